From an optimization exercise on the open Yosys and OpenROAD flow, aimed at small area; shortcuts taken in it are not production practice.
In this exercise RTL edits were held to simulation tests only and were not proved equivalent to the original.
Runs are listed by start time; runs that overlapped did not see each other's results, and the first one shown may already differ from the original design.
Not every run is shown, and edits may drop behaviour that the tests do not exercise.
Power is estimated from default activity; no workload was simulated. The flow treats the clock pin as an ideal source, which a real chip does not have.

==> flow/constraint.sdc <==
create_clock -name core_clock -period 10.0 [get_ports {clk}]
set_input_delay 2.0000 -clock core_clock [delete_from_list [all_inputs] [get_ports {clk}]]
set_output_delay 2.0000 -clock core_clock [all_outputs]
set_load 0.01 [all_outputs]
==> flow/run.sh <==
#!/bin/bash
# synth_recipe.tcl (not shown) runs the flow's synth.tcl, then flattens the netlist and writes it again
# the make line also repeats each setting of config.mk as NAME=value (left out here)
make -C /OpenROAD-flow-scripts/flow DESIGN_CONFIG=/design/flow/config.mk WORK_HOME=/design/flow/orfs CLKGATE_MAP_FILE= SYNTH_SCRIPT=/design/flow/synth_recipe.tcl finish
==> flow/config.mk <==
export PLATFORM = sky130hd
export DESIGN_NAME = cpu_cfg_regs
export DESIGN_NICKNAME = cpu_cfg_regs
export VERILOG_FILES = /design/flow/design.v
export SDC_FILE = /design/flow/constraint.sdc
export NUM_CORES = 8
export LEC_CHECK = 0
export CAP_MARGIN = 20
export CORE_MARGIN = 2
export CORE_UTILIZATION = 30
export PLACE_DENSITY = 0.45
export SLEW_MARGIN = 20
==> flow/design.v <==
package data_pkg;
   localparam int NUM_CFG = 256;
   typedef struct packed {
      logic [3:0]  FWD;
      logic [11:0] VPI;
   } CellCfgType;
   typedef struct packed {
      logic valid;
      logic write;
   } bus_req_t;
   function automatic bus_req_t decode_req(input logic bus_mode,
                                           input logic sel,
                                           input logic rd_ds,
                                           input logic wr_rw);
      bus_req_t r;
      r = '0;
      if (!sel) begin
         if (bus_mode) begin
            r.valid = rd_ds ^ wr_rw;
            r.write = !wr_rw;
         end else begin
            r.valid = !rd_ds;
            r.write = !wr_rw;
         end
      end
      decode_req = r;
   endfunction
   function automatic logic strobe_held(input logic bus_mode,
                                        input logic write,
                                        input logic sel,
                                        input logic rd_ds,
                                        input logic wr_rw);
      logic held;
      held = 1'b0;
      if (!sel) begin
         if (bus_mode && write) held = !wr_rw;
         else                   held = !rd_ds;
      end
      strobe_held = held;
   endfunction
endpackage
module cfg_mem
#(
   parameter int DEPTH = data_pkg::NUM_CFG,
   parameter int AW    = $clog2(DEPTH)
) (
   input  logic          clk,
   input  logic          rst,
   input  logic          we,
   input  logic [AW-1:0] waddr,
   input  data_pkg::CellCfgType    wdata,
   input  logic          cpu_re,
   input  logic [AW-1:0] cpu_raddr,
   output data_pkg::CellCfgType    cpu_rdata,
   input  logic [AW-1:0] lut_raddr,
   output data_pkg::CellCfgType    lut_rdata
);
   logic [DEPTH-1:0][15:0] mem;
   always_ff @(posedge clk) begin
      if (rst) begin
         mem <= '0;
      end else if (we) begin
         mem[waddr] <= wdata;
      end
   end
   always_ff @(posedge clk) begin
      if (rst) begin
         cpu_rdata <= '0;
         lut_rdata <= '0;
      end else begin
         if (cpu_re) cpu_rdata <= mem[cpu_raddr];
         lut_rdata <= mem[lut_raddr];
      end
   end
endmodule
module cpu_cfg_regs
#(
   parameter int DEPTH = data_pkg::NUM_CFG,
   parameter int AW    = $clog2(DEPTH)
) (
   input  logic                          clk,
   input  logic                          rst,
   input  logic                          BusMode,
   input  logic [11:0]                   Addr,
   input  logic                          Sel,
   input  logic [15:0]                   DataIn,
   input  logic                          Rd_DS,
   input  logic                          Wr_RW,
   output logic [15:0]                   DataOut,
   output logic                          Rdy_Dtack,
   input  logic [AW-1:0]                 lut_addr,
   output logic [15:0]                   lut_data
);
   typedef enum logic [1:0] {
      ST_IDLE,
      ST_ACCESS,
      ST_ACK
   } state_t;
   localparam logic [12:0] DEPTH_L = 13'(DEPTH);
   state_t        state;
   logic [AW-1:0] addr_q;
   data_pkg::CellCfgType    data_q;
   logic          wr_q;
   logic          mode_q;
   logic          in_range_q;
   logic          rd_ack_q;
   logic          rdy_q;
   data_pkg::bus_req_t      req;
   logic          held;
   logic          addr_in_range;
   logic          mem_we;
   logic          mem_re;
   data_pkg::CellCfgType    cpu_rdata;
   data_pkg::CellCfgType    lut_rdata;
   assign req           = data_pkg::decode_req(BusMode, Sel, Rd_DS, Wr_RW);
   assign held          = data_pkg::strobe_held(mode_q, wr_q, Sel, Rd_DS, Wr_RW);
   assign addr_in_range = {1'b0, Addr} < DEPTH_L;
   assign mem_we = (state == ST_ACCESS) && wr_q && in_range_q;
   assign mem_re = (state == ST_ACCESS);
   always_ff @(posedge clk) begin
      if (rst) begin
         state      <= ST_IDLE;
         addr_q     <= '0;
         data_q     <= '0;
         wr_q       <= 1'b0;
         mode_q     <= 1'b0;
         in_range_q <= 1'b0;
         rd_ack_q   <= 1'b0;
         rdy_q      <= 1'b1;
      end else begin
         case (state)
            ST_IDLE: begin
               if (req.valid) begin
                  state      <= ST_ACCESS;
                  addr_q     <= Addr[AW-1:0];
                  data_q     <= DataIn;
                  wr_q       <= req.write;
                  mode_q     <= BusMode;
                  in_range_q <= addr_in_range;
               end
            end
            ST_ACCESS: begin
               state    <= ST_ACK;
               rdy_q    <= 1'b0;
               rd_ack_q <= !wr_q && in_range_q;
            end
            ST_ACK: begin
               if (!held) begin
                  state    <= ST_IDLE;
                  rdy_q    <= 1'b1;
                  rd_ack_q <= 1'b0;
               end
            end
            default: begin
               state    <= ST_IDLE;
               rdy_q    <= 1'b1;
               rd_ack_q <= 1'b0;
            end
         endcase
      end
   end
   cfg_mem #(
      .DEPTH (DEPTH),
      .AW    (AW)
   ) u_cfg_mem (
      .clk       (clk),
      .rst       (rst),
      .we        (mem_we),
      .waddr     (addr_q),
      .wdata     (data_q),
      .cpu_re    (mem_re),
      .cpu_raddr (addr_q),
      .cpu_rdata (cpu_rdata),
      .lut_raddr (lut_addr),
      .lut_rdata (lut_rdata)
   );
   assign DataOut   = rd_ack_q ? cpu_rdata : '0;
   assign Rdy_Dtack = rdy_q;
   assign lut_data      = lut_rdata;
endmodule
==> metrics.log, run 1 <==
[metrics] crit path buf inv count: 3
[metrics] buffers added on ports: 74
[metrics] TritonCTS clock tree: built
[metrics] unrepaired setup endpoints after global routing: no
[metrics] aggregate negative setup slack: 0 ns
[metrics] global-route wire length before repair: 1479000 µm
[metrics] cell types occupying the most area after synthesis: sky130_fd_sc_hd__dfxtp_1 39%, sky130_fd_sc_hd__mux4_2 21%, sky130_fd_sc_hd__nand2_1 9.7%
[metrics] leakage power: about 78 nW
[metrics] Max transition margin: 4.420%
[metrics] Setup crit start kind: flop
[metrics] WL final: 1090000 µm
[metrics] width of the die: 846.6 µm
[metrics] CP max stage delay: between 1 and 1.5 ns
[metrics] number of synthesized register bits: 4159
[metrics] final standard cell utilization of the core: 33.85%
[metrics] Layout Skew: 0.1211 ns
[metrics] Critical Path Sink Type: flop
[metrics] combined area of all synthesized cells: ~0.21 mm²
[metrics] required time reported for the critical path endpoint: roughly 11 ns
[metrics] time the worst path needs with I/O delays and setup: 6.628 ns
[metrics] estimated wirelength of the detail-placed design: 703400 µm
[metrics] most used cell along the critical path: sky130_fd_sc_hd__buf_4
[metrics] Unique masters post-synth: 97
[metrics] slowest cell on the critical path: sky130_fd_sc_hd__nor3_1
[metrics] vias after detailed routing: 187200
[metrics] DRC violation total after the first TritonRoute iteration: 25790
[metrics] vertical die dimension: roughly 850 µm
[metrics] CTS resizes: 0
[metrics] cell area power density: ~160 mW/mm²
[metrics] depth of the critical timing path with buffers and inverters included: 9
[metrics] hold violation count in the final report: 0
[metrics] class of the most critical setup path: flop to flop
[metrics] placeable core region: 0.7075 mm²
[metrics] Synth-to-Final Area Change: 12.45%
[metrics] Worst Hold Path Cells: 2
[metrics] Post-Syn Instances: 22510
[metrics] peak clock frequency supported by timing: roughly 0.15 GHz
[metrics] routed wire length per instance: 34.79 µm
[metrics] Max Cap Viol: 0
[metrics] number of nets with antenna violations after routing: 0
[metrics] share of synthesized area occupied by flip-flops and latches: around two fifths
[metrics] weighted congestion reported at the end of routability-driven placement: ~1
[metrics] length of the first detailed-routing pass in iterations: 7
[metrics] deepest clock path buffer count: 4
[metrics] vias in the first global route: 171700
[metrics] number of sinks on the clock net: slightly above 4000
[metrics] ports placed on the boundary: 75
[metrics] CTS root buf: sky130_fd_sc_hd__clkbuf_16
[metrics] H-tree depth: 5
[metrics] worst-path fanout max: 38
[metrics] worst voltage drop across the vdd grid: about 0.17 mV
[metrics] floorplan die area: 0.7166 mm²
[metrics] count of standard-cell rows: 309
[metrics] total DRC errors in the routed layout: 0
[metrics] post-route fraction of the period consumed by the critical path: 66.28%
[metrics] CP delay by family, top: simple AND/OR/NAND/NOR gates
[metrics] predominant post-synthesis flop cell: sky130_fd_sc_hd__dfxtp_1
[metrics] latest clock arrival within the worst-skew pair: between 1 and 1.5 ns
[metrics] depth of the worst register-to-register path: 9
[metrics] cell type with the highest aggregate area in the netlist: sky130_fd_sc_hd__dfxtp_1
[metrics] Syn Nets: 22560
[metrics] initial core utilization: 30.10%
[metrics] share of post-route cells with drive strength above 1: 17.82%
[metrics] synthesized area divided by synthesized cell count: 9.459 µm²
[metrics] sum of overflow across all layers after global routing: 0
[metrics] Cell Chain, Critical Path: buf_4 -> buf_4 -> buf_4 -> mux4_2 -> nand2_1 -> a31oi_1 -> nand4_1 -> nor3_1 -> a311o_1
[metrics] clock transition time at the flip-flop clock pins of the worst setup and hold paths: 0.06 ns
[metrics] Async S/R FF share, synth: 0%
[metrics] final setup fails: 0
[metrics] run status: complete, no violations
[metrics] transition time of the tightest slew-check pin: 1.428 ns
[metrics] Final nets: 21560
[metrics] GR Util All Layers: 29.09%
[metrics] Data arrival, critical path: 7.71 ns
[metrics] via density per instance: 5.975
[metrics] Yosys warnings: 2
[metrics] TritonCTS Buffers: 467
[metrics] number of antenna violations at the first check in global routing: 106
[metrics] Post CTS Setup Buffer Count: 0
[metrics] class of the most critical hold timing path: flop to flop
[metrics] count of flip-flops with a built-in enable after synthesis: 0
[metrics] hold_buf cts: 0
[metrics] pins over their slew limit: 0
[metrics] maximum number of pins on one net before global-route repair: between 150 and 200
[metrics] share of Yosys cell area claimed by the top area cell type: around two fifths
==> routing by layer <==
metal / up-vias / track usage, % / routed length (µm)
li1: 78680 / - / -
met1: 95880 / 37.57 / 430700
met2: 10370 / 42.18 / 459500
met3: 2244 / 8.764 / 116900
met4: 46 / 18.77 / 82320
met5: - / 0.09256 / 535
==> cells in the final DEF (no fill, tap or decap), types with 68 or more instances in the layout <==
cell type                         count
sky130_fd_sc_hd__o22ai_1            183
sky130_fd_sc_hd__buf_4              699
sky130_fd_sc_hd__a22o_1              84
sky130_fd_sc_hd__o221ai_1           145
sky130_fd_sc_hd__clkdlybuf4s50_1     68
sky130_fd_sc_hd__clkbuf_1           128
sky130_fd_sc_hd__nor2_1            1397
sky130_fd_sc_hd__a22oi_1            298
sky130_fd_sc_hd__a21oi_1           2962
sky130_fd_sc_hd__diode_2            101
sky130_fd_sc_hd__clkbuf_8           116
sky130_fd_sc_hd__nand2_1           5469
sky130_fd_sc_hd__nand3_1            456
sky130_fd_sc_hd__mux2i_1           1802
sky130_fd_sc_hd__clkinv_2            69
sky130_fd_sc_hd__o21ai_0            229
sky130_fd_sc_hd__clkbuf_16          473
sky130_fd_sc_hd__mux4_2            1949
sky130_fd_sc_hd__dfxtp_1           4136
sky130_fd_sc_hd__a211oi_1            78
==> cells in the mapped netlist, types with 11 or more instances <==
master / count
sky130_fd_sc_hd__nand2_1: 5480
sky130_fd_sc_hd__dfxtp_1: 4159
sky130_fd_sc_hd__a21oi_1: 2969
sky130_fd_sc_hd__mux4_2: 1949
sky130_fd_sc_hd__mux2i_1: 1808
sky130_fd_sc_hd__nor2_1: 1430
sky130_fd_sc_hd__clkbuf_1: 1419
sky130_fd_sc_hd__buf_2: 509
sky130_fd_sc_hd__nand3_1: 475
sky130_fd_sc_hd__a22oi_1: 298
sky130_fd_sc_hd__o21ai_0: 244
sky130_fd_sc_hd__buf_1: 225
sky130_fd_sc_hd__o22ai_1: 186
sky130_fd_sc_hd__o221ai_1: 145
sky130_fd_sc_hd__buf_4: 143
sky130_fd_sc_hd__a22o_1: 84
sky130_fd_sc_hd__a211oi_1: 82
sky130_fd_sc_hd__nor3_1: 80
sky130_fd_sc_hd__nor3_2: 62
sky130_fd_sc_hd__nor2b_1: 51
sky130_fd_sc_hd__or3_1: 50
sky130_fd_sc_hd__mux2_2: 46
sky130_fd_sc_hd__nor2_2: 45
sky130_fd_sc_hd__a2111oi_0: 38
sky130_fd_sc_hd__and2_1: 38
sky130_fd_sc_hd__nand4_1: 37
sky130_fd_sc_hd__nor3_4: 28
sky130_fd_sc_hd__nor4_1: 24
sky130_fd_sc_hd__a31oi_1: 23
sky130_fd_sc_hd__a221oi_1: 18
sky130_fd_sc_hd__and3_1: 18
sky130_fd_sc_hd__nand3_2: 17
sky130_fd_sc_hd__nand2b_1: 16
sky130_fd_sc_hd__o41ai_1: 16
sky130_fd_sc_hd__o2111ai_1: 15
sky130_fd_sc_hd__o22a_1: 15
sky130_fd_sc_hd__nand3b_1: 14
sky130_fd_sc_hd__o2bb2ai_1: 13
sky130_fd_sc_hd__o32ai_1: 12
sky130_fd_sc_hd__a211o_1: 11
sky130_fd_sc_hd__buf_6: 11
sky130_fd_sc_hd__nor4_4: 11
==> final timing paths <==
check / startpoint / endpoint / slack, ns
setup / recovery: addr_q[1]$_SDFFE_PP0P_ / u_cfg_mem.cpu_rdata[14]$_SDFFE_PP0P_ / 3.37
hold / removal: u_cfg_mem.mem[54]$_SDFFE_PP0P_ / u_cfg_mem.mem[54]$_SDFFE_PP0P_ / 0.46
hold reg to reg: u_cfg_mem.mem[54]$_SDFFE_PP0P_ / u_cfg_mem.mem[54]$_SDFFE_PP0P_ / 0.46
setup reg to reg: addr_q[1]$_SDFFE_PP0P_ / u_cfg_mem.cpu_rdata[14]$_SDFFE_PP0P_ / 3.37
==> through the flow <==
step / hold WS [ns] / area [µm²] / total power [W] / instances / setup slack, ns
after floorplan: 0.4385 / 213000 / 0.01877 / 22510 / 5.438
after global placement: 0.4472 / 223100 / 0.02039 / 30370 / 3.223
after detailed placement: 0.4543 / 223400 / 0.02038 / 30380 / 3.178
after CTS: 0.4626 / 239100 / 0.03836 / 31230 / 3.971
after global routing: 0.4783 / 239400 / 0.03910 / 31300 / 3.667
final: 0.4637 / 239500 / 0.03834 / 31340 / 3.372
==> final cells by class <==
type | instances | area, µm²
Antenna cell | 101 | 252.7
Clock buffer | 717 | 13910
Clock inverter | 138 | 1802
Fill cell | 72360 | 468000
Inverter | 11 | 51.30
Multi-Input combinational cell | 16030 | 121000
Sequential cell | 4159 | 83340
Tap cell | 9330 | 11670
Timing Repair Buffer | 847 | 7492
==> sequential cells by signal (all words and copies together), names as in the netlist <==
signal and flops:
addr_q 8, data_q 16, in_range_q 1, mode_q 1, rd_ack_q 1, rdy_q 1
state 2, u_cfg_mem.cpu_rdata 16, u_cfg_mem.lut_rdata 16, u_cfg_mem.mem 4096, wr_q 1
==> worst reg2reg max path: stages, from the launching register on <==
cell and delay, ns:
sky130_fd_sc_hd__dfxtp_4 0.67, sky130_fd_sc_hd__buf_4 0.62, sky130_fd_sc_hd__buf_4 0.75, sky130_fd_sc_hd__buf_4 0.77
sky130_fd_sc_hd__mux4_2 0.60, sky130_fd_sc_hd__nand2_1 0.40, sky130_fd_sc_hd__a31oi_1 0.86, sky130_fd_sc_hd__nand4_1 0.51
sky130_fd_sc_hd__nor3_1 1.11, sky130_fd_sc_hd__a311o_1 0.22
==> power breakdown <==
group | internal (W) | total, W | switching [W]
Sequential | 0.0166 | 0.0167 | 0.000118
Clock | 0.0104 | 0.0182 | 0.00781
Combinational | 0.000766 | 0.00347 | 0.00270
Total | 0.0277 | 0.0383 | 0.0106
==> cells by family (layout without fill, tap and decap cells) <==
family,Yosys count,count (layout),synth area share [%]
other cells,0,101,0
compound gates,4271,4271,11.45
buf+inv,2322,1713,4.685
simple gates,7953,7953,15.39
flops,4159,4159,39.10
xor+xnor,4,4,0.01645
mux,3803,3803,29.35
fa+ha+maj,2,2,0.01175
==> run 2, diff against run 1 <==
==> flow/design.v (replaced) <==
package data_pkg;
   localparam int NUM_CFG = 256;
   typedef struct packed {
      logic [3:0]  FWD;
      logic [11:0] VPI;
   } CellCfgType;
   typedef struct packed {
      logic valid;
      logic write;
   } bus_req_t;
   function automatic bus_req_t decode_req(input logic bus_mode,
                                           input logic sel,
                                           input logic rd_ds,
                                           input logic wr_rw);
      bus_req_t r;
      r = '0;
      if (!sel) begin
         if (bus_mode) begin
            r.valid = rd_ds ^ wr_rw;
            r.write = !wr_rw;
         end else begin
            r.valid = !rd_ds;
            r.write = !wr_rw;
         end
      end
      decode_req = r;
   endfunction
   function automatic logic strobe_held(input logic bus_mode,
                                        input logic write,
                                        input logic sel,
                                        input logic rd_ds,
                                        input logic wr_rw);
      logic held;
      held = 1'b0;
      if (!sel) begin
         if (bus_mode && write) held = !wr_rw;
         else                   held = !rd_ds;
      end
      strobe_held = held;
   endfunction
endpackage
module cfg_pair (
   input  logic clk,
   input  logic ld,
   input  logic ld_n,
   input  logic cd_n,
   output logic q0,
   output logic q1
);
   always_ff @(posedge clk) begin
      q0 <= ~((q1 | ld) & (ld_n | cd_n));
      q1 <= q0;
   end
endmodule
module cfg_aoi222 (
   input  logic a0, b0, a1, b1, a2, b2,
   output logic y
);
   assign y = ~((a0 & b0) | (a1 & b1) | (a2 & b2));
endmodule
module cfg_aoi22 (
   input  logic a0, b0, a1, b1,
   output logic y
);
   assign y = ~((a0 & b0) | (a1 & b1));
endmodule
module cfg_and2 (input logic a, b, output logic y);
   assign y = a & b;
endmodule
module cfg_nand2 (input logic a, b, output logic y);
   assign y = ~(a & b);
endmodule
module cfg_nand3 (input logic a, b, c, output logic y);
   assign y = ~(a & b & c);
endmodule
module cfg_nand4 (input logic a, b, c, d, output logic y);
   assign y = ~(a & b & c & d);
endmodule
module cfg_nor2 (input logic a, b, output logic y);
   assign y = ~(a | b);
endmodule
module cfg_nor3 (input logic a, b, c, output logic y);
   assign y = ~(a | b | c);
endmodule
module cfg_rd256 (
   input  logic [255:0] d,
   input  logic [255:0] s,
   output logic yn
);
   logic l0_0;
   cfg_aoi222 u_l0_0 (.a0(d[0]), .b0(s[0]), .a1(d[1]), .b1(s[1]), .a2(d[2]), .b2(s[2]), .y(l0_0));
   logic l0_1;
   cfg_aoi222 u_l0_1 (.a0(d[3]), .b0(s[3]), .a1(d[4]), .b1(s[4]), .a2(d[5]), .b2(s[5]), .y(l0_1));
   logic l0_2;
   cfg_aoi222 u_l0_2 (.a0(d[6]), .b0(s[6]), .a1(d[7]), .b1(s[7]), .a2(d[8]), .b2(s[8]), .y(l0_2));
   logic l0_3;
   cfg_aoi222 u_l0_3 (.a0(d[9]), .b0(s[9]), .a1(d[10]), .b1(s[10]), .a2(d[11]), .b2(s[11]), .y(l0_3));
   logic l0_4;
   cfg_aoi222 u_l0_4 (.a0(d[12]), .b0(s[12]), .a1(d[13]), .b1(s[13]), .a2(d[14]), .b2(s[14]), .y(l0_4));
   logic l0_5;
   cfg_aoi222 u_l0_5 (.a0(d[15]), .b0(s[15]), .a1(d[16]), .b1(s[16]), .a2(d[17]), .b2(s[17]), .y(l0_5));
   logic l0_6;
   cfg_aoi222 u_l0_6 (.a0(d[18]), .b0(s[18]), .a1(d[19]), .b1(s[19]), .a2(d[20]), .b2(s[20]), .y(l0_6));
   logic l0_7;
   cfg_aoi222 u_l0_7 (.a0(d[21]), .b0(s[21]), .a1(d[22]), .b1(s[22]), .a2(d[23]), .b2(s[23]), .y(l0_7));
   logic l0_8;
   cfg_aoi222 u_l0_8 (.a0(d[24]), .b0(s[24]), .a1(d[25]), .b1(s[25]), .a2(d[26]), .b2(s[26]), .y(l0_8));
   logic l0_9;
   cfg_aoi222 u_l0_9 (.a0(d[27]), .b0(s[27]), .a1(d[28]), .b1(s[28]), .a2(d[29]), .b2(s[29]), .y(l0_9));
   logic l0_10;
   cfg_aoi222 u_l0_10 (.a0(d[30]), .b0(s[30]), .a1(d[31]), .b1(s[31]), .a2(d[32]), .b2(s[32]), .y(l0_10));
   logic l0_11;
   cfg_aoi222 u_l0_11 (.a0(d[33]), .b0(s[33]), .a1(d[34]), .b1(s[34]), .a2(d[35]), .b2(s[35]), .y(l0_11));
   logic l0_12;
   cfg_aoi222 u_l0_12 (.a0(d[36]), .b0(s[36]), .a1(d[37]), .b1(s[37]), .a2(d[38]), .b2(s[38]), .y(l0_12));
   logic l0_13;
   cfg_aoi222 u_l0_13 (.a0(d[39]), .b0(s[39]), .a1(d[40]), .b1(s[40]), .a2(d[41]), .b2(s[41]), .y(l0_13));
   logic l0_14;
   cfg_aoi222 u_l0_14 (.a0(d[42]), .b0(s[42]), .a1(d[43]), .b1(s[43]), .a2(d[44]), .b2(s[44]), .y(l0_14));
   logic l0_15;
   cfg_aoi222 u_l0_15 (.a0(d[45]), .b0(s[45]), .a1(d[46]), .b1(s[46]), .a2(d[47]), .b2(s[47]), .y(l0_15));
   logic l0_16;
   cfg_aoi222 u_l0_16 (.a0(d[48]), .b0(s[48]), .a1(d[49]), .b1(s[49]), .a2(d[50]), .b2(s[50]), .y(l0_16));
   logic l0_17;
   cfg_aoi222 u_l0_17 (.a0(d[51]), .b0(s[51]), .a1(d[52]), .b1(s[52]), .a2(d[53]), .b2(s[53]), .y(l0_17));
   logic l0_18;
   cfg_aoi222 u_l0_18 (.a0(d[54]), .b0(s[54]), .a1(d[55]), .b1(s[55]), .a2(d[56]), .b2(s[56]), .y(l0_18));
   logic l0_19;
   cfg_aoi222 u_l0_19 (.a0(d[57]), .b0(s[57]), .a1(d[58]), .b1(s[58]), .a2(d[59]), .b2(s[59]), .y(l0_19));
   logic l0_20;
   cfg_aoi222 u_l0_20 (.a0(d[60]), .b0(s[60]), .a1(d[61]), .b1(s[61]), .a2(d[62]), .b2(s[62]), .y(l0_20));
   logic l0_21;
   cfg_aoi222 u_l0_21 (.a0(d[63]), .b0(s[63]), .a1(d[64]), .b1(s[64]), .a2(d[65]), .b2(s[65]), .y(l0_21));
   logic l0_22;
   cfg_aoi222 u_l0_22 (.a0(d[66]), .b0(s[66]), .a1(d[67]), .b1(s[67]), .a2(d[68]), .b2(s[68]), .y(l0_22));
   logic l0_23;
   cfg_aoi222 u_l0_23 (.a0(d[69]), .b0(s[69]), .a1(d[70]), .b1(s[70]), .a2(d[71]), .b2(s[71]), .y(l0_23));
   logic l0_24;
   cfg_aoi222 u_l0_24 (.a0(d[72]), .b0(s[72]), .a1(d[73]), .b1(s[73]), .a2(d[74]), .b2(s[74]), .y(l0_24));
   logic l0_25;
   cfg_aoi222 u_l0_25 (.a0(d[75]), .b0(s[75]), .a1(d[76]), .b1(s[76]), .a2(d[77]), .b2(s[77]), .y(l0_25));
   logic l0_26;
   cfg_aoi222 u_l0_26 (.a0(d[78]), .b0(s[78]), .a1(d[79]), .b1(s[79]), .a2(d[80]), .b2(s[80]), .y(l0_26));
   logic l0_27;
   cfg_aoi222 u_l0_27 (.a0(d[81]), .b0(s[81]), .a1(d[82]), .b1(s[82]), .a2(d[83]), .b2(s[83]), .y(l0_27));
   logic l0_28;
   cfg_aoi222 u_l0_28 (.a0(d[84]), .b0(s[84]), .a1(d[85]), .b1(s[85]), .a2(d[86]), .b2(s[86]), .y(l0_28));
   logic l0_29;
   cfg_aoi222 u_l0_29 (.a0(d[87]), .b0(s[87]), .a1(d[88]), .b1(s[88]), .a2(d[89]), .b2(s[89]), .y(l0_29));
   logic l0_30;
   cfg_aoi222 u_l0_30 (.a0(d[90]), .b0(s[90]), .a1(d[91]), .b1(s[91]), .a2(d[92]), .b2(s[92]), .y(l0_30));
   logic l0_31;
   cfg_aoi222 u_l0_31 (.a0(d[93]), .b0(s[93]), .a1(d[94]), .b1(s[94]), .a2(d[95]), .b2(s[95]), .y(l0_31));
   logic l0_32;
   cfg_aoi222 u_l0_32 (.a0(d[96]), .b0(s[96]), .a1(d[97]), .b1(s[97]), .a2(d[98]), .b2(s[98]), .y(l0_32));
   logic l0_33;
   cfg_aoi222 u_l0_33 (.a0(d[99]), .b0(s[99]), .a1(d[100]), .b1(s[100]), .a2(d[101]), .b2(s[101]), .y(l0_33));
   logic l0_34;
   cfg_aoi222 u_l0_34 (.a0(d[102]), .b0(s[102]), .a1(d[103]), .b1(s[103]), .a2(d[104]), .b2(s[104]), .y(l0_34));
   logic l0_35;
   cfg_aoi222 u_l0_35 (.a0(d[105]), .b0(s[105]), .a1(d[106]), .b1(s[106]), .a2(d[107]), .b2(s[107]), .y(l0_35));
   logic l0_36;
   cfg_aoi222 u_l0_36 (.a0(d[108]), .b0(s[108]), .a1(d[109]), .b1(s[109]), .a2(d[110]), .b2(s[110]), .y(l0_36));
   logic l0_37;
   cfg_aoi222 u_l0_37 (.a0(d[111]), .b0(s[111]), .a1(d[112]), .b1(s[112]), .a2(d[113]), .b2(s[113]), .y(l0_37));
   logic l0_38;
   cfg_aoi222 u_l0_38 (.a0(d[114]), .b0(s[114]), .a1(d[115]), .b1(s[115]), .a2(d[116]), .b2(s[116]), .y(l0_38));
   logic l0_39;
   cfg_aoi222 u_l0_39 (.a0(d[117]), .b0(s[117]), .a1(d[118]), .b1(s[118]), .a2(d[119]), .b2(s[119]), .y(l0_39));
   logic l0_40;
   cfg_aoi222 u_l0_40 (.a0(d[120]), .b0(s[120]), .a1(d[121]), .b1(s[121]), .a2(d[122]), .b2(s[122]), .y(l0_40));
   logic l0_41;
   cfg_aoi222 u_l0_41 (.a0(d[123]), .b0(s[123]), .a1(d[124]), .b1(s[124]), .a2(d[125]), .b2(s[125]), .y(l0_41));
   logic l0_42;
   cfg_aoi222 u_l0_42 (.a0(d[126]), .b0(s[126]), .a1(d[127]), .b1(s[127]), .a2(d[128]), .b2(s[128]), .y(l0_42));
   logic l0_43;
   cfg_aoi222 u_l0_43 (.a0(d[129]), .b0(s[129]), .a1(d[130]), .b1(s[130]), .a2(d[131]), .b2(s[131]), .y(l0_43));
   logic l0_44;
   cfg_aoi222 u_l0_44 (.a0(d[132]), .b0(s[132]), .a1(d[133]), .b1(s[133]), .a2(d[134]), .b2(s[134]), .y(l0_44));
   logic l0_45;
   cfg_aoi222 u_l0_45 (.a0(d[135]), .b0(s[135]), .a1(d[136]), .b1(s[136]), .a2(d[137]), .b2(s[137]), .y(l0_45));
   logic l0_46;
   cfg_aoi222 u_l0_46 (.a0(d[138]), .b0(s[138]), .a1(d[139]), .b1(s[139]), .a2(d[140]), .b2(s[140]), .y(l0_46));
   logic l0_47;
   cfg_aoi222 u_l0_47 (.a0(d[141]), .b0(s[141]), .a1(d[142]), .b1(s[142]), .a2(d[143]), .b2(s[143]), .y(l0_47));
   logic l0_48;
   cfg_aoi222 u_l0_48 (.a0(d[144]), .b0(s[144]), .a1(d[145]), .b1(s[145]), .a2(d[146]), .b2(s[146]), .y(l0_48));
   logic l0_49;
   cfg_aoi222 u_l0_49 (.a0(d[147]), .b0(s[147]), .a1(d[148]), .b1(s[148]), .a2(d[149]), .b2(s[149]), .y(l0_49));
   logic l0_50;
   cfg_aoi222 u_l0_50 (.a0(d[150]), .b0(s[150]), .a1(d[151]), .b1(s[151]), .a2(d[152]), .b2(s[152]), .y(l0_50));
   logic l0_51;
   cfg_aoi222 u_l0_51 (.a0(d[153]), .b0(s[153]), .a1(d[154]), .b1(s[154]), .a2(d[155]), .b2(s[155]), .y(l0_51));
   logic l0_52;
   cfg_aoi222 u_l0_52 (.a0(d[156]), .b0(s[156]), .a1(d[157]), .b1(s[157]), .a2(d[158]), .b2(s[158]), .y(l0_52));
   logic l0_53;
   cfg_aoi222 u_l0_53 (.a0(d[159]), .b0(s[159]), .a1(d[160]), .b1(s[160]), .a2(d[161]), .b2(s[161]), .y(l0_53));
   logic l0_54;
   cfg_aoi222 u_l0_54 (.a0(d[162]), .b0(s[162]), .a1(d[163]), .b1(s[163]), .a2(d[164]), .b2(s[164]), .y(l0_54));
   logic l0_55;
   cfg_aoi222 u_l0_55 (.a0(d[165]), .b0(s[165]), .a1(d[166]), .b1(s[166]), .a2(d[167]), .b2(s[167]), .y(l0_55));
   logic l0_56;
   cfg_aoi222 u_l0_56 (.a0(d[168]), .b0(s[168]), .a1(d[169]), .b1(s[169]), .a2(d[170]), .b2(s[170]), .y(l0_56));
   logic l0_57;
   cfg_aoi222 u_l0_57 (.a0(d[171]), .b0(s[171]), .a1(d[172]), .b1(s[172]), .a2(d[173]), .b2(s[173]), .y(l0_57));
   logic l0_58;
   cfg_aoi222 u_l0_58 (.a0(d[174]), .b0(s[174]), .a1(d[175]), .b1(s[175]), .a2(d[176]), .b2(s[176]), .y(l0_58));
   logic l0_59;
   cfg_aoi222 u_l0_59 (.a0(d[177]), .b0(s[177]), .a1(d[178]), .b1(s[178]), .a2(d[179]), .b2(s[179]), .y(l0_59));
   logic l0_60;
   cfg_aoi222 u_l0_60 (.a0(d[180]), .b0(s[180]), .a1(d[181]), .b1(s[181]), .a2(d[182]), .b2(s[182]), .y(l0_60));
   logic l0_61;
   cfg_aoi222 u_l0_61 (.a0(d[183]), .b0(s[183]), .a1(d[184]), .b1(s[184]), .a2(d[185]), .b2(s[185]), .y(l0_61));
   logic l0_62;
   cfg_aoi222 u_l0_62 (.a0(d[186]), .b0(s[186]), .a1(d[187]), .b1(s[187]), .a2(d[188]), .b2(s[188]), .y(l0_62));
   logic l0_63;
   cfg_aoi222 u_l0_63 (.a0(d[189]), .b0(s[189]), .a1(d[190]), .b1(s[190]), .a2(d[191]), .b2(s[191]), .y(l0_63));
   logic l0_64;
   cfg_aoi222 u_l0_64 (.a0(d[192]), .b0(s[192]), .a1(d[193]), .b1(s[193]), .a2(d[194]), .b2(s[194]), .y(l0_64));
   logic l0_65;
   cfg_aoi222 u_l0_65 (.a0(d[195]), .b0(s[195]), .a1(d[196]), .b1(s[196]), .a2(d[197]), .b2(s[197]), .y(l0_65));
   logic l0_66;
   cfg_aoi222 u_l0_66 (.a0(d[198]), .b0(s[198]), .a1(d[199]), .b1(s[199]), .a2(d[200]), .b2(s[200]), .y(l0_66));
   logic l0_67;
   cfg_aoi222 u_l0_67 (.a0(d[201]), .b0(s[201]), .a1(d[202]), .b1(s[202]), .a2(d[203]), .b2(s[203]), .y(l0_67));
   logic l0_68;
   cfg_aoi222 u_l0_68 (.a0(d[204]), .b0(s[204]), .a1(d[205]), .b1(s[205]), .a2(d[206]), .b2(s[206]), .y(l0_68));
   logic l0_69;
   cfg_aoi222 u_l0_69 (.a0(d[207]), .b0(s[207]), .a1(d[208]), .b1(s[208]), .a2(d[209]), .b2(s[209]), .y(l0_69));
   logic l0_70;
   cfg_aoi222 u_l0_70 (.a0(d[210]), .b0(s[210]), .a1(d[211]), .b1(s[211]), .a2(d[212]), .b2(s[212]), .y(l0_70));
   logic l0_71;
   cfg_aoi222 u_l0_71 (.a0(d[213]), .b0(s[213]), .a1(d[214]), .b1(s[214]), .a2(d[215]), .b2(s[215]), .y(l0_71));
   logic l0_72;
   cfg_aoi222 u_l0_72 (.a0(d[216]), .b0(s[216]), .a1(d[217]), .b1(s[217]), .a2(d[218]), .b2(s[218]), .y(l0_72));
   logic l0_73;
   cfg_aoi222 u_l0_73 (.a0(d[219]), .b0(s[219]), .a1(d[220]), .b1(s[220]), .a2(d[221]), .b2(s[221]), .y(l0_73));
   logic l0_74;
   cfg_aoi222 u_l0_74 (.a0(d[222]), .b0(s[222]), .a1(d[223]), .b1(s[223]), .a2(d[224]), .b2(s[224]), .y(l0_74));
   logic l0_75;
   cfg_aoi222 u_l0_75 (.a0(d[225]), .b0(s[225]), .a1(d[226]), .b1(s[226]), .a2(d[227]), .b2(s[227]), .y(l0_75));
   logic l0_76;
   cfg_aoi222 u_l0_76 (.a0(d[228]), .b0(s[228]), .a1(d[229]), .b1(s[229]), .a2(d[230]), .b2(s[230]), .y(l0_76));
   logic l0_77;
   cfg_aoi222 u_l0_77 (.a0(d[231]), .b0(s[231]), .a1(d[232]), .b1(s[232]), .a2(d[233]), .b2(s[233]), .y(l0_77));
   logic l0_78;
   cfg_aoi222 u_l0_78 (.a0(d[234]), .b0(s[234]), .a1(d[235]), .b1(s[235]), .a2(d[236]), .b2(s[236]), .y(l0_78));
   logic l0_79;
   cfg_aoi222 u_l0_79 (.a0(d[237]), .b0(s[237]), .a1(d[238]), .b1(s[238]), .a2(d[239]), .b2(s[239]), .y(l0_79));
   logic l0_80;
   cfg_aoi222 u_l0_80 (.a0(d[240]), .b0(s[240]), .a1(d[241]), .b1(s[241]), .a2(d[242]), .b2(s[242]), .y(l0_80));
   logic l0_81;
   cfg_aoi222 u_l0_81 (.a0(d[243]), .b0(s[243]), .a1(d[244]), .b1(s[244]), .a2(d[245]), .b2(s[245]), .y(l0_81));
   logic l0_82;
   cfg_aoi222 u_l0_82 (.a0(d[246]), .b0(s[246]), .a1(d[247]), .b1(s[247]), .a2(d[248]), .b2(s[248]), .y(l0_82));
   logic l0_83;
   cfg_aoi222 u_l0_83 (.a0(d[249]), .b0(s[249]), .a1(d[250]), .b1(s[250]), .a2(d[251]), .b2(s[251]), .y(l0_83));
   logic l0_84;
   cfg_aoi222 u_l0_84 (.a0(d[252]), .b0(s[252]), .a1(d[253]), .b1(s[253]), .a2(d[254]), .b2(s[254]), .y(l0_84));
   logic l0_85;
   cfg_nand2 u_l0_85 (.a(d[255]), .b(s[255]), .y(l0_85));
   logic l1_0;
   cfg_nand4 u_l1_0 (.a(l0_0), .b(l0_1), .c(l0_2), .d(l0_3), .y(l1_0));
   logic l1_1;
   cfg_nand4 u_l1_1 (.a(l0_4), .b(l0_5), .c(l0_6), .d(l0_7), .y(l1_1));
   logic l1_2;
   cfg_nand4 u_l1_2 (.a(l0_8), .b(l0_9), .c(l0_10), .d(l0_11), .y(l1_2));
   logic l1_3;
   cfg_nand4 u_l1_3 (.a(l0_12), .b(l0_13), .c(l0_14), .d(l0_15), .y(l1_3));
   logic l1_4;
   cfg_nand4 u_l1_4 (.a(l0_16), .b(l0_17), .c(l0_18), .d(l0_19), .y(l1_4));
   logic l1_5;
   cfg_nand4 u_l1_5 (.a(l0_20), .b(l0_21), .c(l0_22), .d(l0_23), .y(l1_5));
   logic l1_6;
   cfg_nand4 u_l1_6 (.a(l0_24), .b(l0_25), .c(l0_26), .d(l0_27), .y(l1_6));
   logic l1_7;
   cfg_nand4 u_l1_7 (.a(l0_28), .b(l0_29), .c(l0_30), .d(l0_31), .y(l1_7));
   logic l1_8;
   cfg_nand4 u_l1_8 (.a(l0_32), .b(l0_33), .c(l0_34), .d(l0_35), .y(l1_8));
   logic l1_9;
   cfg_nand4 u_l1_9 (.a(l0_36), .b(l0_37), .c(l0_38), .d(l0_39), .y(l1_9));
   logic l1_10;
   cfg_nand4 u_l1_10 (.a(l0_40), .b(l0_41), .c(l0_42), .d(l0_43), .y(l1_10));
   logic l1_11;
   cfg_nand4 u_l1_11 (.a(l0_44), .b(l0_45), .c(l0_46), .d(l0_47), .y(l1_11));
   logic l1_12;
   cfg_nand4 u_l1_12 (.a(l0_48), .b(l0_49), .c(l0_50), .d(l0_51), .y(l1_12));
   logic l1_13;
   cfg_nand4 u_l1_13 (.a(l0_52), .b(l0_53), .c(l0_54), .d(l0_55), .y(l1_13));
   logic l1_14;
   cfg_nand4 u_l1_14 (.a(l0_56), .b(l0_57), .c(l0_58), .d(l0_59), .y(l1_14));
   logic l1_15;
   cfg_nand4 u_l1_15 (.a(l0_60), .b(l0_61), .c(l0_62), .d(l0_63), .y(l1_15));
   logic l1_16;
   cfg_nand4 u_l1_16 (.a(l0_64), .b(l0_65), .c(l0_66), .d(l0_67), .y(l1_16));
   logic l1_17;
   cfg_nand4 u_l1_17 (.a(l0_68), .b(l0_69), .c(l0_70), .d(l0_71), .y(l1_17));
   logic l1_18;
   cfg_nand4 u_l1_18 (.a(l0_72), .b(l0_73), .c(l0_74), .d(l0_75), .y(l1_18));
   logic l1_19;
   cfg_nand4 u_l1_19 (.a(l0_76), .b(l0_77), .c(l0_78), .d(l0_79), .y(l1_19));
   logic l1_20;
   cfg_nand3 u_l1_20 (.a(l0_80), .b(l0_81), .c(l0_82), .y(l1_20));
   logic l1_21;
   cfg_nand3 u_l1_21 (.a(l0_83), .b(l0_84), .c(l0_85), .y(l1_21));
   logic l2_0;
   cfg_nor2 u_l2_0 (.a(l1_0), .b(l1_1), .y(l2_0));
   logic l2_1;
   cfg_nor2 u_l2_1 (.a(l1_2), .b(l1_3), .y(l2_1));
   logic l2_2;
   cfg_nor2 u_l2_2 (.a(l1_4), .b(l1_5), .y(l2_2));
   logic l2_3;
   cfg_nor2 u_l2_3 (.a(l1_6), .b(l1_7), .y(l2_3));
   logic l2_4;
   cfg_nor2 u_l2_4 (.a(l1_8), .b(l1_9), .y(l2_4));
   logic l2_5;
   cfg_nor2 u_l2_5 (.a(l1_10), .b(l1_11), .y(l2_5));
   logic l2_6;
   cfg_nor2 u_l2_6 (.a(l1_12), .b(l1_13), .y(l2_6));
   logic l2_7;
   cfg_nor2 u_l2_7 (.a(l1_14), .b(l1_15), .y(l2_7));
   logic l2_8;
   cfg_nor2 u_l2_8 (.a(l1_16), .b(l1_17), .y(l2_8));
   logic l2_9;
   cfg_nor2 u_l2_9 (.a(l1_18), .b(l1_19), .y(l2_9));
   logic l2_10;
   cfg_nor2 u_l2_10 (.a(l1_20), .b(l1_21), .y(l2_10));
   logic l3_0;
   cfg_nand4 u_l3_0 (.a(l2_0), .b(l2_1), .c(l2_2), .d(l2_3), .y(l3_0));
   logic l3_1;
   cfg_nand4 u_l3_1 (.a(l2_4), .b(l2_5), .c(l2_6), .d(l2_7), .y(l3_1));
   logic l3_2;
   cfg_nand3 u_l3_2 (.a(l2_8), .b(l2_9), .c(l2_10), .y(l3_2));
   logic l4_0;
   cfg_nor3 u_l4_0 (.a(l3_0), .b(l3_1), .c(l3_2), .y(l4_0));
   assign yn = l4_0;
endmodule
module cfg_rd128 (
   input  logic [127:0] d,
   input  logic [127:0] s,
   output logic yn
);
   logic l0_0;
   cfg_aoi222 u_l0_0 (.a0(d[0]), .b0(s[0]), .a1(d[1]), .b1(s[1]), .a2(d[2]), .b2(s[2]), .y(l0_0));
   logic l0_1;
   cfg_aoi222 u_l0_1 (.a0(d[3]), .b0(s[3]), .a1(d[4]), .b1(s[4]), .a2(d[5]), .b2(s[5]), .y(l0_1));
   logic l0_2;
   cfg_aoi222 u_l0_2 (.a0(d[6]), .b0(s[6]), .a1(d[7]), .b1(s[7]), .a2(d[8]), .b2(s[8]), .y(l0_2));
   logic l0_3;
   cfg_aoi222 u_l0_3 (.a0(d[9]), .b0(s[9]), .a1(d[10]), .b1(s[10]), .a2(d[11]), .b2(s[11]), .y(l0_3));
   logic l0_4;
   cfg_aoi222 u_l0_4 (.a0(d[12]), .b0(s[12]), .a1(d[13]), .b1(s[13]), .a2(d[14]), .b2(s[14]), .y(l0_4));
   logic l0_5;
   cfg_aoi222 u_l0_5 (.a0(d[15]), .b0(s[15]), .a1(d[16]), .b1(s[16]), .a2(d[17]), .b2(s[17]), .y(l0_5));
   logic l0_6;
   cfg_aoi222 u_l0_6 (.a0(d[18]), .b0(s[18]), .a1(d[19]), .b1(s[19]), .a2(d[20]), .b2(s[20]), .y(l0_6));
   logic l0_7;
   cfg_aoi222 u_l0_7 (.a0(d[21]), .b0(s[21]), .a1(d[22]), .b1(s[22]), .a2(d[23]), .b2(s[23]), .y(l0_7));
   logic l0_8;
   cfg_aoi222 u_l0_8 (.a0(d[24]), .b0(s[24]), .a1(d[25]), .b1(s[25]), .a2(d[26]), .b2(s[26]), .y(l0_8));
   logic l0_9;
   cfg_aoi222 u_l0_9 (.a0(d[27]), .b0(s[27]), .a1(d[28]), .b1(s[28]), .a2(d[29]), .b2(s[29]), .y(l0_9));
   logic l0_10;
   cfg_aoi222 u_l0_10 (.a0(d[30]), .b0(s[30]), .a1(d[31]), .b1(s[31]), .a2(d[32]), .b2(s[32]), .y(l0_10));
   logic l0_11;
   cfg_aoi222 u_l0_11 (.a0(d[33]), .b0(s[33]), .a1(d[34]), .b1(s[34]), .a2(d[35]), .b2(s[35]), .y(l0_11));
   logic l0_12;
   cfg_aoi222 u_l0_12 (.a0(d[36]), .b0(s[36]), .a1(d[37]), .b1(s[37]), .a2(d[38]), .b2(s[38]), .y(l0_12));
   logic l0_13;
   cfg_aoi222 u_l0_13 (.a0(d[39]), .b0(s[39]), .a1(d[40]), .b1(s[40]), .a2(d[41]), .b2(s[41]), .y(l0_13));
   logic l0_14;
   cfg_aoi222 u_l0_14 (.a0(d[42]), .b0(s[42]), .a1(d[43]), .b1(s[43]), .a2(d[44]), .b2(s[44]), .y(l0_14));
   logic l0_15;
   cfg_aoi222 u_l0_15 (.a0(d[45]), .b0(s[45]), .a1(d[46]), .b1(s[46]), .a2(d[47]), .b2(s[47]), .y(l0_15));
   logic l0_16;
   cfg_aoi222 u_l0_16 (.a0(d[48]), .b0(s[48]), .a1(d[49]), .b1(s[49]), .a2(d[50]), .b2(s[50]), .y(l0_16));
   logic l0_17;
   cfg_aoi222 u_l0_17 (.a0(d[51]), .b0(s[51]), .a1(d[52]), .b1(s[52]), .a2(d[53]), .b2(s[53]), .y(l0_17));
   logic l0_18;
   cfg_aoi222 u_l0_18 (.a0(d[54]), .b0(s[54]), .a1(d[55]), .b1(s[55]), .a2(d[56]), .b2(s[56]), .y(l0_18));
   logic l0_19;
   cfg_aoi222 u_l0_19 (.a0(d[57]), .b0(s[57]), .a1(d[58]), .b1(s[58]), .a2(d[59]), .b2(s[59]), .y(l0_19));
   logic l0_20;
   cfg_aoi222 u_l0_20 (.a0(d[60]), .b0(s[60]), .a1(d[61]), .b1(s[61]), .a2(d[62]), .b2(s[62]), .y(l0_20));
   logic l0_21;
   cfg_aoi222 u_l0_21 (.a0(d[63]), .b0(s[63]), .a1(d[64]), .b1(s[64]), .a2(d[65]), .b2(s[65]), .y(l0_21));
   logic l0_22;
   cfg_aoi222 u_l0_22 (.a0(d[66]), .b0(s[66]), .a1(d[67]), .b1(s[67]), .a2(d[68]), .b2(s[68]), .y(l0_22));
   logic l0_23;
   cfg_aoi222 u_l0_23 (.a0(d[69]), .b0(s[69]), .a1(d[70]), .b1(s[70]), .a2(d[71]), .b2(s[71]), .y(l0_23));
   logic l0_24;
   cfg_aoi222 u_l0_24 (.a0(d[72]), .b0(s[72]), .a1(d[73]), .b1(s[73]), .a2(d[74]), .b2(s[74]), .y(l0_24));
   logic l0_25;
   cfg_aoi222 u_l0_25 (.a0(d[75]), .b0(s[75]), .a1(d[76]), .b1(s[76]), .a2(d[77]), .b2(s[77]), .y(l0_25));
   logic l0_26;
   cfg_aoi222 u_l0_26 (.a0(d[78]), .b0(s[78]), .a1(d[79]), .b1(s[79]), .a2(d[80]), .b2(s[80]), .y(l0_26));
   logic l0_27;
   cfg_aoi222 u_l0_27 (.a0(d[81]), .b0(s[81]), .a1(d[82]), .b1(s[82]), .a2(d[83]), .b2(s[83]), .y(l0_27));
   logic l0_28;
   cfg_aoi222 u_l0_28 (.a0(d[84]), .b0(s[84]), .a1(d[85]), .b1(s[85]), .a2(d[86]), .b2(s[86]), .y(l0_28));
   logic l0_29;
   cfg_aoi222 u_l0_29 (.a0(d[87]), .b0(s[87]), .a1(d[88]), .b1(s[88]), .a2(d[89]), .b2(s[89]), .y(l0_29));
   logic l0_30;
   cfg_aoi222 u_l0_30 (.a0(d[90]), .b0(s[90]), .a1(d[91]), .b1(s[91]), .a2(d[92]), .b2(s[92]), .y(l0_30));
   logic l0_31;
   cfg_aoi222 u_l0_31 (.a0(d[93]), .b0(s[93]), .a1(d[94]), .b1(s[94]), .a2(d[95]), .b2(s[95]), .y(l0_31));
   logic l0_32;
   cfg_aoi222 u_l0_32 (.a0(d[96]), .b0(s[96]), .a1(d[97]), .b1(s[97]), .a2(d[98]), .b2(s[98]), .y(l0_32));
   logic l0_33;
   cfg_aoi222 u_l0_33 (.a0(d[99]), .b0(s[99]), .a1(d[100]), .b1(s[100]), .a2(d[101]), .b2(s[101]), .y(l0_33));
   logic l0_34;
   cfg_aoi222 u_l0_34 (.a0(d[102]), .b0(s[102]), .a1(d[103]), .b1(s[103]), .a2(d[104]), .b2(s[104]), .y(l0_34));
   logic l0_35;
   cfg_aoi222 u_l0_35 (.a0(d[105]), .b0(s[105]), .a1(d[106]), .b1(s[106]), .a2(d[107]), .b2(s[107]), .y(l0_35));
   logic l0_36;
   cfg_aoi222 u_l0_36 (.a0(d[108]), .b0(s[108]), .a1(d[109]), .b1(s[109]), .a2(d[110]), .b2(s[110]), .y(l0_36));
   logic l0_37;
   cfg_aoi222 u_l0_37 (.a0(d[111]), .b0(s[111]), .a1(d[112]), .b1(s[112]), .a2(d[113]), .b2(s[113]), .y(l0_37));
   logic l0_38;
   cfg_aoi222 u_l0_38 (.a0(d[114]), .b0(s[114]), .a1(d[115]), .b1(s[115]), .a2(d[116]), .b2(s[116]), .y(l0_38));
   logic l0_39;
   cfg_aoi222 u_l0_39 (.a0(d[117]), .b0(s[117]), .a1(d[118]), .b1(s[118]), .a2(d[119]), .b2(s[119]), .y(l0_39));
   logic l0_40;
   cfg_aoi222 u_l0_40 (.a0(d[120]), .b0(s[120]), .a1(d[121]), .b1(s[121]), .a2(d[122]), .b2(s[122]), .y(l0_40));
   logic l0_41;
   cfg_aoi222 u_l0_41 (.a0(d[123]), .b0(s[123]), .a1(d[124]), .b1(s[124]), .a2(d[125]), .b2(s[125]), .y(l0_41));
   logic l0_42;
   cfg_aoi22 u_l0_42 (.a0(d[126]), .b0(s[126]), .a1(d[127]), .b1(s[127]), .y(l0_42));
   logic l1_0;
   cfg_nand4 u_l1_0 (.a(l0_0), .b(l0_1), .c(l0_2), .d(l0_3), .y(l1_0));
   logic l1_1;
   cfg_nand4 u_l1_1 (.a(l0_4), .b(l0_5), .c(l0_6), .d(l0_7), .y(l1_1));
   logic l1_2;
   cfg_nand4 u_l1_2 (.a(l0_8), .b(l0_9), .c(l0_10), .d(l0_11), .y(l1_2));
   logic l1_3;
   cfg_nand4 u_l1_3 (.a(l0_12), .b(l0_13), .c(l0_14), .d(l0_15), .y(l1_3));
   logic l1_4;
   cfg_nand4 u_l1_4 (.a(l0_16), .b(l0_17), .c(l0_18), .d(l0_19), .y(l1_4));
   logic l1_5;
   cfg_nand4 u_l1_5 (.a(l0_20), .b(l0_21), .c(l0_22), .d(l0_23), .y(l1_5));
   logic l1_6;
   cfg_nand4 u_l1_6 (.a(l0_24), .b(l0_25), .c(l0_26), .d(l0_27), .y(l1_6));
   logic l1_7;
   cfg_nand4 u_l1_7 (.a(l0_28), .b(l0_29), .c(l0_30), .d(l0_31), .y(l1_7));
   logic l1_8;
   cfg_nand4 u_l1_8 (.a(l0_32), .b(l0_33), .c(l0_34), .d(l0_35), .y(l1_8));
   logic l1_9;
   cfg_nand4 u_l1_9 (.a(l0_36), .b(l0_37), .c(l0_38), .d(l0_39), .y(l1_9));
   logic l1_10;
   cfg_nand3 u_l1_10 (.a(l0_40), .b(l0_41), .c(l0_42), .y(l1_10));
   logic l2_0;
   cfg_nor3 u_l2_0 (.a(l1_0), .b(l1_1), .c(l1_2), .y(l2_0));
   logic l2_1;
   cfg_nor3 u_l2_1 (.a(l1_3), .b(l1_4), .c(l1_5), .y(l2_1));
   logic l2_2;
   cfg_nor3 u_l2_2 (.a(l1_6), .b(l1_7), .c(l1_8), .y(l2_2));
   logic l2_3;
   cfg_nor2 u_l2_3 (.a(l1_9), .b(l1_10), .y(l2_3));
   logic l3_0;
   cfg_nand2 u_l3_0 (.a(l2_0), .b(l2_1), .y(l3_0));
   logic l3_1;
   cfg_nand2 u_l3_1 (.a(l2_2), .b(l2_3), .y(l3_1));
   logic l4_0;
   cfg_nor2 u_l4_0 (.a(l3_0), .b(l3_1), .y(l4_0));
   assign yn = l4_0;
endmodule
module cfg_inv (input logic a, output logic y);
   assign y = ~a;
endmodule
module cfg_pre2n (
   input  logic [1:0] a,
   output logic [3:0] yn
);
   logic [1:0] an;
   cfg_inv   u_i0 (.a(a[0]), .y(an[0]));
   cfg_inv   u_i1 (.a(a[1]), .y(an[1]));
   cfg_nand2 u_y0 (.a(an[1]), .b(an[0]), .y(yn[0]));
   cfg_nand2 u_y1 (.a(an[1]), .b(a[0]),  .y(yn[1]));
   cfg_nand2 u_y2 (.a(a[1]),  .b(an[0]), .y(yn[2]));
   cfg_nand2 u_y3 (.a(a[1]),  .b(a[0]),  .y(yn[3]));
endmodule
module cfg_pre4 (
   input  logic [3:0]  a,
   output logic [15:0] y
);
   logic [3:0] hn, ln;
   cfg_pre2n u_h (.a(a[3:2]), .yn(hn));
   cfg_pre2n u_l (.a(a[1:0]), .yn(ln));
   for (genvar j = 0; j < 16; j++) begin : g_y
      cfg_nor2 u_y (.a(hn[j / 4]), .b(ln[j % 4]), .y(y[j]));
   end
endmodule
module cfg_pre3 (
   input  logic [2:0] a,
   output logic [7:0] y
);
   logic [3:0] ln;
   logic       a2n;
   cfg_pre2n u_l  (.a(a[1:0]), .yn(ln));
   cfg_inv   u_i2 (.a(a[2]),   .y(a2n));
   for (genvar j = 0; j < 8; j++) begin : g_y
      cfg_nor2 u_y (.a(j >= 4 ? a2n : a[2]), .b(ln[j % 4]), .y(y[j]));
   end
endmodule
module cfg_mem (
   input  logic        clk,
   input  logic        clr_n,
   input  logic        wr,
   input  logic [6:0]  ring,
   input  logic [15:0] cd_n,
   input  logic [7:0]  ra_pos,
   output logic [15:0] ra_n,
   output logic [15:0] rb_n
);
   logic [15:0] ahi, alo, rhi;
   logic [7:0]  rlo;
   logic [127:0] sr, ld, ld_n;
   logic [255:0] sa;
   logic [127:0][15:0] q0, q1;
   logic [15:0][255:0] qt;
   logic [15:0][127:0] q0t;
   cfg_pre4 u_ahi (.a(ra_pos[7:4]), .y(ahi));
   cfg_pre4 u_alo (.a(ra_pos[3:0]), .y(alo));
   cfg_pre4 u_rhi (.a(ring[6:3]),   .y(rhi));
   cfg_pre3 u_rlo (.a(ring[2:0]),   .y(rlo));
   for (genvar r = 0; r < 128; r++) begin : g_ring
      cfg_and2  u_sr   (.a(rhi[r / 8]), .b(rlo[r % 8]), .y(sr[r]));
      cfg_nand2 u_ld_n (.a(sr[r]),      .b(wr),         .y(ld_n[r]));
      cfg_nand2 u_ld   (.a(ld_n[r]),    .b(clr_n),      .y(ld[r]));
      for (genvar b = 0; b < 16; b++) begin : g_b
         cfg_pair u_pair (.clk(clk), .ld(ld[r]), .ld_n(ld_n[r]), .cd_n(cd_n[b]),
                          .q0(q0[r][b]), .q1(q1[r][b]));
         assign qt[b][2 * r]     = q0[r][b];
         assign qt[b][2 * r + 1] = q1[r][b];
         assign q0t[b][r]        = q0[r][b];
      end
   end
   for (genvar i = 0; i < 256; i++) begin : g_pos
      cfg_and2 u_sa (.a(ahi[i / 16]), .b(alo[i % 16]), .y(sa[i]));
   end
   for (genvar b = 0; b < 16; b++) begin : g_col
      cfg_rd256 u_ra (.d(qt[b]),  .s(sa), .yn(ra_n[b]));
      cfg_rd128 u_rb (.d(q0t[b]), .s(sr), .yn(rb_n[b]));
   end
endmodule
module cpu_cfg_regs
#(
   parameter int DEPTH = data_pkg::NUM_CFG,
   parameter int AW    = $clog2(DEPTH)
) (
   input  logic                          clk,
   input  logic                          rst,
   input  logic                          BusMode,
   input  logic [11:0]                   Addr,
   input  logic                          Sel,
   input  logic [15:0]                   DataIn,
   input  logic                          Rd_DS,
   input  logic                          Wr_RW,
   output logic [15:0]                   DataOut,
   output logic                          Rdy_Dtack,
   input  logic [AW-1:0]                 lut_addr,
   output logic [15:0]                   lut_data
);
   logic          acc_q;       
   logic          rdy_q;       
   logic [AW-1:0] addr_q;
   logic [15:0]   data_q;
   logic          we_q;        
   logic          re_q;        
   logic          hw_q;        
   logic [1:0]    cnt;         
   logic          clr;         
   logic          pend;        
   logic [15:0]   lut_q;
   data_pkg::bus_req_t req;
   logic          idle;
   logic          held;
   logic          in_range;
   assign req      = data_pkg::decode_req(BusMode, Sel, Rd_DS, Wr_RW);
   assign idle     = rdy_q && !acc_q;
   assign in_range = (Addr[11:AW] == '0);
   assign held     = !Sel && (hw_q ? !Wr_RW : !Rd_DS);
   always_ff @(posedge clk) begin
      if (rst) begin
         acc_q <= 1'b0;
         rdy_q <= 1'b1;
      end else begin
         acc_q <= idle && req.valid;
         if (acc_q)                rdy_q <= 1'b0;
         else if (!rdy_q && !held) rdy_q <= 1'b1;
      end
   end
   always_ff @(posedge clk) begin
      if (idle) begin
         addr_q <= Addr[AW-1:0];
         data_q <= DataIn;
         we_q   <= !Wr_RW && in_range;
         re_q   <= Wr_RW && in_range;
         hw_q   <= BusMode && !Wr_RW;
      end
   end
   logic        commit;        
   logic        ins;           
   logic        pol0, pol1;    
   logic [15:0] cd_n, ra_n, rb_n;
   assign commit = acc_q && we_q;
   assign ins    = (commit && (addr_q[0] != cnt[0])) || pend;
   assign pol0   = cnt[1];
   assign pol1   = ~(cnt[1] ^ cnt[0]);
   always_ff @(posedge clk) begin
      clr <= rst;
      if (rst) begin
         cnt  <= 2'd0;
         pend <= 1'b0;
      end else begin
         cnt  <= cnt + 2'd1;
         pend <= commit && (addr_q[0] == cnt[0]);
      end
   end
   assign cd_n = ~(data_q ^ {16{cnt[1] ^ cnt[0]}});
   logic        sa_pos, sb_pos;
   logic [15:0] rb, cpu_rd;
   assign sa_pos = lut_addr[0] ^ cnt[0];
   assign sb_pos = addr_q[0] ^ cnt[0];
   cfg_mem u_cfg_mem (
      .clk    (clk),
      .clr_n  (!(rst || clr)),
      .wr     (ins && !rst),
      .ring   (addr_q[AW-1:1]),
      .cd_n   (cd_n),
      .ra_pos ({lut_addr[AW-1:1], sa_pos}),
      .ra_n   (ra_n),
      .rb_n   (rb_n)
   );
   always_ff @(posedge clk) begin
      if (rst)
         lut_q <= '0;
      else if (pend && (lut_addr == addr_q))
         lut_q <= data_q;
      else if (clr && sa_pos)
         lut_q <= '0;
      else
         lut_q <= ~ra_n ^ {16{sa_pos ? pol1 : pol0}};
   end
   assign rb = ~rb_n ^ {16{pol0}};
   always_ff @(posedge clk)
      if (!sb_pos) cpu_rd <= rb;
   assign DataOut   = (!rdy_q && re_q) ? (sb_pos ? cpu_rd : rb) : '0;
   assign Rdy_Dtack = rdy_q;
   assign lut_data  = lut_q;
endmodule
==> flow/flow/run.sh (new file) <==
#!/bin/bash
# The standard layout (standard.sh: its synthesis, floorplan, placement, routing),
# with two changes passed to ORFS as make variables:
#  * clock tree synthesis without dummy loads (ORFS's usual options otherwise);
#  * the port buffers are buf_1 cells.
# ORFS writes each step's log under orfs/logs; make's own output goes to make.log.
set -euo pipefail
bash standard.sh \
  "CTS_ARGS=-sink_clustering_enable -repair_clock_nets -dont_use_dummy_load -sink_clustering_size 30 -sink_clustering_max_diameter 60" \
  "BUFFER_PORTS_ARGS=-buffer_cell sky130_fd_sc_hd__buf_1" \
  finish > make.log 2>&1
==> flow/standard.sh (new file) <==
#!/bin/bash
# synth_recipe.tcl (not shown) runs the flow's synth.tcl, then flattens the netlist and writes it again
# the make line also repeats each setting of config.mk as NAME=value (left out here)
make -C /OpenROAD-flow-scripts/flow DESIGN_CONFIG=/design/flow/config.mk WORK_HOME=/design/flow/orfs CLKGATE_MAP_FILE= SYNTH_SCRIPT=/design/flow/synth_recipe.tcl "${@:-finish}"
--- a/flow/config.mk
+++ b/flow/config.mk
@@ -6,7 +6,10 @@
 export NUM_CORES = 8
 export LEC_CHECK = 0
-export CAP_MARGIN = 20
+export CAP_MARGIN = 0
 export CORE_MARGIN = 2
-export CORE_UTILIZATION = 30
-export PLACE_DENSITY = 0.45
-export SLEW_MARGIN = 20
+export CORE_UTILIZATION = 45
+export CTS_CLUSTER_DIAMETER = 60
+export CTS_CLUSTER_SIZE = 30
+export PLACE_DENSITY = 0.55
+export SLEW_MARGIN = 0
+export SYNTH_HIERARCHICAL = 1
removed: flow/run.sh
==> metrics.log, run 2 <==
[metrics] run status: complete, but fails checks
[metrics] failed layout checks: max-capacitance violations, max-slew violations
[metrics] share of post-route cells with drive strength above 1: 6.433% (-11 points)
[metrics] TritonCTS Buffers: 267 (-43%)
[metrics] post-route fraction of the period consumed by the critical path: 90.69% (+24 points)
[metrics] sum of overflow across all layers after global routing: 0 (unchanged)
[metrics] via density per instance: 7.931 (+33%)
[metrics] Critical Path Sink Type: primary output
[metrics] total power consumption of the routed design: 0.03127 W (-18%)
[metrics] number of sinks on the clock net: 4161 (+0.048%)
[metrics] share of synthesized cell area in and, or, nand and nor gates: 7.361% (-8.0 points)
[metrics] cell types occupying the most area after synthesis: sky130_fd_sc_hd__dfxtp_1 65%, sky130_fd_sc_hd__a222oi_1 16%, sky130_fd_sc_hd__o22ai_1 10%
[metrics] number of nets with antenna violations after routing: 0 (unchanged)
[metrics] ports placed on the boundary: 75 (unchanged)
[metrics] parity-gate share of the synthesized area counting xor and xnor cells: 0.4244% (+0.41 points)
[metrics] Setup crit start kind: flop
[metrics] maximum number of pins on one net before global-route repair: 94 (-51%)
[metrics] Post CTS Setup Buffer Count: 0 (unchanged)
[metrics] Fin Hold WS: 0.3003 ns (-0.1634 ns)
[metrics] dominant combinational cell family by area after synthesis: compound AO/OA/AOI/OAI gates
[metrics] number of antenna violations at the first check in global routing: 64 (-40%)
[metrics] most numerous cell types in the synthesized netlist: 4134 x sky130_fd_sc_hd__dfxtp_1, 2048 x sky130_fd_sc_hd__o22ai_1, 2032 x sky130_fd_sc_hd__a222oi_1
[metrics] highest-count cells in the layout ignoring fill and taps: 4133 x sky130_fd_sc_hd__dfxtp_1, 2048 x sky130_fd_sc_hd__o22ai_1, 2032 x sky130_fd_sc_hd__a222oi_1
[metrics] total DRC errors in the routed layout: 0 (unchanged)
[metrics] Data arrival, critical path: 7.07 ns (-0.64 ns)
[metrics] deepest clock path buffer count: 4 (unchanged)
[metrics] length of the first detailed-routing pass in iterations: 17 (+10)
[metrics] Post-Syn Instances: 10120 (-55%)
[metrics] Synth-to-Final Area Change: 11.15%
[metrics] share of Yosys cell area claimed by the top area cell type: 64.97% (+26 points)
[metrics] dominant cell by count in the synthesized netlist: sky130_fd_sc_hd__dfxtp_1
[metrics] Max Cap Viol: 4 (+4)
[metrics] vias in the first global route: 107700 (-37%)
[metrics] GR Util All Layers: 39.48% (+10 points)
[metrics] predominant post-synthesis flop cell: sky130_fd_sc_hd__dfxtp_1
[metrics] final setup fails: 0 (unchanged)
[metrics] share of the synthesized area in compound gates (AO/OA/AOI/OAI): 26.33% (+15 points)
[metrics] Max transition margin: -5.522% (-9.9 points)
[metrics] class of the most critical hold timing path: flop to flop
[metrics] latest clock arrival within the worst-skew pair: 0.96 ns (-0.24 ns)
[metrics] most common cell after layout, fill and taps aside: sky130_fd_sc_hd__dfxtp_1
[metrics] aggregate negative setup slack: 0 ns (unchanged)
[metrics] floorplan die area: 0.2873 mm² (-60%)
[metrics] Async S/R FF share, synth: 0% (unchanged)
[metrics] adder-cell area share of the yosys netlist: 0% (-0.012 points)
[metrics] weighted congestion reported at the end of routability-driven placement: 0.9944 (-1.8%)
[metrics] slowest cell on the critical path: sky130_fd_sc_hd__a222oi_1
[metrics] cell area power density: 220.9 mW/mm² (+38%)
[metrics] number of synthesized register bits: 4161 (+0.048%)
[metrics] mux share of post-synthesis cell area: 0.1415% (-29 points)
[metrics] cell type with the highest aggregate area in the netlist: sky130_fd_sc_hd__dfxtp_1
[metrics] routed wire length per instance: 41.09 µm (+18%)
[metrics] hold violation count in the final report: 0 (unchanged)
[metrics] hold_buf cts: 0 (unchanged)
[metrics] time the worst path needs with I/O delays and setup: 9.069 ns (+2.441 ns)
[metrics] count of standard-cell rows: 195 (-37%)
[metrics] most used cell along the critical path: sky130_fd_sc_hd__nand2_1
[metrics] count of flip-flops with a built-in enable after synthesis: 27 (+27)
[metrics] H-tree depth: 5 (unchanged)
[metrics] buffers added on ports: 74 (unchanged)
[metrics] worst-path fanout max: 17 (-55%)
[metrics] CP max stage delay: 1.24 ns (+0.13 ns)
[metrics] post-route cell area: 0.1416 mm² (-41%)
[metrics] DRC violation total after the first TritonRoute iteration: 28710 (+11%)
[metrics] share of synthesized area occupied by flip-flops and latches: 65.61% (+27 points)
[metrics] Yosys warnings: 8 (+6)
[metrics] Final nets: 10770 (-50%)
[metrics] initial core utilization: 45.20% (+15 points)
[metrics] final standard cell utilization of the core: 50.24% (+16 points)
[metrics] clock transition time at the flip-flop clock pins of the worst setup and hold paths: 0.10 ns (+0.04 ns)
[metrics] class of the most critical setup path: flop to primary output
[metrics] estimated wirelength of the detail-placed design: 384300 µm (-45%)
[metrics] Layout Skew: 0.08982 ns (-0.03129 ns)
[metrics] CTS root buf: sky130_fd_sc_hd__clkbuf_16
[metrics] placeable core region: 0.2818 mm² (-60%)
[metrics] CP delay by family, top: simple AND/OR/NAND/NOR gates
[metrics] WL final: 597600 µm (-45%)
[metrics] TritonCTS clock tree: built
[metrics] combined area of all synthesized cells: 0.1274 mm² (-40%)
[metrics] peak clock frequency supported by timing: 0.1103 GHz (-27%)
[metrics] synthesized area divided by synthesized cell count: 12.58 µm² (+33%)
[metrics] worst voltage drop across the vdd grid: 0.1703 mV (-2.3%)
[metrics] transition time of the tightest slew-check pin: 1.579 ns (+0.1507 ns)
[metrics] vias after detailed routing: 115300 (-38%)
[metrics] Syn Nets: 10170 (-55%)
[metrics] width of the die: 536.0 µm (-37%)
[metrics] Cell Chain, Critical Path: inv_1 -> nand2_1 -> nor2_4 -> buf_4 -> and2_1 -> a222oi_1 -> nand4_1 -> nor3_2 -> nand2_1 -> nor2_1 -> xor2_1 -> o21ai_0 -> nor2b_1 -> buf_1
[metrics] leakage power: 50.61 nW (-35%)
[metrics] pins over their slew limit: 62 (+62)
[metrics] CTS resizes: 0 (unchanged)
[metrics] required time reported for the critical path endpoint: 8.00 ns (-3.08 ns)
[metrics] unrepaired setup endpoints after global routing: no
[metrics] top flop regs: u_cfg_mem.g_ring.g_b.u_pair.q0: 2048 flops, u_cfg_mem.g_ring.g_b.u_pair.q1: 2048 flops
[metrics] vertical die dimension: 536.0 µm (-37%)
[metrics] placed standard-cell area: 0.1347 mm² (-40%)
[metrics] global-route wire length before repair: 828700 µm (-44%)
[metrics] crit path buf inv count: 3 (unchanged)
[metrics] Unique masters post-synth: 35 (-64%)
-- run 2: cell count changes after synthesis, sizes merged, moves of 468 or more --
| cell | before | now |
|---|---|---|
| nand4 | 45 | 513 |
| nor2 | 1486 | 269 |
| clkbuf | 1423 | 8 |
| a222oi | 1 | 2032 |
| o22ai | 187 | 2048 |
| buf | 888 | 11 |
| a21oi | 2972 | 16 |
| mux4 | 1949 | 0 |
| mux2i | 1808 | 0 |
| nand2 | 5482 | 350 |
-- run 2: kinds of logic after synthesis --
family | Yosys count
AOI/OAI and AO/OA | 4131
buffers and inverters | 35
muxes | 16
xor gates and xnor gates | 60
and+or+nand+nor | 1721
DFF | 4161
-- run 2: area by class of cell --
cell class,count,area [µm²]
diodes,74,185.2
clock buffers,267,6681
fillers,24850,140200
inverters,16,60.06
multi-input cells,5928,43980
flip-flops and latches,4161,83570
well taps,3743,4683
repair buffers,354,2414
-- run 2: worst paths after layout --
path                                                         end  slack, ns                                      startpoint  cells after the start
hold / removal    u_cfg_mem.g_ring[18].g_b[12].u_pair.q1$_DFF_P_       0.30  u_cfg_mem.g_ring[18].g_b[12].u_pair.q0$_DFF_P_                      0
hold reg to reg   u_cfg_mem.g_ring[18].g_b[12].u_pair.q1$_DFF_P_       0.30  u_cfg_mem.g_ring[18].g_b[12].u_pair.q0$_DFF_P_                      0
setup reg to reg                            lut_q[14]$_SDFF_PP0_       3.86                               cnt[0]$_SDFF_PP0_                     15
setup / recovery                                      DataOut[0]       0.93                             addr_q[2]$_DFFE_PP_                     14
-- run 2: per-layer routing --
| layer | global-route usage (%) | wire, µm | vias up |
|---|---|---|---|
| li1 | - | - | 45750 |
| met1 | 50.81 | 218600 | 57500 |
| met2 | 57.44 | 249600 | 10170 |
| met3 | 12.86 | 85140 | 1911 |
| met4 | 23.86 | 44240 | 14 |
| met5 | 0 | 89 | - |
-- run 2: per-stage QoR --
stage / instances / setup WS [ns]
6_report: 14540 / 0.9313
4_1_cts: 14470 / 1.438
2_1_floorplan: 10120 / 1.263
5_1_grt: 14490 / 1.235
3_5_place_dp: 14200 / 2.464
3_3_place_gp: 14200 / 2.360
-- run 2: Yosys stat by module (local to each module, per instance), excerpt --
module,copies in the design,cells
cfg_nor2,264,1
cfg_pair,2048,3
cfg_nand4,512,1
cfg_aoi22,16,1
cfg_nand2,332,1
cfg_inv,15,1
-- run 2: where the power goes --
part	switching, W	leakage [nW]	internal, W
clock network	0.00556	3.29	0.00475
registers	0.000724	34.6	0.0176
logic	0.00202	12.8	0.000634
total	0.00830	50.6	0.0230
==> run 3, diff against run 2 <==
--- a/flow/config.mk
+++ b/flow/config.mk
@@ -6,10 +6,11 @@
 export NUM_CORES = 8
 export LEC_CHECK = 0
-export CAP_MARGIN = 0
+export CAP_MARGIN = 20
+export CELL_PAD_IN_SITES_DETAIL_PLACEMENT = 1
 export CORE_MARGIN = 2
-export CORE_UTILIZATION = 45
+export CORE_UTILIZATION = 55
 export CTS_CLUSTER_DIAMETER = 60
 export CTS_CLUSTER_SIZE = 30
-export PLACE_DENSITY = 0.55
-export SLEW_MARGIN = 0
+export PLACE_DENSITY = 0.65
+export SLEW_MARGIN = 20
 export SYNTH_HIERARCHICAL = 1
==> metrics.log, run 3 <==
[metrics] run status: complete, no violations
[metrics] cell-internal power: 0.02181 W (-5.1%)
[metrics] GR Util All Layers: 49.12% (+9.6 points)
[metrics] Setup crit start kind: flop
[metrics] hold violation count in the final report: 0 (unchanged)
[metrics] via density per instance: 8.630 (+8.8%)
[metrics] length of the first detailed-routing pass in iterations: 17 (unchanged)
[metrics] leakage power: 49.08 nW (-3.0%)
[metrics] sum of overflow across all layers after global routing: 0 (unchanged)
[metrics] number of synthesized register bits: 4161 (unchanged)
[metrics] final setup fails: 0 (unchanged)
[metrics] estimated wirelength of the detail-placed design: 398200 µm (+3.6%)
[metrics] unrepaired setup endpoints after global routing: no
[metrics] clock transition time at the flip-flop clock pins of the worst setup and hold paths: 0.11 ns (about the same)
[metrics] Comb pwr share: 9.2% (+0.7 points)
[metrics] time the worst path needs with I/O delays and setup: 8.710 ns (-0.3585 ns)
[metrics] worst-path fanout max: 17 (unchanged)
[metrics] net load switching power: 0.008081 W (-2.7%)
[metrics] required time reported for the critical path endpoint: 8.00 ns (about the same)
[metrics] Syn Nets: 10170 (unchanged)
[metrics] number of antenna violations at the first check in global routing: 85 (+33%)
[metrics] dominant cell by count in the synthesized netlist: sky130_fd_sc_hd__dfxtp_1
[metrics] DRC violation total after the first TritonRoute iteration: 28840 (+0.44%)
[metrics] H-tree depth: 4 (-1)
[metrics] worst voltage drop across the vdd grid: 0.1906 mV (+12%)
[metrics] predominant post-synthesis flop cell: sky130_fd_sc_hd__dfxtp_1
[metrics] weighted congestion reported at the end of routability-driven placement: 1.069 (+7.5%)
[metrics] hold_buf cts: 0 (unchanged)
[metrics] Yosys warnings: 8 (unchanged)
[metrics] area taken by multi-input logic gates: 0.04403 mm² (+0.11%)
[metrics] deepest clock path buffer count: 3 (-1)
[metrics] Data arrival, critical path: 6.71 ns (-0.36 ns)
[metrics] vertical die dimension: 485.2 µm (-9.5%)
[metrics] Cell Chain, Critical Path: inv_1 -> nand2_1 -> nor2_1 -> buf_4 -> and2_1 -> a222oi_1 -> nand4_1 -> nor3_2 -> nand2_1 -> nor2_1 -> xor2_1 -> o21ai_0 -> nor2b_1 -> buf_1
[metrics] vias after detailed routing: 117500 (+1.8%)
[metrics] CTS root buf: sky130_fd_sc_hd__clkbuf_16
[metrics] WL final: 609100 µm (+1.9%)
[metrics] total DRC errors in the routed layout: 0 (unchanged)
[metrics] number of nets with antenna violations after routing: 0 (unchanged)
[metrics] post-route cell area: 0.1382 mm² (-2.4%)
[metrics] combined area of all synthesized cells: 0.1274 mm² (unchanged)
[metrics] latest clock arrival within the worst-skew pair: 0.93 ns (-0.03 ns)
[metrics] ports placed on the boundary: 75 (unchanged)
[metrics] width of the die: 485.2 µm (-9.5%)
[metrics] Sw Ratio: 27.04% (+0.49 points)
[metrics] Post-Layout Cell Count: 13610 (-6.4%)
[metrics] FF+latch area: 0.08357 mm² (unchanged)
[metrics] pins over their slew limit: 0 (-100%)
[metrics] Layout Skew: 0.08784 ns (-0.001978 ns)
[metrics] placed insts: 13330 (-6.1%)
[metrics] count of standard-cell rows: 176 (-9.7%)
[metrics] aggregate negative setup slack: 0 ns (unchanged)
[metrics] most numerous cell types in the synthesized netlist: 4134 x sky130_fd_sc_hd__dfxtp_1, 2048 x sky130_fd_sc_hd__o22ai_1, 2032 x sky130_fd_sc_hd__a222oi_1
[metrics] Max transition margin: 8.746% (+14 points)
[metrics] top flop regs: u_cfg_mem.g_ring.g_b.u_pair.q0: 2048 flops, u_cfg_mem.g_ring.g_b.u_pair.q1: 2048 flops
[metrics] Unique masters post-synth: 35 (unchanged)
[metrics] Async S/R FF share, synth: 0% (unchanged)
[metrics] Critical Path Sink Type: primary output
[metrics] class of the most critical hold timing path: flop to flop
[metrics] cell area power density: 216.3 mW/mm² (-2.1%)
[metrics] placeable core region: 0.2301 mm² (-18%)
[metrics] slowest cell on the critical path: sky130_fd_sc_hd__a222oi_1
[metrics] synthesized area divided by synthesized cell count: 12.58 µm² (unchanged)
[metrics] Final nets: 10560 (-2.0%)
[metrics] count of flip-flops with a built-in enable after synthesis: 27 (unchanged)
[metrics] Post CTS Setup Buffer Count: 0 (unchanged)
[metrics] sequential share of power: 61.4% (+2.9 points)
[metrics] CTS resizes: 0 (unchanged)
[metrics] placed standard-cell area: 0.1329 mm² (-1.3%)
[metrics] peak clock frequency supported by timing: 0.1148 GHz (+4.1%)
[metrics] smallest setup slack after layout: 1.290 ns (+0.3585 ns)
[metrics] transition time of the tightest slew-check pin: 1.364 ns (-0.2153 ns)
[metrics] share of post-route cells with drive strength above 1: 4.708% (-1.7 points)
[metrics] highest-count cells in the layout ignoring fill and taps: 4133 x sky130_fd_sc_hd__dfxtp_1, 2048 x sky130_fd_sc_hd__o22ai_1, 2032 x sky130_fd_sc_hd__a222oi_1
[metrics] global-route wire length before repair: 848300 µm (+2.4%)
[metrics] share of Yosys cell area claimed by the top area cell type: 64.97% (unchanged)
[metrics] buffers added on ports: 74 (unchanged)
[metrics] maximum number of pins on one net before global-route repair: 129 (+37%)
[metrics] share of total power in the clock network: 29.4% (-3.6 points)
[metrics] number of sinks on the clock net: 4161 (unchanged)
[metrics] worst slack after detailed placement: 2.353 ns (-0.1116 ns)
[metrics] floorplan die area: 0.2355 mm² (-18%)
[metrics] Post-Syn Instances: 10120 (unchanged)
[metrics] Synth-to-Final Area Change: 8.481%
[metrics] depth of the worst register-to-register path: 15 (unchanged)
[metrics] initial core utilization: 55.35% (+10 points)
[metrics] TritonCTS Buffers: 201 (-25%)
[metrics] TritonCTS clock tree: built
[metrics] class of the most critical setup path: flop to primary output
[metrics] Max Cap Viol: 0 (-4)
[metrics] most common cell after layout, fill and taps aside: sky130_fd_sc_hd__dfxtp_1
[metrics] routed wire length per instance: 44.75 µm (+8.9%)
[metrics] post-route fraction of the period consumed by the critical path: 87.10% (-3.6 points)
[metrics] Filler Cells Inserted: 22660 (-8.8%)
[metrics] vias in the first global route: 111900 (+3.8%)
[metrics] Worst Hold Path Cells: 0 (unchanged)
[metrics] cell types occupying the most area after synthesis: sky130_fd_sc_hd__dfxtp_1 65%, sky130_fd_sc_hd__a222oi_1 16%, sky130_fd_sc_hd__o22ai_1 10%
[metrics] CP max stage delay: 0.98 ns (-0.26 ns)
[metrics] share of synthesized area occupied by flip-flops and latches: 65.61% (unchanged)
[metrics] cell type with the highest aggregate area in the netlist: sky130_fd_sc_hd__dfxtp_1
[metrics] Fin Hold WS: 0.3187 ns (+0.01850 ns)
## run 3: cell counts after synthesis
Identical to the previous run, type by type.
## run 3: cells by family (layout without fill, tap and decap cells)
logic type,count (synthesis),count (layout),synth area share (%)
flip-flops,4161,4161,65.61
XOR/XNOR,60,60,0.4244
multiplexers,16,16,0.1415
buffers and inverters,35,424,0.1336
AND/OR/NAND/NOR,1721,1721,7.361
AO/OA/AOI/OAI,4131,4131,26.33
other,0,72,0
## run 3: per-module statistics from Yosys (local to each module, per instance), a selection
module	flops+latches	times used
cfg_aoi22	0	16
cfg_and2	0	384
cfg_aoi222	0	2032
cfg_nand4	0	512
cfg_pair	2	2048
cfg_nor2	0	264
cfg_inv	0	15
cfg_nand3	0	64
## run 3: area by class of cell
| class | count | area share [%] |
|---|---|---|
| sequential | 4161 | 60.48 |
| inverter | 16 | 0.04347 |
| tap | 3026 | 2.740 |
| clock buffer | 201 | 3.640 |
| antenna | 72 | 0.1304 |
| multi-input combinational | 5928 | 31.87 |
| timing repair buffer | 207 | 1.096 |
## run 3: critical path: cells and delay by family, from the launching register on
kind	cells	cell delay (ns)
simple gates	8	3.31
compound gates	2	1.31
flops	1	0.53
buf+inv	3	0.46
xor+xnor	1	0.17
## run 3: power by group through the flow
| stage | combinational, W | clock [W] | sequential [W] |
|---|---|---|---|
| 2_1_floorplan | 0.00133 | 0 | 0.0184 |
| 3_3_place_gp | 0.00251 | 0 | 0.0186 |
| 3_5_place_dp | 0.00257 | 0 | 0.0187 |
| 4_1_cts | 0.00258 | 0.00873 | 0.0183 |
| 5_1_grt | 0.00271 | 0.00933 | 0.0184 |
| 6_report | 0.00275 | 0.00879 | 0.0183 |
## run 3: metrics by stage
stage / power [W] / utilization [%]
CTS: 0.02961 / 59.93
floorplan: 0.01973 / -
global route: 0.03046 / 59.98
detailed placement: 0.02123 / 57.75
global placement: 0.02109 / 57.64
finish: 0.02989 / 60.04
## run 3: path summary, 6_finish.rpt
kind	slack (ns)	end	startpoint
max	1.29	DataOut[1]	addr_q[6]$_DFFE_PP_
min	0.32	u_cfg_mem.g_ring[37].g_b[15].u_pair.q1$_DFF_P_	u_cfg_mem.g_ring[37].g_b[15].u_pair.q0$_DFF_P_
max reg2reg	2.50	lut_q[10]$_SDFF_PP0_	cnt[0]$_SDFF_PP0_
min reg2reg	0.32	u_cfg_mem.g_ring[37].g_b[15].u_pair.q1$_DFF_P_	u_cfg_mem.g_ring[37].g_b[15].u_pair.q0$_DFF_P_
## run 3: routing by layer
layer,vias up,GRT usage [%],share of wire [%],wire length (µm)
li1,45330,-,-,-
met1,58970,61.40,34,210000
met2,10720,70.83,42,253700
met3,2374,18.08,15,93970
met4,68,32.80,8.4,50900
met5,-,0.3674,0.087,531
==> run 4, diff against run 3 <==
--- a/flow/design.v
+++ b/flow/design.v
@@ -59,10 +59,4 @@
    assign y = ~((a0 & b0) | (a1 & b1) | (a2 & b2));
 endmodule
-module cfg_aoi22 (
-   input  logic a0, b0, a1, b1,
-   output logic y
-);
-   assign y = ~((a0 & b0) | (a1 & b1));
-endmodule
 module cfg_and2 (input logic a, b, output logic y);
    assign y = a & b;
@@ -77,4 +71,22 @@
    assign y = ~(a & b & c & d);
 endmodule
+module cfg_and3 (input logic a, b, c, output logic y);
+   assign y = a & b & c;
+endmodule
+module cfg_and4 (input logic a, b, c, d, output logic y);
+   assign y = a & b & c & d;
+endmodule
+module cfg_or2 (input logic a, b, output logic y);
+   assign y = a | b;
+endmodule
+module cfg_or3 (input logic a, b, c, output logic y);
+   assign y = a | b | c;
+endmodule
+module cfg_or4 (input logic a, b, c, d, output logic y);
+   assign y = a | b | c | d;
+endmodule
+module cfg_nor4 (input logic a, b, c, d, output logic y);
+   assign y = ~(a | b | c | d);
+endmodule
 module cfg_nor2 (input logic a, b, output logic y);
    assign y = ~(a | b);
@@ -305,33 +317,21 @@
    cfg_nand3 u_l1_21 (.a(l0_83), .b(l0_84), .c(l0_85), .y(l1_21));
    logic l2_0;
-   cfg_nor2 u_l2_0 (.a(l1_0), .b(l1_1), .y(l2_0));
+   cfg_or4 u_l2_0 (.a(l1_0), .b(l1_1), .c(l1_2), .d(l1_3), .y(l2_0));
    logic l2_1;
-   cfg_nor2 u_l2_1 (.a(l1_2), .b(l1_3), .y(l2_1));
+   cfg_or4 u_l2_1 (.a(l1_4), .b(l1_5), .c(l1_6), .d(l1_7), .y(l2_1));
    logic l2_2;
-   cfg_nor2 u_l2_2 (.a(l1_4), .b(l1_5), .y(l2_2));
+   cfg_or4 u_l2_2 (.a(l1_8), .b(l1_9), .c(l1_10), .d(l1_11), .y(l2_2));
    logic l2_3;
-   cfg_nor2 u_l2_3 (.a(l1_6), .b(l1_7), .y(l2_3));
+   cfg_or4 u_l2_3 (.a(l1_12), .b(l1_13), .c(l1_14), .d(l1_15), .y(l2_3));
    logic l2_4;
-   cfg_nor2 u_l2_4 (.a(l1_8), .b(l1_9), .y(l2_4));
+   cfg_or3 u_l2_4 (.a(l1_16), .b(l1_17), .c(l1_18), .y(l2_4));
    logic l2_5;
-   cfg_nor2 u_l2_5 (.a(l1_10), .b(l1_11), .y(l2_5));
-   logic l2_6;
-   cfg_nor2 u_l2_6 (.a(l1_12), .b(l1_13), .y(l2_6));
-   logic l2_7;
-   cfg_nor2 u_l2_7 (.a(l1_14), .b(l1_15), .y(l2_7));
-   logic l2_8;
-   cfg_nor2 u_l2_8 (.a(l1_16), .b(l1_17), .y(l2_8));
-   logic l2_9;
-   cfg_nor2 u_l2_9 (.a(l1_18), .b(l1_19), .y(l2_9));
-   logic l2_10;
-   cfg_nor2 u_l2_10 (.a(l1_20), .b(l1_21), .y(l2_10));
+   cfg_or3 u_l2_5 (.a(l1_19), .b(l1_20), .c(l1_21), .y(l2_5));
    logic l3_0;
-   cfg_nand4 u_l3_0 (.a(l2_0), .b(l2_1), .c(l2_2), .d(l2_3), .y(l3_0));
+   cfg_or3 u_l3_0 (.a(l2_0), .b(l2_1), .c(l2_2), .y(l3_0));
    logic l3_1;
-   cfg_nand4 u_l3_1 (.a(l2_4), .b(l2_5), .c(l2_6), .d(l2_7), .y(l3_1));
-   logic l3_2;
-   cfg_nand3 u_l3_2 (.a(l2_8), .b(l2_9), .c(l2_10), .y(l3_2));
+   cfg_or3 u_l3_1 (.a(l2_3), .b(l2_4), .c(l2_5), .y(l3_1));
    logic l4_0;
-   cfg_nor3 u_l4_0 (.a(l3_0), .b(l3_1), .c(l3_2), .y(l4_0));
+   cfg_nor2 u_l4_0 (.a(l3_0), .b(l3_1), .y(l4_0));
    assign yn = l4_0;
 endmodule
@@ -426,5 +426,7 @@
    cfg_aoi222 u_l0_41 (.a0(d[123]), .b0(s[123]), .a1(d[124]), .b1(s[124]), .a2(d[125]), .b2(s[125]), .y(l0_41));
    logic l0_42;
-   cfg_aoi22 u_l0_42 (.a0(d[126]), .b0(s[126]), .a1(d[127]), .b1(s[127]), .y(l0_42));
+   cfg_nand2 u_l0_42 (.a(d[126]), .b(s[126]), .y(l0_42));
+   logic l0_42b;
+   cfg_nand2 u_l0_42b (.a(d[127]), .b(s[127]), .y(l0_42b));
    logic l1_0;
    cfg_nand4 u_l1_0 (.a(l0_0), .b(l0_1), .c(l0_2), .d(l0_3), .y(l1_0));
@@ -448,20 +450,14 @@
    cfg_nand4 u_l1_9 (.a(l0_36), .b(l0_37), .c(l0_38), .d(l0_39), .y(l1_9));
    logic l1_10;
-   cfg_nand3 u_l1_10 (.a(l0_40), .b(l0_41), .c(l0_42), .y(l1_10));
+   cfg_nand4 u_l1_10 (.a(l0_40), .b(l0_41), .c(l0_42), .d(l0_42b), .y(l1_10));
    logic l2_0;
-   cfg_nor3 u_l2_0 (.a(l1_0), .b(l1_1), .c(l1_2), .y(l2_0));
+   cfg_or4 u_l2_0 (.a(l1_0), .b(l1_1), .c(l1_2), .d(l1_3), .y(l2_0));
    logic l2_1;
-   cfg_nor3 u_l2_1 (.a(l1_3), .b(l1_4), .c(l1_5), .y(l2_1));
+   cfg_or4 u_l2_1 (.a(l1_4), .b(l1_5), .c(l1_6), .d(l1_7), .y(l2_1));
    logic l2_2;
-   cfg_nor3 u_l2_2 (.a(l1_6), .b(l1_7), .c(l1_8), .y(l2_2));
-   logic l2_3;
-   cfg_nor2 u_l2_3 (.a(l1_9), .b(l1_10), .y(l2_3));
+   cfg_or3 u_l2_2 (.a(l1_8), .b(l1_9), .c(l1_10), .y(l2_2));
    logic l3_0;
-   cfg_nand2 u_l3_0 (.a(l2_0), .b(l2_1), .y(l3_0));
-   logic l3_1;
-   cfg_nand2 u_l3_1 (.a(l2_2), .b(l2_3), .y(l3_1));
-   logic l4_0;
-   cfg_nor2 u_l4_0 (.a(l3_0), .b(l3_1), .y(l4_0));
-   assign yn = l4_0;
+   cfg_nor3 u_l3_0 (.a(l2_0), .b(l2_1), .c(l2_2), .y(l3_0));
+   assign yn = l3_0;
 endmodule
 module cfg_inv (input logic a, output logic y);
--- a/flow/flow/run.sh
+++ b/flow/flow/run.sh
@@ -7,5 +7,5 @@
 set -euo pipefail
 bash standard.sh \
-  "CTS_ARGS=-sink_clustering_enable -repair_clock_nets -dont_use_dummy_load -sink_clustering_size 30 -sink_clustering_max_diameter 60" \
+  "CTS_ARGS=-sink_clustering_enable -repair_clock_nets -dont_use_dummy_load -sink_clustering_size 30 -sink_clustering_max_diameter 100" \
   "BUFFER_PORTS_ARGS=-buffer_cell sky130_fd_sc_hd__buf_1" \
   finish > make.log 2>&1
--- a/flow/config.mk
+++ b/flow/config.mk
@@ -10,5 +10,5 @@
 export CORE_MARGIN = 2
 export CORE_UTILIZATION = 55
-export CTS_CLUSTER_DIAMETER = 60
+export CTS_CLUSTER_DIAMETER = 100
 export CTS_CLUSTER_SIZE = 30
 export PLACE_DENSITY = 0.65
==> metrics.log, run 4 <==
[metrics] final setup fails: 0 (unchanged)
[metrics] synthesized area divided by synthesized cell count: 12.70 µm² (+0.93%)
[metrics] Setup crit start kind: flop
[metrics] met2 wirelength from detailed routing: 244500 µm (-3.6%)
[metrics] number of synthesized register bits: 4161 (unchanged)
[metrics] buffers added on ports: 74 (unchanged)
[metrics] predominant post-synthesis flop cell: sky130_fd_sc_hd__dfxtp_1
[metrics] placed insts: 13180 (-1.1%)
[metrics] estimated wirelength of the detail-placed design: 384500 µm (-3.4%)
[metrics] CTS resizes: 0 (unchanged)
[metrics] slowest cell on the critical path: sky130_fd_sc_hd__a222oi_1
[metrics] placeable core region: 0.2297 mm² (-0.19%)
[metrics] worst-path fanout max: 17 (unchanged)
[metrics] routed length on met3: 87520 µm (-6.9%)
[metrics] weighted congestion reported at the end of routability-driven placement: 1.018 (-4.8%)
[metrics] Async S/R FF share, synth: 0% (unchanged)
[metrics] Synth-to-Final Area Change: 7.462%
[metrics] hold_buf cts: 0 (unchanged)
[metrics] Post CTS Setup Buffer Count: 0 (unchanged)
[metrics] dominant cell by count in the synthesized netlist: sky130_fd_sc_hd__dfxtp_1
[metrics] post-route fraction of the period consumed by the critical path: 94.58% (+7.5 points)
[metrics] total DRC errors in the routed layout: 0 (unchanged)
[metrics] transition time of the tightest slew-check pin: 1.419 ns (+0.05490 ns)
[metrics] final standard cell utilization of the core: 59.39% (-0.66 points)
[metrics] Unique masters post-synth: 35 (unchanged)
[metrics] most common cell after layout, fill and taps aside: sky130_fd_sc_hd__dfxtp_1
[metrics] H-tree depth: 4 (unchanged)
[metrics] CP max stage delay: 0.89 ns (-0.09 ns)
[metrics] required time reported for the critical path endpoint: 8.00 ns (about the same)
[metrics] Final nets: 10350 (-1.9%)
[metrics] clock transition time at the flip-flop clock pins of the worst setup and hold paths: 0.12 ns (about the same)
[metrics] share of Yosys cell area claimed by the top area cell type: 65.20% (+0.23 points)
[metrics] CP delay by family, top: simple AND/OR/NAND/NOR gates
[metrics] cell types occupying the most area after synthesis: sky130_fd_sc_hd__dfxtp_1 65%, sky130_fd_sc_hd__a222oi_1 16%, sky130_fd_sc_hd__o22ai_1 10%
[metrics] Critical Path Sink Type: primary output
[metrics] Fin Hold WS: 0.3292 ns (+0.01041 ns)
[metrics] maximum number of pins on one net before global-route repair: 129 (unchanged)
[metrics] class of the most critical setup path: flop to primary output
[metrics] peak clock frequency supported by timing: 0.1057 GHz (-7.9%)
[metrics] hold violation count in the final report: 0 (unchanged)
[metrics] top flop regs: u_cfg_mem.g_ring.g_b.u_pair.q0: 2048 flops, u_cfg_mem.g_ring.g_b.u_pair.q1: 2048 flops
[metrics] Cell Chain, Critical Path: inv_1 -> nor2_4 -> buf_4 -> and2_1 -> a222oi_1 -> nand4_1 -> or4_1 -> nor3_2 -> xor2_1 -> o21ai_0 -> nor2b_1 -> buf_1
[metrics] DRC violation total after the first TritonRoute iteration: 29010 (+0.60%)
[metrics] routed wire length per instance: 43.77 µm (-2.2%)
[metrics] worst slack after detailed placement: 2.420 ns (+0.06746 ns)
[metrics] share of synthesized area occupied by flip-flops and latches: 65.84% (+0.23 points)
[metrics] cell type with the highest aggregate area in the netlist: sky130_fd_sc_hd__dfxtp_1
[metrics] leakage power: 48.75 nW (-0.67%)
[metrics] vertical die dimension: 484.4 µm (-0.17%)
[metrics] unrepaired setup endpoints after global routing: no
[metrics] width of the die: 484.4 µm (-0.17%)
[metrics] count of standard-cell rows: 176 (unchanged)
[metrics] via density per instance: 8.637 (about the same)
[metrics] latest clock arrival within the worst-skew pair: 0.93 ns (about the same)
[metrics] Syn Nets: 10040 (-1.3%)
[metrics] number of nets with antenna violations after routing: 0 (unchanged)
[metrics] global-route wire length before repair: 827200 µm (-2.5%)
[metrics] count of flip-flops with a built-in enable after synthesis: 27 (unchanged)
[metrics] Max transition margin: 5.422% (-3.3 points)
[metrics] combined area of all synthesized cells: 0.1269 mm² (-0.35%)
[metrics] floorplan die area: 0.2346 mm² (-0.34%)
[metrics] CTS root buf: sky130_fd_sc_hd__clkbuf_16
[metrics] number of antenna violations at the first check in global routing: 111 (+31%)
[metrics] TritonCTS clock tree: built
[metrics] Data arrival, critical path: 7.46 ns (+0.75 ns)
[metrics] share of post-route cells with drive strength above 1: 3.395% (-1.3 points)
[metrics] vias in the first global route: 109800 (-1.9%)
[metrics] Max Cap Viol: 0 (unchanged)
[metrics] Yosys warnings: 8 (unchanged)
[metrics] met1 WL: 205400 µm (-2.2%)
[metrics] uppermost routed layer: met5
[metrics] sum of overflow across all layers after global routing: 0 (unchanged)
[metrics] highest-count cells in the layout ignoring fill and taps: 4133 x sky130_fd_sc_hd__dfxtp_1, 2048 x sky130_fd_sc_hd__o22ai_1, 2032 x sky130_fd_sc_hd__a222oi_1
[metrics] TritonCTS Buffers: 157 (-22%)
[metrics] Filler Cells Inserted: 22610 (-0.22%)
[metrics] time the worst path needs with I/O delays and setup: 9.458 ns (+0.7474 ns)
[metrics] WL final: 588200 µm (-3.4%)
[metrics] aggregate negative setup slack: 0 ns (unchanged)
[metrics] vias after detailed routing: 116100 (-1.2%)
[metrics] Post-Syn Instances: 9996 (-1.3%)
[metrics] number of sinks on the clock net: 4161 (unchanged)
[metrics] length of the first detailed-routing pass in iterations: 20 (+3)
[metrics] initial core utilization: 55.26% (-0.086 points)
[metrics] ports placed on the boundary: 75 (unchanged)
[metrics] Post-Layout Cell Count: 13440 (-1.3%)
[metrics] smallest setup slack after layout: 0.5424 ns (-0.7474 ns)
[metrics] worst voltage drop across the vdd grid: 0.1983 mV (+4.0%)
[metrics] deepest clock path buffer count: 3 (unchanged)
[metrics] crit path buf inv count: 3 (unchanged)
[metrics] GR Util All Layers: 47.61% (-1.5 points)
[metrics] pins over their slew limit: 0 (unchanged)
[metrics] most numerous cell types in the synthesized netlist: 4134 x sky130_fd_sc_hd__dfxtp_1, 2048 x sky130_fd_sc_hd__o22ai_1, 2032 x sky130_fd_sc_hd__a222oi_1
[metrics] cell area power density: 212.0 mW/mm² (-2.0%)
[metrics] run status: complete, no violations
[metrics] class of the most critical hold timing path: flop to flop
[metrics] Layout Skew: 0.08424 ns (-0.003599 ns)
## run 4: cell types whose count changed in the layout (fill, tap and decap cells not counted), moves of 29 or more
cell | before | now
sky130_fd_sc_hd__nor2_1 | 231 | 39
sky130_fd_sc_hd__clkbuf_16 | 201 | 157
sky130_fd_sc_hd__or4_1 | 1 | 97
sky130_fd_sc_hd__nand3_1 | 81 | 49
sky130_fd_sc_hd__nor3_2 | 64 | 16
sky130_fd_sc_hd__or3_1 | 0 | 80
sky130_fd_sc_hd__diode_2 | 72 | 101
## run 4: routing by layer
metal	GRT usage, %	vias up
met3	15.60	2156
met5	0	-
met1	60.57	58050
li1	-	44920
met2	68.18	10880
met4	33.47	50
## run 4: logic make-up after synthesis
family | after synthesis | share of synthesized area (%)
xor gates and xnor gates | 60 | 0.4258
buffers and inverters | 35 | 0.1341
DFF | 4161 | 65.84
AOI/OAI and AO/OA | 4115 | 26.26
muxes | 16 | 0.1419
and+or+nand+nor | 1609 | 7.198
## run 4: Yosys stat by module, one instance, submodules excluded, a selection
module,cell area (µm²),flip-flops and latches
cpu_cfg_regs,3162,65
cfg_pair,46.29,2
cfg_aoi222,10.01,0
cfg_or4,7.507,0
cfg_or3,6.256,0
cfg_and2,6.256,0
cfg_nand4,6.256,0
cfg_nand3,5.005,0
cfg_nand2,3.754,0
cfg_inv,3.754,0
## run 4: final cells by class
cell class | instances | area (µm²) | area share (%)
sequential | 4161 | 83570 | 61.27
multi-input combinational | 5800 | 43560 | 31.94
clock buffer | 157 | 3929 | 2.880
tap | 3026 | 3786 | 2.776
timing repair buffer | 176 | 1240 | 0.9090
antenna | 101 | 252.7 | 0.1853
inverter | 16 | 60.06 | 0.04403
## run 4: path summary, 6_finish.rpt
check                                                       from                                             end  slack (ns)  cells past startpoint
hold / removal    u_cfg_mem.g_ring[11].g_b[15].u_pair.q0$_DFF_P_  u_cfg_mem.g_ring[11].g_b[15].u_pair.q1$_DFF_P_        0.33                      0
setup / recovery                             addr_q[3]$_DFFE_PP_                                     DataOut[11]        0.54                     12
setup reg to reg                               cnt[0]$_SDFF_PP0_                             lut_q[6]$_SDFF_PP0_        3.96                     15
hold reg to reg   u_cfg_mem.g_ring[11].g_b[15].u_pair.q0$_DFF_P_  u_cfg_mem.g_ring[11].g_b[15].u_pair.q1$_DFF_P_        0.33                      0
## run 4: metrics by stage
step           power, W  area (µm²)
6_report        0.02892      136400
3_3_place_gp    0.02104      132000
4_1_cts         0.02866      136100
3_5_place_dp    0.02118      132200
5_1_grt         0.02949      136200
2_1_floorplan   0.01972      126900
## run 4: report_power, final
| group | switching, W | internal, W | leakage (nW) |
|---|---|---|---|
| Sequential | 0.000776 | 0.0176 | 34.6 |
| Clock | 0.00503 | 0.00285 | 1.94 |
| Combinational | 0.00203 | 0.000645 | 12.2 |
==> run 5, diff against run 4 <==
--- a/flow/design.v
+++ b/flow/design.v
@@ -464,15 +464,15 @@
    assign y = ~a;
 endmodule
-module cfg_pre2n (
+module cfg_pre2 (
    input  logic [1:0] a,
-   output logic [3:0] yn
+   output logic [3:0] y
 );
    logic [1:0] an;
-   cfg_inv   u_i0 (.a(a[0]), .y(an[0]));
-   cfg_inv   u_i1 (.a(a[1]), .y(an[1]));
-   cfg_nand2 u_y0 (.a(an[1]), .b(an[0]), .y(yn[0]));
-   cfg_nand2 u_y1 (.a(an[1]), .b(a[0]),  .y(yn[1]));
-   cfg_nand2 u_y2 (.a(a[1]),  .b(an[0]), .y(yn[2]));
-   cfg_nand2 u_y3 (.a(a[1]),  .b(a[0]),  .y(yn[3]));
+   cfg_inv  u_i0 (.a(a[0]), .y(an[0]));
+   cfg_inv  u_i1 (.a(a[1]), .y(an[1]));
+   cfg_nor2 u_y0 (.a(a[1]),  .b(a[0]),  .y(y[0]));
+   cfg_nor2 u_y1 (.a(a[1]),  .b(an[0]), .y(y[1]));
+   cfg_nor2 u_y2 (.a(an[1]), .b(a[0]),  .y(y[2]));
+   cfg_nor2 u_y3 (.a(an[1]), .b(an[0]), .y(y[3]));
 endmodule
 module cfg_pre4 (
@@ -480,9 +480,9 @@
    output logic [15:0] y
 );
-   logic [3:0] hn, ln;
-   cfg_pre2n u_h (.a(a[3:2]), .yn(hn));
-   cfg_pre2n u_l (.a(a[1:0]), .yn(ln));
+   logic [3:0] h, l;
+   cfg_pre2 u_h (.a(a[3:2]), .y(h));
+   cfg_pre2 u_l (.a(a[1:0]), .y(l));
    for (genvar j = 0; j < 16; j++) begin : g_y
-      cfg_nor2 u_y (.a(hn[j / 4]), .b(ln[j % 4]), .y(y[j]));
+      cfg_and2 u_y (.a(h[j / 4]), .b(l[j % 4]), .y(y[j]));
    end
 endmodule
@@ -491,10 +491,10 @@
    output logic [7:0] y
 );
-   logic [3:0] ln;
+   logic [3:0] l;
    logic       a2n;
-   cfg_pre2n u_l  (.a(a[1:0]), .yn(ln));
-   cfg_inv   u_i2 (.a(a[2]),   .y(a2n));
+   cfg_pre2 u_l  (.a(a[1:0]), .y(l));
+   cfg_inv  u_i2 (.a(a[2]),   .y(a2n));
    for (genvar j = 0; j < 8; j++) begin : g_y
-      cfg_nor2 u_y (.a(j >= 4 ? a2n : a[2]), .b(ln[j % 4]), .y(y[j]));
+      cfg_and2 u_y (.a(j >= 4 ? a[2] : a2n), .b(l[j % 4]), .y(y[j]));
    end
 endmodule
--- a/flow/flow/run.sh
+++ b/flow/flow/run.sh
@@ -7,5 +7,5 @@
 set -euo pipefail
 bash standard.sh \
-  "CTS_ARGS=-sink_clustering_enable -repair_clock_nets -dont_use_dummy_load -sink_clustering_size 30 -sink_clustering_max_diameter 100" \
+  "CTS_ARGS=-sink_clustering_enable -repair_clock_nets -dont_use_dummy_load -sink_clustering_size 26 -sink_clustering_max_diameter 100" \
   "BUFFER_PORTS_ARGS=-buffer_cell sky130_fd_sc_hd__buf_1" \
   finish > make.log 2>&1
--- a/flow/config.mk
+++ b/flow/config.mk
@@ -11,5 +11,5 @@
 export CORE_UTILIZATION = 55
 export CTS_CLUSTER_DIAMETER = 100
-export CTS_CLUSTER_SIZE = 30
+export CTS_CLUSTER_SIZE = 26
 export PLACE_DENSITY = 0.65
 export SLEW_MARGIN = 20
==> metrics.log, run 5 <==
[metrics] launching element of the worst setup path: addr_q[6]$_DFFE_PP_
[metrics] weighted congestion reported at the end of routability-driven placement: 1.083 (+6.4%)
[metrics] Unique masters post-synth: 35 (unchanged)
[metrics] count of standard-cell rows: 176 (unchanged)
[metrics] Max transition margin: 1.793% (-3.6 points)
[metrics] total DRC errors in the routed layout: 0 (unchanged)
[metrics] Synth-to-Final Area Change: 7.656%
[metrics] share of post-route cells with drive strength above 1: 3.486% (+0.091 points)
[metrics] CTS root buf: sky130_fd_sc_hd__clkbuf_16
[metrics] count of flip-flops with a built-in enable after synthesis: 27 (unchanged)
[metrics] transition time of the tightest slew-check pin: 1.473 ns (+0.05443 ns)
[metrics] most used cell along the critical path: sky130_fd_sc_hd__and2_1
[metrics] initial core utilization: 55.27% (about the same)
[metrics] Yosys warnings: 8 (unchanged)
[metrics] worst-path fanout max: 17 (unchanged)
[metrics] number of synthesized register bits: 4161 (unchanged)
[metrics] cell types occupying the most area after synthesis: sky130_fd_sc_hd__dfxtp_1 65%, sky130_fd_sc_hd__a222oi_1 16%, sky130_fd_sc_hd__o22ai_1 10%
[metrics] Post-Layout Cell Count: 13450 (+0.089%)
[metrics] worst voltage drop across the vdd grid: 0.1701 mV (-14%)
[metrics] class of the most critical setup path: flop to primary output
[metrics] share of synthesized area occupied by flip-flops and latches: 65.77% (-0.073 points)
[metrics] via density per instance: 8.630 (about the same)
[metrics] CP delay by family, top: simple AND/OR/NAND/NOR gates
[metrics] aggregate negative setup slack: 0 ns (unchanged)
[metrics] routed wire length per instance: 44.05 µm (+0.63%)
[metrics] reg-to-reg critical path startpoint: cnt[0]$_SDFF_PP0_
[metrics] Cell Chain, Critical Path: inv_1 -> nor2_1 -> and2_1 -> and2_1 -> a222oi_1 -> nand4_1 -> or4_1 -> nor3_2 -> xor2_1 -> o21ai_0 -> nor2b_1 -> buf_1
[metrics] Async S/R FF share, synth: 0% (unchanged)
[metrics] most numerous cell types in the synthesized netlist: 4134 x sky130_fd_sc_hd__dfxtp_1, 2048 x sky130_fd_sc_hd__o22ai_1, 2032 x sky130_fd_sc_hd__a222oi_1
[metrics] Post CTS Setup Buffer Count: 0 (unchanged)
[metrics] length of the first detailed-routing pass in iterations: 17 (-15%)
[metrics] estimated wirelength of the detail-placed design: 388900 µm (+1.1%)
[metrics] DRC violation total after the first TritonRoute iteration: 29590 (+2.0%)
[metrics] number of antenna violations at the first check in global routing: 101 (-9.0%)
[metrics] hold_buf cts: 0 (unchanged)
[metrics] pins over their slew limit: 0 (unchanged)
[metrics] Critical Path Sink Type: primary output
[metrics] TritonCTS clock tree: built
[metrics] most common cell after layout, fill and taps aside: sky130_fd_sc_hd__dfxtp_1
[metrics] Max Cap Viol: 0 (unchanged)
[metrics] deepest clock path buffer count: 3 (unchanged)
[metrics] ports placed on the boundary: 75 (unchanged)
[metrics] number of sinks on the clock net: 4161 (unchanged)
[metrics] latest clock arrival within the worst-skew pair: 0.90 ns (-0.03 ns)
[metrics] clock transition time at the flip-flop clock pins of the worst setup and hold paths: 0.11 ns (about the same)
[metrics] post-route fraction of the period consumed by the critical path: 95.17% (+0.59 points)
[metrics] Data arrival, critical path: 7.52 ns (+0.06 ns)
[metrics] dominant cell by count in the synthesized netlist: sky130_fd_sc_hd__dfxtp_1
[metrics] Setup crit start kind: flop
[metrics] peak clock frequency supported by timing: 0.1051 GHz (-0.62%)
[metrics] placeable core region: 0.2299 mm² (about the same)
[metrics] vias after detailed routing: 116100 (-0.0017%)
[metrics] width of the die: 484.7 µm (about the same)
[metrics] vias in the first global route: 109500 (-0.26%)
[metrics] GR Util All Layers: 47.87% (+0.26 points)
[metrics] worst slack after detailed placement: 2.551 ns (+0.1307 ns)
[metrics] hold violation count in the final report: 0 (unchanged)
[metrics] number of nets with antenna violations after routing: 0 (unchanged)
[metrics] unrepaired setup endpoints after global routing: no
[metrics] CP max stage delay: 1.06 ns (+0.17 ns)
[metrics] Worst Min Path Start: u_cfg_mem.g_ring[84].g_b[7].u_pair.q0$_DFF_P_
[metrics] sum of overflow across all layers after global routing: 0 (unchanged)
[metrics] Filler Cells Inserted: 22650 (+0.17%)
[metrics] buffers added on ports: 74 (unchanged)
[metrics] WL final: 592400 µm (+0.72%)
[metrics] floorplan die area: 0.2349 mm² (+0.11%)
[metrics] placed insts: 13170 (-0.046%)
[metrics] Post-Syn Instances: 9996 (unchanged)
[metrics] time the worst path needs with I/O delays and setup: 9.517 ns (+0.05937 ns)
[metrics] run status: complete, no violations
[metrics] smallest setup slack after layout: 0.4830 ns (-0.05937 ns)
[metrics] maximum number of pins on one net before global-route repair: 129 (unchanged)
[metrics] final setup fails: 0 (unchanged)
[metrics] cell type with the highest aggregate area in the netlist: sky130_fd_sc_hd__dfxtp_1
[metrics] Final nets: 10370 (+0.17%)
[metrics] cell area power density: 214.7 mW/mm² (+1.3%)
[metrics] combined area of all synthesized cells: 0.1271 mm² (+0.11%)
[metrics] leakage power: 49.07 nW (+0.66%)
[metrics] top flop regs: u_cfg_mem.g_ring.g_b.u_pair.q0: 2048 flops, u_cfg_mem.g_ring.g_b.u_pair.q1: 2048 flops
[metrics] class of the most critical hold timing path: flop to flop
[metrics] required time reported for the critical path endpoint: 8.00 ns (about the same)
[metrics] predominant post-synthesis flop cell: sky130_fd_sc_hd__dfxtp_1
[metrics] CTS resizes: 0 (unchanged)
[metrics] Syn Nets: 10040 (unchanged)
[metrics] TritonCTS Buffers: 178 (+13%)
[metrics] synthesized area divided by synthesized cell count: 12.71 µm² (+0.11%)
[metrics] share of Yosys cell area claimed by the top area cell type: 65.13% (-0.072 points)
[metrics] global-route wire length before repair: 830900 µm (+0.45%)
[metrics] vertical die dimension: 484.7 µm (about the same)
[metrics] highest-count cells in the layout ignoring fill and taps: 4133 x sky130_fd_sc_hd__dfxtp_1, 2048 x sky130_fd_sc_hd__o22ai_1, 2032 x sky130_fd_sc_hd__a222oi_1
[metrics] Layout Skew: 0.05750 ns (-0.02675 ns)
[metrics] crit path buf inv count: 2 (-1)
[metrics] H-tree depth: 4 (unchanged)
[metrics] slowest cell on the critical path: sky130_fd_sc_hd__nor3_2
## run 5: cell types whose count changed in the layout (fill, tap and decap cells not counted), moves of 4 or more
cell,previous run,this run
sky130_fd_sc_hd__clkbuf_16,157,178
sky130_fd_sc_hd__and2_2,0,26
sky130_fd_sc_hd__nand2_1,350,322
sky130_fd_sc_hd__nor2_2,12,0
sky130_fd_sc_hd__and2_1,384,413
sky130_fd_sc_hd__nor2_4,26,2
sky130_fd_sc_hd__buf_12,9,5
sky130_fd_sc_hd__diode_2,101,95
sky130_fd_sc_hd__nor2_1,39,47
## run 5: through the flow
step | instance area [µm²] | hold slack (ns) | utilization, % | total power, W
final | 136800 | 0.3020 | 59.50 | 0.02937
after detailed placement | 132000 | 0.3574 | 57.43 | 0.02116
after CTS | 136500 | 0.3032 | 59.37 | 0.02907
after global placement | 132000 | 0.3525 | 57.41 | 0.02102
after floorplan | 127100 | 0.3499 | - | 0.01972
after global routing | 136600 | 0.3185 | 59.43 | 0.02996
## run 5: final cells by class
type	count	area (µm²)	area share (%)
diodes	95	237.7	0.1738
clock buffers	178	4454	3.256
inverters	16	60.06	0.04390
multi-input cells	5800	43540	31.83
flip-flops and latches	4161	83570	61.09
well taps	3026	3786	2.768
repair buffers	173	1152	0.8424
## run 5: logic make-up (layout without fill, tap and decap cells)
group                     Yosys count  after routing  synth area share, %
AOI/OAI and AO/OA                4115           4115                26.23
xor gates and xnor gates           60             60               0.4254
buffers and inverters              35            367               0.1339
DFF                              4161           4161                65.77
muxes                              16             16               0.1418
other                               0             95                    0
and+or+nand+nor                  1609           1609                7.300
## run 5: Yosys stat by module (local to each module, per instance), a selection
module        flops+latches  cells
cpu_cfg_regs             65    297
cfg_or4                   0      1
cfg_nand4                 0      1
cfg_nand3                 0      1
cfg_inv                   0      1
cfg_nor2                  0      1
## run 5: metal layers
metal  wire, µm  GRT usage [%]  up-vias
met1     207000          60.26    58150
met2     245000          68.76    10680
li1           -              -    44940
met4      50780          31.84       54
met5        339         0.4082        -
met3      89320          17.47     2239
## run 5: where the power goes
part           total (W)  internal (W)  switching (W)
logic            0.00269      0.000650        0.00204
clock network    0.00834       0.00320        0.00514
registers         0.0183        0.0176       0.000762
total             0.0294        0.0214        0.00794
## run 5: final timing paths
check / endpoint / slack [ns] / cells after the start
hold reg to reg: u_cfg_mem.g_ring[84].g_b[7].u_pair.q1$_DFF_P_ / 0.30 / 0
setup reg to reg: lut_q[1]$_SDFF_PP0_ / 3.66 / 15
setup / recovery: DataOut[8] / 0.48 / 12
hold / removal: u_cfg_mem.g_ring[84].g_b[7].u_pair.q1$_DFF_P_ / 0.30 / 0
## run 5: worst register-to-register path, stage by stage, from the launching register on
cell,delay (ns)
sky130_fd_sc_hd__dfxtp_1,0.76
sky130_fd_sc_hd__xor2_1,0.24
sky130_fd_sc_hd__inv_1,0.16
sky130_fd_sc_hd__nor2_1,0.10
sky130_fd_sc_hd__and2_2,0.27
sky130_fd_sc_hd__buf_4,0.31
sky130_fd_sc_hd__and2_1,0.52
sky130_fd_sc_hd__a222oi_1,0.89
sky130_fd_sc_hd__nand4_1,0.39
sky130_fd_sc_hd__or4_1,0.92
sky130_fd_sc_hd__or3_1,0.45
sky130_fd_sc_hd__nor2_1,0.34
sky130_fd_sc_hd__xnor2_1,0.32
sky130_fd_sc_hd__nand2b_1,0.19
sky130_fd_sc_hd__a21oi_1,0.07
sky130_fd_sc_hd__mux2_2,0.29
==> run 6, diff against run 5 <==
--- a/flow/design.v
+++ b/flow/design.v
@@ -40,4 +40,19 @@
    endfunction
 endpackage
+module cfg_tri (
+   input  logic clk,
+   input  logic ld,
+   input  logic ld_n,
+   input  logic cd_n,
+   output logic q0,
+   output logic q1,
+   output logic q2
+);
+   always_ff @(posedge clk) begin
+      q0 <= ~((q2 | ld) & (ld_n | cd_n));
+      q1 <= q0;
+      q2 <= q1;
+   end
+endmodule
 module cfg_pair (
    input  logic clk,
@@ -68,10 +83,10 @@
    assign y = ~(a & b & c);
 endmodule
-module cfg_nand4 (input logic a, b, c, d, output logic y);
-   assign y = ~(a & b & c & d);
-endmodule
 module cfg_and3 (input logic a, b, c, output logic y);
    assign y = a & b & c;
 endmodule
+module cfg_nand4 (input logic a, b, c, d, output logic y);
+   assign y = ~(a & b & c & d);
+endmodule
 module cfg_and4 (input logic a, b, c, d, output logic y);
    assign y = a & b & c & d;
@@ -336,7 +351,7 @@
    assign yn = l4_0;
 endmodule
-module cfg_rd128 (
-   input  logic [127:0] d,
-   input  logic [127:0] s,
+module cfg_rd96 (
+   input  logic [95:0] d,
+   input  logic [95:0] s,
    output logic yn
 );
@@ -405,28 +420,4 @@
    logic l0_31;
    cfg_aoi222 u_l0_31 (.a0(d[93]), .b0(s[93]), .a1(d[94]), .b1(s[94]), .a2(d[95]), .b2(s[95]), .y(l0_31));
-   logic l0_32;
-   cfg_aoi222 u_l0_32 (.a0(d[96]), .b0(s[96]), .a1(d[97]), .b1(s[97]), .a2(d[98]), .b2(s[98]), .y(l0_32));
-   logic l0_33;
-   cfg_aoi222 u_l0_33 (.a0(d[99]), .b0(s[99]), .a1(d[100]), .b1(s[100]), .a2(d[101]), .b2(s[101]), .y(l0_33));
-   logic l0_34;
-   cfg_aoi222 u_l0_34 (.a0(d[102]), .b0(s[102]), .a1(d[103]), .b1(s[103]), .a2(d[104]), .b2(s[104]), .y(l0_34));
-   logic l0_35;
-   cfg_aoi222 u_l0_35 (.a0(d[105]), .b0(s[105]), .a1(d[106]), .b1(s[106]), .a2(d[107]), .b2(s[107]), .y(l0_35));
-   logic l0_36;
-   cfg_aoi222 u_l0_36 (.a0(d[108]), .b0(s[108]), .a1(d[109]), .b1(s[109]), .a2(d[110]), .b2(s[110]), .y(l0_36));
-   logic l0_37;
-   cfg_aoi222 u_l0_37 (.a0(d[111]), .b0(s[111]), .a1(d[112]), .b1(s[112]), .a2(d[113]), .b2(s[113]), .y(l0_37));
-   logic l0_38;
-   cfg_aoi222 u_l0_38 (.a0(d[114]), .b0(s[114]), .a1(d[115]), .b1(s[115]), .a2(d[116]), .b2(s[116]), .y(l0_38));
-   logic l0_39;
-   cfg_aoi222 u_l0_39 (.a0(d[117]), .b0(s[117]), .a1(d[118]), .b1(s[118]), .a2(d[119]), .b2(s[119]), .y(l0_39));
-   logic l0_40;
-   cfg_aoi222 u_l0_40 (.a0(d[120]), .b0(s[120]), .a1(d[121]), .b1(s[121]), .a2(d[122]), .b2(s[122]), .y(l0_40));
-   logic l0_41;
-   cfg_aoi222 u_l0_41 (.a0(d[123]), .b0(s[123]), .a1(d[124]), .b1(s[124]), .a2(d[125]), .b2(s[125]), .y(l0_41));
-   logic l0_42;
-   cfg_nand2 u_l0_42 (.a(d[126]), .b(s[126]), .y(l0_42));
-   logic l0_42b;
-   cfg_nand2 u_l0_42b (.a(d[127]), .b(s[127]), .y(l0_42b));
    logic l1_0;
    cfg_nand4 u_l1_0 (.a(l0_0), .b(l0_1), .c(l0_2), .d(l0_3), .y(l1_0));
@@ -445,18 +436,10 @@
    logic l1_7;
    cfg_nand4 u_l1_7 (.a(l0_28), .b(l0_29), .c(l0_30), .d(l0_31), .y(l1_7));
-   logic l1_8;
-   cfg_nand4 u_l1_8 (.a(l0_32), .b(l0_33), .c(l0_34), .d(l0_35), .y(l1_8));
-   logic l1_9;
-   cfg_nand4 u_l1_9 (.a(l0_36), .b(l0_37), .c(l0_38), .d(l0_39), .y(l1_9));
-   logic l1_10;
-   cfg_nand4 u_l1_10 (.a(l0_40), .b(l0_41), .c(l0_42), .d(l0_42b), .y(l1_10));
    logic l2_0;
    cfg_or4 u_l2_0 (.a(l1_0), .b(l1_1), .c(l1_2), .d(l1_3), .y(l2_0));
    logic l2_1;
    cfg_or4 u_l2_1 (.a(l1_4), .b(l1_5), .c(l1_6), .d(l1_7), .y(l2_1));
-   logic l2_2;
-   cfg_or3 u_l2_2 (.a(l1_8), .b(l1_9), .c(l1_10), .y(l2_2));
    logic l3_0;
-   cfg_nor3 u_l3_0 (.a(l2_0), .b(l2_1), .c(l2_2), .y(l3_0));
+   cfg_nor2 u_l3_0 (.a(l2_0), .b(l2_1), .y(l3_0));
    assign yn = l3_0;
 endmodule
@@ -476,15 +459,4 @@
    cfg_nor2 u_y3 (.a(an[1]), .b(an[0]), .y(y[3]));
 endmodule
-module cfg_pre4 (
-   input  logic [3:0]  a,
-   output logic [15:0] y
-);
-   logic [3:0] h, l;
-   cfg_pre2 u_h (.a(a[3:2]), .y(h));
-   cfg_pre2 u_l (.a(a[1:0]), .y(l));
-   for (genvar j = 0; j < 16; j++) begin : g_y
-      cfg_and2 u_y (.a(h[j / 4]), .b(l[j % 4]), .y(y[j]));
-   end
-endmodule
 module cfg_pre3 (
    input  logic [2:0] a,
@@ -499,43 +471,78 @@
    end
 endmodule
+module cfg_rdec (
+   input  logic [7:2] a,
+   output logic [7:0] a3,
+   output logic [7:0] b3,
+   output logic [3:0] c2
+);
+   cfg_pre3 u_a (.a(a[7:5]), .y(a3));
+   cfg_pre3 u_b (.a(a[4:2]), .y(b3));
+   cfg_pre2 u_c (.a(a[4:3]), .y(c2));
+endmodule
 module cfg_mem (
    input  logic        clk,
-   input  logic        clr_n,
-   input  logic        wr,
-   input  logic [6:0]  ring,
+   input  logic        clr3_n,
+   input  logic        clr2_n,
+   input  logic        w3,
+   input  logic        w2,
+   input  logic [7:2]  wa,
    input  logic [15:0] cd_n,
-   input  logic [7:0]  ra_pos,
+   input  logic [7:2]  ra,
+   input  logic [2:0]  ra_p3,
+   input  logic [1:0]  ra_p2,
+   input  logic [7:2]  rb,
+   input  logic        rb_3,
+   input  logic        rb_2,
    output logic [15:0] ra_n,
    output logic [15:0] rb_n
 );
-   logic [15:0] ahi, alo, rhi;
-   logic [7:0]  rlo;
-   logic [127:0] sr, ld, ld_n;
+   logic [7:0] wa3, wb3, aa3, ab3, ba3, bb3;
+   logic [3:0] wc2, ac2, bc2;
+   logic [63:0] ld3, ld3_n;
+   logic [31:0] ld2, ld2_n;
    logic [255:0] sa;
-   logic [127:0][15:0] q0, q1;
-   logic [15:0][255:0] qt;
-   logic [15:0][127:0] q0t;
-   cfg_pre4 u_ahi (.a(ra_pos[7:4]), .y(ahi));
-   cfg_pre4 u_alo (.a(ra_pos[3:0]), .y(alo));
-   cfg_pre4 u_rhi (.a(ring[6:3]),   .y(rhi));
-   cfg_pre3 u_rlo (.a(ring[2:0]),   .y(rlo));
-   for (genvar r = 0; r < 128; r++) begin : g_ring
-      cfg_and2  u_sr   (.a(rhi[r / 8]), .b(rlo[r % 8]), .y(sr[r]));
-      cfg_nand2 u_ld_n (.a(sr[r]),      .b(wr),         .y(ld_n[r]));
-      cfg_nand2 u_ld   (.a(ld_n[r]),    .b(clr_n),      .y(ld[r]));
+   logic [95:0] sb;
+   logic [63:0][15:0] t0, t1, t2;
+   logic [31:0][15:0] p0, p1;
+   logic [15:0][255:0] qa;
+   logic [15:0][95:0] qb;
+   cfg_rdec u_wdec (.a(wa), .a3(wa3), .b3(wb3), .c2(wc2));
+   cfg_rdec u_adec (.a(ra), .a3(aa3), .b3(ab3), .c2(ac2));
+   cfg_rdec u_bdec (.a(rb), .a3(ba3), .b3(bb3), .c2(bc2));
+   for (genvar r = 0; r < 64; r++) begin : g_tri
+      cfg_nand3 u_ld_n (.a(wa3[r / 8]), .b(wb3[r % 8]), .c(w3),     .y(ld3_n[r]));
+      cfg_nand2 u_ld   (.a(ld3_n[r]),   .b(clr3_n),                 .y(ld3[r]));
+      cfg_and3  u_sb   (.a(ba3[r / 8]), .b(bb3[r % 8]), .c(rb_3),   .y(sb[r]));
+      for (genvar p = 0; p < 3; p++) begin : g_pos
+         cfg_and3 u_sa (.a(aa3[r / 8]), .b(ab3[r % 8]), .c(ra_p3[p]), .y(sa[3 * r + p]));
+      end
       for (genvar b = 0; b < 16; b++) begin : g_b
-         cfg_pair u_pair (.clk(clk), .ld(ld[r]), .ld_n(ld_n[r]), .cd_n(cd_n[b]),
-                          .q0(q0[r][b]), .q1(q1[r][b]));
-         assign qt[b][2 * r]     = q0[r][b];
-         assign qt[b][2 * r + 1] = q1[r][b];
-         assign q0t[b][r]        = q0[r][b];
+         cfg_tri u_tri (.clk(clk), .ld(ld3[r]), .ld_n(ld3_n[r]), .cd_n(cd_n[b]),
+                        .q0(t0[r][b]), .q1(t1[r][b]), .q2(t2[r][b]));
+         assign qa[b][3 * r]     = t0[r][b];
+         assign qa[b][3 * r + 1] = t1[r][b];
+         assign qa[b][3 * r + 2] = t2[r][b];
+         assign qb[b][r]         = t0[r][b];
       end
    end
-   for (genvar i = 0; i < 256; i++) begin : g_pos
-      cfg_and2 u_sa (.a(ahi[i / 16]), .b(alo[i % 16]), .y(sa[i]));
+   for (genvar r = 0; r < 32; r++) begin : g_pair
+      cfg_nand3 u_ld_n (.a(wa3[r / 4]), .b(wc2[r % 4]), .c(w2),     .y(ld2_n[r]));
+      cfg_nand2 u_ld   (.a(ld2_n[r]),   .b(clr2_n),                 .y(ld2[r]));
+      cfg_and3  u_sb   (.a(ba3[r / 4]), .b(bc2[r % 4]), .c(rb_2),   .y(sb[64 + r]));
+      for (genvar p = 0; p < 2; p++) begin : g_pos
+         cfg_and3 u_sa (.a(aa3[r / 4]), .b(ac2[r % 4]), .c(ra_p2[p]), .y(sa[192 + 2 * r + p]));
+      end
+      for (genvar b = 0; b < 16; b++) begin : g_b
+         cfg_pair u_pair (.clk(clk), .ld(ld2[r]), .ld_n(ld2_n[r]), .cd_n(cd_n[b]),
+                          .q0(p0[r][b]), .q1(p1[r][b]));
+         assign qa[b][192 + 2 * r]     = p0[r][b];
+         assign qa[b][192 + 2 * r + 1] = p1[r][b];
+         assign qb[b][64 + r]           = p0[r][b];
+      end
    end
    for (genvar b = 0; b < 16; b++) begin : g_col
-      cfg_rd256 u_ra (.d(qt[b]),  .s(sa), .yn(ra_n[b]));
-      cfg_rd128 u_rb (.d(q0t[b]), .s(sr), .yn(rb_n[b]));
+      cfg_rd256 u_ra (.d(qa[b]), .s(sa), .yn(ra_n[b]));
+      cfg_rd96 u_rb (.d(qb[b]), .s(sb), .yn(rb_n[b]));
    end
 endmodule
@@ -565,8 +572,11 @@
    logic          re_q;        
    logic          hw_q;        
-   logic [1:0]    cnt;         
-   logic          clr;         
+   logic [1:0]    k;           
+   logic          h;           
+   logic [1:0]    c;           
+   logic [1:0]    since;       
    logic          pend;        
    logic [15:0]   lut_q;
+   logic [15:0]   cpu_rd;
    data_pkg::bus_req_t req;
    logic          idle;
@@ -596,34 +606,70 @@
       end
    end
+   function automatic logic [1:0] sub3(input logic [1:0] x, input logic [1:0] y);
+      case ({x, y})
+         4'b00_00, 4'b01_01, 4'b10_10: sub3 = 2'd0;
+         4'b01_00, 4'b10_01, 4'b00_10: sub3 = 2'd1;
+         4'b10_00, 4'b00_01, 4'b01_10: sub3 = 2'd2;
+         default:                      sub3 = 2'd0;    
+      endcase
+   endfunction
+   logic        w_t3;          
+   logic        aligned;       
    logic        commit;        
-   logic        ins;           
-   logic        pol0, pol1;    
+   logic        wr;            
+   logic        pol_new;       
    logic [15:0] cd_n, ra_n, rb_n;
-   assign commit = acc_q && we_q;
-   assign ins    = (commit && (addr_q[0] != cnt[0])) || pend;
-   assign pol0   = cnt[1];
-   assign pol1   = ~(cnt[1] ^ cnt[0]);
+   assign w_t3    = (addr_q[1:0] != 2'd3);
+   assign aligned = w_t3 ? (sub3(k, addr_q[1:0]) == 2'd2) : (addr_q[2] ^ c[0]);
+   assign commit  = acc_q && we_q;
+   assign wr      = (commit || pend) && aligned && !rst;
+   assign pol_new = w_t3 ? (h ? (k != 2'd2) : (k == 2'd2)) : (c[1] ^ c[0]);
+   assign cd_n    = ~(data_q ^ {16{pol_new}});
    always_ff @(posedge clk) begin
-      clr <= rst;
       if (rst) begin
-         cnt  <= 2'd0;
-         pend <= 1'b0;
+         k     <= 2'd0;
+         h     <= 1'b0;
+         c     <= 2'd0;
+         since <= 2'd0;
+         pend  <= 1'b0;
       end else begin
-         cnt  <= cnt + 2'd1;
-         pend <= commit && (addr_q[0] == cnt[0]);
+         k     <= (k == 2'd2) ? 2'd0 : k + 2'd1;
+         h     <= h ^ (k == 2'd2);
+         c     <= c + 2'd1;
+         since <= (since == 2'd2) ? 2'd2 : since + 2'd1;
+         pend  <= (commit || pend) && !aligned;
       end
    end
-   assign cd_n = ~(data_q ^ {16{cnt[1] ^ cnt[0]}});
-   logic        sa_pos, sb_pos;
-   logic [15:0] rb, cpu_rd;
-   assign sa_pos = lut_addr[0] ^ cnt[0];
-   assign sb_pos = addr_q[0] ^ cnt[0];
+   logic       a_t3;
+   logic [1:0] a_p3;
+   logic       a_p2;
+   logic       a_pol, a_dirty;
+   assign a_t3    = (lut_addr[1:0] != 2'd3);
+   assign a_p3    = sub3(k, lut_addr[1:0]);
+   assign a_p2    = lut_addr[2] ^ c[0];
+   assign a_pol   = a_t3 ? ((a_p3 <= k) ? h : !h) : (a_p2 ? ~(c[1] ^ c[0]) : c[1]);
+   assign a_dirty = a_t3 ? ((since == 2'd0 && a_p3 != 2'd0) || (since == 2'd1 && a_p3 == 2'd2))
+                         : (since == 2'd0 && a_p2);
+   logic [AW-1:0] b_addr;
+   logic          b_t3, b_p0, b_pol;
+   logic [15:0]   rb;
+   assign b_addr = idle ? Addr[AW-1:0] : addr_q;
+   assign b_t3   = (b_addr[1:0] != 2'd3);
+   assign b_p0   = b_t3 ? (sub3(k, b_addr[1:0]) == 2'd0) : !(b_addr[2] ^ c[0]);
+   assign b_pol  = b_t3 ? h : c[1];
    cfg_mem u_cfg_mem (
       .clk    (clk),
-      .clr_n  (!(rst || clr)),
-      .wr     (ins && !rst),
-      .ring   (addr_q[AW-1:1]),
+      .clr3_n (!(rst || since != 2'd2)),
+      .clr2_n (!(rst || since == 2'd0)),
+      .w3     (wr && w_t3),
+      .w2     (wr && !w_t3),
+      .wa     (addr_q[AW-1:2]),
       .cd_n   (cd_n),
-      .ra_pos ({lut_addr[AW-1:1], sa_pos}),
+      .ra     (lut_addr[AW-1:2]),
+      .ra_p3  ({a_t3 && a_p3 == 2'd2, a_t3 && a_p3 == 2'd1, a_t3 && a_p3 == 2'd0}),
+      .ra_p2  ({!a_t3 && a_p2, !a_t3 && !a_p2}),
+      .rb     (b_addr[AW-1:2]),
+      .rb_3   (b_t3),
+      .rb_2   (!b_t3),
       .ra_n   (ra_n),
       .rb_n   (rb_n)
@@ -634,13 +680,13 @@
       else if (pend && (lut_addr == addr_q))
          lut_q <= data_q;
-      else if (clr && sa_pos)
+      else if (a_dirty)
          lut_q <= '0;
       else
-         lut_q <= ~ra_n ^ {16{sa_pos ? pol1 : pol0}};
+         lut_q <= ~ra_n ^ {16{a_pol}};
    end
-   assign rb = ~rb_n ^ {16{pol0}};
+   assign rb = ~rb_n ^ {16{b_pol}};
    always_ff @(posedge clk)
-      if (!sb_pos) cpu_rd <= rb;
-   assign DataOut   = (!rdy_q && re_q) ? (sb_pos ? cpu_rd : rb) : '0;
+      if (b_p0) cpu_rd <= rb;
+   assign DataOut   = (!rdy_q && re_q) ? (b_p0 ? rb : cpu_rd) : '0;
    assign Rdy_Dtack = rdy_q;
    assign lut_data  = lut_q;
==> metrics.log, run 6 <==
[metrics] run status: complete, no violations
[metrics] TritonCTS clock tree: built
[metrics] share of synthesized area occupied by flip-flops and latches: 68.73% (+3.0 points)
[metrics] met1 demand-to-capacity share in global routing: 66.29% (+6.0 points)
[metrics] floorplan die area: 0.2249 mm² (-4.3%)
[metrics] Max Cap Viol: 0 (unchanged)
[metrics] placed standard-cell area: 0.1271 mm² (-3.7%)
[metrics] Critical Path Sink Type: primary output
[metrics] cell types occupying the most area after synthesis: sky130_fd_sc_hd__dfxtp_1 68%, sky130_fd_sc_hd__a222oi_1 15%, sky130_fd_sc_hd__o22ai_1 7.9%
[metrics] leakage power: 48.68 nW (-0.79%)
[metrics] parity-gate share of the synthesized area counting xor and xnor cells: 0.4682% (+0.043 points)
[metrics] cell type with the highest aggregate area in the netlist: sky130_fd_sc_hd__dfxtp_1
[metrics] DRC violation total after the first TritonRoute iteration: 30190 (+2.0%)
[metrics] setup slack, reg-to-reg: 3.00 ns (-0.66 ns)
[metrics] Worst Min Path Start: u_cfg_mem.g_tri[28].g_b[13].u_tri.q1$_DFF_P_
[metrics] CP max stage delay: 0.84 ns (-0.22 ns)
[metrics] transition time of the tightest slew-check pin: 1.286 ns (-0.1868 ns)
[metrics] final standard cell utilization of the core: 60.01% (+0.51 points)
[metrics] share of post-route cells with drive strength above 1: 4.469% (+0.98 points)
[metrics] Post CTS Setup Buffer Count: 0 (unchanged)
[metrics] time the worst path needs with I/O delays and setup: 9.509 ns (-0.008336 ns)
[metrics] share of total power in the clock network: 25.5% (-2.9 points)
[metrics] combined area of all synthesized cells: 0.1216 mm² (-4.3%)
[metrics] share of Yosys cell area claimed by the top area cell type: 68.26% (+3.1 points)
[metrics] estimated wirelength of the detail-placed design: 425900 µm (+9.5%)
[metrics] Filler Cells Inserted: 21150 (-6.6%)
[metrics] Synth-to-Final Area Change: 8.444%
[metrics] Yosys warnings: 9 (+1)
[metrics] global-route wire length before repair: 831200 µm (about the same)
[metrics] CTS resizes: 0 (unchanged)
[metrics] sequential share of power: 62.1% (-0.4 points)
[metrics] post-route fraction of the period consumed by the critical path: 95.09% (about the same)
[metrics] count of standard-cell rows: 172 (-2.3%)
[metrics] share of the synthesized area in compound gates (AO/OA/AOI/OAI): 23.52% (-2.7 points)
[metrics] Unique masters post-synth: 49 (+40%)
[metrics] unrepaired setup endpoints after global routing: no
[metrics] highest-count cells in the layout ignoring fill and taps: 4146 x sky130_fd_sc_hd__dfxtp_1, 1872 x sky130_fd_sc_hd__a222oi_1, 1536 x sky130_fd_sc_hd__o22ai_1
[metrics] synthesized area divided by synthesized cell count: 13.22 µm² (+4.0%)
[metrics] weighted congestion reported at the end of routability-driven placement: 1.081 (-0.18%)
[metrics] routed wire length per instance: 48.23 µm (+9.5%)
[metrics] Syn Nets: 9248 (-7.9%)
[metrics] dominant cell by count in the synthesized netlist: sky130_fd_sc_hd__dfxtp_1
[metrics] class of the most critical hold timing path: flop to flop
[metrics] number of synthesized register bits: 4165 (+0.096%)
[metrics] final setup fails: 0 (unchanged)
[metrics] hold violation count in the final report: 0 (unchanged)
[metrics] mux share of post-synthesis cell area: 0.1760% (+0.034 points)
[metrics] Post-Layout Cell Count: 12690 (-5.7%)
[metrics] vias in the first global route: 102800 (-6.1%)
[metrics] crit path buf inv count: 3 (+1)
[metrics] aggregate negative setup slack: 0 ns (unchanged)
[metrics] met2 track demand over resource in global routing: 70.17% (+1.4 points)
[metrics] most common cell after layout, fill and taps aside: sky130_fd_sc_hd__dfxtp_1
[metrics] top flop regs: u_cfg_mem.g_tri.g_b.u_tri.q0: 1024 flops, u_cfg_mem.g_tri.g_b.u_tri.q1: 1024 flops, u_cfg_mem.g_tri.g_b.u_tri.q2: 1024 flops
[metrics] Final nets: 9671 (-6.8%)
[metrics] slowest cell on the critical path: sky130_fd_sc_hd__or4_1
[metrics] net load switching power: 0.01017 W (+28%)
[metrics] worst-path fanout max: 25 (+8)
[metrics] placed insts: 12400 (-5.9%)
[metrics] cell area power density: 248.1 mW/mm² (+16%)
[metrics] post-route cell area: 0.1319 mm² (-3.6%)
[metrics] routing usage on met3: 25.28% (+7.8 points)
[metrics] worst voltage drop across the vdd grid: 0.3481 mV (+100%)
[metrics] Cell Chain, Critical Path: nand2b_4 -> inv_2 -> nand2_1 -> nand2_1 -> inv_1 -> and2_1 -> and3_1 -> a222oi_1 -> nand4_1 -> or4_1 -> nor2_1 -> xnor2_1 -> mux2_2 -> nor2_1 -> buf_1
[metrics] class of the most critical setup path: flop to primary output
[metrics] Sw Ratio: 31.08% (+4.0 points)
[metrics] deepest clock path buffer count: 3 (unchanged)
[metrics] Layout Skew: 0.08483 ns (+0.02734 ns)
[metrics] predominant post-synthesis flop cell: sky130_fd_sc_hd__dfxtp_1
[metrics] total DRC errors in the routed layout: 0 (unchanged)
[metrics] Comb pwr share: 12.4% (+3.3 points)
[metrics] sum of overflow across all layers after global routing: 0 (unchanged)
[metrics] ports placed on the boundary: 75 (unchanged)
[metrics] hold_buf cts: 0 (unchanged)
[metrics] vertical die dimension: 474.2 µm (-2.2%)
[metrics] Post-Syn Instances: 9201 (-8.0%)
[metrics] Max transition margin: 14.25% (+12 points)
[metrics] most numerous cell types in the synthesized netlist: 4146 x sky130_fd_sc_hd__dfxtp_1, 1872 x sky130_fd_sc_hd__a222oi_1, 1537 x sky130_fd_sc_hd__o22ai_1
[metrics] required time reported for the critical path endpoint: 8.00 ns (about the same)
[metrics] most congested layer reported by global routing: met2
[metrics] peak clock frequency supported by timing: 0.1052 GHz (about the same)
[metrics] clock transition time at the flip-flop clock pins of the worst setup and hold paths: 0.11 ns (about the same)
[metrics] FF+latch area: 0.08357 mm² (about the same)
[metrics] adder-cell area share of the yosys netlist: 0.05145% (+0.051 points)
[metrics] Async S/R FF share, synth: 0% (unchanged)
[metrics] maximum number of pins on one net before global-route repair: 97 (-25%)
[metrics] Hold EP: u_cfg_mem.g_tri[28].g_b[13].u_tri.q2$_DFF_P_
[metrics] critical register-to-register path endpoint: lut_q[6]$_SDFF_PP0_
[metrics] area taken by multi-input logic gates: 0.03787 mm² (-13%)
[metrics] number of nets with antenna violations after routing: 0 (unchanged)
[metrics] via density per instance: 8.719 (+1.0%)
[metrics] CP delay by family, top: simple AND/OR/NAND/NOR gates
[metrics] buffers added on ports: 74 (unchanged)
[metrics] vias after detailed routing: 110600 (-4.7%)
[metrics] initial core utilization: 55.34% (+0.066 points)
[metrics] pins over their slew limit: 0 (unchanged)
[metrics] Data arrival, critical path: 7.51 ns (about the same)
[metrics] length of the first detailed-routing pass in iterations: 17 (unchanged)
[metrics] number of sinks on the clock net: 4165 (+0.096%)
[metrics] TritonCTS Buffers: 179 (+0.56%)
[metrics] Fin Hold WS: 0.2871 ns (-0.01492 ns)
[metrics] number of antenna violations at the first check in global routing: 143 (+42%)
[metrics] Setup crit start kind: flop
[metrics] reg-to-reg critical path startpoint: k[0]$_SDFF_PP0_
[metrics] H-tree depth: 4 (unchanged)
[metrics] latest clock arrival within the worst-skew pair: 0.91 ns (about the same)
[metrics] Worst Hold Path Cells: 0 (unchanged)
[metrics] count of flip-flops with a built-in enable after synthesis: 19 (-30%)
[metrics] WL final: 611900 µm (+3.3%)
[metrics] depth of the worst register-to-register path: 12 (-3)
[metrics] width of the die: 474.2 µm (-2.2%)
[metrics] dominant combinational cell family by area after synthesis: compound AO/OA/AOI/OAI gates
[metrics] placeable core region: 0.2197 mm² (-4.4%)
[metrics] share of synthesized cell area in and, or, nand and nor gates: 6.765% (-0.54 points)
[metrics] GR Util All Layers: 51.92% (+4.1 points)
[metrics] cell-internal power: 0.02255 W (+5.2%)
[metrics] CTS root buf: sky130_fd_sc_hd__clkbuf_16
==> run 6: cell count changes in the layout (fill, tap and decap cells not counted), moves of 29 or more <==
cell	delta
sky130_fd_sc_hd__a222oi_1	-160
sky130_fd_sc_hd__and2_1	-375
sky130_fd_sc_hd__and3_1	+352
sky130_fd_sc_hd__buf_4	+87
sky130_fd_sc_hd__inv_1	+44
sky130_fd_sc_hd__nand2_1	-171
sky130_fd_sc_hd__nand3_1	+81
sky130_fd_sc_hd__nand4_1	-48
sky130_fd_sc_hd__nor2_1	+51
sky130_fd_sc_hd__nor2b_1	-29
sky130_fd_sc_hd__o22ai_1	-512
==> run 6: metrics by stage <==
| step | worst slack [ns] | power (W) |
|---|---|---|
| 2_1_floorplan | 2.397 | 0.02136 |
| 3_3_place_gp | 1.128 | 0.02400 |
| 3_5_place_dp | 0.9703 | 0.02420 |
| 4_1_cts | 0.9637 | 0.03212 |
| 5_1_grt | 0.7580 | 0.03311 |
| 6_report | 0.4914 | 0.03271 |
==> run 6: final cells by class <==
type                       count  share of cell area [%]
antenna                      107                  0.2031
clock buffer                 179                   3.397
inverter                      63                  0.1793
multi-input combinational   4955                   28.72
sequential                  4165                   63.38
tap                         2958                   2.807
timing repair buffer         260                   1.319
==> run 6: cells by family (layout without fill, tap and decap cells) <==
group,count (synthesis),after routing
AO/OA/AOI/OAI,3447,3447
other,0,107
buffers and inverters,81,502
multiplexers,18,18
AND/OR/NAND/NOR,1420,1420
XOR/XNOR,65,65
flip-flops,4165,4165
adder cells (fa/ha/maj),5,5
==> run 6: worst max-delay path by stage <==
stage	from	end	slack, ns	cells after the start
2_1_floorplan	lut_addr[1]	lut_q[13]$_SDFF_PP0_	2.40	12
3_3_place_gp	Addr[4]	DataOut[8]	1.13	14
3_5_place_dp	Addr[4]	DataOut[4]	0.97	14
4_1_cts	Addr[4]	DataOut[4]	0.96	14
5_1_grt	rdy_q$_SDFFE_PP1P_	DataOut[10]	0.76	15
6_report	rdy_q$_SDFFE_PP1P_	DataOut[8]	0.49	15
==> run 6: Yosys stat by module, one instance, submodules excluded, excerpt <==
| module | cells inside | cell area, µm² | flip-flops and latches |
|---|---|---|---|
| cfg_and2 | 1 | 6.256 | 0 |
| cfg_aoi222 | 1 | 10.01 | 0 |
| cfg_or3 | 1 | 6.256 | 0 |
| cfg_or4 | 1 | 7.507 | 0 |
| cfg_inv | 1 | 3.754 | 0 |
| cfg_tri | 4 | 66.31 | 3 |
| cfg_nand2 | 1 | 3.754 | 0 |
| cfg_nor2 | 1 | 3.754 | 0 |
| cfg_pair | 3 | 46.29 | 2 |
| cpu_cfg_regs | 357 | 3416 | 69 |
| cfg_nand4 | 1 | 6.256 | 0 |
==> run 6: routing by layer <==
metal / part of all wire (%) / up-vias / wire [µm]
li1: - / 41300 / -
met5: 0.19 / - / 1165
met3: 18 / 2409 / 110500
met2: 39 / 11350 / 240300
met1: 35 / 55480 / 214000
met4: 7.5 / 94 / 45950
==> run 6: power by group through the flow <==
stage | Clock [W] | Combinational, W | Sequential [W]
global placement | 0 | 0.00365 | 0.0203
CTS | 0.00825 | 0.00378 | 0.0201
detailed placement | 0 | 0.00376 | 0.0204
finish | 0.00834 | 0.00406 | 0.0203
global route | 0.00884 | 0.00393 | 0.0203
floorplan | 0 | 0.00180 | 0.0196
==> run 6: worst register-to-register path, delay by kind of cell, from the launching register on <==
kind	cells	cell delay (ns)
DFF	1	0.64
and+or+nand+nor	6	3.09
buffers and inverters	2	1.03
AOI/OAI and AO/OA	3	1.42
xor gates and xnor gates	1	0.69
==> run 7: too many edits to list; what changed since run 6 <==
flow/design.v: 693 -> 2078 lines; modules unchanged: 18
  cfg_dff: new, 3 lines
  cfg_xnor2: new, 3 lines
  cfg_a22o: new, 3 lines
  cfg_lut_bit: new, 14 lines
  cfg_cpu_bit: new, 15 lines
  cfg_wd_bit: new, 3 lines
  cfg_one: new, 10 lines
  cfg_rd86: new, 89 lines
  cfg_rdec: edited, 10 -> 12 lines
  cfg_mem: edited, 66 -> 1402 lines, shown in part
  cpu_cfg_regs: edited, 145 -> 158 lines
  removed: cfg_pair, cfg_rd96
==> module cfg_dff as of run 7 <==
module cfg_dff (input logic clk, input logic d, output logic q);
   always_ff @(posedge clk) q <= d;
endmodule
==> module cfg_xnor2 as of run 7 <==
module cfg_xnor2 (input logic a, b, output logic y);
   assign y = ~(a ^ b);
endmodule
==> module cfg_a22o as of run 7 <==
module cfg_a22o (input logic a0, b0, a1, b1, output logic y);
   assign y = (a0 & b0) | (a1 & b1);
endmodule
==> module cfg_lut_bit as of run 7 <==
module cfg_lut_bit (
   input  logic clk,
   input  logic ra_n,
   input  logic pol,
   input  logic byp,
   input  logic tab,
   input  logic d,
   output logic q
);
   logic x, dq;
   cfg_xnor2 u_x (.a(ra_n), .b(pol), .y(x));
   cfg_a22o  u_m (.a0(byp), .b0(d), .a1(tab), .b1(x), .y(dq));
   cfg_dff   u_q (.clk(clk), .d(dq), .q(q));
endmodule
==> module cfg_cpu_bit as of run 7 <==
module cfg_cpu_bit (
   input  logic clk,
   input  logic rb_n,
   input  logic pol,
   input  logic p0,
   input  logic p0_n,
   input  logic en,
   output logic y
);
   logic r, q, dq;
   cfg_xnor2 u_x (.a(rb_n), .b(pol), .y(r));
   cfg_a22o  u_m (.a0(p0), .b0(r), .a1(p0_n), .b1(q), .y(dq));
   cfg_dff   u_q (.clk(clk), .d(dq), .q(q));
   cfg_and2  u_y (.a(en), .b(dq), .y(y));
endmodule
==> module cfg_wd_bit as of run 7 <==
module cfg_wd_bit (input logic d, input logic pol, output logic cd_n);
   cfg_xnor2 u_x (.a(d), .b(pol), .y(cd_n));
endmodule
==> module cfg_one as of run 7 <==
module cfg_one (
   input  logic clk,
   input  logic ld,
   input  logic ld_n,
   input  logic cd_n,
   output logic q
);
   always_ff @(posedge clk)
      q <= ~((q | ld) & (ld_n | cd_n));
endmodule
==> module cfg_rd86 as of run 7 <==
module cfg_rd86 (
   input  logic [85:0] d,
   input  logic [85:0] s,
   output logic yn
);
   logic l0_0;
   cfg_aoi222 u_l0_0 (.a0(d[0]), .b0(s[0]), .a1(d[1]), .b1(s[1]), .a2(d[2]), .b2(s[2]), .y(l0_0));
   logic l0_1;
   cfg_aoi222 u_l0_1 (.a0(d[3]), .b0(s[3]), .a1(d[4]), .b1(s[4]), .a2(d[5]), .b2(s[5]), .y(l0_1));
   logic l0_2;
   cfg_aoi222 u_l0_2 (.a0(d[6]), .b0(s[6]), .a1(d[7]), .b1(s[7]), .a2(d[8]), .b2(s[8]), .y(l0_2));
   logic l0_3;
   cfg_aoi222 u_l0_3 (.a0(d[9]), .b0(s[9]), .a1(d[10]), .b1(s[10]), .a2(d[11]), .b2(s[11]), .y(l0_3));
   logic l0_4;
   cfg_aoi222 u_l0_4 (.a0(d[12]), .b0(s[12]), .a1(d[13]), .b1(s[13]), .a2(d[14]), .b2(s[14]), .y(l0_4));
   logic l0_5;
   cfg_aoi222 u_l0_5 (.a0(d[15]), .b0(s[15]), .a1(d[16]), .b1(s[16]), .a2(d[17]), .b2(s[17]), .y(l0_5));
   logic l0_6;
   cfg_aoi222 u_l0_6 (.a0(d[18]), .b0(s[18]), .a1(d[19]), .b1(s[19]), .a2(d[20]), .b2(s[20]), .y(l0_6));
   logic l0_7;
   cfg_aoi222 u_l0_7 (.a0(d[21]), .b0(s[21]), .a1(d[22]), .b1(s[22]), .a2(d[23]), .b2(s[23]), .y(l0_7));
   logic l0_8;
   cfg_aoi222 u_l0_8 (.a0(d[24]), .b0(s[24]), .a1(d[25]), .b1(s[25]), .a2(d[26]), .b2(s[26]), .y(l0_8));
   logic l0_9;
   cfg_aoi222 u_l0_9 (.a0(d[27]), .b0(s[27]), .a1(d[28]), .b1(s[28]), .a2(d[29]), .b2(s[29]), .y(l0_9));
   logic l0_10;
   cfg_aoi222 u_l0_10 (.a0(d[30]), .b0(s[30]), .a1(d[31]), .b1(s[31]), .a2(d[32]), .b2(s[32]), .y(l0_10));
   logic l0_11;
   cfg_aoi222 u_l0_11 (.a0(d[33]), .b0(s[33]), .a1(d[34]), .b1(s[34]), .a2(d[35]), .b2(s[35]), .y(l0_11));
   logic l0_12;
   cfg_aoi222 u_l0_12 (.a0(d[36]), .b0(s[36]), .a1(d[37]), .b1(s[37]), .a2(d[38]), .b2(s[38]), .y(l0_12));
   logic l0_13;
   cfg_aoi222 u_l0_13 (.a0(d[39]), .b0(s[39]), .a1(d[40]), .b1(s[40]), .a2(d[41]), .b2(s[41]), .y(l0_13));
   logic l0_14;
   cfg_aoi222 u_l0_14 (.a0(d[42]), .b0(s[42]), .a1(d[43]), .b1(s[43]), .a2(d[44]), .b2(s[44]), .y(l0_14));
   logic l0_15;
   cfg_aoi222 u_l0_15 (.a0(d[45]), .b0(s[45]), .a1(d[46]), .b1(s[46]), .a2(d[47]), .b2(s[47]), .y(l0_15));
   logic l0_16;
   cfg_aoi222 u_l0_16 (.a0(d[48]), .b0(s[48]), .a1(d[49]), .b1(s[49]), .a2(d[50]), .b2(s[50]), .y(l0_16));
   logic l0_17;
   cfg_aoi222 u_l0_17 (.a0(d[51]), .b0(s[51]), .a1(d[52]), .b1(s[52]), .a2(d[53]), .b2(s[53]), .y(l0_17));
   logic l0_18;
   cfg_aoi222 u_l0_18 (.a0(d[54]), .b0(s[54]), .a1(d[55]), .b1(s[55]), .a2(d[56]), .b2(s[56]), .y(l0_18));
   logic l0_19;
   cfg_aoi222 u_l0_19 (.a0(d[57]), .b0(s[57]), .a1(d[58]), .b1(s[58]), .a2(d[59]), .b2(s[59]), .y(l0_19));
   logic l0_20;
   cfg_aoi222 u_l0_20 (.a0(d[60]), .b0(s[60]), .a1(d[61]), .b1(s[61]), .a2(d[62]), .b2(s[62]), .y(l0_20));
   logic l0_21;
   cfg_aoi222 u_l0_21 (.a0(d[63]), .b0(s[63]), .a1(d[64]), .b1(s[64]), .a2(d[65]), .b2(s[65]), .y(l0_21));
   logic l0_22;
   cfg_aoi222 u_l0_22 (.a0(d[66]), .b0(s[66]), .a1(d[67]), .b1(s[67]), .a2(d[68]), .b2(s[68]), .y(l0_22));
   logic l0_23;
   cfg_aoi222 u_l0_23 (.a0(d[69]), .b0(s[69]), .a1(d[70]), .b1(s[70]), .a2(d[71]), .b2(s[71]), .y(l0_23));
   logic l0_24;
   cfg_aoi222 u_l0_24 (.a0(d[72]), .b0(s[72]), .a1(d[73]), .b1(s[73]), .a2(d[74]), .b2(s[74]), .y(l0_24));
   logic l0_25;
   cfg_aoi222 u_l0_25 (.a0(d[75]), .b0(s[75]), .a1(d[76]), .b1(s[76]), .a2(d[77]), .b2(s[77]), .y(l0_25));
   logic l0_26;
   cfg_aoi222 u_l0_26 (.a0(d[78]), .b0(s[78]), .a1(d[79]), .b1(s[79]), .a2(d[80]), .b2(s[80]), .y(l0_26));
   logic l0_27;
   cfg_aoi222 u_l0_27 (.a0(d[81]), .b0(s[81]), .a1(d[82]), .b1(s[82]), .a2(d[83]), .b2(s[83]), .y(l0_27));
   logic l0_28;
   cfg_nand2 u_l0_28 (.a(d[84]), .b(s[84]), .y(l0_28));
   logic l0_28b;
   cfg_nand2 u_l0_28b (.a(d[85]), .b(s[85]), .y(l0_28b));
   logic l1_0;
   cfg_nand4 u_l1_0 (.a(l0_0), .b(l0_1), .c(l0_2), .d(l0_3), .y(l1_0));
   logic l1_1;
   cfg_nand4 u_l1_1 (.a(l0_4), .b(l0_5), .c(l0_6), .d(l0_7), .y(l1_1));
   logic l1_2;
   cfg_nand4 u_l1_2 (.a(l0_8), .b(l0_9), .c(l0_10), .d(l0_11), .y(l1_2));
   logic l1_3;
   cfg_nand4 u_l1_3 (.a(l0_12), .b(l0_13), .c(l0_14), .d(l0_15), .y(l1_3));
   logic l1_4;
   cfg_nand4 u_l1_4 (.a(l0_16), .b(l0_17), .c(l0_18), .d(l0_19), .y(l1_4));
   logic l1_5;
   cfg_nand4 u_l1_5 (.a(l0_20), .b(l0_21), .c(l0_22), .d(l0_23), .y(l1_5));
   logic l1_6;
   cfg_nand3 u_l1_6 (.a(l0_24), .b(l0_25), .c(l0_26), .y(l1_6));
   logic l1_7;
   cfg_nand3 u_l1_7 (.a(l0_27), .b(l0_28), .c(l0_28b), .y(l1_7));
   logic l2_0;
   cfg_or4 u_l2_0 (.a(l1_0), .b(l1_1), .c(l1_2), .d(l1_3), .y(l2_0));
   logic l2_1;
   cfg_or4 u_l2_1 (.a(l1_4), .b(l1_5), .c(l1_6), .d(l1_7), .y(l2_1));
   logic l3_0;
   cfg_nor2 u_l3_0 (.a(l2_0), .b(l2_1), .y(l3_0));
   assign yn = l3_0;
endmodule
==> module cfg_rdec as of run 7 <==
module cfg_rdec (
   input  logic [7:2] a,
   output logic [7:0] a3,
   output logic [7:0] b3,
   output logic [3:0] h2,
   output logic [3:0] m2
);
   cfg_pre3 u_a (.a(a[7:5]), .y(a3));
   cfg_pre3 u_b (.a(a[4:2]), .y(b3));
   cfg_pre2 u_h (.a(a[7:6]), .y(h2));
   cfg_pre2 u_m (.a(a[5:4]), .y(m2));
endmodule
==> module cfg_mem, changes in run 7, first 48 of 1449 lines <==
@@ -2,65 +2,1401 @@
    input  logic        clk,
    input  logic        clr3_n,
-   input  logic        clr2_n,
-   input  logic        w3,
-   input  logic        w2,
+   input  logic        clr1_n,
+   input  logic [4:1]  w,
+   input  logic        ws,
    input  logic [7:2]  wa,
    input  logic [15:0] cd_n,
    input  logic [7:2]  ra,
-   input  logic [2:0]  ra_p3,
-   input  logic [1:0]  ra_p2,
+   input  logic [2:0]  pa1, pa2, pa3, pa4,
+   input  logic        pas,
    input  logic [7:2]  rb,
-   input  logic        rb_3,
-   input  logic        rb_2,
+   input  logic [4:1]  rbl,
+   input  logic        rbs,
    output logic [15:0] ra_n,
    output logic [15:0] rb_n
 );
    logic [7:0] wa3, wb3, aa3, ab3, ba3, bb3;
-   logic [3:0] wc2, ac2, bc2;
-   logic [63:0] ld3, ld3_n;
-   logic [31:0] ld2, ld2_n;
+   logic [3:0] wh2, wm2, ah2, am2, bh2, bm2;
+   logic [85:0] ld, ld_n, sb;
    logic [255:0] sa;
-   logic [95:0] sb;
-   logic [63:0][15:0] t0, t1, t2;
-   logic [31:0][15:0] p0, p1;
+   logic [84:0][15:0] t0, t1, t2;
+   logic [15:0] s0;
    logic [15:0][255:0] qa;
-   logic [15:0][95:0] qb;
-   cfg_rdec u_wdec (.a(wa), .a3(wa3), .b3(wb3), .c2(wc2));
-   cfg_rdec u_adec (.a(ra), .a3(aa3), .b3(ab3), .c2(ac2));
-   cfg_rdec u_bdec (.a(rb), .a3(ba3), .b3(bb3), .c2(bc2));
-   for (genvar r = 0; r < 64; r++) begin : g_tri
-      cfg_nand3 u_ld_n (.a(wa3[r / 8]), .b(wb3[r % 8]), .c(w3),     .y(ld3_n[r]));
-      cfg_nand2 u_ld   (.a(ld3_n[r]),   .b(clr3_n),                 .y(ld3[r]));
-      cfg_and3  u_sb   (.a(ba3[r / 8]), .b(bb3[r % 8]), .c(rb_3),   .y(sb[r]));
-      for (genvar p = 0; p < 3; p++) begin : g_pos
-         cfg_and3 u_sa (.a(aa3[r / 8]), .b(ab3[r % 8]), .c(ra_p3[p]), .y(sa[3 * r + p]));
-      end
==> module cpu_cfg_regs as of run 7 <==
module cpu_cfg_regs
#(
   parameter int DEPTH = data_pkg::NUM_CFG,
   parameter int AW    = $clog2(DEPTH)
) (
   input  logic                          clk,
   input  logic                          rst,
   input  logic                          BusMode,
   input  logic [11:0]                   Addr,
   input  logic                          Sel,
   input  logic [15:0]                   DataIn,
   input  logic                          Rd_DS,
   input  logic                          Wr_RW,
   output logic [15:0]                   DataOut,
   output logic                          Rdy_Dtack,
   input  logic [AW-1:0]                 lut_addr,
   output logic [15:0]                   lut_data
);
   logic          acc_q;       
   logic          rdy_q;       
   logic [AW-1:0] addr_q;
   logic [15:0]   data_q;
   logic          we_q;        
   logic          re_q;        
   logic          hw_q;        
   logic [1:0]    k;           
   logic          h;           
   logic          c0;          
   logic [1:0]    since;       
   logic          pend;        
   logic [15:0]   lut_q;
   data_pkg::bus_req_t req;
   logic          idle;
   logic          held;
   logic          in_range;
   assign req      = data_pkg::decode_req(BusMode, Sel, Rd_DS, Wr_RW);
   assign idle     = rdy_q && !acc_q;
   assign in_range = (Addr[11:AW] == '0);
   assign held     = !Sel && (hw_q ? !Wr_RW : !Rd_DS);
   always_ff @(posedge clk) begin
      if (rst) begin
         acc_q <= 1'b0;
         rdy_q <= 1'b1;
      end else begin
         acc_q <= idle && req.valid;
         if (acc_q)                rdy_q <= 1'b0;
         else if (!rdy_q && !held) rdy_q <= 1'b1;
      end
   end
   always_ff @(posedge clk) begin
      if (idle) begin
         addr_q <= Addr[AW-1:0];
         data_q <= DataIn;
         we_q   <= !Wr_RW && in_range;
         re_q   <= Wr_RW && in_range;
         hw_q   <= BusMode && !Wr_RW;
      end
   end
   function automatic logic [1:0] sub3(input logic [1:0] x, input logic [1:0] y);
      case ({x, y})
         4'b00_00, 4'b01_01, 4'b10_10: sub3 = 2'd0;
         4'b01_00, 4'b10_01, 4'b00_10: sub3 = 2'd1;
         4'b10_00, 4'b00_01, 4'b01_10: sub3 = 2'd2;
         default:                      sub3 = 2'd0;    
      endcase
   endfunction
   function automatic logic [4:0] level(input logic [7:0] e);
      level[0] = (e[1:0] != 2'd3);
      level[1] = (e[1:0] == 2'd3) && (e[3:2] != 2'd3);
      level[2] = (e[3:0] == 4'hF) && (e[5:4] != 2'd3);
      level[3] = (e[5:0] == 6'h3F) && (e[7:6] != 2'd3);
      level[4] = (e == 8'hFF);
   endfunction
   function automatic logic [1:0] field(input logic [7:0] e);
      if (e[1:0] != 2'd3)      field = e[1:0];
      else if (e[3:2] != 2'd3) field = e[3:2];
      else if (e[5:4] != 2'd3) field = e[5:4];
      else                     field = e[7:6];
   endfunction
   logic [4:0]  w_lv;          
   logic        aligned;       
   logic        commit;        
   logic        wr;            
   logic        pol_new;       
   logic [15:0] cd_n, ra_n, rb_n;
   assign w_lv    = level(addr_q);
   assign aligned = w_lv[4] || (sub3(k, field(addr_q)) == 2'd2);
   assign commit  = acc_q && we_q;
   assign wr      = (commit || pend) && aligned && !rst;
   assign pol_new = w_lv[4] ? !c0 : (h ? (k != 2'd2) : (k == 2'd2));
   for (genvar b = 0; b < 16; b++) begin : g_wd
      cfg_wd_bit u_wd (.d(data_q[b]), .pol(pol_new), .cd_n(cd_n[b]));
   end
   always_ff @(posedge clk) begin
      if (rst) begin
         k     <= 2'd0;
         h     <= 1'b0;
         c0    <= 1'b0;
         since <= 2'd0;
         pend  <= 1'b0;
      end else begin
         k     <= (k == 2'd2) ? 2'd0 : k + 2'd1;
         h     <= h ^ (k == 2'd2);
         c0    <= !c0;
         since <= (since == 2'd2) ? 2'd2 : since + 2'd1;
         pend  <= (commit || pend) && !aligned;
      end
   end
   logic [4:0] a_lv;
   logic [1:0] a_p;
   logic [2:0] a_pl;           
   logic       a_pol, a_dirty;
   assign a_lv    = level(lut_addr);
   assign a_p     = sub3(k, field(lut_addr));
   assign a_pl    = {a_p == 2'd2, a_p == 2'd1, a_p == 2'd0};
   assign a_pol   = a_lv[4] ? c0 : ((a_p <= k) ? h : !h);
   assign a_dirty = !a_lv[4] && ((since == 2'd0 && a_p != 2'd0) || (since == 2'd1 && a_p == 2'd2));
   logic [AW-1:0] b_addr;
   logic [4:0]    b_lv;
   logic          b_p0, b_pol;
   assign b_addr = idle ? Addr[AW-1:0] : addr_q;
   assign b_lv   = level(b_addr);
   assign b_p0   = b_lv[4] || (sub3(k, field(b_addr)) == 2'd0);
   assign b_pol  = b_lv[4] ? c0 : h;
   cfg_mem u_cfg_mem (
      .clk    (clk),
      .clr3_n (!(rst || since != 2'd2)),
      .clr1_n (!rst),
      .w      ({4{wr}} & w_lv[3:0]),
      .ws     (wr && w_lv[4]),
      .wa     (addr_q[AW-1:2]),
      .cd_n   (cd_n),
      .ra     (lut_addr[AW-1:2]),
      .pa1    ({3{a_lv[0]}} & a_pl),
      .pa2    ({3{a_lv[1]}} & a_pl),
      .pa3    ({3{a_lv[2]}} & a_pl),
      .pa4    ({3{a_lv[3]}} & a_pl),
      .pas    (a_lv[4]),
      .rb     (b_addr[AW-1:2]),
      .rbl    (b_lv[3:0]),
      .rbs    (b_lv[4]),
      .ra_n   (ra_n),
      .rb_n   (rb_n)
   );
   logic a_byp, a_tab;
   assign a_byp = pend && !rst && (lut_addr == addr_q);
   assign a_tab = !a_byp && !rst && !a_dirty;
   for (genvar b = 0; b < 16; b++) begin : g_lut
      cfg_lut_bit u_lut (.clk(clk), .ra_n(ra_n[b]), .pol(a_pol), .byp(a_byp), .tab(a_tab),
                         .d(data_q[b]), .q(lut_q[b]));
   end
   for (genvar b = 0; b < 16; b++) begin : g_cpu
      cfg_cpu_bit u_cpu (.clk(clk), .rb_n(rb_n[b]), .pol(b_pol), .p0(b_p0), .p0_n(!b_p0),
                         .en(!rdy_q && re_q), .y(DataOut[b]));
   end
   assign Rdy_Dtack = rdy_q;
   assign lut_data  = lut_q;
endmodule
==> metrics.log, run 7 <==
[metrics] run status: complete, no violations
[metrics] number of nets with antenna violations after routing: 0 (unchanged)
[metrics] slowest cell on the critical path: sky130_fd_sc_hd__a222oi_1
[metrics] number of synthesized register bits: 4164 (-0.024%)
[metrics] count of standard-cell rows: 171 (-0.58%)
[metrics] class of the most critical setup path: flop to primary output
[metrics] Unique masters post-synth: 51 (+4.1%)
[metrics] placeable core region: 0.2172 mm² (-1.2%)
[metrics] Synth-to-Final Area Change: 8.260%
[metrics] time the worst path needs with I/O delays and setup: 9.789 ns (+0.2801 ns)
[metrics] sum of overflow across all layers after global routing: 0 (unchanged)
[metrics] transition time of the tightest slew-check pin: 1.445 ns (+0.1592 ns)
[metrics] deepest clock path buffer count: 3 (unchanged)
[metrics] most congested layer reported by global routing: met2
[metrics] length of the first detailed-routing pass in iterations: 17 (unchanged)
[metrics] dominant cell by count in the synthesized netlist: sky130_fd_sc_hd__dfxtp_1
[metrics] vias in the first global route: 98780 (-3.9%)
[metrics] routed wire length per instance: 45.31 µm (-6.1%)
[metrics] routing usage on met3: 18.37% (-6.9 points)
[metrics] Post CTS Setup Buffer Count: 0 (unchanged)
[metrics] CTS resizes: 0 (unchanged)
[metrics] count of flip-flops with a built-in enable after synthesis: 19 (unchanged)
[metrics] estimated wirelength of the detail-placed design: 378800 µm (-11%)
[metrics] predominant post-synthesis flop cell: sky130_fd_sc_hd__dfxtp_1
[metrics] Post-Syn Instances: 9005 (-2.1%)
[metrics] via density per instance: 8.406 (-3.6%)
[metrics] share of post-route cells with drive strength above 1: 4.272% (-0.20 points)
[metrics] Final nets: 9460 (-2.2%)
[metrics] floorplan die area: 0.2222 mm² (-1.2%)
[metrics] hold violation count in the final report: 0 (unchanged)
[metrics] share of Yosys cell area claimed by the top area cell type: 69.06% (+0.80 points)
[metrics] met2 track demand over resource in global routing: 67.43% (-2.7 points)
[metrics] unrepaired setup endpoints after global routing: no
[metrics] TritonCTS clock tree: built
[metrics] combined area of all synthesized cells: 0.1202 mm² (-1.2%)
[metrics] ports placed on the boundary: 75 (unchanged)
[metrics] latest clock arrival within the worst-skew pair: 0.90 ns (about the same)
[metrics] most used cell along the critical path: sky130_fd_sc_hd__buf_4
[metrics] WL final: 557800 µm (-8.8%)
[metrics] most numerous cell types in the synthesized netlist: 4145 x sky130_fd_sc_hd__dfxtp_1, 1808 x sky130_fd_sc_hd__a222oi_1, 1380 x sky130_fd_sc_hd__o22ai_1
[metrics] Critical Path Sink Type: primary output
[metrics] CTS root buf: sky130_fd_sc_hd__clkbuf_16
[metrics] Syn Nets: 9053 (-2.1%)
[metrics] crit path buf inv count: 3 (unchanged)
[metrics] final standard cell utilization of the core: 59.90% (-0.11 points)
[metrics] placed insts: 12080 (-2.6%)
[metrics] CP delay by family, top: simple AND/OR/NAND/NOR gates
[metrics] aggregate negative setup slack: 0 ns (unchanged)
[metrics] total DRC errors in the routed layout: 0 (unchanged)
[metrics] Cell Chain, Critical Path: nor2b_4 -> buf_4 -> mux2_2 -> buf_4 -> and3_1 -> a222oi_1 -> nand4_1 -> or4_1 -> nor2_1 -> xnor2_1 -> a22o_1 -> and2_1 -> buf_1
[metrics] worst voltage drop across the vdd grid: 0.2204 mV (-37%)
[metrics] highest-count cells in the layout ignoring fill and taps: 4145 x sky130_fd_sc_hd__dfxtp_1, 1808 x sky130_fd_sc_hd__a222oi_1, 1380 x sky130_fd_sc_hd__o22ai_1
[metrics] initial core utilization: 55.33% (about the same)
[metrics] final setup fails: 0 (unchanged)
[metrics] hold_buf cts: 0 (unchanged)
[metrics] width of the die: 471.4 µm (-0.59%)
[metrics] clock transition time at the flip-flop clock pins of the worst setup and hold paths: 0.09 ns (-0.02 ns)
[metrics] cell types occupying the most area after synthesis: sky130_fd_sc_hd__dfxtp_1 69%, sky130_fd_sc_hd__a222oi_1 15%, sky130_fd_sc_hd__o22ai_1 7.2%
[metrics] number of antenna violations at the first check in global routing: 110 (-23%)
[metrics] Async S/R FF share, synth: 0% (unchanged)
[metrics] global-route wire length before repair: 768700 µm (-7.5%)
[metrics] Setup crit start kind: flop
[metrics] Layout Skew: 0.06271 ns (-0.02212 ns)
[metrics] Max transition margin: 3.634% (-11 points)
[metrics] buffers added on ports: 74 (unchanged)
[metrics] weighted congestion reported at the end of routability-driven placement: 1.125 (+4.0%)
[metrics] DRC violation total after the first TritonRoute iteration: 26550 (-12%)
[metrics] post-route fraction of the period consumed by the critical path: 97.89% (+2.8 points)
[metrics] Yosys warnings: 10 (+1)
[metrics] cell type with the highest aggregate area in the netlist: sky130_fd_sc_hd__dfxtp_1
[metrics] most common cell after layout, fill and taps aside: sky130_fd_sc_hd__dfxtp_1
[metrics] vias after detailed routing: 103500 (-6.4%)
[metrics] number of sinks on the clock net: 4164 (-0.024%)
[metrics] worst-path fanout max: 66 (+160%)
[metrics] CP max stage delay: 1.33 ns (+0.49 ns)
[metrics] Max Cap Viol: 0 (unchanged)
[metrics] leakage power: 48.08 nW (-1.2%)
[metrics] cell area power density: 241.8 mW/mm² (-2.5%)
[metrics] Data arrival, critical path: 7.79 ns (+0.28 ns)
[metrics] synthesized area divided by synthesized cell count: 13.34 µm² (+0.97%)
[metrics] maximum number of pins on one net before global-route repair: 87 (-10%)
[metrics] required time reported for the critical path endpoint: 8.00 ns (about the same)
[metrics] H-tree depth: 4 (unchanged)
[metrics] pins over their slew limit: 0 (unchanged)
[metrics] GR Util All Layers: 47.94% (-4.0 points)
[metrics] vertical die dimension: 471.4 µm (-0.59%)
[metrics] Post-Layout Cell Count: 12310 (-3.0%)
[metrics] TritonCTS Buffers: 178 (-0.56%)
[metrics] met1 demand-to-capacity share in global routing: 61.11% (-5.2 points)
[metrics] class of the most critical hold timing path: flop to flop
[metrics] share of synthesized area occupied by flip-flops and latches: 69.53% (+0.80 points)
[metrics] peak clock frequency supported by timing: 0.1022 GHz (-2.9%)
-- run 7: cell count changes after synthesis, sizes merged, moves of 11 or more --
cell and change:
o22ai -157, o21ai -11, inv -17, and3 -30
a22o +32, nand4 -30, xnor2 +17, xor2 -23
nand3 +18, a222oi -64, and2 +31
-- run 7: cells by family after synthesis --
family | synth area share (%)
DFF | 69.53
adders and majority gates | 0.06247
xor gates and xnor gates | 0.4300
AOI/OAI and AO/OA | 22.69
buffers and inverters | 0.2218
muxes | 0.1250
and+or+nand+nor | 6.934
-- run 7: worst register-to-register path, delay by kind of cell, from the launching register on --
family,cells,cell delay [ns]
xor gates and xnor gates,1,0.14
DFF,1,0.57
AOI/OAI and AO/OA,2,1.64
muxes,1,0.43
and+or+nand+nor,5,2.91
buffers and inverters,2,0.99
-- run 7: worst paths after layout --
| check | startpoint | to | slack (ns) | cells past startpoint |
|---|---|---|---|---|
| max | rdy_q$_SDFFE_PP1P_ | DataOut[10] | 0.21 | 13 |
| min | u_cfg_mem.g_r76.g_b[11].u_tri.q1$_DFF_P_ | u_cfg_mem.g_r76.g_b[11].u_tri.q2$_DFF_P_ | 0.30 | 0 |
| max reg2reg | rdy_q$_SDFFE_PP1P_ | g_cpu[10].u_cpu.u_q.q$_DFF_P_ | 3.23 | 11 |
| min reg2reg | u_cfg_mem.g_r76.g_b[11].u_tri.q1$_DFF_P_ | u_cfg_mem.g_r76.g_b[11].u_tri.q2$_DFF_P_ | 0.30 | 0 |
-- run 7: modules after synthesis, one instance, submodules excluded, excerpt --
module        copies in the design  cell area [µm²]
cfg_and2                        80            6.256
cfg_one                         16            26.28
cfg_nand3                      144            5.005
cfg_inv                         32            3.754
cfg_or4                         96            7.507
cfg_nand4                      416            6.256
cfg_aoi222                    1808            10.01
cfg_nand2                      138            3.754
cfg_and3                       320            6.256
cfg_tri                       1360            66.31
cfg_dff                         32            20.02
cfg_a22o                        32            8.758
cpu_cfg_regs                     1             2230
-- run 7: where the power goes --
group          switching (W)  internal [W]
Clock                0.00505       0.00320
Combinational        0.00295      0.000815
Sequential           0.00129        0.0181
-- run 7: through the flow --
step / hold slack, ns / setup WS (ns) / total power (W) / instance area, µm²
2_1_floorplan: 0.3316 / 3.272 / 0.02072 / 120200
3_5_place_dp: 0.3377 / 1.159 / 0.02319 / 125500
6_report: 0.2979 / 0.2112 / 0.03145 / 130100
4_1_cts: 0.2997 / 0.8163 / 0.03104 / 129900
5_1_grt: 0.2924 / 0.3129 / 0.03200 / 130000
3_3_place_gp: 0.3324 / 1.163 / 0.02301 / 125400
-- run 7: final cells by class --
type / instances / area (µm²)
fill: 20950 / 87080
clock buffer: 178 / 4454
sequential: 4164 / 83550
tap: 2854 / 3571
timing repair buffer: 241 / 1609
multi-input combinational: 4781 / 36610
antenna: 48 / 120.1
inverter: 46 / 172.7
-- run 7: layer usage --
| metal | share of wire, % | wire length (µm) |
|---|---|---|
| met4 | 8.2 | 45630 |
| met2 | 41 | 228000 |
| met1 | 36 | 199100 |
| met5 | 0.077 | 427 |
| met3 | 15 | 84570 |

## port drivers added, routing unchanged
The flow's constraints put no driver on any port. The routed layouts listed below were extracted and timed again, unchanged, in two steps.
Step 1, drivers: a clkbuf_16 drives clk and a buf_2 each remaining input, both assumed.
Step 2 also shifts input and output timing later by t, the mid clock arrival at the registers, as if the neighbouring blocks saw the same clock.
a / b / c = no drivers / after step 1 / after step 2; a / b = the first two.
run | t (ns) | setup slack, ns | slew at the worst register clock pin (ns) | worst slew at a driven data input, ns
run 1 | 1.254 | 3.372 / 3.372 / 2.544 | 0.07 / 0.07 | 0.09
run 2 | 1.022 | 0.931 / 0.837 / 1.859 | 0.11 / 0.11 | 0.26
run 3 | 0.979 | 1.290 / 1.189 / 0.804 | 0.12 / 0.12 | 0.51
run 4 | 0.972 | 0.542 / 0.458 / 1.431 | 0.12 / 0.12 | 0.05
run 5 | 0.980 | 0.483 / 0.385 / 1.365 | 0.11 / 0.11 | 0.57
run 6 | 0.966 | 0.491 / 0.391 / 0.479 | 0.11 / 0.11 | 0.06
run 7 | 0.951 | 0.211 / 0.120 / 0.547 | 0.11 / 0.11 | 0.12
For run 1, which loses most, drivers alone change the setup slack by 0.000 ns; drivers and shift together by -0.828 ns.
